From an optimization exercise on the open Yosys and OpenROAD flow, aimed at small area; shortcuts taken in it are not production practice.
Where RTL was checked, it was by simulation tests only, not by an equivalence proof against the original.
The runs stand in the order in which they began. Some may have run side by side, so a run need not build on the results above it, and the first need not be the original design.
Some runs may be left out. An edit can pass the tests and still lose a function that they never use.
Only the layout flow was run in runs 1, 2, 9, 14 and 16; the RTL was not checked for function there.
Power is estimated from default activity; no workload was simulated.

$ cat flow/config.mk
export PLATFORM = sky130hd
export DESIGN_NAME = dda_move_engine
export DESIGN_NICKNAME = dda_move_engine
export VERILOG_FILES = /design/flow/design.v
export SDC_FILE = /design/flow/constraint.sdc
export NUM_CORES = 4
export LEC_CHECK = 0
export CAP_MARGIN = 20
export CORE_MARGIN = 2
export CORE_UTILIZATION = 40
export SLEW_MARGIN = 20
$ cat flow/constraint.sdc
create_clock -name core_clock -period 11.0 [get_ports {clk}]
set_input_delay 2.2000 -clock core_clock [delete_from_list [all_inputs] [get_ports {clk}]]
set_output_delay 2.2000 -clock core_clock [all_outputs]
set_load 0.01 [all_outputs]
$ cat flow/design.v
module dda_move_engine #(
  parameter int          NUM_AXES     = 2,
  parameter int          BUFFER_DEPTH = 4,
  parameter int          DUR_WIDTH    = 64,
  parameter int          ACC_WIDTH    = 64,
  parameter int          DIV_WIDTH    = 24,
  parameter logic [63:0] THRESHOLD    = 64'h7fffffffffffff9b,
  parameter int          STEP_HOLD    = 8
) (
  input  logic                            clk,
  input  logic                            resetn,
  input  logic [DIV_WIDTH-1:0]            clock_divisor,
  input  logic                            wr_valid,
  output logic                            wr_ready,
  input  logic [DUR_WIDTH-1:0]            wr_duration,
  input  logic [NUM_AXES-1:0]             wr_dir,
  input  logic [NUM_AXES*ACC_WIDTH-1:0]   wr_increment,
  input  logic [NUM_AXES*ACC_WIDTH-1:0]   wr_incinc,
  input  logic                            abort,
  output logic [NUM_AXES-1:0]             step,
  output logic [NUM_AXES-1:0]             dir,
  output logic                            busy,
  output logic                            move_done,
  output logic [$clog2(BUFFER_DEPTH):0]   buffer_count
);
  localparam int PTR_W  = $clog2(BUFFER_DEPTH);
  localparam int CNT_W  = PTR_W + 1;
  localparam int HOLD_W = $clog2(STEP_HOLD);
  localparam logic [ACC_WIDTH-1:0] THR = THRESHOLD[ACC_WIDTH-1:0];
  logic ld, run;
  logic [DUR_WIDTH-1:0]          mem_dur    [BUFFER_DEPTH];
  logic [NUM_AXES-1:0]           mem_dir    [BUFFER_DEPTH];
  logic [NUM_AXES*ACC_WIDTH-1:0] mem_inc    [BUFFER_DEPTH];
  logic [NUM_AXES*ACC_WIDTH-1:0] mem_incinc [BUFFER_DEPTH];
  logic [PTR_W-1:0]              rd_ptr, wr_ptr;
  logic [DUR_WIDTH-1:0]          tickdown;
  logic [NUM_AXES*ACC_WIDTH-1:0] cur_incinc;
  logic [DIV_WIDTH-1:0]          div_r, clkcnt;
  logic [ACC_WIDTH-1:0]          inc_r   [NUM_AXES];    
  logic [HOLD_W-1:0]             hcnt    [NUM_AXES];    
  logic [ACC_WIDTH-1:0]          acc     [NUM_AXES];
  logic [ACC_WIDTH-1:0]          acc_sum [NUM_AXES];
  logic [NUM_AXES-1:0]           pend, fire;
  logic                          push, pop, tick, last;
  logic [DUR_WIDTH-1:0]          rd_dur;
  logic [NUM_AXES-1:0]           rd_dir;
  logic [NUM_AXES*ACC_WIDTH-1:0] rd_inc, rd_incinc;
  assign wr_ready = !buffer_count[CNT_W-1] && !abort;
  assign push     = wr_valid && wr_ready;
  assign pop      = !ld && !run && (buffer_count != '0);
  assign tick     = run && ((clkcnt + DIV_WIDTH'(1)) == div_r);
  assign last     = tickdown == DUR_WIDTH'(1);
  assign busy     = ld || run;
  assign rd_dur    = mem_dur[rd_ptr];
  assign rd_dir    = mem_dir[rd_ptr];
  assign rd_inc    = mem_inc[rd_ptr];
  assign rd_incinc = mem_incinc[rd_ptr];
  always_comb begin
    for (int a = 0; a < NUM_AXES; a++) begin
      acc_sum[a] = acc[a] + inc_r[a];
      fire[a]    = tick && !acc_sum[a][ACC_WIDTH-1] && (acc_sum[a] != '0);
    end
  end
  always_ff @(posedge clk) begin
    if (push) begin
      mem_dur[wr_ptr]    <= wr_duration;
      mem_dir[wr_ptr]    <= wr_dir;
      mem_inc[wr_ptr]    <= wr_increment;
      mem_incinc[wr_ptr] <= wr_incinc;
    end
  end
  always_ff @(posedge clk) begin
    clkcnt <= (ld || tick) ? '0 : clkcnt + 1'b1;
    if (ld) begin
      tickdown   <= rd_dur;
      div_r      <= (clock_divisor == '0) ? DIV_WIDTH'(1) : clock_divisor;
      cur_incinc <= rd_incinc;
      for (int a = 0; a < NUM_AXES; a++) inc_r[a] <= rd_inc[a*ACC_WIDTH +: ACC_WIDTH];
    end else if (tick) begin
      tickdown <= tickdown - 1'b1;
      for (int a = 0; a < NUM_AXES; a++)
        inc_r[a] <= inc_r[a] + cur_incinc[a*ACC_WIDTH +: ACC_WIDTH];
    end
    for (int a = 0; a < NUM_AXES; a++) begin
      if (fire[a] && !(step[a] || pend[a])) hcnt[a] <= HOLD_W'(STEP_HOLD - 1);
      else if (!fire[a] && pend[a])         hcnt[a] <= HOLD_W'(STEP_HOLD - 1);
      else                                  hcnt[a] <= hcnt[a] - 1'b1;
    end
  end
  always_ff @(posedge clk or negedge resetn) begin
    if (!resetn) begin
      ld           <= 1'b0;
      run          <= 1'b0;
      rd_ptr       <= '0;
      wr_ptr       <= '0;
      buffer_count <= '0;
      move_done    <= 1'b0;
      dir          <= '0;
      step         <= '0;
      pend         <= '0;
      for (int a = 0; a < NUM_AXES; a++) acc[a] <= '0;
    end else if (abort) begin
      ld           <= 1'b0;
      run          <= 1'b0;
      rd_ptr       <= '0;
      wr_ptr       <= '0;
      buffer_count <= '0;
      move_done    <= 1'b0;
      step         <= '0;
      pend         <= '0;
      for (int a = 0; a < NUM_AXES; a++) acc[a] <= '0;
    end else begin
      if (push) wr_ptr <= wr_ptr + 1'b1;
      if (ld)   rd_ptr <= rd_ptr + 1'b1;
      if (push && !pop)      buffer_count <= buffer_count + 1'b1;
      else if (pop && !push) buffer_count <= buffer_count - 1'b1;
      for (int a = 0; a < NUM_AXES; a++) begin
        if (fire[a]) begin
          step[a] <= !(step[a] || pend[a]);
          pend[a] <= step[a] || pend[a];
        end else if (pend[a]) begin
          pend[a] <= 1'b0;
          step[a] <= 1'b1;
        end else if (step[a] && hcnt[a] == '0) begin
          step[a] <= 1'b0;
        end
      end
      ld        <= pop;
      move_done <= (ld && rd_dur == '0) || (tick && last);
      if (ld) begin
        dir <= rd_dir;
        run <= rd_dur != '0;
      end else if (tick && last) begin
        run <= 1'b0;
      end
      if (tick)
        for (int a = 0; a < NUM_AXES; a++)
          acc[a] <= fire[a] ? acc_sum[a] - THR : acc_sum[a];
    end
  end
endmodule
$ cat flow/run.sh
#!/bin/bash
# synth_recipe.tcl (not shown) runs the flow's synth.tcl, then flattens the netlist and writes it again
# the make line also repeats each setting of config.mk as NAME=value (left out here)
make -C /OpenROAD-flow-scripts/flow DESIGN_CONFIG=/design/flow/config.mk WORK_HOME=/design/flow/orfs CLKGATE_MAP_FILE= SYNTH_SCRIPT=/design/flow/synth_recipe.tcl finish
==> load_flow_metrics.sql, run 1 <==
INSERT INTO impl_metrics (metric_group, metric, value, unit) VALUES
('status', 'outcome', 'finished clean', ''),
('min_path', 'hold_path.class', 'flop to flop', ''),
('cells_and_area', 'fill_cells', '19000', ''),
('sta', 'hold_viol', '0', ''),
('worst_setup_path', 'timing_worst_setup_path_type', 'flop to flop', ''),
('synth', 'synth_nets', '7035', ''),
('clocking', 'htreeDepth', '4', ''),
('clocking', 'cts_made_buffers', '193', ''),
('cells_and_area', 'combined_area_of_the_multi_input_logic_cells', '32200', 'µm²'),
('worst_setup_path', 'setup_crit_end_kind', 'flop', ''),
('global_routing', 'grt_antenna_before_repair', '65', ''),
('cells_and_area', 'syn2layout_area_growth', '14.9', '%'),
('sta', 'tightestPinTransition', '1180', 'ps'),
('min_path', 'timing.hold.worst.start', 'hcnt[0][0]', ''),
('synth', 'number_of_flops_mapped_to_enable_cells_by_yosys', '1632', ''),
('min_path', 'hold_end', 'hcnt[0][0]', ''),
('worst_setup_path', 'timing.critical_path.from_type', 'flop', ''),
('synth', 'asyncSetResetFlopFracSynth', '7.97', '%'),
('route', 'postRouteWirelength', '236', 'mm'),
('sta', 'worst_slew_margin_rel', '21.4', '%'),
('clocking', 'clock_insertion_delay_worst_skew', '870', 'ps'),
('worst_setup_path', 'reg2reg_slack', '4920', 'ps'),
('clocking', 'clk_pin_slew', '70', 'ps'),
('power', 'power-per-cell-area', '246', 'nW/µm²'),
('global_routing', 'grt_pass1_wl', '353', 'mm'),
('clocking', 'tritoncts_clock_tree', 'built', ''),
('worst_setup_path', 'worstPathMaxFanout', '12', ''),
('route', 'post-route-drc-count', '0', ''),
('place', 'detailedPlacementHpwl', '164', 'mm'),
('min_path', 'holdPathStages', '1', ''),
('clocking', 'post_cts.repair.setup_buffers', '0', ''),
('worst_setup_path', 'endpoint_of_the_lowest_slack_register_to_register_path', 'acc[0][61]', ''),
('sta', 'grt_setup_unrepaired', 'false', ''),
('die', 'design.portCount', '360', ''),
('clocking', 'post_cts_hold_buffer_count', '0', ''),
('global_routing', 'grt-ovfl-total', '0', ''),
('worst_setup_path', 'cp.buffers_inverters', '0', ''),
('sta', 'finalSetupViolCount', '0', ''),
('place', 'preCtsSetupSlack', '4790', 'ps'),
('place', 'dp.cells', '9377', ''),
('route', 'dr_total_vias', '55700', ''),
('power', 'vdd_ir_drop_max', '0.186', 'mV'),
('synth', 'dominantRegCellSynth', 'edfxtp_1', ''),
('worst_setup_path', 'worstPathCellList', 'ha_1 -> nand4_1 -> nor4_1 -> nand2_1 -> a211oi_1 -> o211ai_1 -> and3_4 -> a31oi_1 -> and4_1 -> nand4b_1 -> or4_1 -> nor3_2 -> nor4_2 -> xnor2_1 -> a211oi_1', ''),
('synth', 'synth_cell_types', '116', ''),
('worst_setup_path', 'timing.critical_path.slowest_cell_delay', '760', 'ps'),
('route', 'routed_wire_length_per_instance', '24.2', 'µm'),
('die', 'rows', '171', ''),
('cells_and_area', 'stdcell_count', '9757', ''),
('global_routing', 'grt_pass1_vias', '54700', ''),
('route', 'via_per_inst', '5.70', ''),
('sta', 'finClkSkew', '60.7', 'ps'),
('synth', 'yosys_warnings', '5', ''),
('synth', 'yosys_top_cell_area_share', '56.3', '%'),
('worst_setup_path', 'cp_slowest_cell', 'nor3_2', ''),
('sta', 'max_freq', '0.165', 'GHz'),
('synth', 'synth_top_cells_by_count', 'edfxtp_1 (1,632), nand2_1 (481), nor2_1 (462), a21oi_1 (415), mux4_2 (322)', ''),
('place', 'port_buffers', '359', ''),
('clocking', 'cts_buffer_depth', '3', ''),
('global_routing', 'grt_max_degree', '153', ''),
('route', 'drtIter0Drc', '4913', ''),
('synth', 'post_synthesis_sequential_area_ratio', '61.1', '%'),
('die', 'die_w', '471', 'µm'),
('sta', 'post-route-period-util', '55.3', '%'),
('clocking', 'clockRootBuffer', 'clkbuf_16', ''),
('power', 'power_leakage', '33.5', 'nW'),
('worst_setup_path', 'crit_path_dat', '6840', 'ps'),
('synth', 'syn_inst', '6413', ''),
('synth', 'syn-cell-area', '87100', 'µm²'),
('clocking', 'cts_sinks', '1806', ''),
('power', 'totalPowerFinal', '0.0246', 'W');
==> cells in the final DEF (no fill, tap or decap), types with 86 or more instances in the layout <==
master / count
edfxtp_1: 1632
nand2_1: 480
nor2_1: 461
a21oi_1: 415
clkdlybuf4s50_1: 357
mux4_2: 322
o21ai_0: 281
ha_1: 267
xnor2_1: 219
clkbuf_16: 195
xor2_1: 186
nor3_1: 147
nand3_1: 144
dfrtp_1: 141
a21o_1: 136
nand4_1: 117
inv_1: 116
nor4_1: 86
==> cells by family (layout without fill, tap and decap cells) <==
family	count (synthesis)	in the layout	synth area share, %
AND/OR/NAND/NOR	1788	1788	10.2
flip-flops	1806	1806	61.1
XOR/XNOR	407	407	4.11
buffers and inverters	423	886	1.91
AO/OA/AOI/OAI	1372	1372	10.1
other	0	27	0
multiplexers	345	345	8.61
adder cells (fa/ha/maj)	272	272	3.95
==> final cells by class <==
type                            count  share of cell area (%)
Sequential cell                  1806                    53.2
Inverter                          118                   0.450
Multi-Input combinational cell   4184                    32.2
Clock inverter                    115                    1.26
Timing Repair Buffer              415                    4.17
Clock buffer                      238                    5.05
Tap cell                         2854                    3.57
Antenna cell                       27                  0.0675
==> flip-flops by register name (all words and copies together), names as in the netlist, 3 cells and up <==
name and count:
mem_inc 512, mem_incinc 512, mem_dur 256, acc 128, cur_incinc 128, inc_r 128
tickdown 64, clkcnt 24, div_r 24, mem_dir 8, hcnt 6, buffer_count 3
==> how the worst max path moves through the flow <==
stage / start / to / slack, ps / cells past startpoint
after global routing: inc_r[0][23] / acc[0][21] / 4460 / 16
after detailed placement: wr_valid / mem_inc[1][41] / 4790 / 5
after floorplan: wr_valid / mem_dir[1][0] / 220 / 4
final: inc_r[0][27] / acc[0][61] / 4920 / 15
after global placement: wr_valid / mem_inc[1][40] / 4800 / 5
after CTS: inc_r[0][23] / acc[0][61] / 5010 / 15
==> power by group <==
| part | leakage, nW | switching, W | internal [W] |
|---|---|---|---|
| registers | 17.1 | 0.000629 | 0.00883 |
| logic | 13.3 | 0.00522 | 0.00343 |
| clock network | 3.05 | 0.00277 | 0.00373 |
==> through the flow <==
step           instance area (µm²)  hold WS, ps  util, %
3_5_place_dp                 93600          369     43.2
2_1_floorplan                87100          358        -
5_1_grt                     100000          391     46.1
3_3_place_gp                 93600          365     43.2
6_report                    100000          381     46.2
4_1_cts                     100000          382     46.1
==> layer usage <==
metal | share of wire [%] | vias up | GRT usage [%]
met5 | 0.19 | - | 0
met4 | 2.3 | 70 | 5.58
met3 | 6.7 | 360 | 4.42
met2 | 46 | 1526 | 32.6
met1 | 45 | 28100 | 29.9
li1 | - | 25600 | -
==> run 2, diff against run 1 <==
--- a/flow/design.v
+++ b/flow/design.v
@@ -26,7 +26,35 @@
   localparam int PTR_W  = $clog2(BUFFER_DEPTH);
   localparam int CNT_W  = PTR_W + 1;
   localparam int HOLD_W = $clog2(STEP_HOLD);
-  localparam logic [ACC_WIDTH-1:0] THR = THRESHOLD[ACC_WIDTH-1:0];
+  localparam int LO_W   = 16;                     
+  localparam int BLK_W  = 16;                     
+  localparam logic [ACC_WIDTH-1:0] CORR = {1'b1, {(ACC_WIDTH-1){1'b0}}} - THRESHOLD[ACC_WIDTH-1:0];
+  function automatic logic [ACC_WIDTH-1:0] cia_add(input logic [ACC_WIDTH-1:0] x,
+                                                   input logic [ACC_WIDTH-1:0] y,
+                                                   input logic [LO_W-1:0]      z);
+    logic rc, tt, cb, s0, u, v, vn;
+    cb = 1'b0; rc = 1'b0; tt = 1'b1; v = 1'b0;
+    for (int i = 0; i < ACC_WIDTH; i++) begin
+      if (i >= LO_W && ((i - LO_W) % BLK_W) == 0) begin
+        cb = (i == LO_W) ? rc : (rc | (cb & tt));
+        rc = (i == LO_W) ? v : 1'b0;
+        tt = 1'b1;
+      end
+      if (i < LO_W) begin
+        u  = x[i] ^ y[i] ^ z[i];
+        vn = (x[i] & y[i]) | (z[i] & (x[i] ^ y[i]));
+        s0 = u ^ v ^ rc;
+        rc = (u & v) | (rc & (u ^ v));
+        v  = vn;
+        cia_add[i] = s0;
+      end else begin
+        s0 = x[i] ^ y[i] ^ rc;
+        rc = (x[i] & y[i]) | (rc & (x[i] ^ y[i]));
+        cia_add[i] = s0 ^ (cb & tt);
+        tt = tt & s0;
+      end
+    end
+  endfunction
   logic ld, run;
   logic [DUR_WIDTH-1:0]          mem_dur    [BUFFER_DEPTH];
   logic [NUM_AXES-1:0]           mem_dir    [BUFFER_DEPTH];
@@ -39,9 +67,13 @@
   logic [ACC_WIDTH-1:0]          inc_r   [NUM_AXES];    
   logic [HOLD_W-1:0]             hcnt    [NUM_AXES];    
   logic [ACC_WIDTH-1:0]          acc     [NUM_AXES];
+  logic [NUM_AXES-1:0]           corr;
   logic [ACC_WIDTH-1:0]          acc_sum [NUM_AXES];
+  logic [ACC_WIDTH-1:0]          csa_u   [NUM_AXES];
+  logic [ACC_WIDTH-1:0]          csa_v   [NUM_AXES];
   logic [NUM_AXES-1:0]           pend, fire;
   logic                          push, pop, tick, last;
+  logic [BUFFER_DEPTH-1:0]       rsel;
   logic [DUR_WIDTH-1:0]          rd_dur;
   logic [NUM_AXES-1:0]           rd_dir;
   logic [NUM_AXES*ACC_WIDTH-1:0] rd_inc, rd_incinc;
@@ -51,13 +83,22 @@
   assign tick     = run && ((clkcnt + DIV_WIDTH'(1)) == div_r);
   assign last     = tickdown == DUR_WIDTH'(1);
   assign busy     = ld || run;
-  assign rd_dur    = mem_dur[rd_ptr];
-  assign rd_dir    = mem_dir[rd_ptr];
-  assign rd_inc    = mem_inc[rd_ptr];
-  assign rd_incinc = mem_incinc[rd_ptr];
+  always_comb begin
+    for (int k = 0; k < BUFFER_DEPTH; k++) rsel[k] = ld && (rd_ptr == PTR_W'(k));
+    rd_dur = '0; rd_dir = '0; rd_inc = '0; rd_incinc = '0;
+    for (int k = 0; k < BUFFER_DEPTH; k++) begin
+      rd_dur    = rd_dur    | ({DUR_WIDTH{rsel[k]}} & mem_dur[k]);
+      rd_dir    = rd_dir    | ({NUM_AXES{rsel[k]}} & mem_dir[k]);
+      rd_inc    = rd_inc    | ({(NUM_AXES*ACC_WIDTH){rsel[k]}} & mem_inc[k]);
+      rd_incinc = rd_incinc | ({(NUM_AXES*ACC_WIDTH){rsel[k]}} & mem_incinc[k]);
+    end
+  end
   always_comb begin
     for (int a = 0; a < NUM_AXES; a++) begin
-      acc_sum[a] = acc[a] + inc_r[a];
+      csa_u[a]   = acc[a] ^ inc_r[a] ^ (corr[a] ? CORR : '0);
+      csa_v[a]   = {(acc[a][ACC_WIDTH-2:0] & inc_r[a][ACC_WIDTH-2:0]) |
+                    ((acc[a][ACC_WIDTH-2:0] ^ inc_r[a][ACC_WIDTH-2:0]) & (corr[a] ? CORR[ACC_WIDTH-2:0] : '0)), 1'b0};
+      acc_sum[a] = cia_add(csa_u[a], csa_v[a], '0);
       fire[a]    = tick && !acc_sum[a][ACC_WIDTH-1] && (acc_sum[a] != '0);
     end
   end
@@ -72,14 +113,14 @@
   always_ff @(posedge clk) begin
     clkcnt <= (ld || tick) ? '0 : clkcnt + 1'b1;
     if (ld) begin
-      tickdown   <= rd_dur;
       div_r      <= (clock_divisor == '0) ? DIV_WIDTH'(1) : clock_divisor;
       cur_incinc <= rd_incinc;
-      for (int a = 0; a < NUM_AXES; a++) inc_r[a] <= rd_inc[a*ACC_WIDTH +: ACC_WIDTH];
-    end else if (tick) begin
-      tickdown <= tickdown - 1'b1;
+    end
+    if (ld || tick) begin
+      tickdown <= rd_dur | ({DUR_WIDTH{!ld}} & (tickdown - 1'b1));
       for (int a = 0; a < NUM_AXES; a++)
-        inc_r[a] <= inc_r[a] + cur_incinc[a*ACC_WIDTH +: ACC_WIDTH];
+        inc_r[a] <= rd_inc[a*ACC_WIDTH +: ACC_WIDTH] |
+                    ({ACC_WIDTH{!ld}} & cia_add(inc_r[a], cur_incinc[a*ACC_WIDTH +: ACC_WIDTH], '0));
     end
     for (int a = 0; a < NUM_AXES; a++) begin
       if (fire[a] && !(step[a] || pend[a])) hcnt[a] <= HOLD_W'(STEP_HOLD - 1);
@@ -98,6 +139,7 @@
       dir          <= '0;
       step         <= '0;
       pend         <= '0;
+      corr         <= '0;
       for (int a = 0; a < NUM_AXES; a++) acc[a] <= '0;
     end else if (abort) begin
       ld           <= 1'b0;
@@ -108,6 +150,7 @@
       move_done    <= 1'b0;
       step         <= '0;
       pend         <= '0;
+      corr         <= '0;
       for (int a = 0; a < NUM_AXES; a++) acc[a] <= '0;
     end else begin
       if (push) wr_ptr <= wr_ptr + 1'b1;
@@ -133,9 +176,11 @@
       end else if (tick && last) begin
         run <= 1'b0;
       end
-      if (tick)
+      if (tick) begin
+        corr <= fire;
         for (int a = 0; a < NUM_AXES; a++)
-          acc[a] <= fire[a] ? acc_sum[a] - THR : acc_sum[a];
+          acc[a] <= {acc_sum[a][ACC_WIDTH-1] ^ fire[a], acc_sum[a][ACC_WIDTH-2:0]};
+      end
     end
   end
 endmodule
--- a/flow/config.mk
+++ b/flow/config.mk
@@ -8,4 +8,7 @@
 export CAP_MARGIN = 20
 export CORE_MARGIN = 2
 export CORE_UTILIZATION = 40
+export CTS_BUF_LIST = sky130_fd_sc_hd__clkbuf_8
+export CTS_CLUSTER_DIAMETER = 60
+export CTS_CLUSTER_SIZE = 20
 export SLEW_MARGIN = 20
==> load_flow_metrics.sql, run 2 <==
INSERT INTO impl_metrics (metric_group, metric, value, unit) VALUES
('worst_setup_path', 'critical_path.most_common_cell', 'fa_2', ''),
('worst_setup_path', 'required_time_at_the_endpoint_of_the_critical_path', '11820', 'ps'),
('synth', 'most_numerous_cell_in_the_yosys_netlist', 'edfxtp_1', ''),
('power', 'vdd_ir_drop_max', '0.108', 'mV'),
('synth', 'synth-simple-area-share', '6.53', '%'),
('route', 'detail_route.first_pass.iterations', '8', ''),
('global_routing', 'grt_max_degree', '206', ''),
('synth', 'yosys.area_share.adder', '9.74', '%'),
('cells_and_area', 'nNetsFinal', '6296', ''),
('synth', 'number_of_flops_mapped_to_enable_cells_by_yosys', '1632', ''),
('sta', 'finClkSkew', '95.6', 'ps'),
('route', 'via_per_inst', '5.47', ''),
('cells_and_area', 'syn2layout_area_growth', '13.2', '%'),
('worst_setup_path', 'worstPathMaxFanout', '4', ''),
('clocking', 'htreeDepth', '4', ''),
('synth', 'syn_inst', '5164', ''),
('die', 'floorplan.die.height', '446', 'µm'),
('power', 'netSwitchingPower', '0.00574', 'W'),
('min_path', 'hold_path.class', 'flop to flop', ''),
('worst_setup_path', 'timing.critical_path.from_type', 'flop', ''),
('worst_setup_path', 'crit_path_dat', '11460', 'ps'),
('synth', 'synth_cell_types', '84', ''),
('sta', 'max_freq', '0.0940', 'GHz'),
('route', 'postRouteWirelength', '197', 'mm'),
('sta', 'report.final.slew_viol_count', '0', ''),
('power', 'power.combinational.fraction', '26.4', '%'),
('cells_and_area', 'final_layout_size_suffix_gt1_share', '8.00', '%'),
('cells_and_area', 'mostFrequentLayoutCells', 'edfxtp_1 (1,632), a22oi_1 (517), nand2_1 (410)', ''),
('power', 'share_clk_of_total_power', '23.6', '%'),
('cells_and_area', 'finalInstanceArea', '88400', 'µm²'),
('die', 'die_area', '199000', 'µm²'),
('die', 'design.core.area', '194000', 'µm²'),
('sta', 'final.min_clock_period', '10640', 'ps'),
('clocking', 'cts_made_buffers', '144', ''),
('synth', 'dominantRegCellSynth', 'edfxtp_1', ''),
('place', 'preCtsSetupSlack', '-589', 'ps'),
('sta', 'setup_slack', '360', 'ps'),
('synth', 'syn_avg_cell_area', '15.1', 'µm²'),
('clocking', 'cts_sinks', '1808', ''),
('clocking', 'tritoncts_clock_tree', 'built', ''),
('sta', 'worst_slew_margin_rel', '12.5', '%'),
('cells_and_area', 'fill_cells', '16900', ''),
('place', 'placement.cell_area', '84700', 'µm²'),
('synth', 'synth_top_cells_by_count', 'edfxtp_1 (1,632), a22oi_1 (517), nand2_1 (412), fa_1 (243), inv_1 (243)', ''),
('route', 'routed_wire_length_per_instance', '24.1', 'µm'),
('cells_and_area', 'mostFrequentLayoutCell', 'edfxtp_1', ''),
('synth', 'post_synthesis_sequential_area_ratio', '68.2', '%'),
('synth', 'synthXorXnorAreaFrac', '3.16', '%'),
('global_routing', 'grt_pass1_wl', '293', 'mm'),
('job', 'number_of_max_cap_violations', '0', ''),
('die', 'initial_cell_density_of_the_core', '40.2', '%'),
('global_routing', 'grt_pass1_vias', '44400', ''),
('power', 'p_int', '0.0121', 'W'),
('global_routing', 'grt_antenna_before_repair', '63', ''),
('sta', 'hold_viol', '0', ''),
('die', 'design.portCount', '360', ''),
('die', 'rows', '162', ''),
('power', 'seqPwrFrac', '50.0', '%'),
('place', 'port_buffers', '359', ''),
('power', 'power-per-cell-area', '202', 'nW/µm²'),
('power', 'switching_share', '32.2', '%'),
('clocking', 'clk_pin_slew', '110', 'ps'),
('place', 'detailedPlacementHpwl', '125', 'mm'),
('worst_setup_path', 'timing_worst_setup_path_type', 'flop to flop', ''),
('route', 'postRouteAntennaNets', '0', ''),
('synth', 'main_combinational_cell_family_by_area_after_synthesis', 'compound AO/OA/AOI/OAI gates', ''),
('sta', 'whs', '406', 'ps'),
('place', 'gp_congestion', '0.829', ''),
('cells_and_area', 'top_regs', 'mem_inc: 512 flops, mem_incinc: 512 flops, mem_dur: 256 flops', ''),
('route', 'post-route-drc-count', '0', ''),
('synth', 'ffs_latches_synth', '1808', ''),
('worst_setup_path', 'setup_crit_end_kind', 'flop', ''),
('synth', 'yosysTopAreaCell', 'edfxtp_1', ''),
('synth', 'yosys_top_cell_area_share', '62.7', '%'),
('worst_setup_path', 'timing.critical_path.slowest_cell_delay', '550', 'ps'),
('sta', 'finalSetupViolCount', '0', ''),
('sta', 'tightestPinTransition', '1310', 'ps'),
('sta', 'post-route-period-util', '96.7', '%'),
('cells_and_area', 'final_util', '45.5', '%'),
('synth', 'yosys_warnings', '7', ''),
('synth', 'synth_top_cells_by_area', 'edfxtp_1 (63%), fa_1 (6.2%), a22oi_1 (5.0%), dfrtp_1 (4.7%), ha_1 (3.5%)', ''),
('clocking', 'clockRootBuffer', 'clkbuf_8', ''),
('die', 'die_w', '446', 'µm'),
('power', 'totalPowerFinal', '0.0178', 'W'),
('synth', 'asyncSetResetFlopFracSynth', '8.08', '%'),
('global_routing', 'global_route.usage.total', '19.7', '%'),
('status', 'outcome', 'finished clean', ''),
('power', 'power_leakage', '30.3', 'nW'),
('clocking', 'cts_buffer_depth', '3', ''),
('synth', 'synth_nets', '5976', ''),
('synth', 'post_synth_mux_area_share', '0.146', '%'),
('global_routing', 'grt-ovfl-total', '0', ''),
('route', 'drtIter0Drc', '4067', ''),
('synth', 'syn-cell-area', '78100', 'µm²'),
('worst_setup_path', 'cp_slowest_cell', 'or4_4', ''),
('route', 'dr_total_vias', '44700', ''),
('synth', 'synth_compound_gate_area_share', '9.74', '%'),
('clocking', 'clock_insertion_delay_worst_skew', '980', 'ps');
run 2: cell count changes after synthesis, sizes merged, moves of 65 or more:
cell and change:
a22oi +511, fa +238, o21ai -261, xnor2 -65, nor2 -252, nor3 -93
nand2 -69, nand4 -76, mux4 -322, o21bai -67, inv +126, a21oi -335
a21o -133
run 2: area by class of cell:
cell class / instances / area, µm² / area share [%]
Sequential cell: 1808 / 53300 / 60.3
Multi-Input combinational cell: 2843 / 23200 / 26.2
Timing Repair Buffer: 442 / 4410 / 4.99
Tap cell: 2542 / 3180 / 3.60
Clock buffer: 150 / 2060 / 2.34
Clock inverter: 115 / 1300 / 1.47
Inverter: 245 / 923 / 1.04
Antenna cell: 27 / 67.6 / 0.0764
run 2: cells by family after synthesis:
group,count (synthesis)
flops,1808
buf+inv,513
fa+ha+maj,462
mux,11
xor+xnor,280
simple gates,1063
compound gates,1027
run 2: power by group through the flow:
stage | Combinational, W | Sequential, W | Clock [W]
floorplan | 0.00315 | 0.00909 | 0
global placement | 0.00466 | 0.00906 | 0
detailed placement | 0.00471 | 0.00907 | 0
CTS | 0.00475 | 0.00893 | 0.00431
global route | 0.00527 | 0.00899 | 0.00456
finish | 0.00472 | 0.00892 | 0.00421
run 2: stage by stage:
stage / setup TNS [ps] / cells
5_1_grt: -92.0 / 8164
3_5_place_dp: -5570 / 7871
4_1_cts: 0 / 8137
3_3_place_gp: -3740 / 7871
6_report: 0 / 8172
2_1_floorplan: 0 / 5164
run 2: path summary, 6_finish.rpt:
path	startpoint	endpoint	slack (ps)	cells past startpoint
setup / recovery	inc_r[0][15]	step[0]	360	33
hold / removal	hcnt[0][0]	hcnt[0][0]	410	1
setup reg to reg	inc_r[0][15]	step[0]	360	33
hold reg to reg	hcnt[0][0]	hcnt[0][0]	410	1
max in group asynchronous	resetn	acc[0][9]	8140	2
min in group asynchronous	resetn	acc[1][36]	1340	1
run 2: routing by layer:
| layer | GRT usage, % | routed length, µm | up-vias |
|---|---|---|---|
| met4 | 5.85 | 5030 | 32 |
| met5 | 0 | 210 | - |
| met2 | 30.7 | 92800 | 1296 |
| li1 | - | - | 20400 |
| met3 | 3.71 | 11600 | 269 |
| met1 | 28.0 | 87500 | 22700 |
run 2: repair_timing:
action / in CTS / in global routing
setup buffers: 1 / 7
hold endpoints to repair: 0 / 0
endpoints found under the setup margin: 14 / 14
gates resized for setup: 23 / 39
pin swaps: 6 / 15
hold buffers: 0 / 0
run 2: worst max-delay path: cells and delay by family (launching register included):
kind	cells	cell delay (ps)
adder cells (fa/ha/maj)	19	7460
AO/OA/AOI/OAI	6	920
flip-flops	1	410
buffers and inverters	1	80
AND/OR/NAND/NOR	7	1640
==> run 3, diff against run 2 <==
--- a/flow/design.v
+++ b/flow/design.v
@@ -72,7 +72,7 @@
   logic [ACC_WIDTH-1:0]          csa_u   [NUM_AXES];
   logic [ACC_WIDTH-1:0]          csa_v   [NUM_AXES];
   logic [NUM_AXES-1:0]           pend, fire;
-  logic                          push, pop, tick, last;
+  logic                          push, pop, tick, last, upd, hold;
   logic [BUFFER_DEPTH-1:0]       rsel;
   logic [DUR_WIDTH-1:0]          rd_dur;
   logic [NUM_AXES-1:0]           rd_dir;
@@ -83,6 +83,8 @@
   assign tick     = run && ((clkcnt + DIV_WIDTH'(1)) == div_r);
   assign last     = tickdown == DUR_WIDTH'(1);
   assign busy     = ld || run;
+  assign upd      = tick && !ld;
+  assign hold     = !tick && !ld;
   always_comb begin
     for (int k = 0; k < BUFFER_DEPTH; k++) rsel[k] = ld && (rd_ptr == PTR_W'(k));
     rd_dur = '0; rd_dir = '0; rd_inc = '0; rd_incinc = '0;
@@ -112,16 +114,13 @@
   end
   always_ff @(posedge clk) begin
     clkcnt <= (ld || tick) ? '0 : clkcnt + 1'b1;
-    if (ld) begin
-      div_r      <= (clock_divisor == '0) ? DIV_WIDTH'(1) : clock_divisor;
-      cur_incinc <= rd_incinc;
-    end
-    if (ld || tick) begin
-      tickdown <= rd_dur | ({DUR_WIDTH{!ld}} & (tickdown - 1'b1));
-      for (int a = 0; a < NUM_AXES; a++)
-        inc_r[a] <= rd_inc[a*ACC_WIDTH +: ACC_WIDTH] |
-                    ({ACC_WIDTH{!ld}} & cia_add(inc_r[a], cur_incinc[a*ACC_WIDTH +: ACC_WIDTH], '0));
-    end
+    if (ld) div_r <= (clock_divisor == '0) ? DIV_WIDTH'(1) : clock_divisor;
+    cur_incinc <= rd_incinc | ({(NUM_AXES*ACC_WIDTH){!ld}} & cur_incinc);
+    tickdown   <= rd_dur | ({DUR_WIDTH{upd}} & (tickdown - 1'b1)) | ({DUR_WIDTH{hold}} & tickdown);
+    for (int a = 0; a < NUM_AXES; a++)
+      inc_r[a] <= rd_inc[a*ACC_WIDTH +: ACC_WIDTH] |
+                  ({ACC_WIDTH{upd}} & cia_add(inc_r[a], cur_incinc[a*ACC_WIDTH +: ACC_WIDTH], '0)) |
+                  ({ACC_WIDTH{hold}} & inc_r[a]);
     for (int a = 0; a < NUM_AXES; a++) begin
       if (fire[a] && !(step[a] || pend[a])) hcnt[a] <= HOLD_W'(STEP_HOLD - 1);
       else if (!fire[a] && pend[a])         hcnt[a] <= HOLD_W'(STEP_HOLD - 1);
--- a/flow/config.mk
+++ b/flow/config.mk
@@ -9,6 +9,6 @@
 export CORE_MARGIN = 2
 export CORE_UTILIZATION = 40
 export CTS_BUF_LIST = sky130_fd_sc_hd__clkbuf_8
-export CTS_CLUSTER_DIAMETER = 60
-export CTS_CLUSTER_SIZE = 20
+export CTS_CLUSTER_DIAMETER = 50
+export CTS_CLUSTER_SIZE = 16
 export SLEW_MARGIN = 20
==> load_flow_metrics.sql, run 3 <==
INSERT INTO impl_metrics (metric_group, metric, value, unit) VALUES
('synth', 'syn_inst', '5319', ''),
('synth', 'most_numerous_cell_in_the_yosys_netlist', 'edfxtp_1', ''),
('power', 'share_clk_of_total_power', '24.8', '%'),
('synth', 'synth_top_cells_by_area', 'edfxtp_1 (51%), dfxtp_1 (9.1%), fa_1 (6.3%), dfrtp_1 (4.8%), ha_1 (3.6%)', ''),
('place', 'dp.cells', '7987', ''),
('worst_setup_path', 'worstRegToRegCells', '34', ''),
('clocking', 'cts_buffer_depth', '3', ''),
('worst_setup_path', 'setup_crit_end_kind', 'flop', ''),
('route', 'routed_wire_length_per_instance', '23.6', 'µm'),
('worst_setup_path', 'timing_worst_setup_path_type', 'flop to flop', ''),
('synth', 'synth_nets', '6131', ''),
('clocking', 'clockRootBuffer', 'clkbuf_8', ''),
('power', 'power-per-cell-area', '219', 'nW/µm²'),
('power', 'power.combinational.fraction', '28.9', '%'),
('die', 'initial_cell_density_of_the_core', '40.3', '%'),
('worst_setup_path', 'critical_path.most_common_cell', 'fa_2', ''),
('power', 'p_int', '0.0127', 'W'),
('synth', 'yosysTopAreaCell', 'edfxtp_1', ''),
('worst_setup_path', 'timing.critical_path.slowest_cell_delay', '550', 'ps'),
('route', 'detail_route.first_pass.iterations', '7', ''),
('die', 'design.portCount', '360', ''),
('sta', 'final.min_clock_period', '10590', 'ps'),
('place', 'detailedPlacementHpwl', '124', 'mm'),
('sta', 'finClkSkew', '81.7', 'ps'),
('status', 'outcome', 'finished clean', ''),
('synth', 'syn-cell-area', '76800', 'µm²'),
('cells_and_area', 'syn2layout_area_growth', '14.4', '%'),
('clocking', 'htreeDepth', '4', ''),
('clocking', 'cts_sinks', '1808', ''),
('cells_and_area', 'finalInstanceArea', '87900', 'µm²'),
('power', 'switching_share', '33.8', '%'),
('cells_and_area', 'stdcell_count', '8350', ''),
('global_routing', 'grt-ovfl-total', '0', ''),
('power', 'totalPowerFinal', '0.0192', 'W'),
('cells_and_area', 'mostFrequentLayoutCell', 'edfxtp_1', ''),
('route', 'postRouteWirelength', '197', 'mm'),
('synth', 'syn_avg_cell_area', '14.4', 'µm²'),
('worst_setup_path', 'startpoint', 'acc[0][15]', ''),
('min_path', 'timing.hold.worst.start', 'hcnt[1][0]', ''),
('place', 'gp_congestion', '0.873', ''),
('global_routing', 'grt_antenna_before_repair', '52', ''),
('sta', 'hold_viol', '0', ''),
('synth', 'asyncSetResetFlopFracSynth', '8.08', '%'),
('power', 'vdd_ir_drop_max', '0.137', 'mV'),
('synth', 'yosys_top_cell_area_share', '51.3', '%'),
('die', 'die_area', '196000', 'µm²'),
('synth', 'dominantRegCellSynth', 'edfxtp_1', ''),
('die', 'design.core.area', '191000', 'µm²'),
('clocking', 'post_cts_hold_buffer_count', '0', ''),
('route', 'drtIter0Drc', '3734', ''),
('worst_setup_path', 'crit-reg2reg-launch', 'acc[0][15]', ''),
('clocking', 'clock_insertion_delay_worst_skew', '980', 'ps'),
('clocking', 'clk_pin_slew', '100', 'ps'),
('cells_and_area', 'combined_area_of_the_multi_input_logic_cells', '25000', 'µm²'),
('power', 'netSwitchingPower', '0.00649', 'W'),
('global_routing', 'grt_pass1_vias', '47100', ''),
('global_routing', 'grt_max_degree', '148', ''),
('global_routing', 'global_route.usage.total', '20.0', '%'),
('power', 'seqPwrFrac', '46.3', '%'),
('global_routing', 'grt_pass1_wl', '299', 'mm'),
('clocking', 'cts_made_buffers', '183', ''),
('worst_setup_path', 'critical_path.endpoint', 'hcnt[0][2]', ''),
('place', 'preCtsSetupSlack', '-633', 'ps'),
('synth', 'yosys_warnings', '7', ''),
('route', 'postRouteAntennaNets', '0', ''),
('cells_and_area', 'top_regs', 'mem_inc: 512 flops, mem_incinc: 512 flops, mem_dur: 256 flops', ''),
('die', 'die_w', '442', 'µm'),
('route', 'dr_total_vias', '46100', ''),
('worst_setup_path', 'required_time_at_the_endpoint_of_the_critical_path', '11840', 'ps'),
('cells_and_area', 'final_layout_size_suffix_gt1_share', '9.27', '%'),
('sta', 'setup_slack', '412', 'ps'),
('sta', 'worst_slew_margin_rel', '27.3', '%'),
('cells_and_area', 'final-seq-area', '50100', 'µm²'),
('sta', 'tightestPinTransition', '1090', 'ps'),
('worst_setup_path', 'timing.critical_path.from_type', 'flop', ''),
('power', 'power_leakage', '30.4', 'nW'),
('sta', 'grt_setup_unrepaired', 'false', ''),
('cells_and_area', 'fill_cells', '16900', ''),
('worst_setup_path', 'endpoint_of_the_lowest_slack_register_to_register_path', 'hcnt[0][2]', ''),
('route', 'post-route-drc-count', '0', ''),
('sta', 'report.final.slew_viol_count', '0', ''),
('worst_setup_path', 'reg2reg_slack', '410', 'ps'),
('place', 'port_buffers', '359', ''),
('synth', 'synth_cell_types', '88', ''),
('place', 'placement.cell_area', '83400', 'µm²'),
('route', 'via_per_inst', '5.52', ''),
('worst_setup_path', 'crit_path_dat', '11430', 'ps'),
('synth', 'post_synthesis_sequential_area_ratio', '65.1', '%'),
('cells_and_area', 'nNetsFinal', '6476', ''),
('worst_setup_path', 'worstPathMaxFanout', '3', ''),
('die', 'floorplan.die.height', '442', 'µm'),
('sta', 'max_freq', '0.0944', 'GHz'),
('job', 'number_of_max_cap_violations', '0', ''),
('clocking', 'tritoncts_clock_tree', 'built', ''),
('sta', 'finalSetupViolCount', '0', ''),
('synth', 'ffs_latches_synth', '1808', ''),
('synth', 'synth_top_cells_by_count', 'edfxtp_1 (1,312), dfxtp_1 (350), a22oi_1 (298), nor2_1 (295), nand2_1 (250)', ''),
('die', 'rows', '160', ''),
('synth', 'number_of_flops_mapped_to_enable_cells_by_yosys', '1312', ''),
('cells_and_area', 'mostFrequentLayoutCells', 'edfxtp_1 (1,312), clkdlybuf4s50_1 (357), dfxtp_1 (350)', ''),
('sta', 'post-route-period-util', '96.3', '%'),
('min_path', 'hold_path.class', 'flop to flop', ''),
('worst_setup_path', 'cp_slowest_cell', 'fa_1', '');
## run 3: cell types whose count changed after synthesis, sizes merged, moves of 95 or more
cell,delta
dfxtp,+320
mux2i,+116
a222oi,+95
nand2,-161
a22oi,-219
o211ai,+128
edfxtp,-320
## run 3: critical path: cells and delay by family (launching register included)
family	cells	cell delay, ps
multiplexers	1	250
adder cells (fa/ha/maj)	19	7290
flip-flops	1	390
AND/OR/NAND/NOR	9	1530
buffers and inverters	1	200
AO/OA/AOI/OAI	4	820
## run 3: cell type report
type | instances | share of cell area (%)
Clock inverter | 148 | 1.75
Antenna cell | 15 | 0.0427
Clock buffer | 197 | 3.08
Timing Repair Buffer | 465 | 5.13
Multi-Input combinational cell | 2964 | 28.4
Sequential cell | 1808 | 56.9
Tap cell | 2511 | 3.57
Inverter | 242 | 1.04
## run 3: cells by family after synthesis
kind of cell	share of synthesized area, %
DFF	65.1
buffers and inverters	2.74
and+or+nand+nor	6.67
adders and majority gates	9.90
xor gates and xnor gates	3.09
AOI/OAI and AO/OA	10.8
muxes	1.66
## run 3: per-layer routing
| layer | track usage, % | wire, µm | vias to the layer above |
|---|---|---|---|
| met1 | 26.3 | 84500 | 23500 |
| met5 | 0 | 147 | - |
| met4 | 5.05 | 4740 | 24 |
| met2 | 34.4 | 98600 | 1158 |
| li1 | - | - | 21100 |
| met3 | 3.10 | 9270 | 324 |
## run 3: timing repair
action | in CTS | in global routing
pin swaps | 7 | 22
endpoints found under the setup margin | 14 | 14
resized for setup | 35 | 20
setup buffers | 0 | 3
## run 3: worst min-delay path by stage
stage | end | depth (start not counted)
2_1_floorplan | hcnt[0][0] | 1
3_3_place_gp | hcnt[0][0] | 1
3_5_place_dp | hcnt[1][0] | 1
4_1_cts | hcnt[1][0] | 1
5_1_grt | hcnt[1][0] | 1
6_report | hcnt[1][0] | 1
## run 3: metrics by stage
stage,hold slack (ps),utilization [%],setup TNS [ps]
after floorplan,358,-,0
after global placement,369,43.8,-3950
after detailed placement,378,43.8,-6680
after CTS,402,46.0,0
after global routing,427,46.1,0
final,400,46.1,0
## run 3: power groups by stage
stage / clock network [W] / logic [W] / registers [W]
after floorplan: 0 / 0.00394 / 0.00892
after global placement: 0 / 0.00541 / 0.00904
after detailed placement: 0 / 0.00552 / 0.00906
after CTS: 0.00490 / 0.00558 / 0.00891
after global routing: 0.00515 / 0.00623 / 0.00900
final: 0.00476 / 0.00555 / 0.00890
==> run 4, diff against run 3 <==
==> flow/flow/run.sh (new file) <==
#!/bin/bash
# Standard ORFS layout with two changes: the port buffers are the smallest
# buffer cell, and CTS uses clkbuf_8 leaf clusters without dummy loads.
set -euo pipefail
export BUFFER_PORTS_ARGS="-buffer_cell sky130_fd_sc_hd__buf_1"
export CTS_ARGS="-sink_clustering_enable -repair_clock_nets -dont_use_dummy_load -buf_list sky130_fd_sc_hd__clkbuf_8 -sink_clustering_size 16 -sink_clustering_max_diameter 50"
bash standard.sh > standard_flow.log 2>&1
==> flow/standard.sh (new file) <==
#!/bin/bash
# synth_recipe.tcl (not shown) runs the flow's synth.tcl, then flattens the netlist and writes it again
# the make line also repeats each setting of config.mk as NAME=value (left out here)
make -C /OpenROAD-flow-scripts/flow DESIGN_CONFIG=/design/flow/config.mk WORK_HOME=/design/flow/orfs CLKGATE_MAP_FILE= SYNTH_SCRIPT=/design/flow/synth_recipe.tcl "${@:-finish}"
--- a/flow/config.mk
+++ b/flow/config.mk
@@ -8,7 +8,4 @@
 export CAP_MARGIN = 20
 export CORE_MARGIN = 2
 export CORE_UTILIZATION = 40
-export CTS_BUF_LIST = sky130_fd_sc_hd__clkbuf_8
-export CTS_CLUSTER_DIAMETER = 50
-export CTS_CLUSTER_SIZE = 16
 export SLEW_MARGIN = 20
removed: flow/run.sh
==> load_flow_metrics.sql, run 4 <==
INSERT INTO impl_metrics (metric_group, metric, value, unit) VALUES
('place', 'port_buffers', '359', ''),
('worst_setup_path', 'worstPathMaxFanout', '4', ''),
('die', 'design.portCount', '360', ''),
('sta', 'max_freq', '0.0944', 'GHz'),
('place', 'gp_congestion', '0.854', ''),
('cells_and_area', 'final_layout_size_suffix_gt1_share', '7.21', '%'),
('place', 'detailedPlacementHpwl', '124', 'mm'),
('cells_and_area', 'nNetsFinal', '6472', ''),
('clocking', 'post_cts_hold_buffer_count', '0', ''),
('clocking', 'clockRootBuffer', 'clkbuf_8', ''),
('power', 'power_leakage', '28.5', 'nW'),
('synth', 'yosysTopAreaCell', 'edfxtp_1', ''),
('power', 'p_int', '0.0120', 'W'),
('cells_and_area', 'finalInstanceArea', '83900', 'µm²'),
('die', 'floorplan.die.height', '442', 'µm'),
('power', 'totalPowerFinal', '0.0179', 'W'),
('clocking', 'cts_made_buffers', '181', ''),
('route', 'postRouteWirelength', '195', 'mm'),
('place', 'placement.cell_area', '81100', 'µm²'),
('sta', 'worst_slew_margin_rel', '23.6', '%'),
('job', 'number_of_max_cap_violations', '0', ''),
('clocking', 'cts_buffer_depth', '3', ''),
('die', 'design.core.area', '191000', 'µm²'),
('route', 'routed_wire_length_per_instance', '23.7', 'µm'),
('route', 'detail_route.first_pass.iterations', '6', ''),
('die', 'die_w', '442', 'µm'),
('synth', 'ffs_latches_synth', '1808', ''),
('power', 'switching_share', '33.0', '%'),
('cells_and_area', 'mostFrequentLayoutCell', 'edfxtp_1', ''),
('power', 'share_clk_of_total_power', '20.1', '%'),
('worst_setup_path', 'critical_path.most_common_cell', 'fa_2', ''),
('sta', 'report.final.slew_viol_count', '0', ''),
('cells_and_area', 'mostFrequentLayoutCells', 'edfxtp_1 (1,312), buf_1 (357), dfxtp_1 (350)', ''),
('min_path', 'hold_path.class', 'flop to flop', ''),
('synth', 'number_of_flops_mapped_to_enable_cells_by_yosys', '1312', ''),
('worst_setup_path', 'required_time_at_the_endpoint_of_the_critical_path', '11800', 'ps'),
('clocking', 'clk_pin_slew', '100', 'ps'),
('synth', 'post_synthesis_sequential_area_ratio', '65.1', '%'),
('worst_setup_path', 'timing.critical_path.slowest_cell_delay', '570', 'ps'),
('sta', 'grt_setup_unrepaired', 'false', ''),
('sta', 'finClkSkew', '153', 'ps'),
('cells_and_area', 'syn2layout_area_growth', '9.15', '%'),
('global_routing', 'global_route.usage.total', '19.8', '%'),
('die', 'initial_cell_density_of_the_core', '40.3', '%'),
('die', 'die_area', '196000', 'µm²'),
('worst_setup_path', 'timing.critical_path.from_type', 'flop', ''),
('synth', 'syn_inst', '5319', ''),
('worst_setup_path', 'setup_crit_end_kind', 'flop', ''),
('synth', 'yosys_top_cell_area_share', '51.3', '%'),
('status', 'outcome', 'finished clean', ''),
('global_routing', 'grt_max_degree', '128', ''),
('sta', 'final.min_clock_period', '10590', 'ps'),
('synth', 'asyncSetResetFlopFracSynth', '8.08', '%'),
('sta', 'post-route-period-util', '96.3', '%'),
('sta', 'finalSetupViolCount', '0', ''),
('cells_and_area', 'fill_cells', '17100', ''),
('power', 'netSwitchingPower', '0.00592', 'W'),
('clocking', 'cts_sinks', '1808', ''),
('route', 'drtIter0Drc', '3757', ''),
('power', 'power-per-cell-area', '214', 'nW/µm²'),
('power', 'vdd_ir_drop_max', '0.121', 'mV'),
('die', 'rows', '160', ''),
('power', 'seqPwrFrac', '49.6', '%'),
('worst_setup_path', 'crit_path_dat', '11390', 'ps'),
('global_routing', 'grt_pass1_vias', '46900', ''),
('synth', 'yosys_warnings', '7', ''),
('sta', 'tightestPinTransition', '1150', 'ps'),
('route', 'postRouteAntennaNets', '0', ''),
('synth', 'synth_nets', '6131', ''),
('synth', 'synth_top_cells_by_area', 'edfxtp_1 (51%), dfxtp_1 (9.1%), fa_1 (6.3%), dfrtp_1 (4.8%), ha_1 (3.6%)', ''),
('synth', 'synth_cell_types', '88', ''),
('global_routing', 'grt-ovfl-total', '0', ''),
('clocking', 'tritoncts_clock_tree', 'built', ''),
('synth', 'syn_avg_cell_area', '14.4', 'µm²'),
('synth', 'dominantRegCellSynth', 'edfxtp_1', ''),
('route', 'dr_total_vias', '45700', ''),
('sta', 'hold_viol', '0', ''),
('synth', 'synth_top_cells_by_count', 'edfxtp_1 (1,312), dfxtp_1 (350), a22oi_1 (298), nor2_1 (295), nand2_1 (250)', ''),
('worst_setup_path', 'timing_worst_setup_path_type', 'flop to flop', ''),
('global_routing', 'grt_pass1_wl', '296', 'mm'),
('clocking', 'clock_insertion_delay_worst_skew', '970', 'ps'),
('global_routing', 'grt_antenna_before_repair', '68', ''),
('cells_and_area', 'top_regs', 'mem_inc: 512 flops, mem_incinc: 512 flops, mem_dur: 256 flops', ''),
('synth', 'syn-cell-area', '76800', 'µm²'),
('clocking', 'htreeDepth', '4', ''),
('synth', 'most_numerous_cell_in_the_yosys_netlist', 'edfxtp_1', ''),
('power', 'power.combinational.fraction', '30.3', '%'),
('worst_setup_path', 'cp_slowest_cell', 'fa_1', ''),
('route', 'post-route-drc-count', '0', ''),
('route', 'via_per_inst', '5.58', '');
==> run 4: cell counts after synthesis <==
No cell type changed its count.
==> run 4: cell type report <==
class / count / area, µm² / area share, %
clock buffers: 181 / 2490 / 2.97
multi-input cells: 2964 / 25000 / 29.8
repair buffers: 463 / 2250 / 2.68
well taps: 2511 / 3140 / 3.75
inverters: 242 / 911 / 1.09
flip-flops and latches: 1808 / 50100 / 59.7
diodes: 24 / 60.1 / 0.0716
==> run 4: final timing paths <==
| path | startpoint | end | slack [ps] | depth (start not counted) |
|---|---|---|---|---|
| setup / recovery | inc_r[1][32] | corr[1] | 410 | 33 |
| min in group asynchronous | resetn | acc[1][0] | 1280 | 1 |
| hold reg to reg | hcnt[0][0] | hcnt[0][0] | 380 | 1 |
| hold / removal | hcnt[0][0] | hcnt[0][0] | 380 | 1 |
| max in group asynchronous | resetn | ld | 8220 | 2 |
| setup reg to reg | inc_r[1][32] | corr[1] | 410 | 33 |
==> run 4: per-stage QoR <==
step	std cells	worst slack, ps	utilization [%]	setup TNS (ps)	hold slack, ps
2_1_floorplan	5319	9.10	-	0	358
3_3_place_gp	7984	-415	42.6	-4090	369
3_5_place_dp	7984	-620	42.6	-6020	370
4_1_cts	8166	9.86	43.9	0	384
5_1_grt	8186	18.2	44.0	0	416
6_report	8193	408	44.0	0	381
==> run 4: cells by family after synthesis <==
family | Yosys count | synth area share [%]
fa+ha+maj | 462 | 9.90
compound gates | 1085 | 10.8
xor+xnor | 262 | 3.09
simple gates | 1028 | 6.67
buf+inv | 547 | 2.74
mux | 127 | 1.66
flops | 1808 | 65.1
==> run 4: worst max-delay path, delay by kind of cell (launching register included) <==
kind | cells | cell delay (ps)
buffers and inverters | 2 | 270
flip-flops | 1 | 340
adder cells (fa/ha/maj) | 18 | 7040
AO/OA/AOI/OAI | 4 | 740
AND/OR/NAND/NOR | 9 | 2030
==> run 4: routing by layer <==
| metal | global-route usage, % | part of all wire (%) |
|---|---|---|
| met5 | 0 | 0.11 |
| met4 | 5.57 | 2.2 |
| met3 | 3.44 | 5.2 |
| met2 | 34.4 | 50 |
| met1 | 25.4 | 42 |
==> run 4: power groups by stage <==
stage	Clock, W	Sequential (W)	Combinational, W
floorplan	0	0.00892	0.00394
global placement	0	0.00902	0.00530
detailed placement	0	0.00905	0.00542
CTS	0.00372	0.00890	0.00547
global route	0.00395	0.00899	0.00610
finish	0.00360	0.00890	0.00543
==> run 4: timing repair <==
action	in CTS	in global routing
gates resized for setup	34	22
pin swaps	8	27
setup buffers	1	3
endpoints found under the setup margin	14	13
==> run 5, diff against run 4 <==
--- a/flow/config.mk
+++ b/flow/config.mk
@@ -7,5 +7,5 @@
 export LEC_CHECK = 0
 export CAP_MARGIN = 20
 export CORE_MARGIN = 2
-export CORE_UTILIZATION = 40
+export CORE_UTILIZATION = 60
 export SLEW_MARGIN = 20
==> load_flow_metrics.sql, run 5 <==
INSERT INTO impl_metrics (metric_group, metric, value, unit) VALUES
('status', 'outcome', 'finished clean', ''),
('clocking', 'clock_insertion_delay_worst_skew', '920', 'ps'),
('worst_setup_path', 'required_time_at_the_endpoint_of_the_critical_path', '11760', 'ps'),
('die', 'initial_cell_density_of_the_core', '60.3', '%'),
('place', 'detailedPlacementHpwl', '114', 'mm'),
('job', 'number_of_max_cap_violations', '0', ''),
('worst_setup_path', 'endpoint_of_the_lowest_slack_register_to_register_path', 'step[1]', ''),
('synth', 'yosysTopAreaCell', 'edfxtp_1', ''),
('worst_setup_path', 'critical_path.most_common_cell', 'fa_2', ''),
('die', 'rows', '131', ''),
('route', 'routed_wire_length_per_instance', '24.8', 'µm'),
('sta', 'setup_slack', '349', 'ps'),
('power', 'vdd_ir_drop_max', '0.137', 'mV'),
('worst_setup_path', 'startpoint', 'acc[1][15]', ''),
('worst_setup_path', 'crit_path_dat', '11410', 'ps'),
('sta', 'post-route-period-util', '96.8', '%'),
('synth', 'dominantRegCellSynth', 'edfxtp_1', ''),
('clocking', 'cts_buffer_depth', '3', ''),
('power', 'totalPowerFinal', '0.0177', 'W'),
('cells_and_area', 'mostFrequentLayoutCell', 'edfxtp_1', ''),
('synth', 'synth_top_cells_by_area', 'edfxtp_1 (51%), dfxtp_1 (9.1%), fa_1 (6.3%), dfrtp_1 (4.8%), ha_1 (3.6%)', ''),
('place', 'preCtsSetupSlack', '-524', 'ps'),
('route', 'dr_total_vias', '45300', ''),
('synth', 'syn_avg_cell_area', '14.4', 'µm²'),
('synth', 'synth_top_cells_by_count', 'edfxtp_1 (1,312), dfxtp_1 (350), a22oi_1 (298), nor2_1 (295), nand2_1 (250)', ''),
('worst_setup_path', 'crit-reg2reg-launch', 'acc[1][15]', ''),
('synth', 'synth_nets', '6131', ''),
('route', 'postRouteWirelength', '182', 'mm'),
('synth', 'syn_inst', '5319', ''),
('min_path', 'holdPathStages', '1', ''),
('clocking', 'clockRootBuffer', 'clkbuf_8', ''),
('clocking', 'htreeDepth', '4', ''),
('clocking', 'cts_sinks', '1808', ''),
('cells_and_area', 'mostFrequentLayoutCells', 'edfxtp_1 (1,312), buf_1 (357), dfxtp_1 (350)', ''),
('cells_and_area', 'combined_area_of_the_multi_input_logic_cells', '25000', 'µm²'),
('worst_setup_path', 'cp.buffers_inverters', '1', ''),
('min_path', 'hold_path.class', 'flop to flop', ''),
('global_routing', 'grt_pass1_vias', '45800', ''),
('worst_setup_path', 'worstRegToRegCells', '33', ''),
('sta', 'hold_viol', '0', ''),
('power', 'power-per-cell-area', '214', 'nW/µm²'),
('global_routing', 'grt_pass1_wl', '276', 'mm'),
('cells_and_area', 'final-seq-area', '50100', 'µm²'),
('worst_setup_path', 'cp_slowest_cell', 'or4_4', ''),
('sta', 'final.min_clock_period', '10650', 'ps'),
('global_routing', 'grt_max_degree', '131', ''),
('die', 'floorplan.die.height', '362', 'µm'),
('place', 'port_buffers', '359', ''),
('die', 'design.core.area', '127000', 'µm²'),
('cells_and_area', 'finalInstanceArea', '82600', 'µm²'),
('sta', 'worst_slew_margin_rel', '27.7', '%'),
('clocking', 'tritoncts_clock_tree', 'built', ''),
('sta', 'max_freq', '0.0939', 'GHz'),
('sta', 'finalSetupViolCount', '0', ''),
('worst_setup_path', 'timing_worst_setup_path_type', 'flop to flop', ''),
('synth', 'post_synthesis_sequential_area_ratio', '65.1', '%'),
('power', 'power_leakage', '28.4', 'nW'),
('cells_and_area', 'final_layout_size_suffix_gt1_share', '6.62', '%'),
('clocking', 'cts_made_buffers', '166', ''),
('synth', 'asyncSetResetFlopFracSynth', '8.08', '%'),
('synth', 'synth_cell_types', '88', ''),
('route', 'postRouteAntennaNets', '0', ''),
('cells_and_area', 'top_regs', 'mem_inc: 512 flops, mem_incinc: 512 flops, mem_dur: 256 flops', ''),
('cells_and_area', 'syn2layout_area_growth', '7.43', '%'),
('worst_setup_path', 'critical-path-top-delay-family', 'adder cells', ''),
('sta', 'finClkSkew', '86.3', 'ps'),
('clocking', 'clk_pin_slew', '90', 'ps'),
('synth', 'syn-cell-area', '76800', 'µm²'),
('worst_setup_path', 'timing.critical_path.from_type', 'flop', ''),
('synth', 'most_numerous_cell_in_the_yosys_netlist', 'edfxtp_1', ''),
('route', 'via_per_inst', '6.19', ''),
('synth', 'number_of_flops_mapped_to_enable_cells_by_yosys', '1312', ''),
('sta', 'tightestPinTransition', '1080', 'ps'),
('place', 'gp_congestion', '0.843', ''),
('route', 'post-route-drc-count', '0', ''),
('worst_setup_path', 'reg2reg_slack', '350', 'ps'),
('global_routing', 'grt-ovfl-total', '0', ''),
('synth', 'yosys_top_cell_area_share', '51.3', '%'),
('cells_and_area', 'fill_cells', '9447', ''),
('sta', 'report.final.slew_viol_count', '0', ''),
('synth', 'ffs_latches_synth', '1808', ''),
('global_routing', 'grt_antenna_before_repair', '63', ''),
('route', 'drtIter0Drc', '4015', ''),
('route', 'detail_route.first_pass.iterations', '6', ''),
('worst_setup_path', 'setup_crit_end_kind', 'flop', ''),
('min_path', 'hold_end', 'hcnt[0][0]', ''),
('clocking', 'post_cts_hold_buffer_count', '0', ''),
('die', 'die_area', '131000', 'µm²'),
('worst_setup_path', 'worstPathMaxFanout', '4', ''),
('synth', 'yosys_warnings', '7', ''),
('cells_and_area', 'nNetsFinal', '6449', ''),
('die', 'die_w', '362', 'µm'),
('worst_setup_path', 'timing.critical_path.slowest_cell_delay', '520', 'ps'),
('die', 'design.portCount', '360', ''),
('global_routing', 'global_route.usage.total', '27.9', '%'),
('min_path', 'timing.hold.worst.start', 'hcnt[0][0]', ''),
('sta', 'final.setup.tns', '0', 'ps'),
('place', 'placement.cell_area', '80000', 'µm²');
## run 5: cell counts after synthesis
No cell type changed its count.
## run 5: layout make-up
class / instances / share of cell area, %
antenna: 21 / 0.0637
clock buffer: 166 / 2.77
inverter: 242 / 1.10
multi-input combinational: 2964 / 30.2
sequential: 1808 / 60.6
tap: 1662 / 2.52
timing repair buffer: 455 / 2.67
## run 5: how the worst max path moves through the flow
stage                 endpoint  depth (start not counted)
finish                 step[1]                         33
global route        hcnt[0][1]                         31
CTS                 hcnt[0][1]                         33
detailed placement     corr[1]                         34
global placement       corr[1]                         34
floorplan              step[1]                         33
## run 5: worst register-to-register path, delay by kind of cell (launching register included)
kind	cells	cell delay, ps
compound gates	4	780
flops	1	390
buf+inv	1	50
fa+ha+maj	19	7160
simple gates	9	2130
## run 5: what timing repair did
item | 4_1_cts | 5_1_grt
setup buffers | 1 | 2
pin swaps | 9 | 13
resized for setup | 27 | 20
setup endpoints to repair | 14 | 12
## run 5: through the flow
step	cells	utilization [%]	hold WS, ps
final	7318	64.8	380
after global routing	7307	64.8	392
after CTS	7295	64.7	384
after detailed placement	7128	62.8	369
after global placement	7128	62.8	367
after floorplan	5319	-	358
## run 5: cells by family (layout without fill, tap and decap cells)
group                    Yosys count  count (layout)  synth area share [%]
multiplexers                     127             127                  1.66
XOR/XNOR                         262             262                  3.09
other                              0              21                     0
AO/OA/AOI/OAI                   1085            1085                  10.8
flip-flops                      1808            1808                  65.1
buffers and inverters            547             863                  2.74
adder cells (fa/ha/maj)          462             462                  9.90
AND/OR/NAND/NOR                 1028            1028                  6.67
## run 5: power breakdown
| group | internal, W | switching (W) | leakage, nW |
|---|---|---|---|
| sequential | 0.00829 | 0.000642 | 16.9 |
| clock | 0.00134 | 0.00205 | 1.19 |
| combinational | 0.00224 | 0.00313 | 10.3 |
## run 5: layer usage
layer  track usage, %  vias to the layer above  wire length [µm]
met5                0                        -               472
met4             7.98                       72              4220
met3             7.03                      315             13300
met2             44.5                     1264             86300
met1             38.2                    22800             77300
li1                 -                    20800                 -
==> run 6, diff against run 5 <==
--- a/flow/design.v
+++ b/flow/design.v
@@ -63,13 +63,16 @@
   logic [PTR_W-1:0]              rd_ptr, wr_ptr;
   logic [DUR_WIDTH-1:0]          tickdown;
   logic [NUM_AXES*ACC_WIDTH-1:0] cur_incinc;
-  logic [DIV_WIDTH-1:0]          div_r, clkcnt;
+  logic [DIV_WIDTH-1:0]          div_m1, clkcnt;    
+  logic                          tick_r;            
   logic [ACC_WIDTH-1:0]          inc_r   [NUM_AXES];    
   logic [HOLD_W-1:0]             hcnt    [NUM_AXES];    
   logic [ACC_WIDTH-1:0]          acc     [NUM_AXES];
   logic [NUM_AXES-1:0]           corr;
   logic [ACC_WIDTH-1:0]          acc_sum [NUM_AXES];
   logic [ACC_WIDTH-1:0]          csa_u   [NUM_AXES];
+  logic [ACC_WIDTH-1:0]          inc_t   [NUM_AXES];
+  logic [ACC_WIDTH-1:0]          corr_t  [NUM_AXES];
   logic [ACC_WIDTH-1:0]          csa_v   [NUM_AXES];
   logic [NUM_AXES-1:0]           pend, fire;
   logic                          push, pop, tick, last, upd, hold;
@@ -80,7 +83,7 @@
   assign wr_ready = !buffer_count[CNT_W-1] && !abort;
   assign push     = wr_valid && wr_ready;
   assign pop      = !ld && !run && (buffer_count != '0);
-  assign tick     = run && ((clkcnt + DIV_WIDTH'(1)) == div_r);
+  assign tick     = tick_r;
   assign last     = tickdown == DUR_WIDTH'(1);
   assign busy     = ld || run;
   assign upd      = tick && !ld;
@@ -97,9 +100,11 @@
   end
   always_comb begin
     for (int a = 0; a < NUM_AXES; a++) begin
-      csa_u[a]   = acc[a] ^ inc_r[a] ^ (corr[a] ? CORR : '0);
-      csa_v[a]   = {(acc[a][ACC_WIDTH-2:0] & inc_r[a][ACC_WIDTH-2:0]) |
-                    ((acc[a][ACC_WIDTH-2:0] ^ inc_r[a][ACC_WIDTH-2:0]) & (corr[a] ? CORR[ACC_WIDTH-2:0] : '0)), 1'b0};
+      inc_t[a]   = {ACC_WIDTH{tick}} & inc_r[a];
+      corr_t[a]  = (tick && corr[a]) ? CORR : '0;
+      csa_u[a]   = acc[a] ^ inc_t[a] ^ corr_t[a];
+      csa_v[a]   = {(acc[a][ACC_WIDTH-2:0] & inc_t[a][ACC_WIDTH-2:0]) |
+                    ((acc[a][ACC_WIDTH-2:0] ^ inc_t[a][ACC_WIDTH-2:0]) & corr_t[a][ACC_WIDTH-2:0]), 1'b0};
       acc_sum[a] = cia_add(csa_u[a], csa_v[a], '0);
       fire[a]    = tick && !acc_sum[a][ACC_WIDTH-1] && (acc_sum[a] != '0);
     end
@@ -114,7 +119,7 @@
   end
   always_ff @(posedge clk) begin
     clkcnt <= (ld || tick) ? '0 : clkcnt + 1'b1;
-    if (ld) div_r <= (clock_divisor == '0) ? DIV_WIDTH'(1) : clock_divisor;
+    if (ld) div_m1 <= (clock_divisor == '0) ? '0 : clock_divisor - 1'b1;
     cur_incinc <= rd_incinc | ({(NUM_AXES*ACC_WIDTH){!ld}} & cur_incinc);
     tickdown   <= rd_dur | ({DUR_WIDTH{upd}} & (tickdown - 1'b1)) | ({DUR_WIDTH{hold}} & tickdown);
     for (int a = 0; a < NUM_AXES; a++)
@@ -139,6 +144,7 @@
       step         <= '0;
       pend         <= '0;
       corr         <= '0;
+      tick_r       <= 1'b0;
       for (int a = 0; a < NUM_AXES; a++) acc[a] <= '0;
     end else if (abort) begin
       ld           <= 1'b0;
@@ -150,8 +156,12 @@
       step         <= '0;
       pend         <= '0;
       corr         <= '0;
+      tick_r       <= 1'b0;
       for (int a = 0; a < NUM_AXES; a++) acc[a] <= '0;
     end else begin
+      if (ld)        tick_r <= (rd_dur != '0) && (clock_divisor <= DIV_WIDTH'(1));
+      else if (tick) tick_r <= !last && (div_m1 == '0);
+      else           tick_r <= run && ((clkcnt + 1'b1) == div_m1);
       if (push) wr_ptr <= wr_ptr + 1'b1;
       if (ld)   rd_ptr <= rd_ptr + 1'b1;
       if (push && !pop)      buffer_count <= buffer_count + 1'b1;
@@ -175,11 +185,9 @@
       end else if (tick && last) begin
         run <= 1'b0;
       end
-      if (tick) begin
-        corr <= fire;
-        for (int a = 0; a < NUM_AXES; a++)
-          acc[a] <= {acc_sum[a][ACC_WIDTH-1] ^ fire[a], acc_sum[a][ACC_WIDTH-2:0]};
-      end
+      corr <= fire | ({NUM_AXES{!tick}} & corr);
+      for (int a = 0; a < NUM_AXES; a++)
+        acc[a] <= {acc_sum[a][ACC_WIDTH-1] ^ fire[a], acc_sum[a][ACC_WIDTH-2:0]};
     end
   end
 endmodule
==> flow/flow/run.sh (replaced) <==
#!/bin/bash
# Standard ORFS layout with two changes: the port buffers are the smallest
# buffer cell, and CTS uses clkbuf_8 leaf clusters without dummy loads.
set -euo pipefail
export BUFFER_PORTS_ARGS="-buffer_cell sky130_fd_sc_hd__buf_1"
export CTS_ARGS="-sink_clustering_enable -repair_clock_nets -dont_use_dummy_load -buf_list sky130_fd_sc_hd__clkbuf_8 -sink_clustering_size 18 -sink_clustering_max_diameter 55"
bash standard.sh > standard_flow.log 2>&1
==> load_flow_metrics.sql, run 6 <==
INSERT INTO impl_metrics (metric_group, metric, value, unit) VALUES
('synth', 'syn_inst', '5215', ''),
('worst_setup_path', 'timing.critical_path.slowest_cell_delay', '510', 'ps'),
('clocking', 'clock_insertion_delay_worst_skew', '890', 'ps'),
('sta', 'final.setup.tns', '0', 'ps'),
('power', 'vdd_ir_drop_max', '0.152', 'mV'),
('synth', 'ffs_latches_synth', '1809', ''),
('sta', 'max_freq', '0.0948', 'GHz'),
('cells_and_area', 'syn2layout_area_growth', '7.41', '%'),
('sta', 'report.final.slew_viol_count', '0', ''),
('die', 'design.portCount', '360', ''),
('synth', 'syn-cell-area', '75600', 'µm²'),
('global_routing', 'global_route.usage.total', '28.1', '%'),
('clocking', 'tritoncts_clock_tree', 'built', ''),
('cells_and_area', 'final_layout_size_suffix_gt1_share', '6.47', '%'),
('sta', 'tightestPinTransition', '1120', 'ps'),
('clocking', 'cts_made_buffers', '147', ''),
('cells_and_area', 'mostFrequentLayoutCells', 'edfxtp_1 (1,312), buf_1 (357), dfxtp_1 (350)', ''),
('synth', 'post_synthesis_sequential_area_ratio', '66.2', '%'),
('global_routing', 'grt_antenna_before_repair', '45', ''),
('sta', 'hold_viol', '0', ''),
('die', 'initial_cell_density_of_the_core', '60.3', '%'),
('place', 'gp_congestion', '0.872', ''),
('sta', 'finalSetupViolCount', '0', ''),
('route', 'postRouteAntennaNets', '0', ''),
('worst_setup_path', 'timing_worst_setup_path_type', 'flop to flop', ''),
('clocking', 'clk_pin_slew', '80', 'ps'),
('worst_setup_path', 'timing.critical_path.from_type', 'flop', ''),
('global_routing', 'grt_pass1_wl', '277', 'mm'),
('clocking', 'cts_buffer_depth', '3', ''),
('clocking', 'htreeDepth', '4', ''),
('sta', 'worst_slew_margin_rel', '25.3', '%'),
('synth', 'yosys_top_cell_area_share', '52.1', '%'),
('clocking', 'cts_sinks', '1809', ''),
('cells_and_area', 'finalInstanceArea', '81200', 'µm²'),
('status', 'outcome', 'finished clean', ''),
('route', 'routed_wire_length_per_instance', '25.0', 'µm'),
('sta', 'finClkSkew', '73.1', 'ps'),
('synth', 'synth_cell_types', '89', ''),
('route', 'drtIter0Drc', '3988', ''),
('die', 'die_area', '129000', 'µm²'),
('worst_setup_path', 'cp_slowest_cell', 'fa_2', ''),
('global_routing', 'grt_max_degree', '157', ''),
('synth', 'synth_top_cells_by_area', 'edfxtp_1 (52%), dfxtp_1 (9.3%), fa_1 (6.4%), dfrtp_1 (4.9%), ha_1 (3.7%)', ''),
('global_routing', 'grt_pass1_vias', '45200', ''),
('clocking', 'clockRootBuffer', 'clkbuf_8', ''),
('worst_setup_path', 'critical_path.most_common_cell', 'fa_2', ''),
('worst_setup_path', 'crit_path_dat', '11270', 'ps'),
('cells_and_area', 'top_regs', 'mem_inc: 512 flops, mem_incinc: 512 flops, mem_dur: 256 flops', ''),
('route', 'detail_route.first_pass.iterations', '7', ''),
('sta', 'post-route-period-util', '95.9', '%'),
('place', 'placement.cell_area', '78900', 'µm²'),
('die', 'floorplan.die.height', '359', 'µm'),
('place', 'detailedPlacementHpwl', '115', 'mm'),
('worst_setup_path', 'cp.buffers_inverters', '1', ''),
('synth', 'yosysTopAreaCell', 'edfxtp_1', ''),
('job', 'number_of_max_cap_violations', '0', ''),
('power', 'power_leakage', '28.9', 'nW'),
('route', 'post-route-drc-count', '0', ''),
('worst_setup_path', 'required_time_at_the_endpoint_of_the_critical_path', '11720', 'ps'),
('clocking', 'post_cts_hold_buffer_count', '0', ''),
('die', 'die_w', '359', 'µm'),
('synth', 'syn_avg_cell_area', '14.5', 'µm²'),
('global_routing', 'grt-ovfl-total', '0', ''),
('worst_setup_path', 'critical-path-top-delay-family', 'adder cells', ''),
('die', 'rows', '130', ''),
('worst_setup_path', 'worstPathMaxFanout', '5', ''),
('synth', 'synth_nets', '6029', ''),
('synth', 'asyncSetResetFlopFracSynth', '8.13', '%'),
('route', 'postRouteWirelength', '181', 'mm'),
('power', 'power-per-cell-area', '226', 'nW/µm²'),
('worst_setup_path', 'setup_crit_end_kind', 'flop', ''),
('route', 'via_per_inst', '6.17', ''),
('place', 'port_buffers', '359', ''),
('synth', 'most_numerous_cell_in_the_yosys_netlist', 'edfxtp_1', ''),
('sta', 'final.min_clock_period', '10550', 'ps'),
('synth', 'synth_top_cells_by_count', 'edfxtp_1 (1,312), dfxtp_1 (350), nor2_1 (340), a22oi_1 (336), nand2_1 (316)', ''),
('synth', 'yosys_warnings', '9', ''),
('synth', 'number_of_flops_mapped_to_enable_cells_by_yosys', '1312', ''),
('cells_and_area', 'mostFrequentLayoutCell', 'edfxtp_1', ''),
('die', 'design.core.area', '125000', 'µm²'),
('route', 'dr_total_vias', '44600', ''),
('cells_and_area', 'nNetsFinal', '6379', ''),
('synth', 'dominantRegCellSynth', 'edfxtp_1', ''),
('min_path', 'hold_path.class', 'flop to flop', '');
run 6: cell types whose count changed in the layout (fill, tap and decap cells not counted), sizes merged, moves of 30 or more:
cell     previous run  this run
a211oi             83         3
a222oi            130       176
a22oi             298       336
mux2i             124        13
nand2             251       318
nand3              64       137
nor2              295       342
nor2b              13        44
o2111ai             2        32
o211ai            208       128
xor2              110       143
run 6: path summary, 6_finish.rpt:
kind	from	end	slack (ps)	cells past startpoint
min in group asynchronous	resetn	buffer_count[2]	1380	1
min	hcnt[1][0]	hcnt[1][0]	400	1
max reg2reg	tick_r	step[0]	450	31
max	tick_r	step[0]	450	31
max in group asynchronous	resetn	acc[1][55]	7490	3
min reg2reg	hcnt[1][0]	hcnt[1][0]	400	1
run 6: cell families (layout without fill, tap and decap cells):
kind of cell | Yosys count | after routing | synth area share (%)
other | 0 | 17 | 0
muxes | 16 | 16 | 0.217
DFF | 1809 | 1809 | 66.2
xor gates and xnor gates | 278 | 278 | 3.22
AOI/OAI and AO/OA | 943 | 943 | 9.82
and+or+nand+nor | 1216 | 1216 | 7.96
buffers and inverters | 489 | 837 | 2.44
adders and majority gates | 464 | 464 | 10.1
run 6: layout make-up:
type                            count  area (µm²)
Sequential cell                  1809       50100
Fill cell                        9391       44200
Multi-Input combinational cell   2917       23900
Timing Repair Buffer              449        2160
Tap cell                         1650        2060
Clock buffer                      147        2020
Inverter                          241         908
Antenna cell                       17        42.5
run 6: stage by stage:
step / worst slack [ps] / total power (W) / hold WS [ps] / cells / util (%)
floorplan: 37.4 / 0.0134 / 368 / 5215 / -
global placement: -144 / 0.0151 / 380 / 7061 / 62.9
detailed placement: -334 / 0.0153 / 387 / 7061 / 62.9
CTS: 1.92 / 0.0185 / 403 / 7209 / 64.6
global route: -35.9 / 0.0194 / 425 / 7221 / 64.7
finish: 453 / 0.0184 / 401 / 7230 / 64.7
run 6: worst register-to-register path: cells and delay by family, from the launching register on:
kind | cells | cell delay, ps
buffers and inverters | 1 | 150
AND/OR/NAND/NOR | 8 | 1760
flip-flops | 1 | 450
multiplexers | 1 | 320
adder cells (fa/ha/maj) | 19 | 7360
AO/OA/AOI/OAI | 2 | 360
run 6: where the power goes:
group	switching [W]	total, W	internal, W
Sequential	0.000552	0.00896	0.00841
Clock	0.00202	0.00322	0.00120
Combinational	0.00375	0.00620	0.00245
run 6: repair_timing:
item / in CTS / in global routing
resized for setup: 11 / 43
setup endpoints to repair: 14 / 16
setup buffers: 1 / 4
pin swaps: 6 / 13
run 6: routing by layer:
metal	part of all wire (%)	up-vias	GRT usage, %	wire length [µm]
met2	49	1294	47.0	89500
met5	0.13	-	0	237
met1	43	22700	39.2	77000
met4	1.9	36	6.11	3480
met3	6.0	263	4.71	10800
li1	-	20300	-	-
==> run 7, diff against run 6 <==
--- a/flow/design.v
+++ b/flow/design.v
@@ -26,33 +26,22 @@
   localparam int PTR_W  = $clog2(BUFFER_DEPTH);
   localparam int CNT_W  = PTR_W + 1;
   localparam int HOLD_W = $clog2(STEP_HOLD);
-  localparam int LO_W   = 16;                     
-  localparam int BLK_W  = 16;                     
   localparam logic [ACC_WIDTH-1:0] CORR = {1'b1, {(ACC_WIDTH-1){1'b0}}} - THRESHOLD[ACC_WIDTH-1:0];
   function automatic logic [ACC_WIDTH-1:0] cia_add(input logic [ACC_WIDTH-1:0] x,
                                                    input logic [ACC_WIDTH-1:0] y,
-                                                   input logic [LO_W-1:0]      z);
-    logic rc, tt, cb, s0, u, v, vn;
-    cb = 1'b0; rc = 1'b0; tt = 1'b1; v = 1'b0;
+                                                   input int b0, input int bn);
+    logic rc, tt, cb, s0;
+    cb = 1'b0; rc = 1'b0; tt = 1'b1;
     for (int i = 0; i < ACC_WIDTH; i++) begin
-      if (i >= LO_W && ((i - LO_W) % BLK_W) == 0) begin
-        cb = (i == LO_W) ? rc : (rc | (cb & tt));
-        rc = (i == LO_W) ? v : 1'b0;
+      if (i >= b0 && ((i - b0) % bn) == 0) begin
+        cb = (i == b0) ? rc : (rc | (cb & tt));
+        rc = 1'b0;
         tt = 1'b1;
       end
-      if (i < LO_W) begin
-        u  = x[i] ^ y[i] ^ z[i];
-        vn = (x[i] & y[i]) | (z[i] & (x[i] ^ y[i]));
-        s0 = u ^ v ^ rc;
-        rc = (u & v) | (rc & (u ^ v));
-        v  = vn;
-        cia_add[i] = s0;
-      end else begin
-        s0 = x[i] ^ y[i] ^ rc;
-        rc = (x[i] & y[i]) | (rc & (x[i] ^ y[i]));
-        cia_add[i] = s0 ^ (cb & tt);
-        tt = tt & s0;
-      end
+      s0 = x[i] ^ y[i] ^ rc;
+      rc = (x[i] & y[i]) | (rc & (x[i] ^ y[i]));
+      cia_add[i] = (i < b0) ? s0 : (s0 ^ (cb & tt));
+      tt = tt & s0;
     end
   endfunction
   logic ld, run;
@@ -63,7 +52,7 @@
   logic [PTR_W-1:0]              rd_ptr, wr_ptr;
   logic [DUR_WIDTH-1:0]          tickdown;
   logic [NUM_AXES*ACC_WIDTH-1:0] cur_incinc;
-  logic [DIV_WIDTH-1:0]          div_m1, clkcnt;    
+  logic [DIV_WIDTH-1:0]          div_r, clkcnt;     
   logic                          tick_r;            
   logic [ACC_WIDTH-1:0]          inc_r   [NUM_AXES];    
   logic [HOLD_W-1:0]             hcnt    [NUM_AXES];    
@@ -105,7 +94,7 @@
       csa_u[a]   = acc[a] ^ inc_t[a] ^ corr_t[a];
       csa_v[a]   = {(acc[a][ACC_WIDTH-2:0] & inc_t[a][ACC_WIDTH-2:0]) |
                     ((acc[a][ACC_WIDTH-2:0] ^ inc_t[a][ACC_WIDTH-2:0]) & corr_t[a][ACC_WIDTH-2:0]), 1'b0};
-      acc_sum[a] = cia_add(csa_u[a], csa_v[a], '0);
+      acc_sum[a] = cia_add(csa_u[a], csa_v[a], 12, 13);
       fire[a]    = tick && !acc_sum[a][ACC_WIDTH-1] && (acc_sum[a] != '0);
     end
   end
@@ -118,13 +107,13 @@
     end
   end
   always_ff @(posedge clk) begin
-    clkcnt <= (ld || tick) ? '0 : clkcnt + 1'b1;
-    if (ld) div_m1 <= (clock_divisor == '0) ? '0 : clock_divisor - 1'b1;
+    clkcnt <= (ld || tick) ? DIV_WIDTH'(1) : clkcnt + 1'b1;
+    if (ld) div_r <= {clock_divisor[DIV_WIDTH-1:1], clock_divisor[0] | (clock_divisor == '0)};
     cur_incinc <= rd_incinc | ({(NUM_AXES*ACC_WIDTH){!ld}} & cur_incinc);
     tickdown   <= rd_dur | ({DUR_WIDTH{upd}} & (tickdown - 1'b1)) | ({DUR_WIDTH{hold}} & tickdown);
     for (int a = 0; a < NUM_AXES; a++)
       inc_r[a] <= rd_inc[a*ACC_WIDTH +: ACC_WIDTH] |
-                  ({ACC_WIDTH{upd}} & cia_add(inc_r[a], cur_incinc[a*ACC_WIDTH +: ACC_WIDTH], '0)) |
+                  ({ACC_WIDTH{upd}} & cia_add(inc_r[a], cur_incinc[a*ACC_WIDTH +: ACC_WIDTH], 16, 16)) |
                   ({ACC_WIDTH{hold}} & inc_r[a]);
     for (int a = 0; a < NUM_AXES; a++) begin
       if (fire[a] && !(step[a] || pend[a])) hcnt[a] <= HOLD_W'(STEP_HOLD - 1);
@@ -160,8 +149,8 @@
       for (int a = 0; a < NUM_AXES; a++) acc[a] <= '0;
     end else begin
       if (ld)        tick_r <= (rd_dur != '0) && (clock_divisor <= DIV_WIDTH'(1));
-      else if (tick) tick_r <= !last && (div_m1 == '0);
-      else           tick_r <= run && ((clkcnt + 1'b1) == div_m1);
+      else if (tick) tick_r <= !last && (div_r == DIV_WIDTH'(1));
+      else           tick_r <= run && ((clkcnt + 1'b1) == div_r);
       if (push) wr_ptr <= wr_ptr + 1'b1;
       if (ld)   rd_ptr <= rd_ptr + 1'b1;
       if (push && !pop)      buffer_count <= buffer_count + 1'b1;
--- a/flow/config.mk
+++ b/flow/config.mk
@@ -7,5 +7,5 @@
 export LEC_CHECK = 0
 export CAP_MARGIN = 20
 export CORE_MARGIN = 2
-export CORE_UTILIZATION = 60
+export CORE_UTILIZATION = 75
 export SLEW_MARGIN = 20
==> load_flow_metrics.sql, run 7 <==
INSERT INTO impl_metrics (metric_group, metric, value, unit) VALUES
('status', 'outcome', 'finished clean', ''),
('route', 'postRouteAntennaNets', '0', ''),
('synth', 'most_numerous_cell_in_the_yosys_netlist', 'edfxtp_1', ''),
('clocking', 'cts_buffer_depth', '3', ''),
('place', 'dp.cells', '6773', ''),
('synth', 'synth_top_cells_by_count', 'edfxtp_1 (1,312), nand2_1 (464), dfxtp_1 (350), a22oi_1 (305), inv_1 (299)', ''),
('clocking', 'htreeDepth', '4', ''),
('die', 'design.portCount', '360', ''),
('clocking', 'post_cts_hold_buffer_count', '0', ''),
('synth', 'yosys_warnings', '9', ''),
('die', 'die_area', '103000', 'µm²'),
('route', 'routed_wire_length_per_instance', '25.1', 'µm'),
('synth', 'synth_nets', '6080', ''),
('clocking', 'clk_pin_slew', '90', 'ps'),
('synth', 'asyncSetResetFlopFracSynth', '8.13', '%'),
('job', 'number_of_max_cap_violations', '0', ''),
('sta', 'tightestPinTransition', '1400', 'ps'),
('die', 'rows', '116', ''),
('synth', 'ffs_latches_synth', '1809', ''),
('power', 'power_leakage', '28.6', 'nW'),
('clocking', 'clockRootBuffer', 'clkbuf_8', ''),
('worst_setup_path', 'critical-path-top-delay-family', 'adder cells', ''),
('sta', 'max_freq', '0.0941', 'GHz'),
('sta', 'hold_viol', '0', ''),
('synth', 'dominantRegCellSynth', 'edfxtp_1', ''),
('place', 'port_buffers', '359', ''),
('cells_and_area', 'syn2layout_area_growth', '6.30', '%'),
('cells_and_area', 'final_layout_size_suffix_gt1_share', '4.75', '%'),
('worst_setup_path', 'timing_worst_setup_path_type', 'flop to flop', ''),
('synth', 'syn_avg_cell_area', '14.2', 'µm²'),
('route', 'drtIter0Drc', '5250', ''),
('synth', 'syn-cell-area', '75400', 'µm²'),
('clocking', 'tritoncts_clock_tree', 'built', ''),
('global_routing', 'grt_antenna_before_repair', '44', ''),
('sta', 'final.min_clock_period', '10630', 'ps'),
('worst_setup_path', 'required_time_at_the_endpoint_of_the_critical_path', '11710', 'ps'),
('route', 'post-route-drc-count', '0', ''),
('sta', 'worst_slew_margin_rel', '6.77', '%'),
('worst_setup_path', 'crit_path_dat', '11330', 'ps'),
('worst_setup_path', 'timing.critical_path.slowest_cell_delay', '600', 'ps'),
('sta', 'post-route-period-util', '96.6', '%'),
('worst_setup_path', 'critical_path.most_common_cell', 'fa_1', ''),
('cells_and_area', 'top_regs', 'mem_inc: 512 flops, mem_incinc: 512 flops, mem_dur: 256 flops', ''),
('die', 'initial_cell_density_of_the_core', '75.5', '%'),
('cells_and_area', 'mostFrequentLayoutCell', 'edfxtp_1', ''),
('min_path', 'hold_path.class', 'flop to flop', ''),
('route', 'postRouteWirelength', '175', 'mm'),
('synth', 'yosys_top_cell_area_share', '52.2', '%'),
('worst_setup_path', 'cp_slowest_cell', 'fa_2', ''),
('global_routing', 'grt-ovfl-total', '0', ''),
('global_routing', 'grt_pass1_wl', '265', 'mm'),
('synth', 'number_of_flops_mapped_to_enable_cells_by_yosys', '1312', ''),
('clocking', 'cts_made_buffers', '139', ''),
('sta', 'finalSetupViolCount', '0', ''),
('die', 'die_w', '321', 'µm'),
('sta', 'report.final.slew_viol_count', '0', ''),
('cells_and_area', 'finalInstanceArea', '80200', 'µm²'),
('clocking', 'clock_insertion_delay_worst_skew', '880', 'ps'),
('synth', 'post_synthesis_sequential_area_ratio', '66.4', '%'),
('synth', 'syn_inst', '5324', ''),
('worst_setup_path', 'cp.buffers_inverters', '1', ''),
('worst_setup_path', 'worstPathMaxFanout', '6', ''),
('place', 'gp_congestion', '0.904', ''),
('cells_and_area', 'stdcell_count', '6951', ''),
('worst_setup_path', 'reg2reg_slack', '370', 'ps'),
('global_routing', 'grt_max_degree', '172', ''),
('sta', 'finClkSkew', '95.2', 'ps'),
('synth', 'synth_cell_types', '76', ''),
('power', 'power-per-cell-area', '215', 'nW/µm²'),
('global_routing', 'global_route.usage.total', '34.0', '%'),
('worst_setup_path', 'setup_crit_end_kind', 'flop', ''),
('cells_and_area', 'nNetsFinal', '6382', ''),
('route', 'dr_total_vias', '45800', ''),
('clocking', 'cts_sinks', '1809', ''),
('power', 'vdd_ir_drop_max', '0.180', 'mV'),
('global_routing', 'grt_pass1_vias', '45700', ''),
('synth', 'yosysTopAreaCell', 'edfxtp_1', ''),
('place', 'detailedPlacementHpwl', '111', 'mm'),
('route', 'detail_route.first_pass.iterations', '7', ''),
('die', 'floorplan.die.height', '321', 'µm'),
('route', 'via_per_inst', '6.59', ''),
('die', 'design.core.area', '99900', 'µm²'),
('cells_and_area', 'mostFrequentLayoutCells', 'edfxtp_1 (1,312), nand2_1 (463), buf_1 (357)', ''),
('worst_setup_path', 'timing.critical_path.from_type', 'flop', ''),
('place', 'placement.cell_area', '78000', 'µm²'),
('synth', 'synth_top_cells_by_area', 'edfxtp_1 (52%), dfxtp_1 (9.3%), fa_1 (6.4%), dfrtp_1 (4.9%), a22oi_1 (3.0%)', '');
run 7: cell type report:
type,count,area (µm²)
flip-flops and latches,1809,50100
well taps,1298,1620
fillers,5718,19700
diodes,29,72.6
multi-input cells,2959,23400
repair buffers,418,1940
clock buffers,139,1910
inverters,299,1120
run 7: timing repair:
item                       CTS  global route
setup buffers                0            10
resized for setup            1            16
pin swaps                    0            10
setup endpoints to repair    3            14
run 7: cells by family after synthesis:
logic type	after synthesis	share of synthesized area, %
adder cells (fa/ha/maj)	406	9.13
multiplexers	8	0.108
buffers and inverters	556	2.77
AO/OA/AOI/OAI	943	9.71
XOR/XNOR	275	3.23
flip-flops	1809	66.4
AND/OR/NAND/NOR	1327	8.65
run 7: final timing paths:
| check | start | to | depth (start not counted) |
|---|---|---|---|
| worst max-delay path | tick_r | hcnt[1][2] | 31 |
| worst min-delay path | hcnt[1][0] | hcnt[1][0] | 1 |
| worst max register to register | tick_r | hcnt[1][2] | 31 |
| worst min register to register | hcnt[1][0] | hcnt[1][0] | 1 |
| max in group asynchronous | resetn | tick_r | 2 |
| min in group asynchronous | resetn | acc[1][60] | 1 |
run 7: layer usage:
metal | vias to the layer above | GRT usage (%) | routed length, µm
met5 | - | 0 | 277
met4 | 42 | 11.8 | 5030
met3 | 349 | 6.95 | 14500
met2 | 2048 | 55.6 | 86600
met1 | 23000 | 46.2 | 68200
li1 | 20400 | - | -
run 7: stage by stage:
stage / hold slack, ps / util [%] / TNS, ps / total power (W) / setup WS (ps)
final: 388 / 80.3 / 0 / 0.0172 / 371
after global routing: 405 / 80.3 / -30.8 / 0.0181 / -30.1
after CTS: 391 / 80.0 / 0 / 0.0172 / 34.7
after detailed placement: 371 / 78.1 / 0 / 0.0142 / 8.30
after global placement: 369 / 78.1 / 0 / 0.0139 / 171
after floorplan: 358 / - / 0 / 0.0126 / 55.5
run 7: where the power goes:
group / leakage [nW] / internal [W] / switching (W)
registers: 16.9 / 0.00832 / 0.000614
clock network: 1.00 / 0.00113 / 0.00197
logic: 10.7 / 0.00200 / 0.00320
total: 28.6 / 0.0114 / 0.00579
==> run 8, diff against run 7 <==
--- a/flow/config.mk
+++ b/flow/config.mk
@@ -7,5 +7,5 @@
 export LEC_CHECK = 0
 export CAP_MARGIN = 20
 export CORE_MARGIN = 2
-export CORE_UTILIZATION = 75
+export CORE_UTILIZATION = 60
 export SLEW_MARGIN = 20
==> load_flow_metrics.sql, run 8 <==
INSERT INTO impl_metrics (metric_group, metric, value, unit) VALUES
('place', 'port_buffers', '359', ''),
('worst_setup_path', 'required_time_at_the_endpoint_of_the_critical_path', '11690', 'ps'),
('power', 'p_int', '0.0115', 'W'),
('sta', 'whs', '399', 'ps'),
('route', 'post-route-drc-count', '0', ''),
('cells_and_area', 'syn2layout_area_growth', '7.15', '%'),
('synth', 'yosys_warnings', '9', ''),
('cells_and_area', 'top_regs', 'mem_inc: 512 flops, mem_incinc: 512 flops, mem_dur: 256 flops', ''),
('min_path', 'timing.hold.worst.start', 'hcnt[1][0]', ''),
('global_routing', 'global_route.usage.total', '28.3', '%'),
('sta', 'final.min_clock_period', '10570', 'ps'),
('power', 'share_clk_of_total_power', '18.7', '%'),
('synth', 'synth_cell_types', '76', ''),
('clocking', 'post_cts_hold_buffer_count', '0', ''),
('sta', 'finClkSkew', '91.2', 'ps'),
('sta', 'report.final.slew_viol_count', '0', ''),
('die', 'design.portCount', '360', ''),
('synth', 'post_synthesis_sequential_area_ratio', '66.4', '%'),
('place', 'detailedPlacementHpwl', '115', 'mm'),
('synth', 'syn_avg_cell_area', '14.2', 'µm²'),
('clocking', 'tritoncts_clock_tree', 'built', ''),
('synth', 'dominantRegCellSynth', 'edfxtp_1', ''),
('synth', 'most_numerous_cell_in_the_yosys_netlist', 'edfxtp_1', ''),
('global_routing', 'grt_antenna_before_repair', '60', ''),
('sta', 'setup_slack', '428', 'ps'),
('worst_setup_path', 'crit-reg2reg-launch', 'tick_r', ''),
('synth', 'number_of_flops_mapped_to_enable_cells_by_yosys', '1312', ''),
('synth', 'yosys_top_cell_area_share', '52.2', '%'),
('sta', 'worst_slew_margin_rel', '28.2', '%'),
('cells_and_area', 'mostFrequentLayoutCell', 'edfxtp_1', ''),
('die', 'rows', '130', ''),
('cells_and_area', 'final_util', '64.5', '%'),
('worst_setup_path', 'startpoint', 'tick_r', ''),
('cells_and_area', 'nNetsFinal', '6400', ''),
('sta', 'post-route-period-util', '96.1', '%'),
('clocking', 'clockRootBuffer', 'clkbuf_8', ''),
('clocking', 'cts_made_buffers', '148', ''),
('worst_setup_path', 'crit_path_dat', '11260', 'ps'),
('synth', 'synth_top_cells_by_count', 'edfxtp_1 (1,312), nand2_1 (464), dfxtp_1 (350), a22oi_1 (305), inv_1 (299)', ''),
('clocking', 'clock_insertion_delay_worst_skew', '900', 'ps'),
('power', 'switching_share', '33.6', '%'),
('global_routing', 'grt_pass1_wl', '272', 'mm'),
('die', 'initial_cell_density_of_the_core', '60.2', '%'),
('synth', 'yosysTopAreaCell', 'edfxtp_1', ''),
('worst_setup_path', 'cp_slowest_cell', 'fa_1', ''),
('synth', 'synth_nets', '6080', ''),
('route', 'via_per_inst', '6.08', ''),
('synth', 'synth_top_cells_by_area', 'edfxtp_1 (52%), dfxtp_1 (9.3%), fa_1 (6.4%), dfrtp_1 (4.9%), a22oi_1 (3.0%)', ''),
('power', 'power_leakage', '28.7', 'nW'),
('global_routing', 'grt_max_degree', '160', ''),
('route', 'postRouteAntennaNets', '0', ''),
('place', 'placement.cell_area', '78500', 'µm²'),
('power', 'netSwitchingPower', '0.00582', 'W'),
('global_routing', 'grt_pass1_vias', '44500', ''),
('sta', 'grt_setup_unrepaired', 'false', ''),
('power', 'power.combinational.fraction', '29.7', '%'),
('die', 'die_w', '359', 'µm'),
('place', 'preCtsSetupSlack', '76.4', 'ps'),
('worst_setup_path', 'timing.critical_path.from_type', 'flop', ''),
('cells_and_area', 'finalInstanceArea', '80800', 'µm²'),
('die', 'die_area', '129000', 'µm²'),
('worst_setup_path', 'timing.critical_path.slowest_cell_delay', '590', 'ps'),
('worst_setup_path', 'timing_worst_setup_path_type', 'flop to flop', ''),
('clocking', 'cts_sinks', '1809', ''),
('clocking', 'clk_pin_slew', '80', 'ps'),
('route', 'drtIter0Drc', '4214', ''),
('cells_and_area', 'mostFrequentLayoutCells', 'edfxtp_1 (1,312), nand2_1 (463), buf_1 (357)', ''),
('job', 'number_of_max_cap_violations', '0', ''),
('sta', 'tightestPinTransition', '1080', 'ps'),
('power', 'power-per-cell-area', '214', 'nW/µm²'),
('min_path', 'hold_path.class', 'flop to flop', ''),
('power', 'seqPwrFrac', '51.6', '%'),
('global_routing', 'grt-ovfl-total', '0', ''),
('sta', 'hold_viol', '0', ''),
('synth', 'asyncSetResetFlopFracSynth', '8.13', '%'),
('route', 'dr_total_vias', '44500', ''),
('sta', 'final.setup.tns', '0', 'ps'),
('clocking', 'cts_buffer_depth', '3', ''),
('worst_setup_path', 'worstPathMaxFanout', '4', ''),
('worst_setup_path', 'setup_crit_end_kind', 'flop', ''),
('route', 'detail_route.first_pass.iterations', '9', ''),
('status', 'outcome', 'finished clean', ''),
('die', 'design.core.area', '125000', 'µm²'),
('sta', 'finalSetupViolCount', '0', ''),
('cells_and_area', 'final_layout_size_suffix_gt1_share', '5.07', '%'),
('synth', 'syn_inst', '5324', ''),
('route', 'routed_wire_length_per_instance', '24.8', 'µm'),
('sta', 'max_freq', '0.0946', 'GHz'),
('synth', 'syn-cell-area', '75400', 'µm²'),
('die', 'floorplan.die.height', '359', 'µm'),
('synth', 'ffs_latches_synth', '1809', ''),
('route', 'postRouteWirelength', '182', 'mm'),
('worst_setup_path', 'critical_path.most_common_cell', 'fa_1', ''),
('power', 'vdd_ir_drop_max', '0.145', 'mV'),
('place', 'gp_congestion', '0.899', ''),
('clocking', 'htreeDepth', '4', '');
-- run 8: what timing repair did --
| action | CTS | global route |
|---|---|---|
| endpoints found under the setup margin | 0 | 14 |
| gates resized for setup | 0 | 18 |
| setup buffers | 0 | 9 |
-- run 8: final cells by class --
| cell class | count | area, µm² |
|---|---|---|
| fill | 9412 | 44400 |
| timing repair buffer | 427 | 2020 |
| tap | 1650 | 2060 |
| multi-input combinational | 2959 | 23400 |
| antenna | 26 | 65.1 |
| inverter | 299 | 1120 |
| sequential | 1809 | 50100 |
| clock buffer | 148 | 2040 |
-- run 8: path summary, 6_finish.rpt --
| check | slack, ps | endpoint | cells past startpoint |
|---|---|---|---|
| max | 430 | hcnt[0][2] | 33 |
| min | 400 | hcnt[1][0] | 1 |
| max reg2reg | 430 | hcnt[0][2] | 33 |
| min reg2reg | 400 | hcnt[1][0] | 1 |
| max in group asynchronous | 7480 | acc[1][63] | 3 |
| min in group asynchronous | 1480 | run | 1 |
-- run 8: power by group through the flow --
stage	Combinational, W	Clock, W	Sequential, W
after global routing	0.00577	0.00357	0.00903
after CTS	0.00519	0.00332	0.00893
after detailed placement	0.00515	0	0.00908
final	0.00515	0.00324	0.00894
after floorplan	0.00367	0	0.00891
after global placement	0.00502	0	0.00906
-- run 8: metrics by stage --
| step | cells | total power (W) |
|---|---|---|
| after floorplan | 5324 | 0.0126 |
| after global placement | 7135 | 0.0141 |
| after detailed placement | 7135 | 0.0142 |
| after CTS | 7283 | 0.0174 |
| after global routing | 7311 | 0.0184 |
| final | 7318 | 0.0173 |
-- run 8: kinds of logic after synthesis --
| family | share of synthesized area [%] |
|---|---|
| fa+ha+maj | 9.13 |
| compound gates | 9.71 |
| mux | 0.108 |
| flops | 66.4 |
| simple gates | 8.65 |
| xor+xnor | 3.23 |
| buf+inv | 2.77 |
-- run 8: critical path: cells and delay by family, from the launching register on --
family	cells	cell delay (ps)
simple gates	9	1760
flops	1	500
compound gates	6	1400
fa+ha+maj	15	6260
buf+inv	3	520
-- run 8: per-layer routing --
metal,vias to the layer above,GRT usage (%),wire (µm)
met3,315,6.88,13600
li1,20400,-,-
met1,22400,38.6,75900
met4,56,8.58,4320
met2,1317,45.3,87600
met5,-,0,354
==> run 9, diff against run 8 <==
--- a/flow/design.v
+++ b/flow/design.v
@@ -51,7 +51,7 @@
   logic [NUM_AXES*ACC_WIDTH-1:0] mem_incinc [BUFFER_DEPTH];
   logic [PTR_W-1:0]              rd_ptr, wr_ptr;
   logic [DUR_WIDTH-1:0]          tickdown;
-  logic [NUM_AXES*ACC_WIDTH-1:0] cur_incinc;
+  logic [NUM_AXES*ACC_WIDTH-1:0] cur_incinc_n;     
   logic [DIV_WIDTH-1:0]          div_r, clkcnt;     
   logic                          tick_r;            
   logic [ACC_WIDTH-1:0]          inc_r   [NUM_AXES];    
@@ -109,12 +109,11 @@
   always_ff @(posedge clk) begin
     clkcnt <= (ld || tick) ? DIV_WIDTH'(1) : clkcnt + 1'b1;
     if (ld) div_r <= {clock_divisor[DIV_WIDTH-1:1], clock_divisor[0] | (clock_divisor == '0)};
-    cur_incinc <= rd_incinc | ({(NUM_AXES*ACC_WIDTH){!ld}} & cur_incinc);
+    cur_incinc_n <= ({(NUM_AXES*ACC_WIDTH){ld}} & ~rd_incinc) | ({(NUM_AXES*ACC_WIDTH){!ld}} & cur_incinc_n);
     tickdown   <= rd_dur | ({DUR_WIDTH{upd}} & (tickdown - 1'b1)) | ({DUR_WIDTH{hold}} & tickdown);
     for (int a = 0; a < NUM_AXES; a++)
       inc_r[a] <= rd_inc[a*ACC_WIDTH +: ACC_WIDTH] |
-                  ({ACC_WIDTH{upd}} & cia_add(inc_r[a], cur_incinc[a*ACC_WIDTH +: ACC_WIDTH], 16, 16)) |
-                  ({ACC_WIDTH{hold}} & inc_r[a]);
+                  ({ACC_WIDTH{!ld}} & (tick ? cia_add(inc_r[a], ~cur_incinc_n[a*ACC_WIDTH +: ACC_WIDTH], 12, 13) : inc_r[a]));
     for (int a = 0; a < NUM_AXES; a++) begin
       if (fire[a] && !(step[a] || pend[a])) hcnt[a] <= HOLD_W'(STEP_HOLD - 1);
       else if (!fire[a] && pend[a])         hcnt[a] <= HOLD_W'(STEP_HOLD - 1);
--- a/flow/config.mk
+++ b/flow/config.mk
@@ -7,5 +7,5 @@
 export LEC_CHECK = 0
 export CAP_MARGIN = 20
 export CORE_MARGIN = 2
-export CORE_UTILIZATION = 60
+export CORE_UTILIZATION = 75
 export SLEW_MARGIN = 20
==> load_flow_metrics.sql, run 9 <==
INSERT INTO impl_metrics (metric_group, metric, value, unit) VALUES
('synth', 'synth_top_cells_by_count', 'edfxtp_1 (1,440), nor2_1 (273), fa_1 (239), dfxtp_1 (222), clkbuf_1 (204)', ''),
('min_path', 'hold_path.class', 'flop to flop', ''),
('place', 'preCtsSetupSlack', '156', 'ps'),
('worst_setup_path', 'worstPathMaxFanout', '14', ''),
('synth', 'yosys_top_cell_area_share', '57.6', '%'),
('power', 'seqPwrFrac', '53.9', '%'),
('worst_setup_path', 'critical_path.most_common_cell', 'fa_1', ''),
('route', 'routed_wire_length_per_instance', '26.7', 'µm'),
('die', 'design.core.area', '99700', 'µm²'),
('clocking', 'post_cts_hold_buffer_count', '0', ''),
('worst_setup_path', 'cp_slowest_cell', 'fa_1', ''),
('die', 'initial_cell_density_of_the_core', '75.3', '%'),
('clocking', 'cts_made_buffers', '137', ''),
('cells_and_area', 'fill_cells', '5605', ''),
('power', 'switching_share', '32.3', '%'),
('worst_setup_path', 'timing_worst_setup_path_type', 'flop to flop', ''),
('sta', 'max_freq', '0.0955', 'GHz'),
('worst_setup_path', 'cp.buffers_inverters', '0', ''),
('cells_and_area', 'final_layout_size_suffix_gt1_share', '4.85', '%'),
('route', 'post-route-drc-count', '0', ''),
('route', 'dr_total_vias', '43800', ''),
('synth', 'syn_inst', '4852', ''),
('sta', 'worst_slew_margin_rel', '23.5', '%'),
('clocking', 'clk_pin_slew', '100', 'ps'),
('synth', 'syn-cell-area', '75100', 'µm²'),
('power', 'power.combinational.fraction', '27.7', '%'),
('place', 'detailedPlacementHpwl', '113', 'mm'),
('cells_and_area', 'mostFrequentLayoutCell', 'edfxtp_1', ''),
('route', 'detail_route.first_pass.iterations', '9', ''),
('route', 'postRouteAntennaNets', '0', ''),
('cells_and_area', 'mostFrequentLayoutCells', 'edfxtp_1 (1,440), buf_1 (357), nor2_1 (271)', ''),
('cells_and_area', 'combined_area_of_the_multi_input_logic_cells', '22200', 'µm²'),
('cells_and_area', 'final-seq-area', '51400', 'µm²'),
('sta', 'finClkSkew', '80.6', 'ps'),
('clocking', 'htreeDepth', '4', ''),
('power', 'netSwitchingPower', '0.00538', 'W'),
('sta', 'post-route-period-util', '95.2', '%'),
('sta', 'report.final.slew_viol_count', '0', ''),
('synth', 'ffs_latches_synth', '1809', ''),
('power', 'power-per-cell-area', '209', 'nW/µm²'),
('die', 'design.portCount', '360', ''),
('place', 'gp_congestion', '0.902', ''),
('clocking', 'cts_buffer_depth', '3', ''),
('global_routing', 'grt_antenna_before_repair', '57', ''),
('job', 'number_of_max_cap_violations', '0', ''),
('worst_setup_path', 'timing.critical_path.from_type', 'flop', ''),
('synth', 'synth_top_cells_by_area', 'edfxtp_1 (58%), fa_1 (6.4%), dfxtp_1 (5.9%), dfrtp_1 (4.9%), ha_1 (2.8%)', ''),
('synth', 'synth_nets', '5610', ''),
('die', 'die_w', '320', 'µm'),
('cells_and_area', 'top_regs', 'mem_inc: 512 flops, mem_incinc: 512 flops, mem_dur: 256 flops', ''),
('power', 'p_int', '0.0113', 'W'),
('synth', 'asyncSetResetFlopFracSynth', '8.13', '%'),
('clocking', 'clockRootBuffer', 'clkbuf_8', ''),
('clocking', 'cts_sinks', '1809', ''),
('die', 'floorplan.die.height', '320', 'µm'),
('status', 'outcome', 'finished clean', ''),
('die', 'rows', '116', ''),
('die', 'die_area', '103000', 'µm²'),
('synth', 'most_numerous_cell_in_the_yosys_netlist', 'edfxtp_1', ''),
('sta', 'final.min_clock_period', '10470', 'ps'),
('synth', 'dominantRegCellSynth', 'edfxtp_1', ''),
('place', 'port_buffers', '359', ''),
('power', 'vdd_ir_drop_max', '0.170', 'mV'),
('synth', 'synth_cell_types', '82', ''),
('synth', 'yosys_warnings', '9', ''),
('power', 'share_clk_of_total_power', '18.4', '%'),
('global_routing', 'global_route.usage.total', '34.2', '%'),
('worst_setup_path', 'timing.critical_path.slowest_cell_delay', '620', 'ps'),
('sta', 'hold_viol', '0', ''),
('route', 'drtIter0Drc', '5415', ''),
('sta', 'setup_slack', '525', 'ps'),
('route', 'via_per_inst', '6.72', ''),
('synth', 'number_of_flops_mapped_to_enable_cells_by_yosys', '1440', ''),
('worst_setup_path', 'setup_crit_end_kind', 'flop', ''),
('sta', 'grt_setup_unrepaired', 'false', ''),
('power', 'power_leakage', '28.2', 'nW'),
('sta', 'tightestPinTransition', '1150', 'ps'),
('route', 'postRouteWirelength', '174', 'mm'),
('worst_setup_path', 'required_time_at_the_endpoint_of_the_critical_path', '11690', 'ps'),
('global_routing', 'grt-ovfl-total', '0', ''),
('sta', 'final.setup.tns', '0', 'ps'),
('global_routing', 'grt_max_degree', '149', ''),
('synth', 'syn_avg_cell_area', '15.5', 'µm²'),
('cells_and_area', 'syn2layout_area_growth', '6.25', '%'),
('clocking', 'tritoncts_clock_tree', 'built', ''),
('synth', 'post_synthesis_sequential_area_ratio', '68.4', '%'),
('global_routing', 'grt_pass1_wl', '261', 'mm'),
('clocking', 'clock_insertion_delay_worst_skew', '860', 'ps'),
('global_routing', 'grt_pass1_vias', '43300', ''),
('worst_setup_path', 'critical-path-top-delay-family', 'adder cells', ''),
('sta', 'finalSetupViolCount', '0', ''),
('worst_setup_path', 'crit_path_dat', '11160', 'ps'),
('cells_and_area', 'nNetsFinal', '5934', ''),
('synth', 'yosysTopAreaCell', 'edfxtp_1', '');
-- run 9: cell types whose count changed in the layout (fill, tap and decap cells not counted), moves of 26 or more --
cell       before   now
xor2_1        132   158
a22o_1         52   179
o21ai_0       103    36
a221oi_1       80   175
o2111ai_1     120     4
edfxtp_1     1312  1440
nand2_1       463   149
nor2_1        222   271
dfxtp_1       350   222
a22oi_1       305   188
inv_1         298   187
o211ai_1       65    97
-- run 9: path summary, 6_finish.rpt --
| kind | to | slack [ps] | cells after the start | from |
|---|---|---|---|---|
| min in group asynchronous | buffer_count[0] | 1360 | 1 | resetn |
| hold / removal | hcnt[0][0] | 390 | 1 | hcnt[0][0] |
| setup reg to reg | hcnt[0][2] | 530 | 30 | tick_r |
| max in group asynchronous | acc[1][17] | 7430 | 3 | resetn |
| setup / recovery | hcnt[0][2] | 530 | 30 | tick_r |
| hold reg to reg | hcnt[0][0] | 390 | 1 | hcnt[0][0] |
-- run 9: logic make-up (layout without fill, tap and decap cells) --
logic type      count (synthesis)  in the layout  synth area share [%]
fa+ha+maj                     408            408                  9.19
flops                        1809           1809                  68.4
buf+inv                       419            741                  2.11
mux                            10             10                 0.135
simple gates                  984            984                  6.80
compound gates                911            911                  9.76
other cells                     0             42                     0
xor+xnor                      311            311                  3.63
-- run 9: power by group through the flow --
stage | clock network [W] | logic, W | registers (W)
5_1_grt | 0.00332 | 0.00505 | 0.00907
2_1_floorplan | 0 | 0.00313 | 0.00912
4_1_cts | 0.00309 | 0.00455 | 0.00898
3_3_place_gp | 0 | 0.00437 | 0.00909
3_5_place_dp | 0 | 0.00452 | 0.00913
6_report | 0.00307 | 0.00462 | 0.00899
-- run 9: through the flow --
| step | hold slack [ps] | std cells | cell area (µm²) | total power (W) | utilization [%] |
|---|---|---|---|---|---|
| final | 390 | 6514 | 79800 | 0.0167 | 80.0 |
| after detailed placement | 374 | 6334 | 77800 | 0.0136 | 78.0 |
| after CTS | 392 | 6471 | 79700 | 0.0166 | 79.9 |
| after floorplan | 358 | 4852 | 75100 | 0.0123 | - |
| after global routing | 423 | 6500 | 79800 | 0.0174 | 80.0 |
| after global placement | 372 | 6334 | 77800 | 0.0135 | 78.0 |
-- run 9: worst register-to-register path: cells and delay by family, from the launching register on --
kind / cells / cell delay, ps
AND/OR/NAND/NOR: 8 / 1550
multiplexers: 1 / 300
flip-flops: 1 / 610
adder cells (fa/ha/maj): 15 / 6480
AO/OA/AOI/OAI: 6 / 1400
-- run 9: cell type report --
class / count / area share, %
Clock buffer: 137 / 2.36
Sequential cell: 1809 / 64.4
Inverter: 188 / 0.884
Antenna cell: 42 / 0.132
Timing Repair Buffer: 416 / 2.33
Tap cell: 1298 / 2.04
Multi-Input combinational cell: 2624 / 27.9
-- run 9: metal layers --
layer	GRT usage (%)	wire (µm)
met1	49.0	68200
met2	51.8	81200
met3	9.33	18600
met4	11.5	5330
met5	0	328
-- run 9: timing repair --
action                     in CTS  in global routing
setup buffers                   0                  1
hold endpoints to repair        0                  0
gates resized for setup         0                  6
setup endpoints to repair       0                 14
==> run 10, diff against run 9 <==
--- a/flow/design.v
+++ b/flow/design.v
@@ -51,7 +51,7 @@
   logic [NUM_AXES*ACC_WIDTH-1:0] mem_incinc [BUFFER_DEPTH];
   logic [PTR_W-1:0]              rd_ptr, wr_ptr;
   logic [DUR_WIDTH-1:0]          tickdown;
-  logic [NUM_AXES*ACC_WIDTH-1:0] cur_incinc_n;     
+  logic [NUM_AXES*ACC_WIDTH-1:0] cur_incinc;
   logic [DIV_WIDTH-1:0]          div_r, clkcnt;     
   logic                          tick_r;            
   logic [ACC_WIDTH-1:0]          inc_r   [NUM_AXES];    
@@ -109,11 +109,11 @@
   always_ff @(posedge clk) begin
     clkcnt <= (ld || tick) ? DIV_WIDTH'(1) : clkcnt + 1'b1;
     if (ld) div_r <= {clock_divisor[DIV_WIDTH-1:1], clock_divisor[0] | (clock_divisor == '0)};
-    cur_incinc_n <= ({(NUM_AXES*ACC_WIDTH){ld}} & ~rd_incinc) | ({(NUM_AXES*ACC_WIDTH){!ld}} & cur_incinc_n);
+    cur_incinc <= rd_incinc | ({(NUM_AXES*ACC_WIDTH){!ld}} & cur_incinc);
     tickdown   <= rd_dur | ({DUR_WIDTH{upd}} & (tickdown - 1'b1)) | ({DUR_WIDTH{hold}} & tickdown);
     for (int a = 0; a < NUM_AXES; a++)
       inc_r[a] <= rd_inc[a*ACC_WIDTH +: ACC_WIDTH] |
-                  ({ACC_WIDTH{!ld}} & (tick ? cia_add(inc_r[a], ~cur_incinc_n[a*ACC_WIDTH +: ACC_WIDTH], 12, 13) : inc_r[a]));
+                  ({ACC_WIDTH{!ld}} & (tick ? cia_add(inc_r[a], cur_incinc[a*ACC_WIDTH +: ACC_WIDTH], 12, 13) : inc_r[a]));
     for (int a = 0; a < NUM_AXES; a++) begin
       if (fire[a] && !(step[a] || pend[a])) hcnt[a] <= HOLD_W'(STEP_HOLD - 1);
       else if (!fire[a] && pend[a])         hcnt[a] <= HOLD_W'(STEP_HOLD - 1);
==> flow/flow/run.sh (replaced) <==
#!/bin/bash
# Standard ORFS layout with three changes: the port buffers are the smallest
# buffer cell, CTS uses clkbuf_8 leaf clusters without dummy loads, and the
# global-route stage downsizes gates off the critical paths.
set -euo pipefail
export BUFFER_PORTS_ARGS="-buffer_cell sky130_fd_sc_hd__buf_1"
export CTS_ARGS="-sink_clustering_enable -repair_clock_nets -dont_use_dummy_load -buf_list sky130_fd_sc_hd__clkbuf_8 -sink_clustering_size 18 -sink_clustering_max_diameter 55"
export RECOVER_POWER=100
bash standard.sh > standard_flow.log 2>&1
==> load_flow_metrics.sql, run 10 <==
INSERT INTO impl_metrics (metric_group, metric, value, unit) VALUES
('cells_and_area', 'final-seq-area', '50100', 'µm²'),
('route', 'via_per_inst', '6.60', ''),
('synth', 'synth-simple-area-share', '8.53', '%'),
('power', 'vdd_ir_drop_max', '0.187', 'mV'),
('worst_setup_path', 'timing_worst_setup_path_type', 'flop to flop', ''),
('sta', 'finalSetupViolCount', '0', ''),
('synth', 'synth_top_cells_by_area', 'edfxtp_1 (53%), dfxtp_1 (9.4%), fa_1 (6.4%), dfrtp_1 (4.9%), a22oi_1 (3.0%)', ''),
('cells_and_area', 'nNetsFinal', '6253', ''),
('route', 'postRouteWirelength', '176', 'mm'),
('die', 'design.portCount', '360', ''),
('status', 'outcome', 'finished with violations', ''),
('place', 'preCtsSetupSlack', '-14.0', 'ps'),
('synth', 'synth_compound_gate_area_share', '9.40', '%'),
('route', 'post-route-drc-count', '0', ''),
('die', 'die_area', '102000', 'µm²'),
('power', 'power_leakage', '28.3', 'nW'),
('synth', 'synth_top_cells_by_count', 'edfxtp_1 (1,312), nand2_1 (364), dfxtp_1 (350), a22oi_1 (302), nor2_1 (248)', ''),
('sta', 'grt_setup_unrepaired', 'false', ''),
('min_path', 'hold_path.class', 'flop to flop', ''),
('cells_and_area', 'stdcell_count', '6823', ''),
('global_routing', 'groute.layer.met2.usage', '51.5', '%'),
('global_routing', 'grt_util_met3', '10.3', '%'),
('sta', 'tightestPinTransition', '4450', 'ps'),
('die', 'design.core.area', '98700', 'µm²'),
('sta', 'post-route-period-util', '95.9', '%'),
('synth', 'main_combinational_cell_family_by_area_after_synthesis', 'compound AO/OA/AOI/OAI gates', ''),
('sta', 'finClkSkew', '65.3', 'ps'),
('global_routing', 'global_route.usage.met1', '49.8', '%'),
('sta', 'final.min_clock_period', '10550', 'ps'),
('die', 'floorplan.die.height', '320', 'µm'),
('synth', 'most_numerous_cell_in_the_yosys_netlist', 'edfxtp_1', ''),
('synth', 'syn_avg_cell_area', '14.5', 'µm²'),
('synth', 'syn_inst', '5179', ''),
('sta', 'hold_viol', '0', ''),
('worst_setup_path', 'critical_path.most_common_cell', 'fa_1', ''),
('worst_setup_path', 'startpoint', 'tick_r', ''),
('sta', 'worst_slew_margin_rel', '-197', '%'),
('die', 'rows', '115', ''),
('synth', 'synth_nets', '5937', ''),
('sta', 'final.setup.tns', '0', 'ps'),
('clocking', 'clk_pin_slew', '90', 'ps'),
('route', 'postRouteAntennaNets', '0', ''),
('cells_and_area', 'mostFrequentLayoutCells', 'edfxtp_1 (1,312), nand2_1 (365), buf_1 (355)', ''),
('cells_and_area', 'top_regs', 'mem_inc: 512 flops, mem_incinc: 512 flops, mem_dur: 256 flops', ''),
('worst_setup_path', 'required_time_at_the_endpoint_of_the_critical_path', '11690', 'ps'),
('clocking', 'clockRootBuffer', 'clkbuf_8', ''),
('cells_and_area', 'final_layout_size_suffix_gt1_share', '4.15', '%'),
('global_routing', 'grt-ovfl-total', '0', ''),
('clocking', 'clock_insertion_delay_worst_skew', '860', 'ps'),
('die', 'die_w', '320', 'µm'),
('worst_setup_path', 'cp_slowest_cell', 'fa_1', ''),
('synth', 'synthXorXnorAreaFrac', '3.36', '%'),
('cells_and_area', 'syn2layout_area_growth', '6.03', '%'),
('global_routing', 'grt_pass1_vias', '45200', ''),
('synth', 'yosysTopAreaCell', 'edfxtp_1', ''),
('synth', 'yosys_top_cell_area_share', '52.6', '%'),
('die', 'initial_cell_density_of_the_core', '75.9', '%'),
('route', 'drtIter0Drc', '5515', ''),
('place', 'dp.cells', '6630', ''),
('sta', 'setup_slack', '454', 'ps'),
('global_routing', 'global_route.usage.total', '34.5', '%'),
('clocking', 'cts_buffer_depth', '3', ''),
('global_routing', 'grt_antenna_before_repair', '61', ''),
('worst_setup_path', 'crit-reg2reg-launch', 'tick_r', ''),
('worst_setup_path', 'worstPathMaxFanout', '6', ''),
('synth', 'syn-cell-area', '74900', 'µm²'),
('worst_setup_path', 'timing.critical_path.slowest_cell_delay', '600', 'ps'),
('synth', 'asyncSetResetFlopFracSynth', '8.13', '%'),
('sta', 'max_freq', '0.0948', 'GHz'),
('power', 'power-per-cell-area', '217', 'nW/µm²'),
('place', 'detailedPlacementHpwl', '113', 'mm'),
('synth', 'post_synthesis_sequential_area_ratio', '66.9', '%'),
('global_routing', 'grt_pass1_wl', '266', 'mm'),
('place', 'port_buffers', '359', ''),
('sta', 'report.final.slew_viol_count', '1994', ''),
('synth', 'post_synth_mux_area_share', '0.187', '%'),
('synth', 'yosys.area_share.adder', '9.21', '%'),
('place', 'gp_congestion', '0.882', ''),
('global_routing', 'grt-busiest-layer', 'met2', ''),
('cells_and_area', 'combined_area_of_the_multi_input_logic_cells', '23100', 'µm²'),
('job', 'number_of_max_cap_violations', '30', ''),
('synth', 'number_of_flops_mapped_to_enable_cells_by_yosys', '1312', ''),
('worst_setup_path', 'timing.critical_path.from_type', 'flop', ''),
('clocking', 'tritoncts_clock_tree', 'built', ''),
('cells_and_area', 'mostFrequentLayoutCell', 'edfxtp_1', ''),
('synth', 'ffs_latches_synth', '1809', ''),
('min_path', 'timing.hold.worst.start', 'hcnt[0][0]', ''),
('worst_setup_path', 'setup_crit_end_kind', 'flop', ''),
('status', 'so.violations', 'max-capacitance violations, max-slew violations', ''),
('cells_and_area', 'fill_cells', '5603', ''),
('route', 'detail_route.first_pass.iterations', '8', ''),
('synth', 'dominantRegCellSynth', 'edfxtp_1', ''),
('clocking', 'post_cts_hold_buffer_count', '0', ''),
('route', 'routed_wire_length_per_instance', '25.8', 'µm'),
('synth', 'synth_cell_types', '87', ''),
('clocking', 'htreeDepth', '4', ''),
('synth', 'yosys_warnings', '9', ''),
('route', 'dr_total_vias', '45000', ''),
('global_routing', 'grt_max_degree', '151', ''),
('clocking', 'cts_sinks', '1809', ''),
('clocking', 'cts_made_buffers', '139', ''),
('worst_setup_path', 'crit_path_dat', '11240', 'ps');
run 10: cell count changes in the layout (fill, tap and decap cells not counted), sizes merged, moves of 53 or more:
cell,before,now
a221oi,175,43
a22o,179,46
a22oi,188,302
dfxtp,222,350
edfxtp,1440,1312
inv,188,241
nand2,149,366
o2111ai,4,67
run 10: logic make-up after synthesis:
family                     after synthesis
and+or+nand+nor                       1269
xor gates and xnor gates               287
AOI/OAI and AO/OA                      905
DFF                                   1809
adders and majority gates              408
buffers and inverters                  487
muxes                                   14
run 10: what timing repair did:
| item | in CTS | in global routing |
|---|---|---|
| setup endpoints to repair | 0 | 14 |
| resized for setup | 0 | 7 |
| setup buffers | 0 | 11 |
run 10: final timing paths:
| kind | endpoint | slack [ps] | cells after the start |
|---|---|---|---|
| worst min register to register | hcnt[0][0] | 390 | 1 |
| worst min-delay path | hcnt[0][0] | 390 | 1 |
| worst max register to register | hcnt[1][0] | 450 | 31 |
| worst max-delay path | hcnt[1][0] | 450 | 31 |
| min in group asynchronous | acc[1][6] | 2360 | 1 |
| max in group asynchronous | tick_r | 3760 | 2 |
run 10: through the flow:
| stage | hold WS (ps) | area, µm² | power (W) | utilization, % |
|---|---|---|---|---|
| finish | 389 | 79400 | 0.0173 | 80.5 |
| detailed placement | 369 | 77500 | 0.0142 | 78.5 |
| global route | 421 | 79400 | 0.0181 | 80.4 |
| CTS | 389 | 79400 | 0.0172 | 80.4 |
| floorplan | 358 | 74900 | 0.0126 | - |
| global placement | 365 | 77500 | 0.0139 | 78.5 |
run 10: final cells by class:
type / instances / share of cell area (%)
sequential: 1809 / 63.1
timing repair buffer: 421 / 2.20
antenna: 43 / 0.135
clock buffer: 139 / 2.41
multi-input combinational: 2883 / 29.0
tap: 1287 / 2.03
inverter: 241 / 1.14
run 10: critical path, delay by kind of cell (launching register included):
family	cells	cell delay (ps)
mux	1	280
simple gates	10	1780
fa+ha+maj	15	6370
flops	1	540
compound gates	5	1450
run 10: power breakdown:
part	switching, W	leakage, nW	internal (W)
sequential	0.000643	16.9	0.00839
combinational	0.00315	10.4	0.00198
clock	0.00195	1.00	0.00113
run 10: layer usage:
layer	vias to the layer above	share of wire [%]
met5	-	0.19
met1	22500	40
met3	301	12
li1	20000	-
met2	2222	46
met4	54	2.4
==> run 11, diff against run 10 <==
==> flow/flow/run.sh (replaced) <==
#!/bin/bash
# Standard ORFS layout with two changes: the port buffers are the smallest
# buffer cell, and CTS uses clkbuf_8 leaf clusters without dummy loads.
set -euo pipefail
export BUFFER_PORTS_ARGS="-buffer_cell sky130_fd_sc_hd__buf_1"
export CTS_ARGS="-sink_clustering_enable -repair_clock_nets -dont_use_dummy_load -buf_list sky130_fd_sc_hd__clkbuf_8 -sink_clustering_size 18 -sink_clustering_max_diameter 55"
bash standard.sh > standard_flow.log 2>&1
==> load_flow_metrics.sql, run 11 <==
INSERT INTO impl_metrics (metric_group, metric, value, unit) VALUES
('synth', 'number_of_flops_mapped_to_enable_cells_by_yosys', '1312', ''),
('sta', 'finClkSkew', '65.9', 'ps'),
('global_routing', 'grt_pass1_vias', '45200', ''),
('place', 'port_buffers', '359', ''),
('synth', 'syn_avg_cell_area', '14.5', 'µm²'),
('synth', 'synth_nets', '5937', ''),
('die', 'floorplan.die.height', '320', 'µm'),
('synth', 'yosys_warnings', '9', ''),
('synth', 'synth_top_cells_by_area', 'edfxtp_1 (53%), dfxtp_1 (9.4%), fa_1 (6.4%), dfrtp_1 (4.9%), a22oi_1 (3.0%)', ''),
('worst_setup_path', 'timing.critical_path.depth', '31', ''),
('cells_and_area', 'fill_cells', '5568', ''),
('worst_setup_path', 'cp_slowest_cell', 'fa_1', ''),
('route', 'detail_route.first_pass.iterations', '8', ''),
('worst_setup_path', 'timing_worst_setup_path_type', 'flop to flop', ''),
('clocking', 'clock_insertion_delay_worst_skew', '870', 'ps'),
('route', 'routed_wire_length_per_instance', '25.8', 'µm'),
('clocking', 'clk_pin_slew', '90', 'ps'),
('job', 'number_of_max_cap_violations', '0', ''),
('worst_setup_path', 'worstRegToRegCells', '31', ''),
('synth', 'synth_cell_types', '87', ''),
('route', 'postRouteWirelength', '176', 'mm'),
('sta', 'tightestPinTransition', '1150', 'ps'),
('cells_and_area', 'top_regs', 'mem_inc: 512 flops, mem_incinc: 512 flops, mem_dur: 256 flops', ''),
('worst_setup_path', 'endpoint_of_the_lowest_slack_register_to_register_path', 'hcnt[1][0]', ''),
('min_path', 'timing.hold.worst.start', 'hcnt[0][0]', ''),
('die', 'design.portCount', '360', ''),
('clocking', 'cts_buffer_depth', '3', ''),
('worst_setup_path', 'critical-path-top-delay-family', 'adder cells', ''),
('die', 'die_w', '320', 'µm'),
('route', 'via_per_inst', '6.64', ''),
('synth', 'post_synthesis_sequential_area_ratio', '66.9', '%'),
('global_routing', 'grt_antenna_before_repair', '60', ''),
('power', 'power-per-cell-area', '216', 'nW/µm²'),
('route', 'dr_total_vias', '45300', ''),
('synth', 'syn-cell-area', '74900', 'µm²'),
('place', 'detailedPlacementHpwl', '113', 'mm'),
('worst_setup_path', 'startpoint', 'tick_r', ''),
('worst_setup_path', 'cp.buffers_inverters', '0', ''),
('power', 'share_clk_of_total_power', '17.9', '%'),
('power', 'netSwitchingPower', '0.00576', 'W'),
('power', 'p_int', '0.0115', 'W'),
('route', 'postRouteAntennaNets', '0', ''),
('route', 'drtIter0Drc', '5731', ''),
('sta', 'final.min_clock_period', '10530', 'ps'),
('route', 'post-route-drc-count', '0', ''),
('cells_and_area', 'nNetsFinal', '6253', ''),
('sta', 'report.final.slew_viol_count', '0', ''),
('worst_setup_path', 'worstPathMaxFanout', '6', ''),
('clocking', 'clockRootBuffer', 'clkbuf_8', ''),
('die', 'design.core.area', '98700', 'µm²'),
('global_routing', 'grt-ovfl-total', '0', ''),
('synth', 'dominantRegCellSynth', 'edfxtp_1', ''),
('place', 'preCtsSetupSlack', '-14.0', 'ps'),
('sta', 'max_freq', '0.0949', 'GHz'),
('sta', 'worst_slew_margin_rel', '23.3', '%'),
('status', 'outcome', 'finished clean', ''),
('worst_setup_path', 'critical_path.endpoint', 'hcnt[1][0]', ''),
('global_routing', 'grt_pass1_wl', '266', 'mm'),
('sta', 'final.setup.tns', '0', 'ps'),
('sta', 'post-route-period-util', '95.8', '%'),
('min_path', 'hold_path.class', 'flop to flop', ''),
('sta', 'hold_viol', '0', ''),
('cells_and_area', 'syn2layout_area_growth', '6.31', '%'),
('synth', 'most_numerous_cell_in_the_yosys_netlist', 'edfxtp_1', ''),
('power', 'power.combinational.fraction', '29.9', '%'),
('worst_setup_path', 'crit_path_dat', '11240', 'ps'),
('synth', 'ffs_latches_synth', '1809', ''),
('global_routing', 'grt_max_degree', '151', ''),
('worst_setup_path', 'required_time_at_the_endpoint_of_the_critical_path', '11710', 'ps'),
('synth', 'yosys_top_cell_area_share', '52.6', '%'),
('power', 'vdd_ir_drop_max', '0.186', 'mV'),
('synth', 'synth_top_cells_by_count', 'edfxtp_1 (1,312), nand2_1 (364), dfxtp_1 (350), a22oi_1 (302), nor2_1 (248)', ''),
('worst_setup_path', 'timing.critical_path.from_type', 'flop', ''),
('clocking', 'cts_sinks', '1809', ''),
('synth', 'asyncSetResetFlopFracSynth', '8.13', '%'),
('clocking', 'tritoncts_clock_tree', 'built', ''),
('clocking', 'post_cts_hold_buffer_count', '0', ''),
('worst_setup_path', 'crit-reg2reg-launch', 'tick_r', ''),
('worst_setup_path', 'critical_path.most_common_cell', 'fa_1', ''),
('die', 'initial_cell_density_of_the_core', '75.9', '%'),
('power', 'switching_share', '33.4', '%'),
('worst_setup_path', 'reg2reg_slack', '470', 'ps'),
('die', 'rows', '115', ''),
('global_routing', 'global_route.usage.total', '34.5', '%'),
('worst_setup_path', 'setup_crit_end_kind', 'flop', ''),
('synth', 'syn_inst', '5179', ''),
('worst_setup_path', 'timing.critical_path.slowest_cell_delay', '600', 'ps'),
('place', 'gp_congestion', '0.882', ''),
('sta', 'finalSetupViolCount', '0', ''),
('clocking', 'htreeDepth', '4', ''),
('power', 'seqPwrFrac', '52.2', '%'),
('cells_and_area', 'mostFrequentLayoutCell', 'edfxtp_1', ''),
('cells_and_area', 'final_layout_size_suffix_gt1_share', '4.75', '%'),
('cells_and_area', 'mostFrequentLayoutCells', 'edfxtp_1 (1,312), nand2_1 (364), buf_1 (357)', ''),
('power', 'power_leakage', '28.4', 'nW'),
('clocking', 'cts_made_buffers', '139', ''),
('sta', 'setup_slack', '466', 'ps'),
('synth', 'yosysTopAreaCell', 'edfxtp_1', ''),
('die', 'die_area', '102000', 'µm²');
[run 11: worst min-delay path by stage]
stage | to | slack (ps) | cells past startpoint
floorplan | hcnt[0][0] | 360 | 1
global placement | hcnt[0][0] | 370 | 1
detailed placement | hcnt[0][0] | 370 | 1
CTS | hcnt[0][0] | 390 | 1
global route | hcnt[0][0] | 420 | 1
finish | hcnt[0][0] | 390 | 1
[run 11: through the flow]
| step | utilization, % | hold WS, ps | instances | instance area [µm²] | total power, W |
|---|---|---|---|---|---|
| after floorplan | - | 358 | 5179 | 74900 | 0.0126 |
| after global placement | 78.5 | 365 | 6630 | 77500 | 0.0139 |
| after detailed placement | 78.5 | 369 | 6630 | 77500 | 0.0142 |
| after CTS | 80.4 | 389 | 6769 | 79400 | 0.0172 |
| after global routing | 80.6 | 421 | 6804 | 79600 | 0.0181 |
| final | 80.7 | 390 | 6825 | 79600 | 0.0172 |
[run 11: final cells by class]
class                      count  area, µm²  area share (%)
antenna                       45        113           0.141
clock buffer                 139       1910            2.40
inverter                     241        905            1.14
multi-input combinational   2883      23100            29.0
sequential                  1809      50100            62.9
tap                         1287       1610            2.02
timing repair buffer         421       1910            2.39
[run 11: kinds of logic after synthesis]
logic type	Yosys count	synth area share (%)
multiplexers	14	0.187
AO/OA/AOI/OAI	905	9.40
XOR/XNOR	287	3.36
flip-flops	1809	66.9
AND/OR/NAND/NOR	1269	8.53
adder cells (fa/ha/maj)	408	9.21
buffers and inverters	487	2.46
[run 11: power groups by stage]
stage | Sequential, W | Clock [W] | Combinational, W
6_report | 0.00898 | 0.00309 | 0.00515
5_1_grt | 0.00906 | 0.00335 | 0.00565
3_5_place_dp | 0.00911 | 0 | 0.00505
3_3_place_gp | 0.00906 | 0 | 0.00483
4_1_cts | 0.00896 | 0.00311 | 0.00509
2_1_floorplan | 0.00897 | 0 | 0.00362
[run 11: repair_timing]
action / in CTS / in global routing
gates resized for setup: 0 / 7
endpoints found under the setup margin: 0 / 14
setup buffers: 0 / 11
[run 11: per-layer routing]
metal / global-route usage, % / vias to the layer above / share of wire [%]
li1: - / 20000 / -
met3: 10.3 / 314 / 12
met5: 0 / - / 0.18
met1: 49.8 / 22500 / 40
met2: 51.5 / 2398 / 46
met4: 10.9 / 52 / 2.3
==> run 12, diff against run 11 <==
--- a/flow/config.mk
+++ b/flow/config.mk
@@ -8,4 +8,5 @@
 export CAP_MARGIN = 20
 export CORE_MARGIN = 2
 export CORE_UTILIZATION = 75
+export GPL_TIMING_DRIVEN = 0
 export SLEW_MARGIN = 20
==> load_flow_metrics.sql, run 12 <==
INSERT INTO impl_metrics (metric_group, metric, value, unit) VALUES
('worst_setup_path', 'endpoint_of_the_lowest_slack_register_to_register_path', 'hcnt[1][0]', ''),
('cells_and_area', 'final_util', '82.4', '%'),
('synth', 'yosysTopAreaCell', 'edfxtp_1', ''),
('die', 'rows', '115', ''),
('worst_setup_path', 'worstRegToRegCells', '34', ''),
('power', 'totalPowerFinal', '0.0179', 'W'),
('worst_setup_path', 'reg2reg_slack', '260', 'ps'),
('cells_and_area', 'nNetsFinal', '6494', ''),
('place', 'gp_congestion', '0.969', ''),
('sta', 'finClkSkew', '53.6', 'ps'),
('worst_setup_path', 'worstPathMaxFanout', '10', ''),
('synth', 'number_of_flops_mapped_to_enable_cells_by_yosys', '1312', ''),
('min_path', 'timing.hold.worst.start', 'hcnt[0][0]', ''),
('worst_setup_path', 'crit_path_dat', '11500', 'ps'),
('worst_setup_path', 'timing.critical_path.from_type', 'flop', ''),
('synth', 'ffs_latches_synth', '1809', ''),
('die', 'floorplan.die.height', '320', 'µm'),
('sta', 'setup_slack', '259', 'ps'),
('cells_and_area', 'final_layout_size_suffix_gt1_share', '5.60', '%'),
('worst_setup_path', 'critical_path.most_common_cell', 'fa_2', ''),
('clocking', 'cts_made_buffers', '141', ''),
('synth', 'synth_nets', '5937', ''),
('synth', 'syn_inst', '5179', ''),
('min_path', 'holdPathStages', '1', ''),
('sta', 'post-route-period-util', '97.6', '%'),
('worst_setup_path', 'required_time_at_the_endpoint_of_the_critical_path', '11760', 'ps'),
('route', 'drtIter0Drc', '7576', ''),
('job', 'number_of_max_cap_violations', '0', ''),
('cells_and_area', 'mostFrequentLayoutCell', 'edfxtp_1', ''),
('global_routing', 'grt-ovfl-total', '0', ''),
('synth', 'syn_avg_cell_area', '14.5', 'µm²'),
('cells_and_area', 'mostFrequentLayoutCells', 'edfxtp_1 (1,312), buf_1 (384), nand2_1 (364)', ''),
('synth', 'asyncSetResetFlopFracSynth', '8.13', '%'),
('route', 'dr_total_vias', '48600', ''),
('sta', 'report.final.slew_viol_count', '0', ''),
('synth', 'most_numerous_cell_in_the_yosys_netlist', 'edfxtp_1', ''),
('sta', 'final.min_clock_period', '10740', 'ps'),
('route', 'postRouteWirelength', '211', 'mm'),
('clocking', 'clk_pin_slew', '110', 'ps'),
('cells_and_area', 'top_regs', 'mem_inc: 512 flops, mem_incinc: 512 flops, mem_dur: 256 flops', ''),
('global_routing', 'grt_max_degree', '50', ''),
('route', 'detail_route.first_pass.iterations', '9', ''),
('sta', 'worst_slew_margin_rel', '16.7', '%'),
('power', 'power_leakage', '29.0', 'nW'),
('die', 'design.portCount', '360', ''),
('place', 'preCtsSetupSlack', '-3600', 'ps'),
('global_routing', 'grt_antenna_before_repair', '60', ''),
('status', 'outcome', 'finished clean', ''),
('sta', 'max_freq', '0.0931', 'GHz'),
('die', 'initial_cell_density_of_the_core', '75.9', '%'),
('cells_and_area', 'fill_cells', '5346', ''),
('min_path', 'hold_path.class', 'flop to flop', ''),
('synth', 'synth_top_cells_by_count', 'edfxtp_1 (1,312), nand2_1 (364), dfxtp_1 (350), a22oi_1 (302), nor2_1 (248)', ''),
('worst_setup_path', 'cp_slowest_cell', 'fa_1', ''),
('worst_setup_path', 'timing.critical_path.slowest_cell_delay', '570', 'ps'),
('sta', 'hold_viol', '0', ''),
('synth', 'synth_cell_types', '87', ''),
('global_routing', 'grt_pass1_wl', '306', 'mm'),
('synth', 'yosys_top_cell_area_share', '52.6', '%'),
('synth', 'syn-cell-area', '74900', 'µm²'),
('clocking', 'cts_sinks', '1809', ''),
('sta', 'tightestPinTransition', '1250', 'ps'),
('place', 'port_buffers', '359', ''),
('clocking', 'clockRootBuffer', 'clkbuf_8', ''),
('synth', 'dominantRegCellSynth', 'edfxtp_1', ''),
('route', 'via_per_inst', '6.89', ''),
('global_routing', 'grt_pass1_vias', '48100', ''),
('die', 'design.core.area', '98700', 'µm²'),
('clocking', 'clock_insertion_delay_worst_skew', '880', 'ps'),
('die', 'die_w', '320', 'µm'),
('die', 'die_area', '102000', 'µm²'),
('worst_setup_path', 'crit-reg2reg-launch', 'tick_r', ''),
('synth', 'post_synthesis_sequential_area_ratio', '66.9', '%'),
('worst_setup_path', 'timing_worst_setup_path_type', 'flop to flop', ''),
('place', 'detailedPlacementHpwl', '151', 'mm'),
('worst_setup_path', 'setup_crit_end_kind', 'flop', ''),
('synth', 'yosys_warnings', '9', ''),
('clocking', 'tritoncts_clock_tree', 'built', ''),
('synth', 'synth_top_cells_by_area', 'edfxtp_1 (53%), dfxtp_1 (9.4%), fa_1 (6.4%), dfrtp_1 (4.9%), a22oi_1 (3.0%)', ''),
('global_routing', 'global_route.usage.total', '41.5', '%'),
('route', 'post-route-drc-count', '0', ''),
('clocking', 'cts_buffer_depth', '3', ''),
('route', 'routed_wire_length_per_instance', '30.0', 'µm'),
('cells_and_area', 'syn2layout_area_growth', '8.58', '%'),
('sta', 'finalSetupViolCount', '0', ''),
('power', 'vdd_ir_drop_max', '0.173', 'mV'),
('route', 'postRouteAntennaNets', '0', ''),
('clocking', 'htreeDepth', '4', ''),
('min_path', 'hold_end', 'hcnt[0][0]', ''),
('power', 'power-per-cell-area', '220', 'nW/µm²');
## run 12: worst max-delay path by stage
stage	start	to	slack, ps	depth (start not counted)
2_1_floorplan	tick_r	hcnt[1][0]	50	35
3_3_place_gp	wr_valid	mem_incinc[2][103]	-5560	3
3_5_place_dp	tick_r	hcnt[0][0]	-3600	34
4_1_cts	tick_r	hcnt[1][0]	20	34
5_1_grt	tick_r	hcnt[1][0]	-40	34
6_report	tick_r	hcnt[1][0]	260	34
## run 12: cells by family after synthesis
group	after synthesis	synth area share, %
xor gates and xnor gates	287	3.36
adders and majority gates	408	9.21
and+or+nand+nor	1269	8.53
AOI/OAI and AO/OA	905	9.40
muxes	14	0.187
buffers and inverters	487	2.46
DFF	1809	66.9
## run 12: area by class of cell
class                           count  area (µm²)  area share (%)
Timing Repair Buffer              415        2470            3.03
Buffer                            245        1050            1.29
Antenna cell                       31        77.6          0.0954
Multi-Input combinational cell   2883       23200            28.5
Tap cell                         1287        1610            1.98
Inverter                          241         905            1.11
Sequential cell                  1809       50100            61.6
Clock buffer                      141        1940            2.39
## run 12: per-layer routing
metal | routed length (µm) | vias up | share of wire (%) | GRT usage, %
met5 | 376 | - | 0.18 | 0
met4 | 9980 | 58 | 4.7 | 17.8
met3 | 31200 | 565 | 15 | 14.4
met2 | 94700 | 3395 | 45 | 61.8
met1 | 75200 | 24100 | 36 | 56.5
li1 | - | 20500 | - | -
## run 12: through the flow
stage,std cells,area [µm²],hold WS (ps),TNS (ps)
final,7052,81300,386,0
after CTS,7017,81100,388,0
after floorplan,5179,74900,358,0
after detailed placement,6867,78900,369,-88000
after global routing,7038,81300,395,-46.5
after global placement,6825,77900,364,-7181410
## run 12: where the power goes
| part | total (W) | internal, W | leakage [nW] | switching [W] |
|---|---|---|---|---|
| Combinational | 0.00573 | 0.00209 | 11.1 | 0.00364 |
| Clock | 0.00316 | 0.00115 | 1.01 | 0.00201 |
| Sequential | 0.00902 | 0.00833 | 16.9 | 0.000693 |
| Total | 0.0179 | 0.0116 | 29.0 | 0.00634 |
## run 12: what timing repair did
action / 4_1_cts / 5_1_grt
gates resized for setup: 48 / 30
pin swaps: 9 / 12
setup buffers: 10 / 3
hold buffers: 0 / 0
setup endpoints to repair: 78 / 14
## run 12: critical path: cells and delay by family, from the launching register on
family,cells,cell delay (ps)
fa+ha+maj,15,5860
simple gates,10,1930
mux,1,320
compound gates,5,1460
buf+inv,3,590
flops,1,490
==> run 13, diff against run 12 <==
--- a/flow/config.mk
+++ b/flow/config.mk
@@ -7,6 +7,5 @@
 export LEC_CHECK = 0
 export CAP_MARGIN = 20
 export CORE_MARGIN = 2
-export CORE_UTILIZATION = 75
-export GPL_TIMING_DRIVEN = 0
+export CORE_UTILIZATION = 85
 export SLEW_MARGIN = 20
==> load_flow_metrics.sql, run 13 <==
INSERT INTO impl_metrics (metric_group, metric, value, unit) VALUES
('synth', 'synth-simple-area-share', '8.53', '%'),
('clocking', 'cts_sinks', '1809', ''),
('route', 'postRouteWirelength', '194', 'mm'),
('sta', 'hold_viol', '0', ''),
('sta', 'setup_slack', '402', 'ps'),
('route', 'post-route-drc-count', '0', ''),
('synth', 'yosys.area_share.adder', '9.21', '%'),
('cells_and_area', 'finalInstanceArea', '79400', 'µm²'),
('route', 'routed_wire_length_per_instance', '29.0', 'µm'),
('synth', 'synth_compound_gate_area_share', '9.40', '%'),
('synth', 'yosysTopAreaCell', 'edfxtp_1', ''),
('power', 'power.combinational.fraction', '31.2', '%'),
('cells_and_area', 'nNetsFinal', '6240', ''),
('place', 'port_buffers', '359', ''),
('synth', 'post_synthesis_sequential_area_ratio', '66.9', '%'),
('route', 'postRouteAntennaNets', '0', ''),
('worst_setup_path', 'timing.critical_path.slowest_cell_delay', '600', 'ps'),
('synth', 'synth_nets', '5937', ''),
('synth', 'synth_top_cells_by_count', 'edfxtp_1 (1,312), nand2_1 (364), dfxtp_1 (350), a22oi_1 (302), nor2_1 (248)', ''),
('min_path', 'hold_path.class', 'flop to flop', ''),
('worst_setup_path', 'timing_worst_setup_path_type', 'flop to flop', ''),
('clocking', 'htreeDepth', '4', ''),
('die', 'die_area', '90500', 'µm²'),
('power', 'seqPwrFrac', '51.5', '%'),
('clocking', 'cts_made_buffers', '130', ''),
('route', 'dr_total_vias', '48800', ''),
('job', 'number_of_max_cap_violations', '0', ''),
('global_routing', 'grt_pass1_vias', '49000', ''),
('sta', 'final.min_clock_period', '10600', 'ps'),
('place', 'placement.cell_area', '77300', 'µm²'),
('route', 'via_per_inst', '7.30', ''),
('worst_setup_path', 'crit_path_dat', '11350', 'ps'),
('synth', 'synthXorXnorAreaFrac', '3.36', '%'),
('clocking', 'cts_buffer_depth', '3', ''),
('place', 'detailedPlacementHpwl', '119', 'mm'),
('synth', 'syn_inst', '5179', ''),
('synth', 'asyncSetResetFlopFracSynth', '8.13', '%'),
('power', 'power-per-cell-area', '221', 'nW/µm²'),
('die', 'design.portCount', '360', ''),
('synth', 'synth_top_cells_by_area', 'edfxtp_1 (53%), dfxtp_1 (9.4%), fa_1 (6.4%), dfrtp_1 (4.9%), a22oi_1 (3.0%)', ''),
('synth', 'post_synth_mux_area_share', '0.187', '%'),
('sta', 'report.final.slew_viol_count', '0', ''),
('route', 'drtIter0Drc', '8304', ''),
('place', 'gp_congestion', '0.927', ''),
('die', 'die_w', '301', 'µm'),
('synth', 'number_of_flops_mapped_to_enable_cells_by_yosys', '1312', ''),
('synth', 'syn_avg_cell_area', '14.5', 'µm²'),
('global_routing', 'global_route.usage.total', '42.9', '%'),
('synth', 'yosys_warnings', '9', ''),
('cells_and_area', 'final_layout_size_suffix_gt1_share', '4.54', '%'),
('sta', 'max_freq', '0.0944', 'GHz'),
('power', 'vdd_ir_drop_max', '0.230', 'mV'),
('sta', 'worst_slew_margin_rel', '23.0', '%'),
('power', 'netSwitchingPower', '0.00614', 'W'),
('synth', 'yosys_top_cell_area_share', '52.6', '%'),
('die', 'initial_cell_density_of_the_core', '86.1', '%'),
('synth', 'most_numerous_cell_in_the_yosys_netlist', 'edfxtp_1', ''),
('sta', 'finClkSkew', '117', 'ps'),
('synth', 'dominantRegCellSynth', 'edfxtp_1', ''),
('worst_setup_path', 'worstPathMaxFanout', '9', ''),
('status', 'outcome', 'finished clean', ''),
('die', 'design.core.area', '87000', 'µm²'),
('worst_setup_path', 'required_time_at_the_endpoint_of_the_critical_path', '11750', 'ps'),
('clocking', 'clk_pin_slew', '120', 'ps'),
('power', 'share_clk_of_total_power', '17.3', '%'),
('sta', 'finalSetupViolCount', '0', ''),
('sta', 'grt_setup_unrepaired', 'false', ''),
('cells_and_area', 'top_regs', 'mem_inc: 512 flops, mem_incinc: 512 flops, mem_dur: 256 flops', ''),
('global_routing', 'grt_pass1_wl', '289', 'mm'),
('cells_and_area', 'mostFrequentLayoutCell', 'edfxtp_1', ''),
('global_routing', 'grt_antenna_before_repair', '56', ''),
('power', 'switching_share', '34.9', '%'),
('worst_setup_path', 'setup_crit_end_kind', 'flop', ''),
('die', 'rows', '108', ''),
('power', 'p_int', '0.0114', 'W'),
('cells_and_area', 'syn2layout_area_growth', '5.95', '%'),
('power', 'power_leakage', '28.3', 'nW'),
('global_routing', 'grt_max_degree', '142', ''),
('synth', 'synth_cell_types', '87', ''),
('die', 'floorplan.die.height', '301', 'µm'),
('route', 'detail_route.first_pass.iterations', '14', ''),
('global_routing', 'grt-ovfl-total', '0', ''),
('clocking', 'clock_insertion_delay_worst_skew', '880', 'ps'),
('sta', 'post-route-period-util', '96.3', '%'),
('sta', 'tightestPinTransition', '1150', 'ps'),
('synth', 'main_combinational_cell_family_by_area_after_synthesis', 'compound AO/OA/AOI/OAI gates', ''),
('cells_and_area', 'mostFrequentLayoutCells', 'edfxtp_1 (1,312), nand2_1 (364), buf_1 (357)', ''),
('place', 'preCtsSetupSlack', '-29.4', 'ps'),
('synth', 'syn-cell-area', '74900', 'µm²'),
('worst_setup_path', 'critical_path.most_common_cell', 'fa_1', ''),
('clocking', 'clockRootBuffer', 'clkbuf_8', ''),
('worst_setup_path', 'timing.critical_path.from_type', 'flop', ''),
('worst_setup_path', 'cp_slowest_cell', 'fa_1', ''),
('clocking', 'post_cts_hold_buffer_count', '0', ''),
('clocking', 'tritoncts_clock_tree', 'built', ''),
('synth', 'ffs_latches_synth', '1809', '');
run 13: worst max-delay path: cells and delay by family (launching register included):
kind | cells | cell delay, ps
adder cells (fa/ha/maj) | 15 | 6440
AND/OR/NAND/NOR | 10 | 1740
AO/OA/AOI/OAI | 5 | 1490
flip-flops | 1 | 550
multiplexers | 1 | 310
run 13: metrics by stage:
| stage | cells | total power (W) | TNS, ps | utilization [%] | hold WS, ps |
|---|---|---|---|---|---|
| finish | 6690 | 0.0176 | 0 | 91.2 | 414 |
| global route | 6658 | 0.0181 | 0 | 91.1 | 420 |
| CTS | 6627 | 0.0173 | 0 | 90.9 | 396 |
| detailed placement | 6497 | 0.0142 | -36.0 | 88.8 | 378 |
| global placement | 6497 | 0.0137 | 0 | 88.8 | 365 |
| floorplan | 5179 | 0.0126 | 0 | - | 358 |
run 13: cell families (layout without fill, tap and decap cells):
kind of cell               count (synthesis)  in the layout
xor gates and xnor gates                 287            287
DFF                                     1809           1809
and+or+nand+nor                         1269           1269
other                                      0             55
buffers and inverters                    487            788
adders and majority gates                408            408
muxes                                     14             14
AOI/OAI and AO/OA                        905            905
run 13: area by class of cell:
type	instances	area [µm²]
well taps	1155	1450
repair buffers	417	1890
diodes	55	138
fillers	3113	7650
inverters	241	905
flip-flops and latches	1809	50100
multi-input cells	2883	23100
clock buffers	130	1790
run 13: path summary, 6_finish.rpt:
path                            start          to  slack [ps]  depth (start not counted)
setup / recovery               tick_r  hcnt[1][1]         400                         31
hold / removal             hcnt[1][0]  hcnt[1][0]         410                          1
setup reg to reg               tick_r  hcnt[1][1]         400                         31
hold reg to reg            hcnt[1][0]  hcnt[1][0]         410                          1
max in group asynchronous      resetn      tick_r        7700                          4
min in group asynchronous      resetn   acc[1][1]        1190                          1
run 13: metal layers:
metal  global-route usage, %  vias up  routed length, µm
li1                        -    20000                  -
met1                    56.1    23700              63000
met2                    68.8     4259              93700
met3                    11.7      811              27300
met4                    19.3       42               9540
met5                       0        -                264
run 13: power by group through the flow:
| stage | clock network, W | registers [W] | logic, W |
|---|---|---|---|
| floorplan | 0 | 0.00897 | 0.00362 |
| global placement | 0 | 0.00905 | 0.00468 |
| detailed placement | 0 | 0.00913 | 0.00511 |
| CTS | 0.00302 | 0.00901 | 0.00532 |
| global route | 0.00322 | 0.00910 | 0.00581 |
| finish | 0.00305 | 0.00905 | 0.00548 |
run 13: timing repair:
action	CTS	global route
pin swaps	0	7
gates resized for setup	1	7
setup buffers	0	6
setup endpoints to repair	1	14
==> run 14, diff against run 13 <==
--- a/flow/design.v
+++ b/flow/design.v
@@ -51,7 +51,7 @@
   logic [NUM_AXES*ACC_WIDTH-1:0] mem_incinc [BUFFER_DEPTH];
   logic [PTR_W-1:0]              rd_ptr, wr_ptr;
   logic [DUR_WIDTH-1:0]          tickdown;
-  logic [NUM_AXES*ACC_WIDTH-1:0] cur_incinc;
+  logic [NUM_AXES*ACC_WIDTH-1:0] cur_incinc_n;     
   logic [DIV_WIDTH-1:0]          div_r, clkcnt;     
   logic                          tick_r;            
   logic [ACC_WIDTH-1:0]          inc_r   [NUM_AXES];    
@@ -109,11 +109,11 @@
   always_ff @(posedge clk) begin
     clkcnt <= (ld || tick) ? DIV_WIDTH'(1) : clkcnt + 1'b1;
     if (ld) div_r <= {clock_divisor[DIV_WIDTH-1:1], clock_divisor[0] | (clock_divisor == '0)};
-    cur_incinc <= rd_incinc | ({(NUM_AXES*ACC_WIDTH){!ld}} & cur_incinc);
+    cur_incinc_n <= ~(rd_incinc | ({(NUM_AXES*ACC_WIDTH){!ld}} & ~cur_incinc_n));
     tickdown   <= rd_dur | ({DUR_WIDTH{upd}} & (tickdown - 1'b1)) | ({DUR_WIDTH{hold}} & tickdown);
     for (int a = 0; a < NUM_AXES; a++)
       inc_r[a] <= rd_inc[a*ACC_WIDTH +: ACC_WIDTH] |
-                  ({ACC_WIDTH{!ld}} & (tick ? cia_add(inc_r[a], cur_incinc[a*ACC_WIDTH +: ACC_WIDTH], 12, 13) : inc_r[a]));
+                  ({ACC_WIDTH{!ld}} & (tick ? cia_add(inc_r[a], ~cur_incinc_n[a*ACC_WIDTH +: ACC_WIDTH], 12, 13) : inc_r[a]));
     for (int a = 0; a < NUM_AXES; a++) begin
       if (fire[a] && !(step[a] || pend[a])) hcnt[a] <= HOLD_W'(STEP_HOLD - 1);
       else if (!fire[a] && pend[a])         hcnt[a] <= HOLD_W'(STEP_HOLD - 1);
--- a/flow/config.mk
+++ b/flow/config.mk
@@ -7,5 +7,5 @@
 export LEC_CHECK = 0
 export CAP_MARGIN = 20
 export CORE_MARGIN = 2
-export CORE_UTILIZATION = 85
+export CORE_UTILIZATION = 75
 export SLEW_MARGIN = 20
==> load_flow_metrics.sql, run 14 <==
INSERT INTO impl_metrics (metric_group, metric, value, unit) VALUES
('min_path', 'timing.hold.worst.start', 'hcnt[0][0]', ''),
('clocking', 'cts_made_buffers', '137', ''),
('global_routing', 'global_route.usage.total', '34.7', '%'),
('cells_and_area', 'mostFrequentLayoutCell', 'edfxtp_1', ''),
('synth', 'synth_cell_types', '73', ''),
('cells_and_area', 'nNetsFinal', '6170', ''),
('worst_setup_path', 'cp_slowest_cell', 'dfrtp_4', ''),
('clocking', 'htreeDepth', '4', ''),
('worst_setup_path', 'cp.buffers_inverters', '2', ''),
('worst_setup_path', 'setup_crit_end_kind', 'flop', ''),
('route', 'dr_total_vias', '45100', ''),
('worst_setup_path', 'timing.critical_path.slowest_cell_delay', '650', 'ps'),
('worst_setup_path', 'crit_path_dat', '11210', 'ps'),
('cells_and_area', 'top_regs', 'mem_inc: 512 flops, mem_incinc: 512 flops, mem_dur: 256 flops', ''),
('sta', 'tightestPinTransition', '1120', 'ps'),
('clocking', 'cts_buffer_depth', '3', ''),
('route', 'post-route-drc-count', '0', ''),
('synth', 'post_synthesis_sequential_area_ratio', '66.9', '%'),
('synth', 'syn_inst', '5107', ''),
('die', 'design.portCount', '360', ''),
('sta', 'report.final.slew_viol_count', '0', ''),
('place', 'gp_congestion', '0.956', ''),
('clocking', 'clk_pin_slew', '100', 'ps'),
('place', 'detailedPlacementHpwl', '114', 'mm'),
('sta', 'finalSetupViolCount', '0', ''),
('global_routing', 'grt-ovfl-total', '0', ''),
('synth', 'yosys_warnings', '9', ''),
('synth', 'synth_nets', '5865', ''),
('sta', 'post-route-period-util', '94.9', '%'),
('die', 'rows', '115', ''),
('sta', 'final.min_clock_period', '10440', 'ps'),
('die', 'design.core.area', '98600', 'µm²'),
('cells_and_area', 'mostFrequentLayoutCells', 'edfxtp_1 (1,312), buf_1 (357), dfxtp_1 (350)', ''),
('worst_setup_path', 'critical-path-top-delay-family', 'adder cells', ''),
('route', 'drtIter0Drc', '6008', ''),
('die', 'floorplan.die.height', '320', 'µm'),
('cells_and_area', 'syn2layout_area_growth', '6.17', '%'),
('worst_setup_path', 'startpoint', 'tick_r', ''),
('job', 'number_of_max_cap_violations', '0', ''),
('die', 'die_w', '320', 'µm'),
('synth', 'yosys_top_cell_area_share', '52.7', '%'),
('power', 'vdd_ir_drop_max', '0.178', 'mV'),
('sta', 'max_freq', '0.0958', 'GHz'),
('clocking', 'clockRootBuffer', 'clkbuf_8', ''),
('synth', 'syn_avg_cell_area', '14.7', 'µm²'),
('clocking', 'post_cts_hold_buffer_count', '0', ''),
('die', 'die_area', '102000', 'µm²'),
('global_routing', 'grt_antenna_before_repair', '58', ''),
('worst_setup_path', 'timing_worst_setup_path_type', 'flop to flop', ''),
('sta', 'setup_slack', '559', 'ps'),
('route', 'postRouteAntennaNets', '0', ''),
('route', 'detail_route.first_pass.iterations', '13', ''),
('die', 'initial_cell_density_of_the_core', '75.9', '%'),
('min_path', 'hold_path.class', 'flop to flop', ''),
('synth', 'synth_top_cells_by_area', 'edfxtp_1 (53%), dfxtp_1 (9.4%), fa_1 (6.4%), dfrtp_1 (4.9%), ha_1 (2.8%)', ''),
('clocking', 'tritoncts_clock_tree', 'built', ''),
('synth', 'number_of_flops_mapped_to_enable_cells_by_yosys', '1312', ''),
('worst_setup_path', 'critical_path.most_common_cell', 'fa_1', ''),
('cells_and_area', 'final_layout_size_suffix_gt1_share', '4.31', '%'),
('place', 'port_buffers', '359', ''),
('route', 'postRouteWirelength', '176', 'mm'),
('power', 'power-per-cell-area', '233', 'nW/µm²'),
('global_routing', 'grt_pass1_vias', '45300', ''),
('sta', 'final.setup.tns', '0', 'ps'),
('synth', 'ffs_latches_synth', '1809', ''),
('worst_setup_path', 'required_time_at_the_endpoint_of_the_critical_path', '11770', 'ps'),
('route', 'routed_wire_length_per_instance', '26.2', 'µm'),
('synth', 'dominantRegCellSynth', 'edfxtp_1', ''),
('synth', 'synth_top_cells_by_count', 'edfxtp_1 (1,312), dfxtp_1 (350), nand2_1 (299), nor2_1 (279), fa_1 (239)', ''),
('power', 'totalPowerFinal', '0.0185', 'W'),
('global_routing', 'grt_pass1_wl', '266', 'mm'),
('sta', 'worst_slew_margin_rel', '25.2', '%'),
('clocking', 'cts_sinks', '1809', ''),
('worst_setup_path', 'timing.critical_path.from_type', 'flop', ''),
('global_routing', 'grt_max_degree', '146', ''),
('status', 'outcome', 'finished clean', ''),
('worst_setup_path', 'worstPathMaxFanout', '24', ''),
('global_routing', 'groute.layer.met2.usage', '54.8', '%'),
('sta', 'finClkSkew', '85.1', 'ps'),
('global_routing', 'global_route.usage.met1', '48.0', '%'),
('worst_setup_path', 'reg2reg_slack', '560', 'ps'),
('place', 'preCtsSetupSlack', '212', 'ps'),
('synth', 'syn-cell-area', '74800', 'µm²'),
('global_routing', 'grt_util_met3', '8.33', '%'),
('sta', 'hold_viol', '0', ''),
('synth', 'asyncSetResetFlopFracSynth', '8.13', '%'),
('global_routing', 'grt-busiest-layer', 'met2', ''),
('synth', 'most_numerous_cell_in_the_yosys_netlist', 'edfxtp_1', ''),
('route', 'via_per_inst', '6.69', ''),
('clocking', 'clock_insertion_delay_worst_skew', '870', 'ps'),
('synth', 'yosysTopAreaCell', 'edfxtp_1', ''),
('worst_setup_path', 'crit-reg2reg-launch', 'tick_r', ''),
('power', 'power_leakage', '28.6', 'nW');
## run 14: metrics by stage
stage | instance area, µm² | std cells | util (%) | hold slack [ps]
final | 79400 | 6737 | 80.6 | 380
after global routing | 79400 | 6717 | 80.5 | 406
after CTS | 79300 | 6695 | 80.4 | 383
after detailed placement | 77400 | 6558 | 78.5 | 369
after global placement | 77400 | 6558 | 78.5 | 377
after floorplan | 74800 | 5107 | - | 358
## run 14: layout make-up
cell class                      count  area, µm²
Tap cell                         1287       1610
Timing Repair Buffer              412       1840
Sequential cell                  1809      50100
Multi-Input combinational cell   2863      23200
Fill cell                        5539      19100
Inverter                          189        709
Clock buffer                      137       1890
Antenna cell                       40        100
## run 14: timing repair
item | 4_1_cts | 5_1_grt
endpoints found under the setup margin | 0 | 11
gates resized for setup | 0 | 6
setup buffers | 0 | 2
## run 14: kinds of logic after synthesis
group / after synthesis / synth area share [%]
multiplexers: 12 / 0.162
buffers and inverters: 435 / 2.18
AO/OA/AOI/OAI: 1006 / 10.4
flip-flops: 1809 / 66.9
AND/OR/NAND/NOR: 1132 / 7.47
adder cells (fa/ha/maj): 408 / 9.22
XOR/XNOR: 305 / 3.61
## run 14: power by group
group | switching (W) | internal, W
Combinational | 0.00376 | 0.00250
Clock | 0.00195 | 0.00112
Sequential | 0.000755 | 0.00843
Total | 0.00647 | 0.0121
## run 14: worst paths after layout
| kind | end | cells after the start |
|---|---|---|
| min in group asynchronous | acc[0][32] | 1 |
| min reg2reg | hcnt[0][0] | 1 |
| min | hcnt[0][0] | 1 |
| max | hcnt[1][0] | 30 |
| max in group asynchronous | acc[0][5] | 2 |
| max reg2reg | hcnt[1][0] | 30 |
## run 14: routing by layer
layer  up-vias  routed length (µm)
met3       361               17800
met4        44                6140
li1      19900                   -
met1     22600               68400
met5         -                 279
met2      2156               83600
## run 14: worst reg2reg max path, delay by kind of cell, from the launching register on
family	cells	cell delay, ps
DFF	1	650
adders and majority gates	15	6340
buffers and inverters	2	340
AOI/OAI and AO/OA	6	1460
and+or+nand+nor	7	1560
==> run 15, diff against run 14 <==
--- a/flow/design.v
+++ b/flow/design.v
@@ -51,7 +51,7 @@
   logic [NUM_AXES*ACC_WIDTH-1:0] mem_incinc [BUFFER_DEPTH];
   logic [PTR_W-1:0]              rd_ptr, wr_ptr;
   logic [DUR_WIDTH-1:0]          tickdown;
-  logic [NUM_AXES*ACC_WIDTH-1:0] cur_incinc_n;     
+  logic [NUM_AXES*ACC_WIDTH-1:0] cur_incinc;
   logic [DIV_WIDTH-1:0]          div_r, clkcnt;     
   logic                          tick_r;            
   logic [ACC_WIDTH-1:0]          inc_r   [NUM_AXES];    
@@ -109,11 +109,11 @@
   always_ff @(posedge clk) begin
     clkcnt <= (ld || tick) ? DIV_WIDTH'(1) : clkcnt + 1'b1;
     if (ld) div_r <= {clock_divisor[DIV_WIDTH-1:1], clock_divisor[0] | (clock_divisor == '0)};
-    cur_incinc_n <= ~(rd_incinc | ({(NUM_AXES*ACC_WIDTH){!ld}} & ~cur_incinc_n));
+    cur_incinc <= rd_incinc | ({(NUM_AXES*ACC_WIDTH){!ld}} & cur_incinc);
     tickdown   <= rd_dur | ({DUR_WIDTH{upd}} & (tickdown - 1'b1)) | ({DUR_WIDTH{hold}} & tickdown);
     for (int a = 0; a < NUM_AXES; a++)
       inc_r[a] <= rd_inc[a*ACC_WIDTH +: ACC_WIDTH] |
-                  ({ACC_WIDTH{!ld}} & (tick ? cia_add(inc_r[a], ~cur_incinc_n[a*ACC_WIDTH +: ACC_WIDTH], 12, 13) : inc_r[a]));
+                  ({ACC_WIDTH{!ld}} & (tick ? cia_add(inc_r[a], cur_incinc[a*ACC_WIDTH +: ACC_WIDTH], 14, 10) : inc_r[a]));
     for (int a = 0; a < NUM_AXES; a++) begin
       if (fire[a] && !(step[a] || pend[a])) hcnt[a] <= HOLD_W'(STEP_HOLD - 1);
       else if (!fire[a] && pend[a])         hcnt[a] <= HOLD_W'(STEP_HOLD - 1);
==> load_flow_metrics.sql, run 15 <==
INSERT INTO impl_metrics (metric_group, metric, value, unit) VALUES
('route', 'dr_total_vias', '45300', ''),
('die', 'floorplan.die.height', '319', 'µm'),
('worst_setup_path', 'startpoint', 'tick_r', ''),
('sta', 'worst_slew_margin_rel', '27.4', '%'),
('clocking', 'clock_insertion_delay_worst_skew', '840', 'ps'),
('global_routing', 'grt_max_degree', '147', ''),
('global_routing', 'global_route.usage.total', '35.8', '%'),
('place', 'dp.cells', '6561', ''),
('clocking', 'cts_made_buffers', '135', ''),
('die', 'die_area', '102000', 'µm²'),
('worst_setup_path', 'timing.critical_path.from_type', 'flop', ''),
('worst_setup_path', 'critical_path.most_common_cell', 'fa_1', ''),
('synth', 'yosys_warnings', '9', ''),
('synth', 'asyncSetResetFlopFracSynth', '8.13', '%'),
('route', 'via_per_inst', '6.71', ''),
('power', 'power_leakage', '28.1', 'nW'),
('die', 'rows', '115', ''),
('synth', 'syn-cell-area', '74500', 'µm²'),
('place', 'port_buffers', '359', ''),
('clocking', 'clk_pin_slew', '100', 'ps'),
('synth', 'synth_cell_types', '89', ''),
('synth', 'synth_top_cells_by_count', 'edfxtp_1 (1,312), dfxtp_1 (350), nand2_1 (342), a22oi_1 (312), nor2_1 (302)', ''),
('global_routing', 'grt_antenna_before_repair', '60', ''),
('sta', 'finalSetupViolCount', '0', ''),
('clocking', 'clockRootBuffer', 'clkbuf_8', ''),
('route', 'postRouteWirelength', '181', 'mm'),
('power', 'vdd_ir_drop_max', '0.203', 'mV'),
('sta', 'hold_viol', '0', ''),
('synth', 'number_of_flops_mapped_to_enable_cells_by_yosys', '1312', ''),
('synth', 'syn_avg_cell_area', '14.6', 'µm²'),
('worst_setup_path', 'cp_slowest_cell', 'fa_1', ''),
('sta', 'post-route-period-util', '95.9', '%'),
('worst_setup_path', 'crit_path_dat', '11220', 'ps'),
('place', 'detailedPlacementHpwl', '119', 'mm'),
('worst_setup_path', 'reg2reg_slack', '450', 'ps'),
('cells_and_area', 'final-seq-area', '50100', 'µm²'),
('power', 'totalPowerFinal', '0.0170', 'W'),
('sta', 'max_freq', '0.0948', 'GHz'),
('worst_setup_path', 'required_time_at_the_endpoint_of_the_critical_path', '11670', 'ps'),
('cells_and_area', 'mostFrequentLayoutCells', 'edfxtp_1 (1,312), buf_1 (357), dfxtp_1 (350)', ''),
('worst_setup_path', 'endpoint_of_the_lowest_slack_register_to_register_path', 'step[1]', ''),
('clocking', 'cts_buffer_depth', '3', ''),
('route', 'post-route-drc-count', '0', ''),
('cells_and_area', 'stdcell_count', '6741', ''),
('synth', 'synth_nets', '5866', ''),
('worst_setup_path', 'setup_crit_end_kind', 'flop', ''),
('cells_and_area', 'syn2layout_area_growth', '6.24', '%'),
('route', 'detail_route.first_pass.iterations', '12', ''),
('power', 'power-per-cell-area', '214', 'nW/µm²'),
('worst_setup_path', 'worstRegToRegCells', '32', ''),
('route', 'drtIter0Drc', '5262', ''),
('die', 'die_w', '319', 'µm'),
('die', 'design.portCount', '360', ''),
('synth', 'dominantRegCellSynth', 'edfxtp_1', ''),
('place', 'gp_congestion', '0.906', ''),
('global_routing', 'grt-ovfl-total', '0', ''),
('route', 'routed_wire_length_per_instance', '26.8', 'µm'),
('status', 'outcome', 'finished clean', ''),
('min_path', 'hold_path.class', 'flop to flop', ''),
('synth', 'syn_inst', '5106', ''),
('clocking', 'htreeDepth', '4', ''),
('clocking', 'cts_sinks', '1809', ''),
('worst_setup_path', 'crit-reg2reg-launch', 'tick_r', ''),
('cells_and_area', 'mostFrequentLayoutCell', 'edfxtp_1', ''),
('sta', 'finClkSkew', '86.0', 'ps'),
('cells_and_area', 'top_regs', 'mem_inc: 512 flops, mem_incinc: 512 flops, mem_dur: 256 flops', ''),
('job', 'number_of_max_cap_violations', '0', ''),
('sta', 'final.min_clock_period', '10550', 'ps'),
('worst_setup_path', 'worstPathMaxFanout', '13', ''),
('cells_and_area', 'final_layout_size_suffix_gt1_share', '4.69', '%'),
('synth', 'post_synthesis_sequential_area_ratio', '67.2', '%'),
('sta', 'tightestPinTransition', '1090', 'ps'),
('sta', 'grt_setup_unrepaired', 'false', ''),
('sta', 'report.final.slew_viol_count', '0', ''),
('cells_and_area', 'nNetsFinal', '6175', ''),
('cells_and_area', 'fill_cells', '5601', ''),
('clocking', 'tritoncts_clock_tree', 'built', ''),
('synth', 'most_numerous_cell_in_the_yosys_netlist', 'edfxtp_1', ''),
('min_path', 'holdPathStages', '1', ''),
('synth', 'synth_top_cells_by_area', 'edfxtp_1 (53%), dfxtp_1 (9.4%), fa_1 (6.4%), dfrtp_1 (4.9%), a22oi_1 (3.1%)', ''),
('route', 'postRouteAntennaNets', '0', ''),
('worst_setup_path', 'timing.critical_path.slowest_cell_delay', '620', 'ps'),
('min_path', 'timing.hold.worst.start', 'hcnt[0][0]', ''),
('global_routing', 'grt_pass1_wl', '272', 'mm'),
('worst_setup_path', 'timing_worst_setup_path_type', 'flop to flop', ''),
('synth', 'ffs_latches_synth', '1809', ''),
('global_routing', 'grt_pass1_vias', '45300', ''),
('cells_and_area', 'combined_area_of_the_multi_input_logic_cells', '22700', 'µm²'),
('die', 'design.core.area', '98400', 'µm²'),
('min_path', 'hold_end', 'hcnt[0][0]', ''),
('die', 'initial_cell_density_of_the_core', '75.7', '%'),
('synth', 'yosys_top_cell_area_share', '52.8', '%'),
('synth', 'yosysTopAreaCell', 'edfxtp_1', '');
run 15: cell count changes after synthesis, sizes merged, moves of 43 or more:
cell	change
inv	+50
nand2	+43
xor2	-45
o21ai	-47
a21oi	-50
a211oi	-83
a22oi	+126
a22o	-85
and2	-73
run 15: logic make-up after synthesis:
kind of cell / share of synthesized area [%]
multiplexers: 0.188
AND/OR/NAND/NOR: 7.74
XOR/XNOR: 3.26
adder cells (fa/ha/maj): 9.27
flip-flops: 67.2
AO/OA/AOI/OAI: 9.90
buffers and inverters: 2.46
run 15: final cells by class:
type,instances,area share [%]
Tap cell,1287,2.03
Sequential cell,1809,63.2
Antenna cell,41,0.130
Multi-Input combinational cell,2814,28.7
Timing Repair Buffer,416,2.43
Inverter,239,1.14
Clock buffer,135,2.35
run 15: power by group:
group / switching, W / leakage (nW) / internal [W]
sequential: 0.000590 / 16.9 / 0.00829
clock: 0.00194 / 0.971 / 0.00110
combinational: 0.00312 / 10.3 / 0.00193
run 15: how the worst max path moves through the flow:
stage	endpoint	slack, ps	depth (start not counted)
after floorplan	mem_dir[0][0]	360	3
after global placement	step[0]	50	30
after detailed placement	step[0]	-160	30
after CTS	step[0]	180	29
after global routing	step[1]	80	32
final	step[1]	450	32
run 15: critical path: cells and delay by family (launching register included):
family / cells / cell delay, ps
AOI/OAI and AO/OA: 7 / 1440
adders and majority gates: 15 / 6520
buffers and inverters: 1 / 210
DFF: 1 / 580
and+or+nand+nor: 9 / 1630
run 15: repair_timing:
action | in CTS | in global routing
setup buffers | 1 | 3
hold buffers | 0 | 0
setup endpoints to repair | 5 | 7
pin swaps | 0 | 1
resized for setup | 1 | 5
run 15: metal layers:
metal  vias up  global-route usage, %  routed length (µm)  share of wire (%)
li1      19900                      -                   -                  -
met1     22700                   46.1               65300                 36
met2      2199                   57.0               87400                 48
met3       413                   7.67               16800                9.3
met4        52                   21.0               11100                6.1
met5         -                      0                 352               0.19
run 15: per-stage QoR:
stage | hold slack, ps | cell area [µm²] | TNS [ps] | worst slack (ps) | utilization, %
after CTS | 415 | 79000 | 0 | 182 | 80.3
after floorplan | 375 | 74500 | 0 | 364 | -
final | 418 | 79200 | 0 | 453 | 80.5
after detailed placement | 393 | 77200 | -720 | -159 | 78.4
after global routing | 439 | 79200 | 0 | 80.4 | 80.4
after global placement | 386 | 77200 | 0 | 46.1 | 78.4
==> run 16, diff against run 15 <==
--- a/flow/design.v
+++ b/flow/design.v
@@ -51,7 +51,7 @@
   logic [NUM_AXES*ACC_WIDTH-1:0] mem_incinc [BUFFER_DEPTH];
   logic [PTR_W-1:0]              rd_ptr, wr_ptr;
   logic [DUR_WIDTH-1:0]          tickdown;
-  logic [NUM_AXES*ACC_WIDTH-1:0] cur_incinc;
+  logic [NUM_AXES*ACC_WIDTH-1:0] cur_incinc_n;     
   logic [DIV_WIDTH-1:0]          div_r, clkcnt;     
   logic                          tick_r;            
   logic [ACC_WIDTH-1:0]          inc_r   [NUM_AXES];    
@@ -109,11 +109,11 @@
   always_ff @(posedge clk) begin
     clkcnt <= (ld || tick) ? DIV_WIDTH'(1) : clkcnt + 1'b1;
     if (ld) div_r <= {clock_divisor[DIV_WIDTH-1:1], clock_divisor[0] | (clock_divisor == '0)};
-    cur_incinc <= rd_incinc | ({(NUM_AXES*ACC_WIDTH){!ld}} & cur_incinc);
+    cur_incinc_n <= ~(rd_incinc | ({(NUM_AXES*ACC_WIDTH){!ld}} & ~cur_incinc_n));
     tickdown   <= rd_dur | ({DUR_WIDTH{upd}} & (tickdown - 1'b1)) | ({DUR_WIDTH{hold}} & tickdown);
     for (int a = 0; a < NUM_AXES; a++)
       inc_r[a] <= rd_inc[a*ACC_WIDTH +: ACC_WIDTH] |
-                  ({ACC_WIDTH{!ld}} & (tick ? cia_add(inc_r[a], cur_incinc[a*ACC_WIDTH +: ACC_WIDTH], 14, 10) : inc_r[a]));
+                  ({ACC_WIDTH{!ld}} & (tick ? cia_add(inc_r[a], ~cur_incinc_n[a*ACC_WIDTH +: ACC_WIDTH], 14, 10) : inc_r[a]));
     for (int a = 0; a < NUM_AXES; a++) begin
       if (fire[a] && !(step[a] || pend[a])) hcnt[a] <= HOLD_W'(STEP_HOLD - 1);
       else if (!fire[a] && pend[a])         hcnt[a] <= HOLD_W'(STEP_HOLD - 1);
==> load_flow_metrics.sql, run 16 <==
INSERT INTO impl_metrics (metric_group, metric, value, unit) VALUES
('status', 'outcome', 'finished clean', ''),
('place', 'gp_congestion', '0.926', ''),
('job', 'number_of_max_cap_violations', '0', ''),
('worst_setup_path', 'timing.critical_path.from_type', 'flop', ''),
('place', 'port_buffers', '359', ''),
('synth', 'synth_cell_types', '85', ''),
('worst_setup_path', 'crit_path_dat', '11260', 'ps'),
('cells_and_area', 'mostFrequentLayoutCell', 'edfxtp_1', ''),
('synth', 'yosys_warnings', '9', ''),
('place', 'preCtsSetupSlack', '-0.901', 'ps'),
('die', 'die_area', '103000', 'µm²'),
('die', 'design.portCount', '360', ''),
('power', 'power_leakage', '28.7', 'nW'),
('synth', 'number_of_flops_mapped_to_enable_cells_by_yosys', '1312', ''),
('global_routing', 'global_route.usage.total', '33.6', '%'),
('place', 'placement.cell_area', '77600', 'µm²'),
('route', 'post-route-drc-count', '0', ''),
('route', 'postRouteAntennaNets', '0', ''),
('cells_and_area', 'stdcell_count', '6781', ''),
('worst_setup_path', 'worstPathMaxFanout', '10', ''),
('worst_setup_path', 'setup_crit_end_kind', 'flop', ''),
('clocking', 'tritoncts_clock_tree', 'built', ''),
('sta', 'post-route-period-util', '95.9', '%'),
('sta', 'max_freq', '0.0948', 'GHz'),
('route', 'detail_route.first_pass.iterations', '9', ''),
('worst_setup_path', 'cp_slowest_cell', 'fa_1', ''),
('route', 'postRouteWirelength', '171', 'mm'),
('sta', 'finalSetupViolCount', '0', ''),
('min_path', 'hold_path.class', 'flop to flop', ''),
('worst_setup_path', 'timing_worst_setup_path_type', 'flop to flop', ''),
('die', 'initial_cell_density_of_the_core', '75.3', '%'),
('sta', 'hold_viol', '0', ''),
('synth', 'syn_inst', '5149', ''),
('worst_setup_path', 'critical-path-top-delay-family', 'adder cells', ''),
('global_routing', 'grt_pass1_vias', '44700', ''),
('synth', 'ffs_latches_synth', '1809', ''),
('synth', 'syn-cell-area', '75100', 'µm²'),
('min_path', 'holdPathStages', '1', ''),
('clocking', 'clk_pin_slew', '100', 'ps'),
('sta', 'final.min_clock_period', '10550', 'ps'),
('cells_and_area', 'finalInstanceArea', '79600', 'µm²'),
('sta', 'final.setup.tns', '0', 'ps'),
('worst_setup_path', 'cp.buffers_inverters', '1', ''),
('clocking', 'cts_sinks', '1809', ''),
('cells_and_area', 'final_layout_size_suffix_gt1_share', '4.59', '%'),
('sta', 'tightestPinTransition', '1160', 'ps'),
('place', 'dp.cells', '6608', ''),
('sta', 'worst_slew_margin_rel', '22.7', '%'),
('worst_setup_path', 'worstRegToRegCells', '31', ''),
('route', 'dr_total_vias', '44900', ''),
('sta', 'grt_setup_unrepaired', 'true', ''),
('power', 'vdd_ir_drop_max', '0.199', 'mV'),
('synth', 'yosys_top_cell_area_share', '52.5', '%'),
('synth', 'asyncSetResetFlopFracSynth', '8.13', '%'),
('global_routing', 'grt_pass1_wl', '261', 'mm'),
('worst_setup_path', 'timing.critical_path.slowest_cell_delay', '590', 'ps'),
('global_routing', 'grt-ovfl-total', '0', ''),
('die', 'die_w', '320', 'µm'),
('cells_and_area', 'nNetsFinal', '6211', ''),
('synth', 'synth_top_cells_by_area', 'edfxtp_1 (52%), dfxtp_1 (9.3%), fa_1 (6.3%), dfrtp_1 (4.9%), ha_1 (2.9%)', ''),
('route', 'via_per_inst', '6.62', ''),
('place', 'detailedPlacementHpwl', '108', 'mm'),
('cells_and_area', 'mostFrequentLayoutCells', 'edfxtp_1 (1,312), buf_1 (357), dfxtp_1 (350)', ''),
('synth', 'most_numerous_cell_in_the_yosys_netlist', 'edfxtp_1', ''),
('synth', 'synth_top_cells_by_count', 'edfxtp_1 (1,312), dfxtp_1 (350), nand2_1 (291), nor2_1 (282), fa_1 (237)', ''),
('clocking', 'cts_made_buffers', '137', ''),
('die', 'design.core.area', '99700', 'µm²'),
('global_routing', 'grt_max_degree', '148', ''),
('global_routing', 'grt_antenna_before_repair', '49', ''),
('sta', 'report.final.slew_viol_count', '0', ''),
('clocking', 'cts_buffer_depth', '3', ''),
('synth', 'syn_avg_cell_area', '14.6', 'µm²'),
('power', 'power-per-cell-area', '214', 'nW/µm²'),
('cells_and_area', 'top_regs', 'mem_inc: 512 flops, mem_incinc: 512 flops, mem_dur: 256 flops', ''),
('sta', 'whs', '386', 'ps'),
('worst_setup_path', 'timing.critical_path.depth', '31', ''),
('route', 'routed_wire_length_per_instance', '25.2', 'µm'),
('synth', 'synth_nets', '5909', ''),
('sta', 'finClkSkew', '89.8', 'ps'),
('synth', 'dominantRegCellSynth', 'edfxtp_1', ''),
('cells_and_area', 'syn2layout_area_growth', '6.10', '%'),
('die', 'floorplan.die.height', '320', 'µm'),
('worst_setup_path', 'critical_path.most_common_cell', 'fa_1', ''),
('route', 'drtIter0Drc', '5176', ''),
('clocking', 'clockRootBuffer', 'clkbuf_8', ''),
('synth', 'post_synthesis_sequential_area_ratio', '66.7', '%'),
('synth', 'yosysTopAreaCell', 'edfxtp_1', ''),
('clocking', 'clock_insertion_delay_worst_skew', '890', 'ps'),
('worst_setup_path', 'required_time_at_the_endpoint_of_the_critical_path', '11720', 'ps'),
('clocking', 'htreeDepth', '4', ''),
('die', 'rows', '116', ''),
('sta', 'setup_slack', '453', 'ps');
==> run 16: layout make-up <==
class / count / area, µm²
flip-flops and latches: 1809 / 50100
multi-input cells: 2901 / 23400
inverters: 192 / 726
repair buffers: 410 / 1850
diodes: 34 / 85.1
fillers: 5765 / 20100
well taps: 1298 / 1620
clock buffers: 137 / 1890
==> run 16: what timing repair did <==
action	in CTS	in global routing
setup buffers	0	2
endpoints found under the setup margin	4	10
pin swaps	0	3
gates resized for setup	1	7
hold buffers	0	0
==> run 16: cell families (layout without fill, tap and decap cells) <==
group	Yosys count	after routing	share of synthesized area, %
muxes	13	13	0.173
xor gates and xnor gates	316	316	3.74
AOI/OAI and AO/OA	1036	1036	10.5
and+or+nand+nor	1126	1126	7.46
buffers and inverters	439	739	2.23
DFF	1809	1809	66.7
other	0	34	0
adders and majority gates	410	410	9.20
==> run 16: routing by layer <==
| layer | track usage, % | routed length [µm] |
|---|---|---|
| met4 | 9.84 | 3940 |
| met5 | 0 | 284 |
| met3 | 7.70 | 17000 |
| met2 | 52.1 | 80300 |
| met1 | 48.8 | 69100 |
==> run 16: metrics by stage <==
step	utilization, %	total power [W]
4_1_cts	79.8	0.0170
3_3_place_gp	77.9	0.0138
6_report	79.9	0.0170
2_1_floorplan	-	0.0126
3_5_place_dp	77.9	0.0140
5_1_grt	79.8	0.0179
==> run 16: path summary, 6_finish.rpt <==
kind                             from         end  slack (ps)
setup / recovery               tick_r  hcnt[0][0]         450
hold reg to reg            hcnt[0][0]  hcnt[0][0]         390
setup reg to reg               tick_r  hcnt[0][0]         450
max in group asynchronous      resetn  acc[1][51]        7490
hold / removal             hcnt[0][0]  hcnt[0][0]         390
min in group asynchronous      resetn  acc[0][42]        1390
==> run 16: worst reg2reg max path: cells and delay by family (launching register included) <==
kind	cells	cell delay, ps
adders and majority gates	15	6470
and+or+nand+nor	10	2040
AOI/OAI and AO/OA	4	990
DFF	1	560
muxes	1	310
buffers and inverters	1	60
==> run 16: where the power goes <==
part	switching (W)	internal [W]	leakage, nW
logic	0.00297	0.00196	10.8
registers	0.000707	0.00834	16.9
clock network	0.00195	0.00112	0.985
total	0.00563	0.0114	28.7

==> afterwards: timing with drivers on the ports <==
The results above use ideal ports. As a check the final layouts listed here were re-extracted and re-timed, cells and wires unchanged. Step 1, drivers: a clkbuf_16 drives clk and a buf_2 each remaining input, both assumed. Step 2 times the ports against the registers' clock, not the clock port: input delays grow and output delays shrink by t, the midpoint of the rising clock arrivals with the driver on. Three values: ideal ports, drivers, drivers and shift; two values: the first two.
run | shift t [ns] | setup slack, ns | latest minus earliest clock arrival (ns) | worst slew at a driven data input, ns | pins driven straight from the clock port
run 1 | 0.940 | 4.922 / 4.922 / 4.922 | 0.066 / 0.066 | 0.29 | 1
run 2 | 1.018 | 0.360 / 0.360 / 0.360 | 0.097 / 0.097 | 0.19 | 1
run 3 | 1.023 | 0.412 / 0.412 / 0.412 | 0.087 / 0.087 | 0.21 | 1
run 4 | 0.985 | 0.408 / 0.408 / 0.408 | 0.168 / 0.168 | 0.19 | 1
run 5 | 0.961 | 0.349 / 0.349 / 0.349 | 0.099 / 0.099 | 0.20 | 1
run 6 | 0.930 | 0.453 / 0.453 / 0.453 | 0.077 / 0.077 | 0.20 | 1
run 7 | 0.908 | 0.371 / 0.371 / 0.371 | 0.099 / 0.099 | 0.18 | 1
run 8 | 0.930 | 0.428 / 0.428 / 0.428 | 0.097 / 0.098 | 0.24 | 1
run 9 | 0.896 | 0.525 / 0.525 / 0.525 | 0.083 / 0.083 | 0.25 | 1
run 10 | 0.897 | 0.454 / 0.454 / 0.050 | 0.071 / 0.071 | 0.20 | 1
run 11 | 0.908 | 0.466 / 0.466 / 0.466 | 0.068 / 0.067 | 0.21 | 1
run 12 | 0.920 | 0.259 / 0.259 / 0.259 | 0.067 / 0.067 | 0.19 | 1
run 13 | 0.895 | 0.402 / 0.402 / 0.402 | 0.118 / 0.119 | 0.31 | 1
run 14 | 0.902 | 0.559 / 0.559 / 0.559 | 0.088 / 0.088 | 0.19 | 1
run 15 | 0.881 | 0.453 / 0.453 / 0.453 | 0.104 / 0.104 | 0.25 | 1
run 16 | 0.923 | 0.453 / 0.453 / 0.453 | 0.090 / 0.090 | 0.18 | 1
The setup slack of run 10, which loses most, moves by 0.000 ns with the drivers and by -0.404 ns with both steps.
